This design comes from an exercise in tuning for small area, a short achievable clock period and few clock cycles on the open sky130 flow, not from production work.
RTL that was checked went through simulation tests only; none was proved equivalent to the original.
Runs are listed by start time; runs that overlapped did not see each other's results, and the first one shown may already differ from the original design.
Some runs may be left out. An edit can pass the tests and still lose a function that they never use.
For runs 5 to 10, only the layout was checked, not whether the RTL still works.
Power figures rest on the tool's default switching activity, not on a simulated workload.

$ cat run.sh
#!/bin/bash
# synth_recipe.tcl (not shown) runs the flow's synth.tcl, then flattens the netlist and writes it again
# the make line also repeats each setting of config.mk as NAME=value (left out here)
make -C /OpenROAD-flow-scripts/flow DESIGN_CONFIG=/design/flow/config.mk WORK_HOME=/design/flow/orfs CLKGATE_MAP_FILE= SYNTH_SCRIPT=/design/flow/synth_recipe.tcl finish
$ cat config.mk
export PLATFORM = sky130hd
export DESIGN_NAME = dvl_datagram_velocity_parser_top
export DESIGN_NICKNAME = dvl_datagram_velocity_parser_top
export VERILOG_FILES = /design/flow/design.v
export SDC_FILE = /design/flow/constraint.sdc
export NUM_CORES = 4
export LEC_CHECK = 0
export CAP_MARGIN = 20
export CORE_MARGIN = 2
export CORE_UTILIZATION = 40
export SLEW_MARGIN = 20
$ cat constraint.sdc
create_clock -name core_clock -period 4.5 [get_ports {clock}]
set_input_delay 0.9000 -clock core_clock [delete_from_list [all_inputs] [get_ports {clock}]]
set_output_delay 0.9000 -clock core_clock [all_outputs]
set_load 0.01 [all_outputs]
$ cat design.v
package dvl_pkg;
   localparam int DEFAULT_MAX_FRAMES = 4;
   localparam int HEADER_LEN = 6;
   localparam logic [7:0]  SYNC_BYTE_RST   = 8'h7f;
   localparam logic [7:0]  HEADER_BYTE_RST = 8'h7f;
   localparam logic [15:0] VEL_ID_RST      = 16'h0358;
   localparam logic [15:0] RANGE_ID_RST    = 16'h0458;
   localparam int CSR_IDX_W  = 3;
   localparam int CSR_DATA_W = 16;
   typedef enum logic [CSR_IDX_W-1:0] {
      CSR_SYNC_BYTE   = 3'd0,
      CSR_HEADER_BYTE = 3'd1,
      CSR_VEL_ID      = 3'd2,
      CSR_RANGE_ID    = 3'd3,
      CSR_COUNT_LO    = 3'd4,
      CSR_COUNT_HI    = 3'd5
   } csr_idx_type;
   typedef enum logic [3:0] {
      PH_SYNC    = 4'd0,
      PH_HEADER  = 4'd1,
      PH_SIZE_LO = 4'd2,
      PH_SIZE_HI = 4'd3,
      PH_SPARE   = 4'd4,
      PH_COUNT   = 4'd5,
      PH_OFFSETS = 4'd6,
      PH_WAIT    = 4'd7,
      PH_ID_LO   = 4'd8,
      PH_VEL_SB  = 4'd9,
      PH_VEL_FW  = 4'd10,
      PH_VEL_UP  = 4'd11,
      PH_RANGE   = 4'd12
   } phase_type;
   typedef struct packed {
      logic [7:0]  sync_byte;
      logic [7:0]  header_byte;
      logic [15:0] vel_id;
      logic [15:0] range_id;
   } cfg_type;
   typedef struct packed {
      logic signed [31:0] vel_starboard;
      logic signed [31:0] vel_forward;
      logic signed [31:0] vel_upward;
      logic signed [31:0] bottom_range;
      logic [31:0]        update_count;
   } result_type;
endpackage
module dvl_parser #(
   parameter int MAX_FRAMES = dvl_pkg::DEFAULT_MAX_FRAMES
) (
   input  logic               clock,
   input  logic               reset,
   input  logic               byte_valid,
   input  logic [7:0]         rx_byte,
   input  dvl_pkg::cfg_type   cfg,
   input  logic               cnt_wr_lo,
   input  logic               cnt_wr_hi,
   input  logic [15:0]        cnt_wdata,
   output logic               res_valid,
   output dvl_pkg::result_type res
);
   localparam int CNT_W = $clog2(MAX_FRAMES + 1);
   localparam int IDX_W = (MAX_FRAMES > 1) ? $clog2(MAX_FRAMES) : 1;
   localparam int OBI_W = CNT_W + 1;
   dvl_pkg::phase_type          phase_ff, phase_in;
   logic [CNT_W-1:0]   total_ff, total_in;
   logic [15:0]        offsets_ff [MAX_FRAMES];
   logic [OBI_W-1:0]   obi_ff, obi_in;
   logic [15:0]        pos_ff, pos_in;
   logic [CNT_W-1:0]   nfi_ff, nfi_in;
   logic [7:0]         fid_hi_ff, fid_hi_in;
   logic [1:0]         vbi_ff, vbi_in;
   logic [31:0]        held_ff [4];
   logic [31:0]        count_ff, count_in, count_wr;
   logic               hdr_ok, count_bad, offsets_last, wait_done, wait_hit;
   logic               is_vel, is_range, is_value, value_last;
   logic [15:0]        fid_word;
   logic [CNT_W-1:0]   slot;
   logic [1:0]         held_sel;
   logic [31:0]        held_new;
   logic [OBI_W:0]     obi_next;
   assign hdr_ok       = (rx_byte == cfg.header_byte);
   assign count_bad    = (rx_byte == 8'd0) || (rx_byte > 8'(MAX_FRAMES));
   assign obi_next     = {1'b0, obi_ff} + (OBI_W+1)'(1);
   assign offsets_last = obi_next >= {1'b0, total_ff, 1'b0};
   assign slot         = obi_ff[OBI_W-1:1];
   assign wait_done    = (nfi_ff >= total_ff);
   assign wait_hit     = (pos_ff == offsets_ff[nfi_ff[IDX_W-1:0]]);
   assign fid_word     = {fid_hi_ff, rx_byte};
   assign is_vel       = (fid_word == cfg.vel_id);
   assign is_range     = (fid_word == cfg.range_id);
   assign value_last   = (vbi_ff == 2'd3);
   always_comb begin
      is_value = 1'b1;
      held_sel = 2'd0;
      case (phase_ff)
         dvl_pkg::PH_VEL_SB: held_sel = 2'd0;
         dvl_pkg::PH_VEL_FW: held_sel = 2'd1;
         dvl_pkg::PH_VEL_UP: held_sel = 2'd2;
         dvl_pkg::PH_RANGE:  held_sel = 2'd3;
         default:   is_value = 1'b0;
      endcase
   end
   always_comb begin
      held_new = held_ff[held_sel];
      if (vbi_ff == 2'd0) begin
         held_new = {24'd0, rx_byte};
      end else begin
         for (int k = 1; k < 4; k++) begin
            if (vbi_ff == 2'(k)) begin
               held_new[k*8 +: 8] = rx_byte;
            end
         end
      end
   end
   always_comb begin
      phase_in = phase_ff;
      unique case (phase_ff)
         dvl_pkg::PH_SYNC:    if (rx_byte == cfg.sync_byte) phase_in = dvl_pkg::PH_HEADER;
         dvl_pkg::PH_HEADER:  phase_in = hdr_ok ? dvl_pkg::PH_SIZE_LO : dvl_pkg::PH_SYNC;
         dvl_pkg::PH_SIZE_LO: phase_in = dvl_pkg::PH_SIZE_HI;
         dvl_pkg::PH_SIZE_HI: phase_in = dvl_pkg::PH_SPARE;
         dvl_pkg::PH_SPARE:   phase_in = dvl_pkg::PH_COUNT;
         dvl_pkg::PH_COUNT:   phase_in = count_bad ? dvl_pkg::PH_SYNC : dvl_pkg::PH_OFFSETS;
         dvl_pkg::PH_OFFSETS: if (offsets_last) phase_in = dvl_pkg::PH_WAIT;
         dvl_pkg::PH_WAIT: begin
            if (wait_done) begin
               phase_in = dvl_pkg::PH_SYNC;
            end else if (wait_hit) begin
               phase_in = dvl_pkg::PH_ID_LO;
            end
         end
         dvl_pkg::PH_ID_LO: begin
            if (is_vel) begin
               phase_in = dvl_pkg::PH_VEL_SB;
            end else if (is_range) begin
               phase_in = dvl_pkg::PH_RANGE;
            end else begin
               phase_in = dvl_pkg::PH_WAIT;
            end
         end
         dvl_pkg::PH_VEL_SB:  if (value_last) phase_in = dvl_pkg::PH_VEL_FW;
         dvl_pkg::PH_VEL_FW:  if (value_last) phase_in = dvl_pkg::PH_VEL_UP;
         dvl_pkg::PH_VEL_UP:  if (value_last) phase_in = dvl_pkg::PH_WAIT;
         dvl_pkg::PH_RANGE:   if (value_last) phase_in = dvl_pkg::PH_SYNC;
         default:    phase_in = dvl_pkg::PH_SYNC;
      endcase
   end
   always_comb begin
      total_in  = total_ff;
      obi_in    = obi_ff;
      pos_in    = pos_ff;
      nfi_in    = nfi_ff;
      fid_hi_in = fid_hi_ff;
      vbi_in    = vbi_ff;
      count_in  = count_ff;
      res_valid = 1'b0;
      res.vel_starboard = held_ff[0];
      res.vel_forward   = held_ff[1];
      res.vel_upward    = held_ff[2];
      res.bottom_range  = held_new;
      res.update_count  = count_ff + 32'd1;
      case (phase_ff)
         dvl_pkg::PH_COUNT: begin
            total_in = rx_byte[CNT_W-1:0];
            obi_in   = '0;
         end
         dvl_pkg::PH_OFFSETS: begin
            if (offsets_last) begin
               pos_in = 16'(dvl_pkg::HEADER_LEN) + 16'({total_ff, 1'b0});
               nfi_in = '0;
            end else begin
               obi_in = obi_next[OBI_W-1:0];
            end
         end
         dvl_pkg::PH_WAIT: begin
            if (!wait_done) begin
               pos_in = pos_ff + 16'd1;
               if (wait_hit) begin
                  fid_hi_in = rx_byte;
                  nfi_in    = nfi_ff + CNT_W'(1);
               end
            end
         end
         dvl_pkg::PH_ID_LO: begin
            pos_in = pos_ff + 16'd1;
            vbi_in = 2'd0;
         end
         default: begin
            if (is_value) begin
               pos_in = pos_ff + 16'd1;
               vbi_in = value_last ? 2'd0 : vbi_ff + 2'd1;
               if (phase_ff == dvl_pkg::PH_RANGE && value_last) begin
                  res_valid = 1'b1;
                  count_in  = count_ff + 32'd1;
               end
            end
         end
      endcase
      if (!byte_valid) begin
         res_valid = 1'b0;
      end
   end
   always_ff @(posedge clock) begin
      if (reset) begin
         phase_ff  <= dvl_pkg::PH_SYNC;
         total_ff  <= '0;
         obi_ff    <= '0;
         pos_ff    <= '0;
         nfi_ff    <= '0;
         fid_hi_ff <= '0;
         vbi_ff    <= '0;
         for (int k = 0; k < 4; k++) begin
            held_ff[k] <= '0;
         end
      end else if (byte_valid) begin
         phase_ff  <= phase_in;
         total_ff  <= total_in;
         obi_ff    <= obi_in;
         pos_ff    <= pos_in;
         nfi_ff    <= nfi_in;
         fid_hi_ff <= fid_hi_in;
         vbi_ff    <= vbi_in;
         if (is_value) begin
            held_ff[held_sel] <= held_new;
         end
      end
   end
   always_comb begin
      count_wr = byte_valid ? count_in : count_ff;
      if (cnt_wr_lo) begin
         count_wr[15:0] = cnt_wdata;
      end
      if (cnt_wr_hi) begin
         count_wr[31:16] = cnt_wdata;
      end
   end
   always_ff @(posedge clock) begin
      if (reset) begin
         count_ff <= '0;
      end else begin
         count_ff <= count_wr;
      end
   end
   always_ff @(posedge clock) begin
      if (byte_valid && phase_ff == dvl_pkg::PH_OFFSETS) begin
         if (!obi_ff[0]) begin
            offsets_ff[slot[IDX_W-1:0]] <= {8'd0, rx_byte};
         end else begin
            offsets_ff[slot[IDX_W-1:0]][15:8] <= rx_byte;
         end
      end
   end
endmodule
module dvl_out_buf (
   input  logic                clock,
   input  logic                reset,
   input  logic                push,
   input  dvl_pkg::result_type push_data,
   output logic                full,
   output logic                out_valid,
   input  logic                out_stall,
   output dvl_pkg::result_type out_data
);
   logic       out_valid_ff, out_valid_in;
   logic       skid_valid_ff, skid_valid_in;
   dvl_pkg::result_type out_ff, out_in;
   dvl_pkg::result_type skid_ff, skid_in;
   logic       pop;
   assign pop       = out_valid_ff && !out_stall;
   assign full      = skid_valid_ff;
   assign out_valid = out_valid_ff;
   assign out_data  = out_ff;
   always_comb begin
      out_valid_in  = out_valid_ff;
      skid_valid_in = skid_valid_ff;
      out_in        = out_ff;
      skid_in       = skid_ff;
      if (skid_valid_ff) begin
         if (pop) begin
            out_in        = skid_ff;
            skid_valid_in = 1'b0;
         end
      end else if (push) begin
         if (!out_valid_ff || pop) begin
            out_in       = push_data;
            out_valid_in = 1'b1;
         end else begin
            skid_in       = push_data;
            skid_valid_in = 1'b1;
         end
      end else if (pop) begin
         out_valid_in = 1'b0;
      end
   end
   always_ff @(posedge clock) begin
      if (reset) begin
         out_valid_ff  <= 1'b0;
         skid_valid_ff <= 1'b0;
      end else begin
         out_valid_ff  <= out_valid_in;
         skid_valid_ff <= skid_valid_in;
      end
   end
   always_ff @(posedge clock) begin
      out_ff  <= out_in;
      skid_ff <= skid_in;
   end
endmodule
module dvl_datagram_velocity_parser_top #(
   parameter int MAX_FRAMES = dvl_pkg::DEFAULT_MAX_FRAMES
) (
   input  logic                              clock,
   input  logic                              reset,
   input  logic                              req_valid,
   output logic                              req_stall,
   input  logic [7:0]                        req_rx_byte,
   output logic                              rsp_valid,
   input  logic                              rsp_stall,
   output logic signed [31:0]                rsp_vel_starboard,
   output logic signed [31:0]                rsp_vel_forward,
   output logic signed [31:0]                rsp_vel_upward,
   output logic signed [31:0]                rsp_bottom_range,
   output logic [31:0]                       rsp_update_count,
   input  logic                              csr_wr_en,
   input  logic [dvl_pkg::CSR_IDX_W-1:0]     csr_index,
   input  logic [dvl_pkg::CSR_DATA_W-1:0]    csr_wdata
);
   dvl_pkg::cfg_type    cfg_ff;
   logic       byte_accept;
   logic       res_valid;
   dvl_pkg::result_type res;
   dvl_pkg::result_type out_data;
   logic       buf_full;
   logic       cnt_wr_lo;
   logic       cnt_wr_hi;
   always_ff @(posedge clock) begin
      if (reset) begin
         cfg_ff.sync_byte   <= dvl_pkg::SYNC_BYTE_RST;
         cfg_ff.header_byte <= dvl_pkg::HEADER_BYTE_RST;
         cfg_ff.vel_id      <= dvl_pkg::VEL_ID_RST;
         cfg_ff.range_id    <= dvl_pkg::RANGE_ID_RST;
      end else if (csr_wr_en) begin
         unique case (csr_index)
            dvl_pkg::CSR_SYNC_BYTE:   cfg_ff.sync_byte   <= csr_wdata[7:0];
            dvl_pkg::CSR_HEADER_BYTE: cfg_ff.header_byte <= csr_wdata[7:0];
            dvl_pkg::CSR_VEL_ID:      cfg_ff.vel_id      <= csr_wdata;
            dvl_pkg::CSR_RANGE_ID:    cfg_ff.range_id    <= csr_wdata;
            default: begin
            end
         endcase
      end
   end
   assign cnt_wr_lo = csr_wr_en && (csr_index == dvl_pkg::CSR_COUNT_LO);
   assign cnt_wr_hi = csr_wr_en && (csr_index == dvl_pkg::CSR_COUNT_HI);
   assign req_stall   = buf_full;
   assign byte_accept = req_valid && !buf_full;
   dvl_parser #(
      .MAX_FRAMES (MAX_FRAMES)
   ) u_parser (
      .clock      (clock),
      .reset      (reset),
      .byte_valid (byte_accept),
      .rx_byte    (req_rx_byte),
      .cfg        (cfg_ff),
      .cnt_wr_lo  (cnt_wr_lo),
      .cnt_wr_hi  (cnt_wr_hi),
      .cnt_wdata  (csr_wdata),
      .res_valid  (res_valid),
      .res        (res)
   );
   dvl_out_buf u_out_buf (
      .clock     (clock),
      .reset     (reset),
      .push      (res_valid),
      .push_data (res),
      .full      (buf_full),
      .out_valid (rsp_valid),
      .out_stall (rsp_stall),
      .out_data  (out_data)
   );
   assign rsp_vel_starboard = out_data.vel_starboard;
   assign rsp_vel_forward   = out_data.vel_forward;
   assign rsp_vel_upward    = out_data.vel_upward;
   assign rsp_bottom_range  = out_data.bottom_range;
   assign rsp_update_count  = out_data.update_count;
endmodule
==> flow_summary.rst, run 1 <==
.. list-table::
   :header-rows: 1

   * - Metric
     - Value
   * - 1st-iter DRT viols
     - 1448
   * - Fraction of synthesis flops using an asynchronous set or reset pin
     - 0%
   * - Post-synthesis area per instance
     - 13.3 µm²
   * - Synth unique cells
     - 60
   * - Number of antenna violations at the first check in global routing
     - 0
   * - Cell accounting for the most synthesized area
     - sky130_fd_sc_hd__edfxtp_1
   * - Number of buffers added by the clock tree synthesis step
     - 69
   * - Final clock period utilization by the worst path
     - 80.4%
   * - Net Count, Synth
     - 2053
   * - Top-level I/O count
     - 194
   * - Worst IR Drop VDD
     - 0.000270 V
   * - Pin count of the biggest net entering global routing
     - 178
   * - CTS resizes
     - 0
   * - Top-area cell type share of the netlist area
     - 57.6%
   * - Max capacitance violation total
     - 0
   * - Congestion Overflow GR
     - 0
   * - Relative slew slack
     - 31.5%
   * - Clk pin slew, worst setup/hold paths
     - 60 ps
   * - Leak Pwr
     - 0.0107 µW
   * - Share of the yosys chip area belonging to registers
     - 66.9%
   * - Synthesis Warnings
     - 3
   * - Final-report setup violation count
     - 0
   * - Power density over cell area
     - 410 mW/mm²
   * - Number of standard cells after synthesis
     - 2006
   * - Routed Wire Length
     - 66900 µm
   * - Global-route total usage across every layer
     - 19.1%
   * - 1st-pass router iterations
     - 6
   * - Vias per cell
     - 5.41
   * - Number of buffers inserted by hold repair at cts
     - 0
   * - Effective utilization at floorplan
     - 40.5%
   * - Vias in the first global route
     - 16800
   * - Buffer cell driving the clock tree root
     - sky130_fd_sc_hd__clkbuf_16
   * - Post-synthesis cell area
     - 0.0267 mm²
   * - Antenna diode instance count
     - 0
   * - Buffer count from post-CTS setup fixing
     - 0
   * - Final worst clock skew
     - 31.9 ps
   * - Y dimension of the die
     - 262 µm
   * - Hold depth
     - 0
   * - Startpoint of the worst-slack reg-to-reg timing path
     - u_parser.obi_ff[0]
   * - CP required
     - 4940 ps
   * - Global-route wire length before repair
     - 102000 µm
   * - Area growth syn-to-layout
     - 19.3%
   * - Fraction of final layout cells sized beyond drive strength 1
     - 14.7%
   * - Actual transition at the worst max-transition pin
     - 1020 ps
   * - Max Slew Vio Count
     - 0
   * - Post-route core utilization
     - 48.3%
   * - Placeable Area
     - 0.0659 mm²
   * - Cell depth of the worst flop-to-flop path
     - 9
   * - Die Outline Area
     - 0.0688 mm²
   * - Clock latency on the worst-skew pair
     - 610 ps
   * - Routed length per instance
     - 21.5 µm
   * - Number of buffers on the longest clock path
     - 3
   * - Hold wc startpoint
     - u_parser.held_ff[0][28]
   * - Hold crit path type
     - flop to flop
   * - Net count reported at finish
     - 2248
   * - Maximum operating frequency
     - 0.276 GHz
   * - Final Hold Fails
     - 0
   * - Buffers on Ports
     - 193
   * - Number of H-tree branching levels
     - 3
   * - Via count
     - 16900
   * - Flop and latch count out of synthesis
     - 636
   * - Count of nets left with antenna violations after detail routing
     - 0
   * - Critical path origin
     - u_parser.obi_ff[0]
   * - Number of flops mapped to enable cells by yosys
     - 512
   * - Drc violations
     - 0
   * - Top cells by area in the synthesized netlist
     - sky130_fd_sc_hd__edfxtp_1, sky130_fd_sc_hd__dfxtp_1, sky130_fd_sc_hd__mux2_2, sky130_fd_sc_hd__nor2_1, sky130_fd_sc_hd__nand2_1
   * - Kind of capture point of the worst setup path
     - flop
   * - Die outline width
     - 262 µm
   * - Pwr Total
     - 13100 µW
   * - Startpoint-to-endpoint class of the critical path
     - flop to flop
   * - Period minus WS final
     - 3620 ps
   * - Setup WS post-layout
     - 880 ps
   * - Site Rows
     - 94
   * - Crit path arrival time
     - 4060 ps
   * - Number of clock sinks seen by CTS
     - 636
   * - Pre-CTS setup slack
     - 845 ps
   * - Worst hold path endpoint
     - u_out_buf.skid_ff[156]
   * - Final RePlAce weighted congestion
     - 0.824
   * - Crit-path max FO
     - 22
   * - Worst R2R Setup Slack
     - 880 ps
   * - Outcome
     - complete, no violations
   * - Placed wire-length estimate after detailed placement
     - 43000 µm
   * - Top FF cell, synth
     - sky130_fd_sc_hd__edfxtp_1
   * - End of the worst register-to-register path
     - u_parser.pos_ff[15]
   * - Unrepaired setup endpoints after global routing
     - no
   * - TritonCTS clock tree
     - built
   * - Nature of the critical path startpoint
     - flop
==> worst max-delay path by stage <==
stage / endpoint / cells after the start
finish: u_parser.pos_ff[15] / 9
global route: u_parser.pos_ff[15] / 9
CTS: u_parser.pos_ff[15] / 9
detailed placement: u_parser.phase_ff[1] / 7
global placement: u_parser.phase_ff[0] / 7
floorplan: u_out_buf.out_ff[0] / 6
==> cell usage in the layout (no fill, tap or decap), types with 40 or more instances in the layout <==
cell type,n
sky130_fd_sc_hd__a21oi_1,56
sky130_fd_sc_hd__clkbuf_16,69
sky130_fd_sc_hd__clkdlybuf4s50_1,192
sky130_fd_sc_hd__dfxtp_1,123
sky130_fd_sc_hd__edfxtp_1,512
sky130_fd_sc_hd__inv_1,72
sky130_fd_sc_hd__mux2_2,150
sky130_fd_sc_hd__mux2i_1,43
sky130_fd_sc_hd__nand2_1,191
sky130_fd_sc_hd__nand3_1,41
sky130_fd_sc_hd__nor2_1,206
sky130_fd_sc_hd__o21ai_0,40
sky130_fd_sc_hd__xnor2_1,82
sky130_fd_sc_hd__xor2_1,46
==> synth_stat cells (2+ instances only) <==
cell type	n
sky130_fd_sc_hd__o22ai_1	2
sky130_fd_sc_hd__nor4_1	16
sky130_fd_sc_hd__a211oi_1	37
sky130_fd_sc_hd__nor2b_1	6
sky130_fd_sc_hd__a22oi_1	2
sky130_fd_sc_hd__or2_2	2
sky130_fd_sc_hd__a221o_1	23
sky130_fd_sc_hd__a21oi_1	58
sky130_fd_sc_hd__edfxtp_1	512
sky130_fd_sc_hd__buf_2	10
sky130_fd_sc_hd__o211ai_1	2
sky130_fd_sc_hd__nand2_1	197
sky130_fd_sc_hd__inv_1	72
sky130_fd_sc_hd__nand2b_1	15
sky130_fd_sc_hd__mux2i_1	43
sky130_fd_sc_hd__a221oi_1	26
sky130_fd_sc_hd__nand3_1	41
sky130_fd_sc_hd__a311oi_1	6
sky130_fd_sc_hd__a31oi_1	2
sky130_fd_sc_hd__nand4_1	26
sky130_fd_sc_hd__o21ai_1	11
sky130_fd_sc_hd__xnor2_1	82
sky130_fd_sc_hd__and3_1	16
sky130_fd_sc_hd__or3_1	11
sky130_fd_sc_hd__and2_1	2
sky130_fd_sc_hd__nor3b_1	3
sky130_fd_sc_hd__nand3b_1	5
sky130_fd_sc_hd__nor2_1	209
sky130_fd_sc_hd__clkbuf_1	84
sky130_fd_sc_hd__o31ai_1	8
sky130_fd_sc_hd__mux4_2	16
sky130_fd_sc_hd__ha_1	15
sky130_fd_sc_hd__or4_1	9
sky130_fd_sc_hd__mux2_2	150
sky130_fd_sc_hd__o21ai_0	41
sky130_fd_sc_hd__nor4_2	3
sky130_fd_sc_hd__a2111oi_0	3
sky130_fd_sc_hd__o221ai_1	2
sky130_fd_sc_hd__dfxtp_1	124
sky130_fd_sc_hd__a21o_1	4
sky130_fd_sc_hd__buf_6	2
sky130_fd_sc_hd__xor2_1	46
sky130_fd_sc_hd__o311ai_0	3
sky130_fd_sc_hd__nor3_1	28
sky130_fd_sc_hd__buf_1	16
==> cells by family (layout without fill, tap and decap cells) <==
group,count (synthesis),after routing,synth area share (%)
muxes,209,209,9.29
and+or+nand+nor,595,595,10.1
DFF,636,636,66.9
AOI/OAI and AO/OA,238,238,6.12
buffers and inverters,185,429,2.72
xor gates and xnor gates,128,128,4.20
adders and majority gates,15,15,0.703
==> flip-flops by register name (all words and copies together), names as in the netlist, named ones only <==
signal	cells
u_parser.nfi_ff	3
u_parser.obi_ff	4
u_parser.held_ff	128
cfg_ff	48
u_out_buf.out_valid_ff	1
u_parser.vbi_ff	2
u_parser.total_ff	3
u_parser.fid_hi_ff	8
u_parser.phase_ff	4
u_parser.pos_ff	16
u_parser.offsets_ff	64
u_out_buf.skid_valid_ff	1
u_parser.count_ff	32
u_out_buf.skid_ff	160
u_out_buf.out_ff	160
==> cell type report <==
type	instances	area (µm²)
fillers	5710	34000
flip-flops and latches	636	17900
multi-input cells	1185	8190
repair buffers	237	2340
clock buffers	93	1840
well taps	864	1080
inverters	72	270
clock inverters	27	264
==> metrics by stage <==
stage,std cells,cell area (µm²),setup TNS [ps],hold WS [ps]
floorplan,2006,26700,-16600,436
CTS,3114,31800,0,470
finish,3114,31800,0,465
global route,3114,31800,0,492
global placement,2994,29700,0,458
detailed placement,2994,29700,0,452
==> worst max-delay path: stages, from the launching register on <==
cell and delay [ps]:
sky130_fd_sc_hd__dfxtp_1 690, sky130_fd_sc_hd__ha_1 330, sky130_fd_sc_hd__xor2_1 90, sky130_fd_sc_hd__ha_1 290
sky130_fd_sc_hd__o21ai_0 90, sky130_fd_sc_hd__a31oi_1 340, sky130_fd_sc_hd__o31ai_2 200, sky130_fd_sc_hd__a211o_1 540
sky130_fd_sc_hd__o21ai_1 780, sky130_fd_sc_hd__nor2_1 110
==> where the power goes <==
part | switching [µW] | internal, µW
Clock | 2280 | 3100
Combinational | 701 | 365
Sequential | 153 | 6460
==> routing by layer <==
metal | GRT usage, % | wire length [µm] | vias up
met3 | 3.24 | 3910 | 122
met2 | 32.0 | 32800 | 562
met5 | 0 | 0 | -
met4 | 5.90 | 1500 | 0
li1 | - | - | 7753
met1 | 25.5 | 28700 | 8415
Testbench counts, summed over its fixed seeds: cycles 48,162.
==> inputs of run 2 (changes only) <==
==> design.v (replaced) <==
package dvl_pkg;
   localparam int DEFAULT_MAX_FRAMES = 4;
   localparam int HEADER_LEN = 6;
   localparam logic [7:0]  SYNC_BYTE_RST   = 8'h7f;
   localparam logic [7:0]  HEADER_BYTE_RST = 8'h7f;
   localparam logic [15:0] VEL_ID_RST      = 16'h0358;
   localparam logic [15:0] RANGE_ID_RST    = 16'h0458;
   localparam int CSR_IDX_W  = 3;
   localparam int CSR_DATA_W = 16;
   typedef enum logic [CSR_IDX_W-1:0] {
      CSR_SYNC_BYTE   = 3'd0,
      CSR_HEADER_BYTE = 3'd1,
      CSR_VEL_ID      = 3'd2,
      CSR_RANGE_ID    = 3'd3,
      CSR_COUNT_LO    = 3'd4,
      CSR_COUNT_HI    = 3'd5
   } csr_idx_type;
   typedef enum logic [3:0] {
      PH_SYNC    = 4'd0,
      PH_HEADER  = 4'd1,
      PH_SIZE_LO = 4'd2,
      PH_SIZE_HI = 4'd3,
      PH_SPARE   = 4'd4,
      PH_COUNT   = 4'd5,
      PH_OFFSETS = 4'd6,
      PH_WAIT    = 4'd7,
      PH_ID_LO   = 4'd8,
      PH_VEL_SB  = 4'd9,
      PH_VEL_FW  = 4'd10,
      PH_VEL_UP  = 4'd11,
      PH_RANGE   = 4'd12
   } phase_type;
   typedef struct packed {
      logic [7:0]  sync_byte;
      logic [7:0]  header_byte;
      logic [15:0] vel_id;
      logic [15:0] range_id;
   } cfg_type;
   typedef struct packed {
      logic signed [31:0] vel_starboard;
      logic signed [31:0] vel_forward;
      logic signed [31:0] vel_upward;
      logic signed [31:0] bottom_range;
      logic [31:0]        update_count;
   } result_type;
endpackage
module dvl_datagram_velocity_parser_top #(
   parameter int MAX_FRAMES = dvl_pkg::DEFAULT_MAX_FRAMES
) (
   input  logic                              clock,
   input  logic                              reset,
   input  logic                              req_valid,
   output logic                              req_stall,
   input  logic [7:0]                        req_rx_byte,
   output logic                              rsp_valid,
   input  logic                              rsp_stall,
   output logic signed [31:0]                rsp_vel_starboard,
   output logic signed [31:0]                rsp_vel_forward,
   output logic signed [31:0]                rsp_vel_upward,
   output logic signed [31:0]                rsp_bottom_range,
   output logic [31:0]                       rsp_update_count,
   input  logic                              csr_wr_en,
   input  logic [dvl_pkg::CSR_IDX_W-1:0]     csr_index,
   input  logic [dvl_pkg::CSR_DATA_W-1:0]    csr_wdata
);
   localparam int S_SYNC = 0;    
   localparam int S_HEAD = 1;    
   localparam int S_OFF  = 2;    
   localparam int S_WAIT = 3;    
   localparam int S_IDLO = 4;    
   localparam int S_VEL  = 5;    
   localparam int S_RNG  = 6;    
   logic [6:0]  ph;
   logic [15:0] pos;             
   logic [2:0]  total;           
   logic [2:0]  nfi;             
   logic [3:0]  vcnt;            
   logic [7:0]  fid_hi;
   logic [7:0]  off_lo [4];      
   logic [7:0]  off_hi [4];
   logic [7:0]  vel_b [12];      
   logic [7:0]  rng_b [4];       
   logic [31:0] cnt_live;        
   logic [31:0] cnt_out;         
   logic        out_v;
   logic [7:0]  cfg_sync, cfg_hdr;
   logic [15:0] cfg_vel, cfg_rng;
   logic [7:0]  b;
   logic        acc, take, fin;
   logic        hit, done, is_vel, is_rng, off_last, cnt_bad;
   logic [1:0]  rslot;
   logic [6:0]  ph_n;
   logic [31:0] cnt_inc, cnt_n;
   logic [7:0]  b_rst;
   assign b         = req_rx_byte;
   assign req_stall = out_v & (ph[S_VEL] | ph[S_RNG]);
   assign acc       = req_valid & ~req_stall;
   assign take      = out_v & ~rsp_stall;
   assign fin       = acc & ph[S_RNG] & (vcnt[1:0] == 2'd3);
   always_ff @(posedge clock) begin
      if (reset) begin
         cfg_sync <= dvl_pkg::SYNC_BYTE_RST;
         cfg_hdr  <= dvl_pkg::HEADER_BYTE_RST;
         cfg_vel  <= dvl_pkg::VEL_ID_RST;
         cfg_rng  <= dvl_pkg::RANGE_ID_RST;
      end else if (csr_wr_en) begin
         case (csr_index)
            3'd0: cfg_sync <= csr_wdata[7:0];
            3'd1: cfg_hdr  <= csr_wdata[7:0];
            3'd2: cfg_vel  <= csr_wdata;
            3'd3: cfg_rng  <= csr_wdata;
            default: ;
         endcase
      end
   end
   assign rslot    = nfi[1:0] + 2'd3;    
   assign hit      = (pos == {off_hi[rslot], off_lo[rslot]});
   assign done     = (nfi == total);
   assign is_vel   = ({fid_hi, b} == cfg_vel);
   assign is_rng   = ({fid_hi, b} == cfg_rng);
   assign off_last = pos[0] & (pos[3:1] == total + 3'd2);
   assign cnt_bad  = (b == 8'd0) || (b > 8'(MAX_FRAMES));
   always_comb begin
      ph_n = '0;
      case (1'b1)
         ph[S_SYNC]: if (b == cfg_sync) ph_n[S_HEAD] = 1'b1; else ph_n[S_SYNC] = 1'b1;
         ph[S_HEAD]: begin
            if ((pos[2:0] == 3'd1 && b != cfg_hdr) || (pos[2:0] == 3'd5 && cnt_bad))
               ph_n[S_SYNC] = 1'b1;
            else if (pos[2:0] == 3'd5)
               ph_n[S_OFF] = 1'b1;
            else
               ph_n[S_HEAD] = 1'b1;
         end
         ph[S_OFF]:  if (off_last) ph_n[S_WAIT] = 1'b1; else ph_n[S_OFF] = 1'b1;
         ph[S_WAIT]: begin
            if (done)     ph_n[S_SYNC] = 1'b1;
            else if (hit) ph_n[S_IDLO] = 1'b1;
            else          ph_n[S_WAIT] = 1'b1;
         end
         ph[S_IDLO]: begin
            if (is_vel)      ph_n[S_VEL]  = 1'b1;
            else if (is_rng) ph_n[S_RNG]  = 1'b1;
            else             ph_n[S_WAIT] = 1'b1;
         end
         ph[S_VEL]:  if (vcnt == 4'd11) ph_n[S_WAIT] = 1'b1; else ph_n[S_VEL] = 1'b1;
         ph[S_RNG]:  if (vcnt[1:0] == 2'd3) ph_n[S_SYNC] = 1'b1; else ph_n[S_RNG] = 1'b1;
         default:    ph_n[S_SYNC] = 1'b1;
      endcase
   end
   always_ff @(posedge clock) begin
      if (reset) begin
         ph <= 7'(1 << S_SYNC);
      end else if (acc) begin
         ph <= ph_n;
      end
   end
   always_ff @(posedge clock) begin
      if (acc) begin
         pos <= ph[S_SYNC] ? 16'd1 : pos + 16'd1;
         if (ph[S_HEAD]) begin
            total <= b[2:0];
            nfi   <= 3'd0;
         end
         if (ph[S_WAIT] && hit) begin
            nfi    <= nfi + 3'd1;
            fid_hi <= b;
         end
         vcnt <= ph[S_IDLO] ? 4'd0 : vcnt + 4'd1;
      end
   end
   always_ff @(posedge clock) begin
      for (int s = 0; s < 4; s++) begin
         if (acc && ph[S_OFF] && pos[2:1] == 2'(s)) begin
            if (pos[0]) off_hi[s] <= b;
            else        off_lo[s] <= b;
         end
      end
   end
   assign b_rst = b & {8{~reset}};
   always_ff @(posedge clock) begin
      for (int k = 0; k < 12; k++) begin
         if (reset || (acc && ph[S_VEL] && vcnt == 4'(k))) vel_b[k] <= b_rst;
      end
      for (int k = 0; k < 4; k++) begin
         if (acc && ph[S_RNG] && vcnt[1:0] == 2'(k)) rng_b[k] <= b;
      end
   end
   assign cnt_inc = cnt_live + 32'd1;
   always_comb begin
      cnt_n = fin ? cnt_inc : cnt_live;
      if (csr_wr_en && csr_index == 3'd4) cnt_n[15:0]  = csr_wdata;
      if (csr_wr_en && csr_index == 3'd5) cnt_n[31:16] = csr_wdata;
   end
   always_ff @(posedge clock) begin
      if (reset) cnt_live <= '0;
      else       cnt_live <= cnt_n;
      if (fin) cnt_out <= cnt_inc;
   end
   always_ff @(posedge clock) begin
      if (reset)     out_v <= 1'b0;
      else if (fin)  out_v <= 1'b1;
      else if (take) out_v <= 1'b0;
   end
   assign rsp_valid         = out_v;
   assign rsp_vel_starboard = {vel_b[3], vel_b[2], vel_b[1], vel_b[0]};
   assign rsp_vel_forward   = {vel_b[7], vel_b[6], vel_b[5], vel_b[4]};
   assign rsp_vel_upward    = {vel_b[11], vel_b[10], vel_b[9], vel_b[8]};
   assign rsp_bottom_range  = {rng_b[3], rng_b[2], rng_b[1], rng_b[0]};
   assign rsp_update_count  = cnt_out;
endmodule
==> run 2 against run 1 <==
Effect of this change: critical endpoint is now nfi[0]; worst setup slack gained 110 ps; synthesized cell count shrank 46%; largest cell class unchanged; fmax increased by 3.3%; critical path depth fell by 1; total power fell by 45%; first-iteration DRC count is 47% lower; sequential share of layout area is 3.2 points lower.
==> flow_summary.rst, run 2 <==
.. list-table::
   :header-rows: 1

   * - Metric
     - Value
   * - Pin count of the biggest net entering global routing
     - 61
   * - Pre-CTS setup slack
     - 969 ps
   * - 1st-pass router iterations
     - 6
   * - Net Count, Synth
     - 1135
   * - Crit path arrival time
     - 3730 ps
   * - Largest reg by FF count
     - vel_b
   * - Worst IR Drop VDD
     - 0.000214 V
   * - Routed Wire Length
     - 35600 µm
   * - Commonest cells after routing, fill and taps aside
     - sky130_fd_sc_hd__edfxtp_1, sky130_fd_sc_hd__clkdlybuf4s50_1, sky130_fd_sc_hd__nand2_1
   * - TritonCTS clock tree
     - built
   * - Startpoint-to-endpoint class of the critical path
     - flop to flop
   * - Buffers on Ports
     - 193
   * - Crit-path max FO
     - 23
   * - CTS resizes
     - 0
   * - Non-filler instance count after layout
     - 1791
   * - Maximum operating frequency
     - 0.285 GHz
   * - Number of standard cells after synthesis
     - 1091
   * - Vias in the first global route
     - 9159
   * - Share of the yosys chip area belonging to registers
     - 67.0%
   * - Number of flip-flops in the largest register
     - 96
   * - Number of buffers on the longest clock path
     - 3
   * - Number of buffers inserted by hold repair at cts
     - 0
   * - Drc violations
     - 0
   * - List of cells traversed by the critical path
     - inv_1, ha_1, mux2i_1, xnor2_1, nand4_1, nor4_4, and2_1, or2_2
   * - Outcome
     - complete, no violations
   * - Vias per cell
     - 5.17
   * - Final cell area excluding filler cells
     - 0.0180 mm²
   * - Final clock period utilization by the worst path
     - 77.9%
   * - Period minus WS final
     - 3510 ps
   * - Actual transition at the worst max-transition pin
     - 1070 ps
   * - Cell depth of the worst flop-to-flop path
     - 8
   * - Leak Pwr
     - 0.00618 µW
   * - Number of H-tree branching levels
     - 2
   * - Count of nets left with antenna violations after detail routing
     - 0
   * - Clock latency on the worst-skew pair
     - 520 ps
   * - Global-route total usage across every layer
     - 19.3%
   * - Synth unique cells
     - 57
   * - Flop and latch count out of synthesis
     - 346
   * - Max capacitance violation total
     - 0
   * - Net count reported at finish
     - 1342
   * - Placed wire-length estimate after detailed placement
     - 24000 µm
   * - Buffer cell driving the clock tree root
     - sky130_fd_sc_hd__clkbuf_16
   * - Worst stage delay on the critical path
     - 860 ps
   * - Clk pin slew, worst setup/hold paths
     - 60 ps
   * - Routed length per instance
     - 19.9 µm
   * - Capturing element of the worst setup path
     - nfi[0]
   * - Power density over cell area
     - 398 mW/mm²
   * - Most common cell after layout, fill and taps aside
     - sky130_fd_sc_hd__edfxtp_1
   * - Die Outline Area
     - 0.0370 mm²
   * - Placed instance count
     - 1719
   * - Global-route wire length before repair
     - 54500 µm
   * - Pwr Total
     - 7160 µW
   * - CP required
     - 4730 ps
   * - Y dimension of the die
     - 192 µm
   * - Slowest cell on the critical path
     - sky130_fd_sc_hd__ha_1
   * - Top FF cell, synth
     - sky130_fd_sc_hd__edfxtp_1
   * - Setup WS post-layout
     - 995 ps
   * - Final worst clock skew
     - 9.57 ps
   * - Post-synthesis cell area
     - 0.0142 mm²
   * - Critical path origin
     - nfi[1]
   * - Final Hold Fails
     - 0
   * - Worst R2R Setup Slack
     - 990 ps
   * - Placeable Area
     - 0.0352 mm²
   * - Placed standard-cell area
     - 0.0167 mm²
   * - Congestion Overflow GR
     - 0
   * - Fraction of final layout cells sized beyond drive strength 1
     - 7.91%
   * - Crit path max-delay family
     - simple AND/OR/NAND/NOR gates
   * - Effective utilization at floorplan
     - 40.3%
   * - Synthesis Warnings
     - 5
   * - Unrepaired setup endpoints after global routing
     - no
   * - Buffer count from post-CTS setup fixing
     - 0
   * - Stages on the worst setup path
     - 8
   * - Commonest cells in the synthesized netlist
     - sky130_fd_sc_hd__edfxtp_1, sky130_fd_sc_hd__nand2_1, sky130_fd_sc_hd__dfxtp_1
   * - Number of flops mapped to enable cells by yosys
     - 258
   * - Top-area cell type share of the netlist area
     - 54.6%
   * - Post-route setup TNS
     - 0 ps
   * - Fraction of synthesis flops using an asynchronous set or reset pin
     - 0%
   * - Area growth syn-to-layout
     - 26.7%
   * - Cell accounting for the most synthesized area
     - sky130_fd_sc_hd__edfxtp_1
   * - Top-level I/O count
     - 194
   * - Max Slew Vio Count
     - 0
   * - End of the worst register-to-register path
     - nfi[0]
   * - Startpoint of the worst-slack reg-to-reg timing path
     - nfi[1]
   * - Count of fill cells added during filler insertion
     - 3074
   * - Site Rows
     - 69
   * - 1st-iter DRT viols
     - 769
   * - Via count
     - 9267
   * - Final-report setup violation count
     - 0
   * - Count of buffer and inverter cells on the critical path
     - 1
   * - Final RePlAce weighted congestion
     - 0.807
   * - Hold crit path type
     - flop to flop
   * - Number of antenna violations at the first check in global routing
     - 2
   * - Top cells by area in the synthesized netlist
     - sky130_fd_sc_hd__edfxtp_1, sky130_fd_sc_hd__dfxtp_1, sky130_fd_sc_hd__xnor2_1, sky130_fd_sc_hd__xor2_1, sky130_fd_sc_hd__nand2_1
   * - Kind of capture point of the worst setup path
     - flop
   * - Library cell with the highest instance count after synthesis
     - sky130_fd_sc_hd__edfxtp_1
   * - Post-synthesis area per instance
     - 13.0 µm²
   * - Number of clock sinks seen by CTS
     - 346
   * - Die outline width
     - 192 µm
   * - Number of buffers added by the clock tree synthesis step
     - 38
   * - Relative slew slack
     - 28.6%
   * - Nature of the critical path startpoint
     - flop
run 2: where the power goes:
| group | internal, µW | switching, µW | total [µW] |
|---|---|---|---|
| Combinational | 209 | 238 | 448 |
| Clock | 1890 | 1230 | 3120 |
| Sequential | 3530 | 60.3 | 3590 |
| Total | 5630 | 1530 | 7160 |
run 2: cell families (layout without fill, tap and decap cells):
group	Yosys count	after routing	share of synthesized area [%]
AND/OR/NAND/NOR	356	356	12.9
buffers and inverters	86	322	2.46
multiplexers	15	15	1.06
adder cells (fa/ha/maj)	12	12	1.06
other	0	3	0
XOR/XNOR	137	137	8.45
flip-flops	346	346	67.0
AO/OA/AOI/OAI	139	139	7.07
run 2: routing by layer:
layer | vias to the layer above | GRT usage, % | wire length (µm)
li1 | 4388 | - | -
met2 | 271 | 31.9 | 17500
met1 | 4566 | 26.5 | 15400
met5 | - | 0 | 0
met3 | 42 | 3.33 | 2000
met4 | 0 | 5.11 | 694
run 2: layout make-up:
class | count | area (µm²) | area share (%)
repair buffers | 226 | 2180 | 12.1
clock inverters | 22 | 185 | 1.03
well taps | 461 | 577 | 3.21
flip-flops and latches | 346 | 9510 | 52.9
multi-input cells | 659 | 4350 | 24.2
clock buffers | 47 | 1090 | 6.06
inverters | 27 | 101 | 0.563
diodes | 3 | 7.51 | 0.0417
run 2: how the worst min path moves through the flow:
stage | start | endpoint | slack, ps | depth (start not counted)
floorplan | cfg_rng[5] | cfg_rng[5] | 450 | 2
global placement | cfg_vel[5] | cfg_vel[5] | 450 | 2
detailed placement | cfg_rng[13] | cfg_rng[13] | 460 | 2
CTS | cfg_rng[13] | cfg_rng[13] | 470 | 2
global route | cfg_rng[7] | cfg_rng[7] | 480 | 2
finish | cfg_vel[13] | cfg_vel[13] | 460 | 2
run 2: per-stage QoR:
stage / hold WS, ps / util (%)
after floorplan: 448 / -
after global placement: 453 / 47.4
after detailed placement: 459 / 47.4
after CTS: 466 / 51.1
after global routing: 482 / 51.1
final: 465 / 51.1
run 2: tightest hold or removal path: cells and delay by family, from the launching register on:
kind / cells / cell delay [ps]
and+or+nand+nor: 1 / 50
AOI/OAI and AO/OA: 1 / 50
DFF: 1 / 310
Testbench counts for the RTL of run 2, summed over its fixed seeds: cycles 48,753.
==> inputs of run 3 (changes only) <==
--- a/config.mk
+++ b/config.mk
@@ -5,7 +5,9 @@
 export SDC_FILE = /design/flow/constraint.sdc
 export NUM_CORES = 4
 export LEC_CHECK = 0
+export ABC_CLOCK_PERIOD_IN_PS = 2000
 export CAP_MARGIN = 20
 export CORE_MARGIN = 2
 export CORE_UTILIZATION = 40
+export SETUP_SLACK_MARGIN = 2.5
 export SLEW_MARGIN = 20
==> run 3 against run 2 <==
Effect of this change: design area up 4.6%; clock power is 6.4% lower; critical endpoint unchanged; first-iteration DRC count decreased by 17%; sequential share of layout area shrank 2.1 points; core utilization is 2.3 points higher; largest cell class unchanged; register-to-register slack gained 600 ps; global-route usage increased by 0.99 points; combinational power grew 1%; total power decreased by 2.8%; still clean; synthesized cell count did not move.
==> flow_summary.rst, run 3 <==
.. list-table::
   :header-rows: 1

   * - Metric
     - Value
   * - Combinational power share
     - 6.5%
   * - Placed instance count
     - 1709
   * - Buffers on Ports
     - 193
   * - 1st-iter DRT viols
     - 635
   * - Outcome
     - complete, no violations
   * - Drc violations
     - 0
   * - Largest reg by FF count
     - vel_b
   * - Commonest cells in the synthesized netlist
     - sky130_fd_sc_hd__edfxtp_1, sky130_fd_sc_hd__nand2_1, sky130_fd_sc_hd__dfxtp_1
   * - Synthesis Warnings
     - 5
   * - Post-synthesis area per instance
     - 13.0 µm²
   * - Power density over cell area
     - 370 mW/mm²
   * - Global routing met1 resource utilization
     - 26.6%
   * - Power share of the clock group
     - 42.0%
   * - Maximum operating frequency
     - 0.344 GHz
   * - Grt met2 use
     - 33.8%
   * - Post-route setup TNS
     - 0 ps
   * - Die outline width
     - 192 µm
   * - Kind of capture point of the worst setup path
     - flop
   * - Library cell with the highest instance count after synthesis
     - sky130_fd_sc_hd__edfxtp_1
   * - Number of H-tree branching levels
     - 2
   * - Period minus WS final
     - 2900 ps
   * - Count of fill cells added during filler insertion
     - 3025
   * - Net count reported at finish
     - 1435
   * - Number of standard cells after synthesis
     - 1091
   * - Final-report setup violation count
     - 0
   * - Post-synthesis cell area
     - 0.0142 mm²
   * - Share of the yosys chip area belonging to registers
     - 67.0%
   * - Placed wire-length estimate after detailed placement
     - 24100 µm
   * - Top-level I/O count
     - 194
   * - Leak Pwr
     - 0.00690 µW
   * - Worst stage delay on the critical path
     - 760 ps
   * - Number of buffers on the longest clock path
     - 3
   * - Cell accounting for the most synthesized area
     - sky130_fd_sc_hd__edfxtp_1
   * - Relative slew slack
     - 40.8%
   * - Most common cell after layout, fill and taps aside
     - sky130_fd_sc_hd__edfxtp_1
   * - Count of nets left with antenna violations after detail routing
     - 0
   * - Synth unique cells
     - 57
   * - Final hold slack
     - 466 ps
   * - Crit path arrival time
     - 3150 ps
   * - Congestion Overflow GR
     - 0
   * - Buffer cell driving the clock tree root
     - sky130_fd_sc_hd__clkbuf_16
   * - Switching share of power
     - 22.2%
   * - Max Slew Vio Count
     - 0
   * - Global-route total usage across every layer
     - 20.3%
   * - Switching power total
     - 1540 µW
   * - Via count
     - 9708
   * - Unrepaired setup endpoints after global routing
     - yes
   * - Vias per cell
     - 5.17
   * - Pin count of the biggest net entering global routing
     - 56
   * - Met3 Use GR
     - 3.49%
   * - GRT busiest layer
     - met2
   * - Effective utilization at floorplan
     - 40.3%
   * - Fraction of synthesis flops using an asynchronous set or reset pin
     - 0%
   * - Area growth syn-to-layout
     - 32.5%
   * - Max capacitance violation total
     - 0
   * - Clk pin slew, worst setup/hold paths
     - 60 ps
   * - Routed Wire Length
     - 39000 µm
   * - Global-route wire length before repair
     - 56600 µm
   * - Routed length per instance
     - 20.7 µm
   * - Non-filler instance count after layout
     - 1879
   * - Y dimension of the die
     - 192 µm
   * - Flop and latch count out of synthesis
     - 346
   * - Top cells by area in the synthesized netlist
     - sky130_fd_sc_hd__edfxtp_1, sky130_fd_sc_hd__dfxtp_1, sky130_fd_sc_hd__xnor2_1, sky130_fd_sc_hd__xor2_1, sky130_fd_sc_hd__nand2_1
   * - Final RePlAce weighted congestion
     - 0.813
   * - Final Hold Fails
     - 0
   * - Net Count, Synth
     - 1135
   * - Internal power
     - 5420 µW
   * - Final clock period utilization by the worst path
     - 64.5%
   * - Nature of the critical path startpoint
     - flop
   * - Fraction of final layout cells sized beyond drive strength 1
     - 33.9%
   * - Worst IR Drop VDD
     - 0.000296 V
   * - Actual transition at the worst max-transition pin
     - 886 ps
   * - Slowest cell on the critical path
     - sky130_fd_sc_hd__a222oi_1
   * - Antenna diode instance count
     - 0
   * - Number of buffers added by the clock tree synthesis step
     - 38
   * - Clock latency on the worst-skew pair
     - 520 ps
   * - Top FF cell, synth
     - sky130_fd_sc_hd__edfxtp_1
   * - List of cells traversed by the critical path
     - inv_2, ha_4, a222oi_1, mux2i_1, o211ai_1, nand4_1, nor4_4, and2_4, or2_4
   * - Seq pwr share
     - 51.5%
   * - Top-area cell type share of the netlist area
     - 54.6%
   * - CP required
     - 4740 ps
   * - Crit-path max FO
     - 7
   * - Number of flip-flops in the largest register
     - 96
   * - Vias in the first global route
     - 9286
   * - Startpoint-to-endpoint class of the critical path
     - flop to flop
   * - Placeable Area
     - 0.0352 mm²
   * - Crit path max-delay family
     - compound AO/OA/AOI/OAI gates
   * - Site Rows
     - 69
   * - Die Outline Area
     - 0.0370 mm²
   * - TritonCTS clock tree
     - built
   * - Count of buffer and inverter cells on the critical path
     - 1
   * - Number of antenna violations at the first check in global routing
     - 0
   * - Final worst clock skew
     - 15.2 ps
   * - Number of flops mapped to enable cells by yosys
     - 258
   * - 1st-pass router iterations
     - 5
   * - Hold crit path type
     - flop to flop
   * - Number of clock sinks seen by CTS
     - 346
   * - Commonest cells after routing, fill and taps aside
     - sky130_fd_sc_hd__edfxtp_1, sky130_fd_sc_hd__buf_2, sky130_fd_sc_hd__nand2_1
## run 3: power groups by stage
stage	logic [µW]	clock network [µW]	registers (µW)
floorplan	161	0	3680
global placement	448	0	3660
detailed placement	450	0	3660
CTS	422	2980	3590
global route	487	3110	3600
finish	453	2920	3590
## run 3: area by class of cell
cell class	instances	area [µm²]	area share, %
flip-flops and latches	346	9550	50.8
multi-input cells	661	5070	26.9
clock inverters	10	82.6	0.439
clock buffers	57	1070	5.70
well taps	461	577	3.06
inverters	27	121	0.645
repair buffers	314	2290	12.2
repair inverters	3	50.0	0.266
## run 3: per-layer routing
metal	part of all wire, %	up-vias
met3	4.6	82
met5	0	-
li1	-	4571
met4	3.9	0
met1	43	4775
met2	49	280
## run 3: final timing paths
path | from | endpoint | slack, ps | cells past startpoint
hold / removal | cfg_vel[5] | cfg_vel[5] | 470 | 2
setup / recovery | nfi[0] | nfi[0] | 1600 | 9
hold reg to reg | cfg_vel[5] | cfg_vel[5] | 470 | 2
setup reg to reg | nfi[0] | nfi[0] | 1600 | 9
## run 3: per-stage QoR
step / worst slack (ps) / total power [µW] / utilization, % / cell area, µm²
after floorplan: 1870 / 3840 / - / 14500
after global placement: 1080 / 4110 / 47.6 / 16800
after detailed placement: 1040 / 4110 / 47.6 / 16800
after CTS: 1630 / 6990 / 50.6 / 17800
after global routing: 1460 / 7190 / 53.4 / 18800
final: 1600 / 6960 / 53.4 / 18800
## run 3: kinds of logic (layout without fill, tap and decap cells)
logic type / count (synthesis) / in the layout / synth area share, %
fa+ha+maj: 12 / 12 / 1.06
simple gates: 356 / 358 / 12.9
mux: 15 / 15 / 1.06
buf+inv: 86 / 411 / 2.46
xor+xnor: 137 / 137 / 8.45
compound gates: 139 / 139 / 7.07
flops: 346 / 346 / 67.0
## run 3: worst reg2reg max path, cell delays in order (launching register included)
cell	delay (ps)
sky130_fd_sc_hd__edfxtp_1	450
sky130_fd_sc_hd__inv_2	110
sky130_fd_sc_hd__ha_4	210
sky130_fd_sc_hd__a222oi_1	760
sky130_fd_sc_hd__mux2i_1	210
sky130_fd_sc_hd__o211ai_1	120
sky130_fd_sc_hd__nand4_1	150
sky130_fd_sc_hd__nor4_4	250
sky130_fd_sc_hd__and2_4	220
sky130_fd_sc_hd__or2_4	130
## run 3: timing repair
action / 4_1_cts / 5_1_grt
pin swaps: 23 / 41
setup buffers: 40 / 57
endpoints found under the setup margin: 562 / 163
gates cloned: 3 / 3
hold buffers: 0 / 0
gates resized for setup: 787 / 107
==> inputs of run 4 (changes only) <==
--- a/config.mk
+++ b/config.mk
@@ -5,7 +5,6 @@
 export SDC_FILE = /design/flow/constraint.sdc
 export NUM_CORES = 4
 export LEC_CHECK = 0
-export ABC_CLOCK_PERIOD_IN_PS = 2000
 export CAP_MARGIN = 20
 export CORE_MARGIN = 2
 export CORE_UTILIZATION = 40
==> run 4 against run 3 <==
Effect of this change: still clean; non-clock buffer count is the same; wire length did not move; register-to-register slack hardly changed; critical path depth unchanged; final cell count stayed put; first-iteration DRC count stayed put; sequential power is essentially flat; combinational power barely moved; clock skew unchanged; critical endpoint unchanged; highest routed layer unchanged.
==> flow_summary.rst, run 4 <==
.. list-table::
   :header-rows: 1

   * - Metric
     - Value
   * - Top FF cell, synth
     - sky130_fd_sc_hd__edfxtp_1
   * - CP required
     - 4740 ps
   * - Number of flops mapped to enable cells by yosys
     - 258
   * - Synthesis Warnings
     - 5
   * - Placeable Area
     - 0.0352 mm²
   * - Hold wc startpoint
     - cfg_vel[5]
   * - Pin count of the biggest net entering global routing
     - 56
   * - Outcome
     - complete, no violations
   * - Max capacitance violation total
     - 0
   * - Slowest cell on the critical path
     - sky130_fd_sc_hd__a222oi_1
   * - Hold crit path type
     - flop to flop
   * - Placed wire-length estimate after detailed placement
     - 24100 µm
   * - Post-route core utilization
     - 53.4%
   * - Final clock period utilization by the worst path
     - 64.5%
   * - Number of clock sinks seen by CTS
     - 346
   * - Site Rows
     - 69
   * - Post-route setup TNS
     - 0 ps
   * - Number of buffers on the longest clock path
     - 3
   * - Unrepaired setup endpoints after global routing
     - yes
   * - Largest reg by FF count
     - vel_b
   * - Final cell area excluding filler cells
     - 0.0188 mm²
   * - Nature of the critical path startpoint
     - flop
   * - Final Hold Fails
     - 0
   * - Number of antenna violations at the first check in global routing
     - 0
   * - Routed length per instance
     - 20.7 µm
   * - Kind of capture point of the worst setup path
     - flop
   * - Flop and latch count out of synthesis
     - 346
   * - Period minus WS final
     - 2900 ps
   * - Startpoint of the worst-slack reg-to-reg timing path
     - nfi[0]
   * - Worst stage delay on the critical path
     - 760 ps
   * - Count of fill cells added during filler insertion
     - 3025
   * - Area growth syn-to-layout
     - 32.5%
   * - Number of buffers added by the clock tree synthesis step
     - 38
   * - Library cell with the highest instance count after synthesis
     - sky130_fd_sc_hd__edfxtp_1
   * - Cell accounting for the most synthesized area
     - sky130_fd_sc_hd__edfxtp_1
   * - Effective utilization at floorplan
     - 40.3%
   * - Global routing met1 resource utilization
     - 26.6%
   * - Top cells by area in the synthesized netlist
     - sky130_fd_sc_hd__edfxtp_1, sky130_fd_sc_hd__dfxtp_1, sky130_fd_sc_hd__xnor2_1, sky130_fd_sc_hd__xor2_1, sky130_fd_sc_hd__nand2_1
   * - Pre-CTS setup slack
     - 1040 ps
   * - Met3 Use GR
     - 3.49%
   * - Commonest cells in the synthesized netlist
     - sky130_fd_sc_hd__edfxtp_1, sky130_fd_sc_hd__nand2_1, sky130_fd_sc_hd__dfxtp_1
   * - Startpoint-to-endpoint class of the critical path
     - flop to flop
   * - Power density over cell area
     - 370 mW/mm²
   * - List of cells traversed by the critical path
     - inv_2, ha_4, a222oi_1, mux2i_1, o211ai_1, nand4_1, nor4_4, and2_4, or2_4
   * - Fraction of synthesis flops using an asynchronous set or reset pin
     - 0%
   * - Grt met2 use
     - 33.8%
   * - Antenna diode instance count
     - 0
   * - Fraction of final layout cells sized beyond drive strength 1
     - 33.9%
   * - Synth unique cells
     - 57
   * - TritonCTS clock tree
     - built
   * - 1st-iter DRT viols
     - 635
   * - Sequential cell area
     - 0.00955 mm²
   * - Crit path arrival time
     - 3150 ps
   * - Commonest cells after routing, fill and taps aside
     - sky130_fd_sc_hd__edfxtp_1, sky130_fd_sc_hd__buf_2, sky130_fd_sc_hd__nand2_1
   * - Buffers on Ports
     - 193
   * - Via count
     - 9708
   * - Max Slew Vio Count
     - 0
   * - Critical path origin
     - nfi[0]
   * - Clk pin slew, worst setup/hold paths
     - 60 ps
   * - GRT busiest layer
     - met2
   * - Leak Pwr
     - 0.00690 µW
   * - Multi-input gate area
     - 0.00507 mm²
   * - Number of flip-flops in the largest register
     - 96
   * - Top-area cell type share of the netlist area
     - 54.6%
   * - Final-report setup violation count
     - 0
   * - Post-synthesis cell area
     - 0.0142 mm²
   * - Drc violations
     - 0
   * - Global-route wire length before repair
     - 56600 µm
   * - Placed standard-cell area
     - 0.0168 mm²
   * - Buffer cell driving the clock tree root
     - sky130_fd_sc_hd__clkbuf_16
   * - Post-synthesis area per instance
     - 13.0 µm²
   * - Net Count, Synth
     - 1135
   * - Worst IR Drop VDD
     - 0.000296 V
   * - Clock latency on the worst-skew pair
     - 520 ps
   * - Y dimension of the die
     - 192 µm
   * - Final worst clock skew
     - 15.2 ps
   * - Setup WS post-layout
     - 1600 ps
   * - Most common cell after layout, fill and taps aside
     - sky130_fd_sc_hd__edfxtp_1
   * - Crit-path max FO
     - 7
   * - Count of nets left with antenna violations after detail routing
     - 0
   * - Vias per cell
     - 5.17
   * - Global-route total usage across every layer
     - 20.3%
   * - Congestion Overflow GR
     - 0
   * - Share of the yosys chip area belonging to registers
     - 67.0%
   * - Vias in the first global route
     - 9286
   * - 1st-pass router iterations
     - 5
   * - Actual transition at the worst max-transition pin
     - 886 ps
   * - Routed Wire Length
     - 39000 µm
   * - Net count reported at finish
     - 1435
   * - Final RePlAce weighted congestion
     - 0.813
   * - Die Outline Area
     - 0.0370 mm²
   * - Die outline width
     - 192 µm
   * - Relative slew slack
     - 40.8%
   * - Number of H-tree branching levels
     - 2
   * - Number of standard cells after synthesis
     - 1091
   * - Maximum operating frequency
     - 0.344 GHz
   * - Top-level I/O count
     - 194
[run 4: final timing paths]
kind | endpoint | slack, ps | cells after the start
worst max-delay path | nfi[0] | 1600 | 9
worst min-delay path | cfg_vel[5] | 470 | 2
worst max register to register | nfi[0] | 1600 | 9
worst min register to register | cfg_vel[5] | 470 | 2
[run 4: timing repair]
item                                   in CTS  in global routing
hold buffers                                0                  0
setup buffers                              40                 57
resized for setup                         787                107
endpoints found under the hold margin       0                  0
pin swaps                                  23                 41
cloned                                      3                  3
setup endpoints to repair                 562                163
[run 4: logic make-up after synthesis]
family / count (synthesis) / synth area share (%)
compound gates: 139 / 7.07
xor+xnor: 137 / 8.45
fa+ha+maj: 12 / 1.06
buf+inv: 86 / 2.46
flops: 346 / 67.0
mux: 15 / 1.06
simple gates: 356 / 12.9
[run 4: worst max-delay path: cells and delay by family (launching register included)]
family | cells | cell delay (ps)
muxes | 1 | 200
buffers and inverters | 1 | 110
adders and majority gates | 1 | 210
AOI/OAI and AO/OA | 2 | 880
and+or+nand+nor | 4 | 750
DFF | 1 | 450
[run 4: power by group]
part / switching (µW) / internal (µW) / leakage (µW)
Sequential: 57.9 / 3530 / 0.00310
Clock: 1220 / 1710 / 0.000564
Combinational: 270 / 183 / 0.00324
Total: 1540 / 5420 / 0.00690
[run 4: area by class of cell]
class                   count  area share [%]
flip-flops and latches    346            50.8
multi-input cells         661            26.9
repair buffers            314            12.2
clock buffers              57            5.70
well taps                 461            3.06
inverters                  27           0.645
clock inverters            10           0.439
repair inverters            3           0.266
[run 4: routing by layer]
metal | part of all wire [%] | routed length, µm
met5 | 0 | 0
met4 | 3.9 | 1510
met3 | 4.6 | 1780
met2 | 49 | 19000
met1 | 43 | 16700
[run 4: per-stage QoR]
step           hold WS [ps]  total power, µW  std cells
2_1_floorplan           448             3840       1091
3_3_place_gp            457             4110       1709
3_5_place_dp            461             4110       1709
4_1_cts                 468             6990       1819
5_1_grt                 480             7190       1879
6_report                466             6960       1879
==> inputs of run 5 (changes only) <==
--- a/design.v
+++ b/design.v
@@ -72,29 +72,31 @@
    localparam int S_RNG  = 6;    
    logic [6:0]  ph;
    logic [15:0] pos;             
-   logic [2:0]  total;           
-   logic [2:0]  nfi;             
+   logic [3:0]  sel;             
+   logic [3:0]  lastsel;         
+   logic        done;            
    logic [3:0]  vcnt;            
-   logic [7:0]  fid_hi;
    logic [7:0]  off_lo [4];      
-   logic [7:0]  off_hi [4];
+   logic [7:0]  off_hi [4];      
    logic [7:0]  vel_b [12];      
    logic [7:0]  rng_b [4];       
    logic [31:0] cnt_live;        
    logic [31:0] cnt_out;         
    logic        out_v;
+   logic        stall;
    logic [7:0]  cfg_sync, cfg_hdr;
    logic [15:0] cfg_vel, cfg_rng;
    logic [7:0]  b;
-   logic        acc, take, fin;
-   logic        hit, done, is_vel, is_rng, off_last, cnt_bad;
-   logic [1:0]  rslot;
-   logic [6:0]  ph_n;
+   logic        acc, take, fin, out_v_n;
+   logic        hit, is_vel, is_rng, off_last, cnt_bad, tbl_hi;
+   logic [6:0]  ph_n, ph_next;
    logic [31:0] cnt_inc, cnt_n;
    logic [7:0]  b_rst;
+   logic [7:0]  cur_lo, cur_hi;
+   logic [3:0]  tbl_slot;
    assign b         = req_rx_byte;
-   assign req_stall = out_v & (ph[S_VEL] | ph[S_RNG]);
-   assign acc       = req_valid & ~req_stall;
+   assign req_stall = stall;
+   assign acc       = req_valid & ~stall;
    assign take      = out_v & ~rsp_stall;
    assign fin       = acc & ph[S_RNG] & (vcnt[1:0] == 2'd3);
    always_ff @(posedge clock) begin
@@ -113,12 +115,22 @@
          endcase
       end
    end
-   assign rslot    = nfi[1:0] + 2'd3;    
-   assign hit      = (pos == {off_hi[rslot], off_lo[rslot]});
-   assign done     = (nfi == total);
-   assign is_vel   = ({fid_hi, b} == cfg_vel);
-   assign is_rng   = ({fid_hi, b} == cfg_rng);
-   assign off_last = pos[0] & (pos[3:1] == total + 3'd2);
+   always_comb begin
+      cur_lo = '0;
+      cur_hi = '0;
+      for (int s = 0; s < 4; s++) begin
+         cur_lo = cur_lo | (off_lo[s] & {8{sel[s]}});
+         cur_hi = cur_hi | (off_hi[s] & {8{sel[s]}});
+      end
+   end
+   always_comb begin
+      for (int s = 0; s < 4; s++) tbl_slot[s] = (pos[3:1] == 3'(s + 3));
+   end
+   assign tbl_hi = pos[0];
+   assign hit      = (pos == {cur_hi, cur_lo});
+   assign is_vel   = ({cur_lo, b} == cfg_vel);
+   assign is_rng   = ({cur_lo, b} == cfg_rng);
+   assign off_last = tbl_hi & |(tbl_slot & lastsel);
    assign cnt_bad  = (b == 8'd0) || (b > 8'(MAX_FRAMES));
    always_comb begin
       ph_n = '0;
@@ -148,33 +160,32 @@
          default:    ph_n[S_SYNC] = 1'b1;
       endcase
    end
-   always_ff @(posedge clock) begin
-      if (reset) begin
-         ph <= 7'(1 << S_SYNC);
-      end else if (acc) begin
-         ph <= ph_n;
-      end
+   assign ph_next = acc ? ph_n : ph;
+   always_ff @(posedge clock) begin
+      if (reset) ph <= 7'(1 << S_SYNC);
+      else       ph <= ph_next;
    end
    always_ff @(posedge clock) begin
       if (acc) begin
          pos <= ph[S_SYNC] ? 16'd1 : pos + 16'd1;
          if (ph[S_HEAD]) begin
-            total <= b[2:0];
-            nfi   <= 3'd0;
-         end
-         if (ph[S_WAIT] && hit) begin
-            nfi    <= nfi + 3'd1;
-            fid_hi <= b;
+            sel     <= 4'b0001;
+            done    <= 1'b0;
+            for (int s = 0; s < 4; s++) lastsel[s] <= (b[2:0] == 3'(s + 1));
+         end
+         if (ph[S_IDLO]) begin
+            sel  <= {sel[2:0], sel[3]};
+            done <= |(sel & lastsel);
          end
          vcnt <= ph[S_IDLO] ? 4'd0 : vcnt + 4'd1;
       end
    end
    always_ff @(posedge clock) begin
       for (int s = 0; s < 4; s++) begin
-         if (acc && ph[S_OFF] && pos[2:1] == 2'(s)) begin
-            if (pos[0]) off_hi[s] <= b;
-            else        off_lo[s] <= b;
-         end
+         if (acc && ((ph[S_OFF] && tbl_slot[s] && !tbl_hi) || (ph[S_WAIT] && hit && sel[s])))
+            off_lo[s] <= b;
+         if (acc && ph[S_OFF] && tbl_slot[s] && tbl_hi)
+            off_hi[s] <= b;
       end
    end
    assign b_rst = b & {8{~reset}};
@@ -197,10 +208,15 @@
       else       cnt_live <= cnt_n;
       if (fin) cnt_out <= cnt_inc;
    end
-   always_ff @(posedge clock) begin
-      if (reset)     out_v <= 1'b0;
-      else if (fin)  out_v <= 1'b1;
-      else if (take) out_v <= 1'b0;
+   assign out_v_n = fin | (out_v & ~take);
+   always_ff @(posedge clock) begin
+      if (reset) begin
+         out_v <= 1'b0;
+         stall <= 1'b0;
+      end else begin
+         out_v <= out_v_n;
+         stall <= out_v_n & (ph_next[S_VEL] | ph_next[S_RNG]);
+      end
    end
    assign rsp_valid         = out_v;
    assign rsp_vel_starboard = {vel_b[3], vel_b[2], vel_b[1], vel_b[0]};
==> run 5 against run 4 <==
Effect of this change: total power increased by 1.9%; synthesized cell count increased by 0.64%; clock-buffer cell count decreased by 14; critical path type unchanged; largest power group unchanged.
==> flow_summary.rst, run 5 <==
.. list-table::
   :header-rows: 1

   * - Metric
     - Value
   * - Count of nets left with antenna violations after detail routing
     - 0
   * - Post-route core utilization
     - 53.0%
   * - Antenna diode instance count
     - 0
   * - Die Outline Area
     - 0.0365 mm²
   * - Pin count of the biggest net entering global routing
     - 43
   * - Post-route setup TNS
     - 0 ps
   * - Crit path max-delay family
     - simple AND/OR/NAND/NOR gates
   * - Commonest cells after routing, fill and taps aside
     - sky130_fd_sc_hd__edfxtp_1, sky130_fd_sc_hd__buf_2, sky130_fd_sc_hd__nand2_1
   * - Net Count, Synth
     - 1137
   * - List of cells traversed by the critical path
     - buf_4, a22oi_2, nand2_2, xor2_1, nor4_2, nand4_1, buf_6, o22a_1, nor2_4
   * - Number of H-tree branching levels
     - 2
   * - Post-synthesis cell area
     - 0.0140 mm²
   * - Hold wc startpoint
     - cfg_vel[5]
   * - 1st-pass router iterations
     - 5
   * - Congestion Overflow GR
     - 0
   * - Maximum operating frequency
     - 0.385 GHz
   * - Hold depth
     - 2
   * - Site Rows
     - 68
   * - Proportion of synthesized area in mux cells
     - 1.22%
   * - Buffer cell driving the clock tree root
     - sky130_fd_sc_hd__clkbuf_16
   * - Effective utilization at floorplan
     - 40.6%
   * - Worst hold path endpoint
     - cfg_vel[5]
   * - Kind of capture point of the worst setup path
     - flop
   * - Xor/xnor cell area share of the yosys netlist
     - 7.89%
   * - Top cells by area in the synthesized netlist
     - sky130_fd_sc_hd__edfxtp_1, sky130_fd_sc_hd__dfxtp_1, sky130_fd_sc_hd__xor2_1, sky130_fd_sc_hd__nand2_1, sky130_fd_sc_hd__xnor2_1
   * - Placed standard-cell area
     - 0.0166 mm²
   * - Internal power
     - 5540 µW
   * - Setup WS post-layout
     - 1900 ps
   * - Crit path arrival time
     - 2800 ps
   * - Flop and latch count out of synthesis
     - 342
   * - Startpoint of the worst-slack reg-to-reg timing path
     - sel[0]
   * - Library cell with the highest instance count after synthesis
     - sky130_fd_sc_hd__edfxtp_1
   * - Fraction of synthesis flops using an asynchronous set or reset pin
     - 0%
   * - Global-route total usage across every layer
     - 20.6%
   * - Seq pwr share
     - 49.9%
   * - Vias per cell
     - 5.16
   * - Outcome
     - complete, no violations
   * - Worst stage delay on the critical path
     - 450 ps
   * - Post-synthesis area per instance
     - 12.7 µm²
   * - Final-report setup violation count
     - 0
   * - Final clock period utilization by the worst path
     - 57.7%
   * - Via count
     - 9556
   * - Count of buffer and inverter cells on the critical path
     - 2
   * - Power density over cell area
     - 388 mW/mm²
   * - Final RePlAce weighted congestion
     - 0.798
   * - End of the worst register-to-register path
     - off_lo[1][3]
   * - Actual transition at the worst max-transition pin
     - 875 ps
   * - Crit-path max FO
     - 9
   * - Top-area cell type share of the netlist area
     - 54.3%
   * - Drc violations
     - 0
   * - Max Slew Vio Count
     - 0
   * - Area growth syn-to-layout
     - 30.6%
   * - Largest reg by FF count
     - vel_b
   * - Pwr Total
     - 7090 µW
   * - Routed length per instance
     - 20.6 µm
   * - Clk pin slew, worst setup/hold paths
     - 60 ps
   * - CP required
     - 4710 ps
   * - Switching share of power
     - 21.8%
   * - Count of fill cells added during filler insertion
     - 3009
   * - Worst R2R Setup Slack
     - 1900 ps
   * - Combinational family with the most area after synthesis
     - simple AND/OR/NAND/NOR gates
   * - Global-route wire length before repair
     - 56900 µm
   * - Cell depth of the worst flop-to-flop path
     - 9
   * - Cell accounting for the most synthesized area
     - sky130_fd_sc_hd__edfxtp_1
   * - Vias in the first global route
     - 9546
   * - Hold crit path type
     - flop to flop
   * - Top-level I/O count
     - 194
   * - Y dimension of the die
     - 191 µm
   * - Number of clock sinks seen by CTS
     - 342
   * - Max capacitance violation total
     - 0
   * - Period minus WS final
     - 2600 ps
   * - Die outline width
     - 191 µm
   * - Share of the synthesized area in compound gates (AO/OA/AOI/OAI)
     - 6.55%
   * - Commonest cells in the synthesized netlist
     - sky130_fd_sc_hd__edfxtp_1, sky130_fd_sc_hd__nand2_1, sky130_fd_sc_hd__dfxtp_1
   * - Placeable Area
     - 0.0345 mm²
   * - Critical path origin
     - sel[0]
   * - Buffers on Ports
     - 193
   * - Number of flops mapped to enable cells by yosys
     - 253
   * - Synth unique cells
     - 60
   * - Number of buffers added by the clock tree synthesis step
     - 38
   * - Synthesis Warnings
     - 5
   * - Final worst clock skew
     - 12.0 ps
   * - Pre-CTS setup slack
     - 1090 ps
   * - Post-synthesis adder-cell area fraction
     - 0.626%
   * - Multi-input gate area
     - 0.00493 mm²
   * - Placed wire-length estimate after detailed placement
     - 24400 µm
   * - Nature of the critical path startpoint
     - flop
   * - Power share of the clock group
     - 44.3%
   * - Worst IR Drop VDD
     - 0.000218 V
   * - Switching power total
     - 1550 µW
   * - Final cell area excluding filler cells
     - 0.0183 mm²
   * - Relative slew slack
     - 41.6%
   * - 1st-iter DRT viols
     - 619
   * - TritonCTS clock tree
     - built
   * - Routed Wire Length
     - 38200 µm
   * - Top FF cell, synth
     - sky130_fd_sc_hd__edfxtp_1
   * - Leak Pwr
     - 0.00666 µW
   * - Final Hold Fails
     - 0
   * - Number of flip-flops in the largest register
     - 96
   * - Number of buffers on the longest clock path
     - 3
   * - Fraction of final layout cells sized beyond drive strength 1
     - 34.0%
   * - Number of antenna violations at the first check in global routing
     - 0
   * - Number of standard cells after synthesis
     - 1098
   * - Share of the yosys chip area belonging to registers
     - 67.0%
   * - Most common cell after layout, fill and taps aside
     - sky130_fd_sc_hd__edfxtp_1
   * - Combinational power share
     - 5.8%
   * - Sequential cell area
     - 0.00943 mm²
   * - Net count reported at finish
     - 1407
   * - Clock latency on the worst-skew pair
     - 530 ps
   * - Unrepaired setup endpoints after global routing
     - yes
   * - Startpoint-to-endpoint class of the critical path
     - flop to flop
   * - Area share of and/or/nand/nor cells after synthesis
     - 14.1%
   * - Slowest cell on the critical path
     - sky130_fd_sc_hd__edfxtp_1
-- run 5: cell types whose count changed after synthesis, moves of 10 or more --
cell / previous run / this run
sky130_fd_sc_hd__nor2b_1: 27 / 14
sky130_fd_sc_hd__xor2_1: 67 / 83
sky130_fd_sc_hd__xnor2_1: 70 / 43
sky130_fd_sc_hd__inv_1: 26 / 16
sky130_fd_sc_hd__nand3b_1: 10 / 0
sky130_fd_sc_hd__buf_2: 14 / 1
sky130_fd_sc_hd__nand2_1: 112 / 149
sky130_fd_sc_hd__a211o_1: 14 / 0
sky130_fd_sc_hd__nand3_1: 27 / 37
sky130_fd_sc_hd__a22oi_1: 5 / 34
sky130_fd_sc_hd__a222oi_1: 14 / 0
sky130_fd_sc_hd__a21o_1: 14 / 0
-- run 5: metal layers --
metal,wire [µm],track usage (%)
met1,16200,26.4
met2,19100,35.1
met3,1710,3.32
met4,1160,7.66
met5,0,0
-- run 5: per-stage QoR --
| step | std cells | hold WS, ps |
|---|---|---|
| finish | 1851 | 465 |
| global route | 1851 | 489 |
| CTS | 1830 | 468 |
| detailed placement | 1705 | 460 |
| global placement | 1705 | 457 |
| floorplan | 1098 | 448 |
-- run 5: area by class of cell --
class                      count  area share, %
timing repair inverter         2         0.0959
multi-input combinational    683           27.0
clock inverter                25           1.56
tap                          455           3.12
timing repair buffer         283           10.8
sequential                   342           51.6
inverter                      18          0.486
clock buffer                  43           5.36
-- run 5: cells by family after synthesis --
logic type      after synthesis
compound gates              138
xor+xnor                    126
fa+ha+maj                     7
buf+inv                      74
flops                       342
mux                          17
simple gates                394
-- run 5: worst reg2reg max path, stage by stage, from the launching register on --
cell and delay, ps:
sky130_fd_sc_hd__edfxtp_1 450, sky130_fd_sc_hd__buf_4 220, sky130_fd_sc_hd__a22oi_2 190, sky130_fd_sc_hd__nand2_2 120
sky130_fd_sc_hd__xor2_1 170, sky130_fd_sc_hd__nor4_2 330, sky130_fd_sc_hd__nand4_1 150, sky130_fd_sc_hd__buf_6 160
sky130_fd_sc_hd__o22a_1 230, sky130_fd_sc_hd__nor2_4 260
-- run 5: worst max path at each step --
stage	to	slack [ps]	cells past startpoint
finish	off_lo[1][3]	1900	9
global route	off_lo[1][5]	1820	9
detailed placement	stall	1090	8
global placement	stall	1060	8
CTS	off_lo[1][5]	1960	9
floorplan	off_lo[1][0]	2090	9
-- run 5: power by group through the flow --
stage               clock network [µW]  logic (µW)  registers [µW]
detailed placement                   0         446            3610
CTS                               3200         403            3540
global route                      3330         443            3550
floorplan                            0         160            3640
finish                            3140         413            3540
global placement                     0         445            3610
-- run 5: what timing repair did --
item	CTS	global route
setup endpoints to repair	570	230
hold buffers	0	0
pin swaps	30	36
cloned	4	1
setup buffers	53	20
gates resized for setup	761	70
==> inputs of run 6 (changes only) <==
--- a/config.mk
+++ b/config.mk
@@ -8,5 +8,5 @@
 export CAP_MARGIN = 20
 export CORE_MARGIN = 2
 export CORE_UTILIZATION = 40
-export SETUP_SLACK_MARGIN = 2.5
+export SETUP_SLACK_MARGIN = 3.0
 export SLEW_MARGIN = 20
==> run 6 against run 5 <==
Effect of this change: wire length rose by 6.8%; worst hold slack improved by 2.2 ps; synthesized cell count did not move; design area rose by 9.4%; first-iteration DRC count rose by 2.3%; sequential share of layout area fell by 4.4 points; largest cell class unchanged; largest power group unchanged.
==> flow_summary.rst, run 6 <==
.. list-table::
   :header-rows: 1

   * - Metric
     - Value
   * - Outcome
     - complete, no violations
   * - Post-route setup TNS
     - 0 ps
   * - Period minus WS final
     - 2670 ps
   * - Net Count, Synth
     - 1137
   * - Unrepaired setup endpoints after global routing
     - yes
   * - Top cells by area in the synthesized netlist
     - sky130_fd_sc_hd__edfxtp_1, sky130_fd_sc_hd__dfxtp_1, sky130_fd_sc_hd__xor2_1, sky130_fd_sc_hd__nand2_1, sky130_fd_sc_hd__xnor2_1
   * - Non-filler instance count after layout
     - 1929
   * - Number of buffers added by the clock tree synthesis step
     - 37
   * - Clock latency on the worst-skew pair
     - 530 ps
   * - Final-report setup violation count
     - 0
   * - Placeable Area
     - 0.0345 mm²
   * - Slowest cell on the critical path
     - sky130_fd_sc_hd__edfxtp_1
   * - Pin count of the biggest net entering global routing
     - 74
   * - Top-area cell type share of the netlist area
     - 54.3%
   * - Crit path arrival time
     - 2910 ps
   * - Worst stage delay on the critical path
     - 520 ps
   * - Routed length per instance
     - 21.1 µm
   * - Most used cell, CP
     - sky130_fd_sc_hd__buf_6
   * - Die Outline Area
     - 0.0365 mm²
   * - Worst R2R Setup Slack
     - 1830 ps
   * - Max Slew Vio Count
     - 0
   * - Top-level I/O count
     - 194
   * - Hold crit path type
     - flop to flop
   * - Synthesis Warnings
     - 5
   * - Post-synthesis cell area
     - 0.0140 mm²
   * - Synth unique cells
     - 60
   * - Effective utilization at floorplan
     - 40.6%
   * - Final worst clock skew
     - 13.9 ps
   * - 1st-iter DRT viols
     - 633
   * - 1st-pass router iterations
     - 5
   * - Placed wire-length estimate after detailed placement
     - 24600 µm
   * - Final Hold Fails
     - 0
   * - Area growth syn-to-layout
     - 42.8%
   * - Max capacitance violation total
     - 0
   * - Commonest cells in the synthesized netlist
     - sky130_fd_sc_hd__edfxtp_1, sky130_fd_sc_hd__nand2_1, sky130_fd_sc_hd__dfxtp_1
   * - Via count
     - 10100
   * - Most common cell after layout, fill and taps aside
     - sky130_fd_sc_hd__edfxtp_1
   * - Worst IR Drop VDD
     - 0.000272 V
   * - Capturing element of the worst setup path
     - off_lo[1][0]
   * - Antenna diode instance count
     - 0
   * - Count of fill cells added during filler insertion
     - 2762
   * - Number of standard cells after synthesis
     - 1098
   * - End of the worst register-to-register path
     - off_lo[1][0]
   * - Relative slew slack
     - 47.6%
   * - Number of buffers on the longest clock path
     - 3
   * - Share of the yosys chip area belonging to registers
     - 67.0%
   * - Routed Wire Length
     - 40800 µm
   * - Buffer cell driving the clock tree root
     - sky130_fd_sc_hd__clkbuf_16
   * - Fraction of synthesis flops using an asynchronous set or reset pin
     - 0%
   * - Buffers on Ports
     - 193
   * - Flop and latch count out of synthesis
     - 342
   * - Startpoint of the worst-slack reg-to-reg timing path
     - sel[0]
   * - Vias per cell
     - 5.21
   * - CP required
     - 4740 ps
   * - Cell depth of the worst flop-to-flop path
     - 10
   * - Y dimension of the die
     - 191 µm
   * - Nature of the critical path startpoint
     - flop
   * - Critical path origin
     - sel[0]
   * - Top FF cell, synth
     - sky130_fd_sc_hd__edfxtp_1
   * - Final clock period utilization by the worst path
     - 59.3%
   * - Number of H-tree branching levels
     - 2
   * - List of cells traversed by the critical path
     - buf_6, a22oi_2, a21oi_2, nor4_2, and4_4, nand4_1, buf_6, o22a_1, nor2_4, buf_12
   * - Number of buffers inserted by hold repair at cts
     - 0
   * - Number of flops mapped to enable cells by yosys
     - 253
   * - Crit-path max FO
     - 8
   * - Final RePlAce weighted congestion
     - 0.802
   * - TritonCTS clock tree
     - built
   * - Vias in the first global route
     - 9832
   * - Largest reg by FF count
     - vel_b
   * - Maximum operating frequency
     - 0.375 GHz
   * - Die outline width
     - 191 µm
   * - Cell accounting for the most synthesized area
     - sky130_fd_sc_hd__edfxtp_1
   * - Number of antenna violations at the first check in global routing
     - 0
   * - Global-route wire length before repair
     - 60200 µm
   * - Actual transition at the worst max-transition pin
     - 785 ps
   * - Pwr Total
     - 7010 µW
   * - Post-synthesis area per instance
     - 12.7 µm²
   * - Global-route total usage across every layer
     - 21.9%
   * - Site Rows
     - 68
   * - Drc violations
     - 0
   * - Startpoint-to-endpoint class of the critical path
     - flop to flop
   * - Library cell with the highest instance count after synthesis
     - sky130_fd_sc_hd__edfxtp_1
   * - Number of flip-flops in the largest register
     - 96
   * - Clk pin slew, worst setup/hold paths
     - 60 ps
   * - Kind of capture point of the worst setup path
     - flop
   * - Leak Pwr
     - 0.00745 µW
   * - Power density over cell area
     - 351 mW/mm²
   * - Net count reported at finish
     - 1485
   * - Count of nets left with antenna violations after detail routing
     - 0
   * - Commonest cells after routing, fill and taps aside
     - sky130_fd_sc_hd__edfxtp_1, sky130_fd_sc_hd__buf_2, sky130_fd_sc_hd__nand2_1
   * - Fraction of final layout cells sized beyond drive strength 1
     - 43.8%
   * - Number of clock sinks seen by CTS
     - 342
   * - Placed instance count
     - 1701
   * - Congestion Overflow GR
     - 0
run 6: worst max-delay path, delay by kind of cell (launching register included):
kind	cells	cell delay [ps]
simple gates	4	800
compound gates	3	550
flops	1	520
buf+inv	3	500
run 6: area by class of cell:
| type | instances | area [µm²] | area share [%] |
|---|---|---|---|
| Clock buffer | 56 | 1110 | 5.56 |
| Timing Repair Buffer | 356 | 3000 | 15.0 |
| Tap cell | 455 | 569 | 2.85 |
| Inverter | 18 | 96.3 | 0.482 |
| Clock inverter | 11 | 78.8 | 0.394 |
| Multi-Input combinational cell | 685 | 5590 | 28.0 |
| Sequential cell | 342 | 9440 | 47.2 |
| Timing Repair inverter | 6 | 100 | 0.501 |
run 6: worst min path at each step:
stage                            from           to  slack [ps]  cells past startpoint
after global placement    cfg_rng[13]  cfg_rng[13]         460                      2
after detailed placement  cfg_vel[10]  cfg_vel[10]         460                      2
final                     cfg_rng[13]  cfg_rng[13]         470                      2
after floorplan            cfg_rng[0]   cfg_rng[0]         450                      2
after global routing      cfg_vel[14]  cfg_vel[14]         490                      2
after CTS                 cfg_vel[10]  cfg_vel[10]         470                      2
run 6: cell families (layout without fill, tap and decap cells):
group           after synthesis  count (layout)  synth area share, %
xor+xnor                    126             126                 7.89
mux                          17              17                 1.22
simple gates                394             397                 14.1
flops                       342             342                 67.0
fa+ha+maj                     7               7                0.626
compound gates              138             138                 6.55
buf+inv                      74             447                 2.60
run 6: where the power goes:
part	switching (µW)	internal, µW	total [µW]	leakage [µW]
registers	57.2	3480	3540	0.00309
logic	291	202	493	0.00377
clock network	1210	1760	2970	0.000586
run 6: layer usage:
metal | GRT usage, % | vias to the layer above | share of wire, %
met4 | 6.62 | 0 | 3.1
met5 | 0 | - | 0
met2 | 39.3 | 249 | 52
li1 | - | 4678 | -
met1 | 27.3 | 5061 | 41
met3 | 2.96 | 64 | 4.3
run 6: metrics by stage:
stage	setup WS (ps)	cell area, µm²	hold slack [ps]	utilization, %
finish	1830	20000	467	58.0
global route	1690	20000	493	58.0
CTS	1900	19100	468	55.6
detailed placement	1150	16900	460	49.0
global placement	1200	16900	456	49.0
floorplan	2100	14800	448	-
run 6: what timing repair did:
| item | CTS | global route |
|---|---|---|
| pin swaps | 112 | 75 |
| gates cloned | 9 | 1 |
| setup buffers | 106 | 45 |
| setup endpoints to repair | 724 | 518 |
| resized for setup | 935 | 99 |
==> inputs of run 7 (changes only) <==
--- a/design.v
+++ b/design.v
@@ -73,11 +73,13 @@
    logic [6:0]  ph;
    logic [15:0] pos;             
    logic [3:0]  sel;             
+   logic        hit;             
+   logic [7:0]  pb;              
    logic [3:0]  lastsel;         
    logic        done;            
    logic [3:0]  vcnt;            
    logic [7:0]  off_lo [4];      
-   logic [7:0]  off_hi [4];      
+   logic [7:0]  off_hi [4];
    logic [7:0]  vel_b [12];      
    logic [7:0]  rng_b [4];       
    logic [31:0] cnt_live;        
@@ -88,7 +90,7 @@
    logic [15:0] cfg_vel, cfg_rng;
    logic [7:0]  b;
    logic        acc, take, fin, out_v_n;
-   logic        hit, is_vel, is_rng, off_last, cnt_bad, tbl_hi;
+   logic        hit_n, fwd, is_vel, is_rng, off_last, cnt_bad, tbl_hi;
    logic [6:0]  ph_n, ph_next;
    logic [31:0] cnt_inc, cnt_n;
    logic [7:0]  b_rst;
@@ -127,9 +129,10 @@
       for (int s = 0; s < 4; s++) tbl_slot[s] = (pos[3:1] == 3'(s + 3));
    end
    assign tbl_hi = pos[0];
-   assign hit      = (pos == {cur_hi, cur_lo});
-   assign is_vel   = ({cur_lo, b} == cfg_vel);
-   assign is_rng   = ({cur_lo, b} == cfg_rng);
+   assign is_vel   = ({pb, b} == cfg_vel);
+   assign is_rng   = ({pb, b} == cfg_rng);
+   assign fwd      = ph[S_OFF] & tbl_hi & tbl_slot[0];
+   assign hit_n    = ((pos + 16'd1) == {fwd ? b : cur_hi, cur_lo});
    assign off_last = tbl_hi & |(tbl_slot & lastsel);
    assign cnt_bad  = (b == 8'd0) || (b > 8'(MAX_FRAMES));
    always_comb begin
@@ -173,16 +176,18 @@
             done    <= 1'b0;
             for (int s = 0; s < 4; s++) lastsel[s] <= (b[2:0] == 3'(s + 1));
          end
-         if (ph[S_IDLO]) begin
+         if (ph[S_WAIT] && !done && hit) begin
             sel  <= {sel[2:0], sel[3]};
             done <= |(sel & lastsel);
          end
+         hit <= hit_n;
+         pb  <= b;
          vcnt <= ph[S_IDLO] ? 4'd0 : vcnt + 4'd1;
       end
    end
    always_ff @(posedge clock) begin
       for (int s = 0; s < 4; s++) begin
-         if (acc && ((ph[S_OFF] && tbl_slot[s] && !tbl_hi) || (ph[S_WAIT] && hit && sel[s])))
+         if (acc && ph[S_OFF] && tbl_slot[s] && !tbl_hi)
             off_lo[s] <= b;
          if (acc && ph[S_OFF] && tbl_slot[s] && tbl_hi)
             off_hi[s] <= b;
--- a/config.mk
+++ b/config.mk
@@ -8,5 +8,5 @@
 export CAP_MARGIN = 20
 export CORE_MARGIN = 2
 export CORE_UTILIZATION = 40
-export SETUP_SLACK_MARGIN = 3.0
+export SETUP_SLACK_MARGIN = 2.7
 export SLEW_MARGIN = 20
==> run 7 against run 6 <==
Effect of this change: still clean on timing, DRC and antenna; final cell count decreased by 1.9%; wire length decreased by 5.4%; first-iteration DRC count down 8.5%; critical endpoint is now hit; largest cell class unchanged.
==> flow_summary.rst, run 7 <==
.. list-table::
   :header-rows: 1

   * - Metric
     - Value
   * - Outcome
     - complete, no violations
   * - Worst IR Drop VDD
     - 0.000276 V
   * - Number of buffers added by the clock tree synthesis step
     - 38
   * - Top FF cell, synth
     - sky130_fd_sc_hd__edfxtp_1
   * - Final RePlAce weighted congestion
     - 0.799
   * - Congestion Overflow GR
     - 0
   * - Period minus WS final
     - 2250 ps
   * - Antenna diode instance count
     - 0
   * - Pwr Total
     - 7210 µW
   * - Worst R2R Setup Slack
     - 2250 ps
   * - Slowest cell on the critical path
     - sky130_fd_sc_hd__edfxtp_1
   * - Worst stage delay on the critical path
     - 420 ps
   * - Library cell with the highest instance count after synthesis
     - sky130_fd_sc_hd__edfxtp_1
   * - Area growth syn-to-layout
     - 33.9%
   * - Routed Wire Length
     - 38600 µm
   * - Net Count, Synth
     - 1148
   * - Placeable Area
     - 0.0354 mm²
   * - Final-report setup violation count
     - 0
   * - Global-route total usage across every layer
     - 20.4%
   * - Startpoint-to-endpoint class of the critical path
     - flop to flop
   * - Post-route setup TNS
     - 0 ps
   * - Placed wire-length estimate after detailed placement
     - 23500 µm
   * - TritonCTS clock tree
     - built
   * - Y dimension of the die
     - 193 µm
   * - Hold crit path type
     - flop to flop
   * - Vias in the first global route
     - 9553
   * - Final Hold Fails
     - 0
   * - Buffer cell driving the clock tree root
     - sky130_fd_sc_hd__clkbuf_16
   * - Number of antenna violations at the first check in global routing
     - 0
   * - Top cells by area in the synthesized netlist
     - sky130_fd_sc_hd__edfxtp_1, sky130_fd_sc_hd__dfxtp_1, sky130_fd_sc_hd__xnor2_1, sky130_fd_sc_hd__xor2_1, sky130_fd_sc_hd__nand2_1
   * - Most common cell after layout, fill and taps aside
     - sky130_fd_sc_hd__edfxtp_1
   * - Site Rows
     - 69
   * - CP required
     - 4820 ps
   * - Largest reg by FF count
     - vel_b
   * - Global-route wire length before repair
     - 57500 µm
   * - Leak Pwr
     - 0.00708 µW
   * - Fraction of synthesis flops using an asynchronous set or reset pin
     - 0%
   * - Number of buffers on the longest clock path
     - 3
   * - Nature of the critical path startpoint
     - flop
   * - Crit path arrival time
     - 2570 ps
   * - Hold depth
     - 2
   * - Clk pin slew, worst setup/hold paths
     - 70 ps
   * - Cell accounting for the most synthesized area
     - sky130_fd_sc_hd__edfxtp_1
   * - Clock latency on the worst-skew pair
     - 520 ps
   * - Power density over cell area
     - 376 mW/mm²
   * - Number of H-tree branching levels
     - 2
   * - Startpoint of the worst-slack reg-to-reg timing path
     - sel[1]
   * - Synth unique cells
     - 50
   * - Fraction of final layout cells sized beyond drive strength 1
     - 34.7%
   * - 1st-pass router iterations
     - 5
   * - Commonest cells in the synthesized netlist
     - sky130_fd_sc_hd__edfxtp_1, sky130_fd_sc_hd__nand2_1, sky130_fd_sc_hd__dfxtp_1
   * - End of the worst register-to-register path
     - hit
   * - Kind of capture point of the worst setup path
     - flop
   * - Buffers on Ports
     - 193
   * - Actual transition at the worst max-transition pin
     - 716 ps
   * - Die outline width
     - 193 µm
   * - Worst hold path endpoint
     - cfg_vel[2]
   * - Drc violations
     - 0
   * - Max Slew Vio Count
     - 0
   * - Final worst clock skew
     - 14.0 ps
   * - Relative slew slack
     - 52.1%
   * - Final clock period utilization by the worst path
     - 50.1%
   * - Commonest cells after routing, fill and taps aside
     - sky130_fd_sc_hd__edfxtp_1, sky130_fd_sc_hd__buf_2, sky130_fd_sc_hd__nand2_1
   * - Routed length per instance
     - 20.4 µm
   * - Vias per cell
     - 5.25
   * - Flop and latch count out of synthesis
     - 351
   * - Count of nets left with antenna violations after detail routing
     - 0
   * - Final hold slack
     - 465 ps
   * - Effective utilization at floorplan
     - 40.4%
   * - Share of the yosys chip area belonging to registers
     - 67.5%
   * - Net count reported at finish
     - 1442
   * - List of cells traversed by the critical path
     - buf_4, a22o_1, a221oi_2, xnor2_1, nor4_1, nand4_1, nor4_4
   * - Cell depth of the worst flop-to-flop path
     - 7
   * - Hold wc startpoint
     - cfg_vel[2]
   * - Number of flip-flops in the largest register
     - 96
   * - Max capacitance violation total
     - 0
   * - Die Outline Area
     - 0.0373 mm²
   * - Number of buffers inserted by hold repair at cts
     - 0
   * - Post-synthesis cell area
     - 0.0143 mm²
   * - Pin count of the biggest net entering global routing
     - 74
   * - Maximum operating frequency
     - 0.444 GHz
   * - Synthesis Warnings
     - 5
   * - 1st-iter DRT viols
     - 579
   * - Top-level I/O count
     - 194
   * - Crit-path max FO
     - 4
   * - Number of flops mapped to enable cells by yosys
     - 262
   * - Via count
     - 9935
   * - Unrepaired setup endpoints after global routing
     - yes
   * - Post-synthesis area per instance
     - 12.9 µm²
   * - Top-area cell type share of the netlist area
     - 55.0%
   * - Number of standard cells after synthesis
     - 1109
   * - Number of clock sinks seen by CTS
     - 351
## run 7: cell types whose count changed in the layout (fill, tap and decap cells not counted), moves of 12 or more
cell	delta
sky130_fd_sc_hd__nor2b_1	+12
sky130_fd_sc_hd__buf_4	+19
sky130_fd_sc_hd__xnor2_1	+35
sky130_fd_sc_hd__a211o_1	+14
sky130_fd_sc_hd__xor2_1	-24
sky130_fd_sc_hd__nand2_1	+22
sky130_fd_sc_hd__nor2_1	+14
sky130_fd_sc_hd__buf_6	-42
sky130_fd_sc_hd__a21o_4	+12
sky130_fd_sc_hd__a22oi_2	-14
sky130_fd_sc_hd__nand2_2	-44
sky130_fd_sc_hd__buf_12	-17
## run 7: what timing repair did
item | in CTS | in global routing
pin swaps | 34 | 47
gates resized for setup | 820 | 66
gates cloned | 5 | 2
setup buffers | 78 | 23
setup endpoints to repair | 653 | 384
endpoints found under the hold margin | 0 | 0
## run 7: routing by layer
layer	global-route usage, %	up-vias	wire, µm
met1	27.9	4902	16600
met5	0	-	0
met4	5.48	0	833
li1	-	4619	-
met2	34.0	360	18800
met3	3.00	54	2330
## run 7: report_power, final
group,internal [µW],switching (µW),total [µW],leakage (µW)
sequential,3580,61.8,3650,0.00320
combinational,199,282,481,0.00328
clock,1870,1220,3080,0.000605
## run 7: worst max-delay path by stage
| stage | start | end |
|---|---|---|
| after global routing | pos[0] | hit |
| after detailed placement | req_valid | cnt_live[9] |
| final | sel[1] | hit |
| after floorplan | req_valid | off_lo[3][0] |
| after global placement | req_valid | cnt_live[9] |
| after CTS | sel[0] | hit |
## run 7: layout make-up
| type | instances | area [µm²] |
|---|---|---|
| repair buffers | 313 | 2360 |
| flip-flops and latches | 351 | 9710 |
| clock buffers | 53 | 1090 |
| well taps | 461 | 577 |
| repair inverters | 2 | 17.5 |
| fillers | 2973 | 16200 |
| clock inverters | 15 | 156 |
| inverters | 16 | 81.3 |
| multi-input cells | 681 | 5170 |
## run 7: worst max-delay path, delay by kind of cell (launching register included)
family	cells	cell delay [ps]
AOI/OAI and AO/OA	2	460
xor gates and xnor gates	1	100
buffers and inverters	1	190
DFF	1	420
and+or+nand+nor	3	890
## run 7: metrics by stage
step | area [µm²] | setup slack [ps] | utilization (%) | cells
2_1_floorplan | 14900 | 2310 | - | 1109
3_3_place_gp | 17100 | 1140 | 48.2 | 1716
3_5_place_dp | 17100 | 1120 | 48.2 | 1716
4_1_cts | 18600 | 2240 | 52.7 | 1867
5_1_grt | 19200 | 2200 | 54.1 | 1892
6_report | 19200 | 2250 | 54.1 | 1892
## run 7: logic make-up (layout without fill, tap and decap cells)
logic type | count (synthesis) | in the layout | share of synthesized area [%]
compound gates | 147 | 147 | 7.27
buf+inv | 78 | 399 | 2.26
simple gates | 380 | 381 | 13.2
xor+xnor | 135 | 135 | 8.46
mux | 11 | 11 | 0.770
fa+ha+maj | 7 | 7 | 0.612
flops | 351 | 351 | 67.5
==> inputs of run 8 (changes only) <==
--- a/design.v
+++ b/design.v
@@ -93,7 +93,7 @@
    logic        hit_n, fwd, is_vel, is_rng, off_last, cnt_bad, tbl_hi;
    logic [6:0]  ph_n, ph_next;
    logic [31:0] cnt_inc, cnt_n;
-   logic [7:0]  b_rst;
+   logic [7:0]  b_rst, b_m1, b_hi_m1;
    logic [7:0]  cur_lo, cur_hi;
    logic [3:0]  tbl_slot;
    assign b         = req_rx_byte;
@@ -132,7 +132,9 @@
    assign is_vel   = ({pb, b} == cfg_vel);
    assign is_rng   = ({pb, b} == cfg_rng);
    assign fwd      = ph[S_OFF] & tbl_hi & tbl_slot[0];
-   assign hit_n    = ((pos + 16'd1) == {fwd ? b : cur_hi, cur_lo});
+   assign b_m1     = b - 8'd1;
+   assign b_hi_m1  = (pb == 8'd0) ? b_m1 : b;
+   assign hit_n    = (pos == {fwd ? b_hi_m1 : cur_hi, cur_lo});
    assign off_last = tbl_hi & |(tbl_slot & lastsel);
    assign cnt_bad  = (b == 8'd0) || (b > 8'(MAX_FRAMES));
    always_comb begin
@@ -188,9 +190,9 @@
    always_ff @(posedge clock) begin
       for (int s = 0; s < 4; s++) begin
          if (acc && ph[S_OFF] && tbl_slot[s] && !tbl_hi)
-            off_lo[s] <= b;
+            off_lo[s] <= b_m1;
          if (acc && ph[S_OFF] && tbl_slot[s] && tbl_hi)
-            off_hi[s] <= b;
+            off_hi[s] <= b_hi_m1;
       end
    end
    assign b_rst = b & {8{~reset}};
--- a/config.mk
+++ b/config.mk
@@ -8,5 +8,5 @@
 export CAP_MARGIN = 20
 export CORE_MARGIN = 2
 export CORE_UTILIZATION = 40
-export SETUP_SLACK_MARGIN = 2.7
+export SETUP_SLACK_MARGIN = 2.5
 export SLEW_MARGIN = 20
==> run 8 against run 7 <==
Effect of this change: first-iteration DRC count grew 8.3%; via count grew 2.2%; final cell count grew 2.6%; clock skew grew 15 ps; sequential share of layout area shrank 0.19 points; die area grew 2.6%; worst hold slack gained 1.0 ps; critical path type is now primary input to flop.
==> flow_summary.rst, run 8 <==
.. list-table::
   :header-rows: 1

   * - Metric
     - Value
   * - Clock latency on the worst-skew pair
     - 540 ps
   * - Hold depth
     - 2
   * - Top cells by area in the synthesized netlist
     - sky130_fd_sc_hd__edfxtp_1, sky130_fd_sc_hd__dfxtp_1, sky130_fd_sc_hd__xnor2_1, sky130_fd_sc_hd__xor2_1, sky130_fd_sc_hd__nand2_1
   * - Maximum operating frequency
     - 0.420 GHz
   * - Vias per cell
     - 5.23
   * - Vias in the first global route
     - 9924
   * - Actual transition at the worst max-transition pin
     - 971 ps
   * - Placed wire-length estimate after detailed placement
     - 25000 µm
   * - Net count reported at finish
     - 1488
   * - Area growth syn-to-layout
     - 30.5%
   * - Number of flops mapped to enable cells by yosys
     - 262
   * - Pin count of the biggest net entering global routing
     - 81
   * - Final worst clock skew
     - 29.4 ps
   * - Outcome
     - complete, no violations
   * - Hold wc startpoint
     - cfg_rng[0]
   * - Net Count, Synth
     - 1212
   * - Post-synthesis cell area
     - 0.0147 mm²
   * - Number of buffers added by the clock tree synthesis step
     - 38
   * - Number of antenna violations at the first check in global routing
     - 1
   * - Final clock period utilization by the worst path
     - 52.9%
   * - Period minus WS final
     - 2380 ps
   * - Sequential cell area
     - 0.00968 mm²
   * - Synth unique cells
     - 58
   * - Max capacitance violation total
     - 0
   * - Top FF cell, synth
     - sky130_fd_sc_hd__edfxtp_1
   * - 1st-pass router iterations
     - 4
   * - Hold crit path type
     - flop to flop
   * - Effective utilization at floorplan
     - 40.4%
   * - List of cells traversed by the critical path
     - buf_6, or4_4, nor4_4, mux2_4, or3_1, o211ai_1, nor4_2
   * - Buffers on Ports
     - 193
   * - Worst hold path endpoint
     - cfg_rng[0]
   * - Final Hold Fails
     - 0
   * - Fraction of synthesis flops using an asynchronous set or reset pin
     - 0%
   * - CP required
     - 4780 ps
   * - Number of standard cells after synthesis
     - 1168
   * - Multi-input gate area
     - 0.00546 mm²
   * - Global-route total usage across every layer
     - 20.1%
   * - Switching power total
     - 1640 µW
   * - Startpoint-to-endpoint class of the critical path
     - primary input to flop
   * - Final hold slack
     - 466 ps
   * - Commonest cells after routing, fill and taps aside
     - sky130_fd_sc_hd__edfxtp_1, sky130_fd_sc_hd__buf_2, sky130_fd_sc_hd__nand2_1
   * - Unrepaired setup endpoints after global routing
     - yes
   * - Nature of the critical path startpoint
     - primary input
   * - Cell depth of the worst flop-to-flop path
     - 6
   * - TritonCTS clock tree
     - built
   * - Clk pin slew, worst setup/hold paths
     - 60 ps
   * - End of the worst register-to-register path
     - hit
   * - Top-area cell type share of the netlist area
     - 53.6%
   * - Post-route setup TNS
     - 0 ps
   * - Flop and latch count out of synthesis
     - 351
   * - Crit path arrival time
     - 2660 ps
   * - Cell accounting for the most synthesized area
     - sky130_fd_sc_hd__edfxtp_1
   * - Count of nets left with antenna violations after detail routing
     - 0
   * - Global-route wire length before repair
     - 59100 µm
   * - Worst stage delay on the critical path
     - 580 ps
   * - Drc violations
     - 0
   * - Final-report setup violation count
     - 0
   * - Combinational power share
     - 6.9%
   * - Max Slew Vio Count
     - 0
   * - Startpoint of the worst-slack reg-to-reg timing path
     - pb[5]
   * - Pwr Total
     - 7200 µW
   * - Die Outline Area
     - 0.0383 mm²
   * - Most common cell after layout, fill and taps aside
     - sky130_fd_sc_hd__edfxtp_1
   * - Placeable Area
     - 0.0363 mm²
   * - Slowest cell on the critical path
     - sky130_fd_sc_hd__or4_4
   * - Leak Pwr
     - 0.00697 µW
   * - Number of flip-flops in the largest register
     - 96
   * - Kind of capture point of the worst setup path
     - flop
   * - Share of the yosys chip area belonging to registers
     - 65.7%
   * - Routed length per instance
     - 20.2 µm
   * - Largest reg by FF count
     - vel_b
   * - Site Rows
     - 70
   * - Number of buffers on the longest clock path
     - 3
   * - Crit path max-delay family
     - simple AND/OR/NAND/NOR gates
   * - Count of buffer and inverter cells on the critical path
     - 1
   * - Worst R2R Setup Slack
     - 2140 ps
   * - Routed Wire Length
     - 39200 µm
   * - Synthesis Warnings
     - 5
   * - Number of clock sinks seen by CTS
     - 351
   * - Power share of the clock group
     - 42.5%
   * - Buffer cell driving the clock tree root
     - sky130_fd_sc_hd__clkbuf_16
   * - Seq pwr share
     - 50.6%
   * - Die outline width
     - 196 µm
   * - Post-synthesis area per instance
     - 12.6 µm²
   * - Congestion Overflow GR
     - 0
   * - Post-route core utilization
     - 52.7%
   * - Number of H-tree branching levels
     - 2
   * - Commonest cells in the synthesized netlist
     - sky130_fd_sc_hd__edfxtp_1, sky130_fd_sc_hd__nand2_1, sky130_fd_sc_hd__nor2_1
   * - Count of fill cells added during filler insertion
     - 3124
   * - Top-level I/O count
     - 194
   * - Y dimension of the die
     - 196 µm
   * - Library cell with the highest instance count after synthesis
     - sky130_fd_sc_hd__edfxtp_1
   * - Switching share of power
     - 22.7%
   * - Worst IR Drop VDD
     - 0.000246 V
   * - Via count
     - 10200
   * - Final RePlAce weighted congestion
     - 0.869
   * - Internal power
     - 5570 µW
   * - Relative slew slack
     - 35.1%
   * - Antenna diode instance count
     - 0
   * - Crit-path max FO
     - 2
   * - Number of buffers inserted by hold repair at cts
     - 0
   * - 1st-iter DRT viols
     - 627
   * - Power density over cell area
     - 376 mW/mm²
   * - Fraction of final layout cells sized beyond drive strength 1
     - 32.2%
run 8: cell types whose count changed after synthesis, sizes merged, moves of 4 or more:
cell    previous run  this run
nand3             28        37
and3               6        13
mux2i             11         4
nand3b             9        16
o31ai              2         9
o211ai             0         6
o21ai             11        17
or2                2         8
xnor2             72        78
ha                 7        12
nand2            116       111
nor2              87        92
nand4             18        14
run 8: worst max-delay path by stage:
stage | from | endpoint | slack, ps | cells after the start
floorplan | req_rx_byte[3] | hit | 1640 | 7
global placement | req_rx_byte[0] | hit | 1100 | 9
detailed placement | req_rx_byte[0] | hit | 1100 | 9
CTS | req_rx_byte[6] | hit | 2000 | 7
global route | pb[1] | hit | 2040 | 7
finish | req_rx_byte[6] | hit | 2120 | 7
run 8: metrics by stage:
step | std cells | cell area (µm²) | worst slack [ps]
final | 1942 | 19200 | 2120
after global placement | 1785 | 17400 | 1100
after detailed placement | 1785 | 17400 | 1100
after floorplan | 1168 | 15200 | 1640
after CTS | 1904 | 18500 | 2000
after global routing | 1942 | 19200 | 2040
run 8: layout make-up:
class                   count  area share [%]
repair buffers            295            10.8
multi-input cells         737            28.5
inverters                  18           0.601
well taps                 468            3.06
clock buffers              47            5.46
repair inverters            3           0.137
flip-flops and latches    351            50.5
clock inverters            23           0.973
run 8: worst reg2reg max path, delay by kind of cell, from the launching register on:
family          cells  cell delay, ps
compound gates      1             110
flops               1             390
mux                 1             340
simple gates        4            1270
run 8: logic make-up (layout without fill, tap and decap cells):
logic type | count (synthesis) | in the layout | synth area share [%]
and+or+nand+nor | 410 | 410 | 14.2
DFF | 351 | 351 | 65.7
AOI/OAI and AO/OA | 173 | 173 | 8.36
xor gates and xnor gates | 137 | 137 | 8.17
buffers and inverters | 80 | 386 | 2.16
adders and majority gates | 12 | 12 | 1.02
muxes | 5 | 5 | 0.349
run 8: power by group through the flow:
stage               Sequential (µW)  Combinational (µW)  Clock, µW
floorplan                      3740                 213          0
global placement               3730                 486          0
detailed placement             3730                 489          0
CTS                            3650                 461       3120
global route                   3660                 531       3240
finish                         3650                 495       3060
run 8: repair_timing:
item,CTS,global route
pin swaps,28,33
setup endpoints to repair,572,138
setup buffers,46,37
gates cloned,3,1
gates resized for setup,752,75
run 8: routing by layer:
layer  share of wire (%)  vias up  track usage, %
met2                  48      332            33.2
met5               0.028        -               0
li1                    -     4827               -
met3                 5.6       82            3.30
met4                 3.3        2            7.55
met1                  43     4911            26.6
==> inputs of run 9 (changes only) <==
--- a/config.mk
+++ b/config.mk
@@ -7,6 +7,6 @@
 export LEC_CHECK = 0
 export CAP_MARGIN = 20
 export CORE_MARGIN = 2
-export CORE_UTILIZATION = 40
+export CORE_UTILIZATION = 60
 export SETUP_SLACK_MARGIN = 2.5
 export SLEW_MARGIN = 20
==> run 9 against run 8 <==
Effect of this change: still clean; final cell count is 8.0% lower; area after synthesis stayed put; critical path depth stayed put; synthesized cell count stayed put; die area is 33% lower; clock power is 7.2% lower.
==> flow_summary.rst, run 9 <==
.. list-table::
   :header-rows: 1

   * - Metric
     - Value
   * - Unrepaired setup endpoints after global routing
     - yes
   * - Final Hold Fails
     - 0
   * - Crit path arrival time
     - 2790 ps
   * - Area growth syn-to-layout
     - 28.6%
   * - Synthesis Warnings
     - 5
   * - Placeable Area
     - 0.0242 mm²
   * - Placed wire-length estimate after detailed placement
     - 24300 µm
   * - Worst stage delay on the critical path
     - 580 ps
   * - Period minus WS final
     - 2520 ps
   * - Post-synthesis area per instance
     - 12.6 µm²
   * - Cell depth of the worst flop-to-flop path
     - 6
   * - Area share of and/or/nand/nor cells after synthesis
     - 14.2%
   * - Final clock period utilization by the worst path
     - 56.1%
   * - Fraction of synthesis flops using an asynchronous set or reset pin
     - 0%
   * - Share of the synthesized area in compound gates (AO/OA/AOI/OAI)
     - 8.36%
   * - Slowest cell on the critical path
     - sky130_fd_sc_hd__or4_4
   * - Worst IR Drop VDD
     - 0.000405 V
   * - Hold crit path type
     - flop to flop
   * - Relative slew slack
     - 28.3%
   * - End of the worst register-to-register path
     - hit
   * - Final RePlAce weighted congestion
     - 0.856
   * - Effective utilization at floorplan
     - 60.7%
   * - Combinational family with the most area after synthesis
     - simple AND/OR/NAND/NOR gates
   * - Max Slew Vio Count
     - 0
   * - Leak Pwr
     - 0.00689 µW
   * - Final worst clock skew
     - 10.9 ps
   * - Post-route core utilization
     - 78.1%
   * - Number of buffers on the longest clock path
     - 3
   * - Worst R2R Setup Slack
     - 2060 ps
   * - Library cell with the highest instance count after synthesis
     - sky130_fd_sc_hd__edfxtp_1
   * - Die Outline Area
     - 0.0257 mm²
   * - Top FF cell, synth
     - sky130_fd_sc_hd__edfxtp_1
   * - Antenna diode instance count
     - 0
   * - Net count reported at finish
     - 1478
   * - Hold depth
     - 2
   * - Hold wc startpoint
     - cfg_vel[13]
   * - Setup WS post-layout
     - 1980 ps
   * - Buffers on Ports
     - 193
   * - Die outline width
     - 160 µm
   * - Pre-CTS setup slack
     - 1020 ps
   * - TritonCTS clock tree
     - built
   * - Crit path max-delay family
     - simple AND/OR/NAND/NOR gates
   * - Count of buffer and inverter cells on the critical path
     - 1
   * - Commonest cells after routing, fill and taps aside
     - sky130_fd_sc_hd__edfxtp_1, sky130_fd_sc_hd__buf_2, sky130_fd_sc_hd__nand2_1
   * - Max capacitance violation total
     - 0
   * - Startpoint-to-endpoint class of the critical path
     - primary input to flop
   * - Y dimension of the die
     - 160 µm
   * - Net Count, Synth
     - 1212
   * - Clk pin slew, worst setup/hold paths
     - 60 ps
   * - 1st-iter DRT viols
     - 895
   * - Post-synthesis cell area
     - 0.0147 mm²
   * - Synth unique cells
     - 58
   * - Proportion of synthesized area in mux cells
     - 0.349%
   * - Vias in the first global route
     - 9990
   * - Largest reg by FF count
     - vel_b
   * - List of cells traversed by the critical path
     - buf_6, or4_4, nor4_4, mux2_4, or3_1, o211ai_1, nor4_2
   * - Number of flip-flops in the largest register
     - 96
   * - Global-route total usage across every layer
     - 29.7%
   * - Number of buffers inserted by hold repair at cts
     - 0
   * - Drc violations
     - 0
   * - Congestion Overflow GR
     - 0
   * - Maximum operating frequency
     - 0.396 GHz
   * - Share of the yosys chip area belonging to registers
     - 65.7%
   * - Fraction of final layout cells sized beyond drive strength 1
     - 31.8%
   * - Number of H-tree branching levels
     - 2
   * - Buffer cell driving the clock tree root
     - sky130_fd_sc_hd__clkbuf_16
   * - CP required
     - 4770 ps
   * - Post-synthesis adder-cell area fraction
     - 1.02%
   * - Crit-path max FO
     - 2
   * - Routed Wire Length
     - 39200 µm
   * - Top-area cell type share of the netlist area
     - 53.6%
   * - Vias per cell
     - 5.87
   * - 1st-pass router iterations
     - 6
   * - Top cells by area in the synthesized netlist
     - sky130_fd_sc_hd__edfxtp_1, sky130_fd_sc_hd__dfxtp_1, sky130_fd_sc_hd__xnor2_1, sky130_fd_sc_hd__xor2_1, sky130_fd_sc_hd__nand2_1
   * - Global-route wire length before repair
     - 58500 µm
   * - Via count
     - 10500
   * - Most common cell after layout, fill and taps aside
     - sky130_fd_sc_hd__edfxtp_1
   * - Number of antenna violations at the first check in global routing
     - 0
   * - Number of standard cells after synthesis
     - 1168
   * - Number of flops mapped to enable cells by yosys
     - 262
   * - Xor/xnor cell area share of the yosys netlist
     - 8.17%
   * - Routed length per instance
     - 22.0 µm
   * - Commonest cells in the synthesized netlist
     - sky130_fd_sc_hd__edfxtp_1, sky130_fd_sc_hd__nand2_1, sky130_fd_sc_hd__nor2_1
   * - Startpoint of the worst-slack reg-to-reg timing path
     - pb[5]
   * - Outcome
     - complete, no violations
   * - Cell accounting for the most synthesized area
     - sky130_fd_sc_hd__edfxtp_1
   * - Flop and latch count out of synthesis
     - 351
   * - Number of buffers added by the clock tree synthesis step
     - 37
   * - Clock latency on the worst-skew pair
     - 530 ps
   * - Number of clock sinks seen by CTS
     - 351
   * - Kind of capture point of the worst setup path
     - flop
   * - Actual transition at the worst max-transition pin
     - 1070 ps
   * - Worst hold path endpoint
     - cfg_vel[13]
   * - Final-report setup violation count
     - 0
   * - Pin count of the biggest net entering global routing
     - 82
   * - Count of nets left with antenna violations after detail routing
     - 0
   * - Post-route setup TNS
     - 0 ps
   * - Site Rows
     - 57
   * - Nature of the critical path startpoint
     - primary input
   * - Top-level I/O count
     - 194
   * - Power density over cell area
     - 371 mW/mm²
[run 9: how the worst max path moves through the flow]
stage                         startpoint   to  slack (ps)  cells past startpoint
after floorplan           req_rx_byte[3]  hit        1640                      7
final                     req_rx_byte[4]  hit        1980                      7
after global placement    req_rx_byte[3]  hit        1010                      8
after CTS                 req_rx_byte[4]  hit        1990                      7
after global routing      req_rx_byte[6]  hit        1940                      7
after detailed placement  req_rx_byte[3]  hit        1020                      8
[run 9: logic make-up after synthesis]
kind of cell	count (synthesis)
AOI/OAI and AO/OA	173
xor gates and xnor gates	137
adders and majority gates	12
buffers and inverters	80
DFF	351
muxes	5
and+or+nand+nor	410
[run 9: metrics by stage]
stage	instances	cell area, µm²	total power [µW]	hold WS (ps)
2_1_floorplan	1168	15200	3960	448
3_3_place_gp	1636	17200	4200	453
3_5_place_dp	1636	17200	4210	460
4_1_cts	1754	18200	6980	468
5_1_grt	1787	18900	7190	486
6_report	1787	18900	7000	470
[run 9: layout make-up]
| type | instances | area [µm²] |
|---|---|---|
| clock buffers | 45 | 966 |
| repair buffers | 285 | 1990 |
| clock inverters | 23 | 155 |
| repair inverters | 4 | 35.0 |
| flip-flops and latches | 351 | 9680 |
| well taps | 324 | 405 |
| fillers | 1504 | 5300 |
| inverters | 18 | 115 |
| multi-input cells | 737 | 5530 |
[run 9: what timing repair did]
item | 4_1_cts | 5_1_grt
setup buffers | 46 | 33
endpoints found under the setup margin | 621 | 147
gates resized for setup | 756 | 85
pin swaps | 27 | 35
gates cloned | 4 | 0
[run 9: per-layer routing]
metal  up-vias  global-route usage [%]  routed length (µm)
met5         -                       0                   0
met4         0                    9.83                1300
met3       101                    5.68                2990
met2       474                    50.9               19800
met1      5116                    38.5               15200
li1       4804                       -                   -
[run 9: power breakdown]
part | internal (µW) | switching, µW | total, µW
Clock | 1600 | 1240 | 2840
Sequential | 3590 | 63.5 | 3650
Combinational | 199 | 302 | 502
Total | 5390 | 1610 | 7000
[run 9: worst min-delay path: cells and delay by family, from the launching register on]
family	cells	cell delay [ps]
flip-flops	1	320
AO/OA/AOI/OAI	1	50
AND/OR/NAND/NOR	1	50
==> inputs of run 10 (changes only) <==
--- a/design.v
+++ b/design.v
@@ -134,7 +134,8 @@
    assign fwd      = ph[S_OFF] & tbl_hi & tbl_slot[0];
    assign b_m1     = b - 8'd1;
    assign b_hi_m1  = (pb == 8'd0) ? b_m1 : b;
-   assign hit_n    = (pos == {fwd ? b_hi_m1 : cur_hi, cur_lo});
+   assign hit_n    = fwd ? (cur_lo == 8'd7 && b == {7'd0, pb == 8'd0})
+                         : (pos == {cur_hi, cur_lo});
    assign off_last = tbl_hi & |(tbl_slot & lastsel);
    assign cnt_bad  = (b == 8'd0) || (b > 8'(MAX_FRAMES));
    always_comb begin
--- a/config.mk
+++ b/config.mk
@@ -7,6 +7,6 @@
 export LEC_CHECK = 0
 export CAP_MARGIN = 20
 export CORE_MARGIN = 2
-export CORE_UTILIZATION = 60
+export CORE_UTILIZATION = 40
 export SETUP_SLACK_MARGIN = 2.5
 export SLEW_MARGIN = 20
==> run 10 against run 9 <==
Effect of this change: area after synthesis fell by 0.88%; sequential power barely moved; critical path type is now flop to flop; synthesized cell count fell by 2.5%; global-route usage fell by 9.8 points; via count fell by 5.8%; non-clock buffer count rose by 11; sequential cell count did not move; die area rose by 47%; sequential share of layout area rose by 0.084 points; still clean on timing, DRC and antenna; register-to-register slack improved by 370 ps.
==> flow_summary.rst, run 10 <==
.. list-table::
   :header-rows: 1

   * - Metric
     - Value
   * - Outcome
     - complete, no violations
   * - Post-route core utilization
     - 52.8%
   * - Hold crit path type
     - flop to flop
   * - Hold depth
     - 2
   * - Pwr Total
     - 7190 µW
   * - Synthesis Warnings
     - 5
   * - Largest reg by FF count
     - vel_b
   * - Top-area cell type share of the netlist area
     - 54.1%
   * - Via count
     - 9882
   * - Flop and latch count out of synthesis
     - 351
   * - Nature of the critical path startpoint
     - flop
   * - Most common cell after layout, fill and taps aside
     - sky130_fd_sc_hd__edfxtp_1
   * - Number of standard cells after synthesis
     - 1139
   * - Kind of capture point of the worst setup path
     - flop
   * - Area growth syn-to-layout
     - 29.6%
   * - Cell accounting for the most synthesized area
     - sky130_fd_sc_hd__edfxtp_1
   * - Site Rows
     - 69
   * - Clock latency on the worst-skew pair
     - 540 ps
   * - Sequential cell area
     - 0.00969 mm²
   * - Placed wire-length estimate after detailed placement
     - 25000 µm
   * - Fraction of synthesis flops using an asynchronous set or reset pin
     - 0%
   * - Net Count, Synth
     - 1183
   * - Share of the yosys chip area belonging to registers
     - 66.3%
   * - Post-synthesis area per instance
     - 12.8 µm²
   * - Relative slew slack
     - 43.8%
   * - Count of nets left with antenna violations after detail routing
     - 0
   * - Period minus WS final
     - 2070 ps
   * - Global-route total usage across every layer
     - 20.0%
   * - Buffers on Ports
     - 193
   * - TritonCTS clock tree
     - built
   * - Vias per cell
     - 5.18
   * - Final cell area excluding filler cells
     - 0.0189 mm²
   * - Setup WS post-layout
     - 2430 ps
   * - Number of buffers inserted by hold repair at cts
     - 0
   * - Power density over cell area
     - 381 mW/mm²
   * - Final worst clock skew
     - 26.4 ps
   * - Buffer cell driving the clock tree root
     - sky130_fd_sc_hd__clkbuf_16
   * - Cell depth of the worst flop-to-flop path
     - 6
   * - Number of flip-flops in the largest register
     - 96
   * - Worst stage delay on the critical path
     - 490 ps
   * - Congestion Overflow GR
     - 0
   * - 1st-iter DRT viols
     - 656
   * - Synth unique cells
     - 56
   * - Worst hold path endpoint
     - cfg_vel[13]
   * - Number of buffers on the longest clock path
     - 3
   * - Max capacitance violation total
     - 0
   * - Worst R2R Setup Slack
     - 2430 ps
   * - Pre-CTS setup slack
     - 1080 ps
   * - 1st-pass router iterations
     - 5
   * - Hold wc startpoint
     - cfg_vel[13]
   * - Number of buffers added by the clock tree synthesis step
     - 39
   * - Post-synthesis cell area
     - 0.0146 mm²
   * - Routed length per instance
     - 20.1 µm
   * - Crit-path max FO
     - 6
   * - Commonest cells after routing, fill and taps aside
     - sky130_fd_sc_hd__edfxtp_1, sky130_fd_sc_hd__buf_2, sky130_fd_sc_hd__nand2_1
   * - List of cells traversed by the critical path
     - nor4_4, nand2_4, xnor2_2, nor4b_1, nand2_1, o21ai_1
   * - Final-report setup violation count
     - 0
   * - Die outline width
     - 195 µm
   * - Number of clock sinks seen by CTS
     - 351
   * - Maximum operating frequency
     - 0.482 GHz
   * - Effective utilization at floorplan
     - 40.7%
   * - Post-route setup TNS
     - 0 ps
   * - Clk pin slew, worst setup/hold paths
     - 60 ps
   * - Worst IR Drop VDD
     - 0.000265 V
   * - Top FF cell, synth
     - sky130_fd_sc_hd__edfxtp_1
   * - Commonest cells in the synthesized netlist
     - sky130_fd_sc_hd__edfxtp_1, sky130_fd_sc_hd__nand2_1, sky130_fd_sc_hd__nor2_1
   * - Count of buffer and inverter cells on the critical path
     - 0
   * - Die Outline Area
     - 0.0379 mm²
   * - Number of flops mapped to enable cells by yosys
     - 262
   * - Crit path arrival time
     - 2440 ps
   * - Final Hold Fails
     - 0
   * - Placed standard-cell area
     - 0.0171 mm²
   * - Crit path max-delay family
     - simple AND/OR/NAND/NOR gates
   * - Library cell with the highest instance count after synthesis
     - sky130_fd_sc_hd__edfxtp_1
   * - Multi-input gate area
     - 0.00522 mm²
   * - Number of antenna violations at the first check in global routing
     - 0
   * - Max Slew Vio Count
     - 0
   * - Actual transition at the worst max-transition pin
     - 843 ps
   * - Final clock period utilization by the worst path
     - 46.1%
   * - Final RePlAce weighted congestion
     - 0.821
   * - Antenna diode instance count
     - 0
   * - Placeable Area
     - 0.0357 mm²
   * - Unrepaired setup endpoints after global routing
     - yes
   * - Fraction of final layout cells sized beyond drive strength 1
     - 32.5%
   * - End of the worst register-to-register path
     - hit
   * - Startpoint of the worst-slack reg-to-reg timing path
     - pb[7]
   * - Pin count of the biggest net entering global routing
     - 80
   * - Leak Pwr
     - 0.00691 µW
   * - Slowest cell on the critical path
     - sky130_fd_sc_hd__edfxtp_1
   * - Count of fill cells added during filler insertion
     - 3094
   * - Startpoint-to-endpoint class of the critical path
     - flop to flop
   * - Drc violations
     - 0
   * - Number of H-tree branching levels
     - 2
   * - Global-route wire length before repair
     - 58600 µm
   * - Net count reported at finish
     - 1459
   * - Top cells by area in the synthesized netlist
     - sky130_fd_sc_hd__edfxtp_1, sky130_fd_sc_hd__dfxtp_1, sky130_fd_sc_hd__xnor2_1, sky130_fd_sc_hd__xor2_1, sky130_fd_sc_hd__nand2_1
   * - CP required
     - 4870 ps
   * - Y dimension of the die
     - 195 µm
   * - Vias in the first global route
     - 9887
   * - Routed Wire Length
     - 38300 µm
   * - Top-level I/O count
     - 194
[run 10: cell count changes in the layout (fill, tap and decap cells not counted), sizes merged, moves of 8 or more]
cell and delta:
buf +11, a22oi -13, nand4 +8, xnor2 +9, nand2 +8, o31ai -9
[run 10: where the power goes]
group          switching, µW  internal [µW]  leakage, µW
clock                   1280           1790     0.000616
combinational            279            184      0.00308
sequential              66.7           3590      0.00321
[run 10: per-stage QoR]
| stage | std cells | hold slack (ps) |
|---|---|---|
| final | 1907 | 468 |
| after floorplan | 1139 | 449 |
| after CTS | 1888 | 468 |
| after detailed placement | 1754 | 460 |
| after global placement | 1754 | 455 |
| after global routing | 1907 | 483 |
[run 10: final cells by class]
| type | instances | area share [%] |
|---|---|---|
| clock buffers | 48 | 5.57 |
| clock inverters | 24 | 1.02 |
| inverters | 17 | 0.498 |
| multi-input cells | 710 | 27.7 |
| flip-flops and latches | 351 | 51.4 |
| well taps | 461 | 3.06 |
| repair buffers | 296 | 10.8 |
[run 10: worst max path at each step]
stage / startpoint / to / slack, ps / cells past startpoint
finish: pb[7] / hit / 2430 / 6
global route: pb[7] / hit / 2280 / 6
CTS: csr_index[2] / cfg_rng[9] / 2420 / 5
detailed placement: req_rx_byte[1] / off_hi[3][6] / 1080 / 6
global placement: req_rx_byte[1] / ph[0] / 1100 / 7
floorplan: req_valid / off_lo[0][0] / 2290 / 5
[run 10: tightest hold or removal path, stage by stage, from the launching register on]
cell and delay, ps:
sky130_fd_sc_hd__dfxtp_1 310, sky130_fd_sc_hd__nand2_1 50, sky130_fd_sc_hd__a21oi_1 50
[run 10: per-layer routing]
metal	part of all wire, %	track usage (%)	vias to the layer above
met4	2.4	5.97	0
met2	49	34.0	303
met3	6.1	4.10	66
li1	-	-	4701
met1	42	25.8	4812
met5	0	0	-
[run 10: cells by family (layout without fill, tap and decap cells)]
logic type               Yosys count  count (layout)  synth area share (%)
AND/OR/NAND/NOR                  398             398                  13.7
multiplexers                       3               3                 0.206
AO/OA/AOI/OAI                    153             153                  7.64
buffers and inverters             78             385                  2.44
adder cells (fa/ha/maj)           12              12                  1.03
flip-flops                       351             351                  66.3
XOR/XNOR                         144             144                  8.67
[run 10: repair_timing]
| action | 4_1_cts | 5_1_grt |
|---|---|---|
| resized for setup | 782 | 48 |
| endpoints found under the setup margin | 595 | 237 |
| pin swaps | 21 | 18 |
| setup buffers | 61 | 19 |
| cloned | 1 | 0 |
==> inputs of run 11 (changes only) <==
--- a/design.v
+++ b/design.v
@@ -134,7 +134,7 @@
    assign fwd      = ph[S_OFF] & tbl_hi & tbl_slot[0];
    assign b_m1     = b - 8'd1;
    assign b_hi_m1  = (pb == 8'd0) ? b_m1 : b;
-   assign hit_n    = fwd ? (cur_lo == 8'd7 && b == {7'd0, pb == 8'd0})
+   assign hit_n    = fwd ? (cur_lo == 8'd7 && b == 8'd0)
                          : (pos == {cur_hi, cur_lo});
    assign off_last = tbl_hi & |(tbl_slot & lastsel);
    assign cnt_bad  = (b == 8'd0) || (b > 8'(MAX_FRAMES));
--- a/config.mk
+++ b/config.mk
@@ -8,5 +8,7 @@
 export CAP_MARGIN = 20
 export CORE_MARGIN = 2
 export CORE_UTILIZATION = 40
+export CTS_CLUSTER_DIAMETER = 60
+export CTS_CLUSTER_SIZE = 24
 export SETUP_SLACK_MARGIN = 2.5
 export SLEW_MARGIN = 20
==> run 11 against run 10 <==
Effect of this change: sequential cell count did not move; first-iteration DRC count grew 1.2%; worst hold slack better by 7.3 ps; die area shrank 0.17%; worst setup slack got worse by 28 ps; wire length fell by 1.2%; combinational power fell by 4.8%; sequential share of layout area is 0.92 points higher; critical path depth did not move; critical endpoint is now ph[3]; highest routed layer unchanged.
==> flow_summary.rst, run 11 <==
.. list-table::
   :header-rows: 1

   * - Metric
     - Value
   * - Crit path arrival time
     - 2610 ps
   * - Flop and latch count out of synthesis
     - 351
   * - Vias in the first global route
     - 9853
   * - Unrepaired setup endpoints after global routing
     - yes
   * - Site Rows
     - 69
   * - Period minus WS final
     - 2100 ps
   * - Y dimension of the die
     - 195 µm
   * - Max Slew Vio Count
     - 0
   * - Final worst clock skew
     - 10.9 ps
   * - Top FF cell, synth
     - sky130_fd_sc_hd__edfxtp_1
   * - Largest reg by FF count
     - vel_b
   * - Global-route wire length before repair
     - 57900 µm
   * - Number of clock sinks seen by CTS
     - 351
   * - Clock latency on the worst-skew pair
     - 580 ps
   * - Worst stage delay on the critical path
     - 470 ps
   * - Area growth syn-to-layout
     - 27.6%
   * - Max capacitance violation total
     - 0
   * - Hold wc startpoint
     - cfg_vel[1]
   * - Fraction of synthesis flops using an asynchronous set or reset pin
     - 0%
   * - Worst R2R Setup Slack
     - 2400 ps
   * - Number of antenna violations at the first check in global routing
     - 0
   * - Routed Wire Length
     - 37800 µm
   * - Die Outline Area
     - 0.0379 mm²
   * - Most common cell after layout, fill and taps aside
     - sky130_fd_sc_hd__edfxtp_1
   * - Nature of the critical path startpoint
     - flop
   * - Number of flops mapped to enable cells by yosys
     - 262
   * - Post-route setup TNS
     - 0 ps
   * - Top-level I/O count
     - 194
   * - Buffer cell driving the clock tree root
     - sky130_fd_sc_hd__clkbuf_16
   * - End of the worst register-to-register path
     - ph[3]
   * - Post-synthesis cell area
     - 0.0145 mm²
   * - Relative slew slack
     - 32.7%
   * - Synth unique cells
     - 62
   * - Share of the yosys chip area belonging to registers
     - 66.4%
   * - Startpoint-to-endpoint class of the critical path
     - flop to flop
   * - Hold depth
     - 2
   * - Number of H-tree branching levels
     - 1
   * - Cell depth of the worst flop-to-flop path
     - 6
   * - Slowest cell on the critical path
     - sky130_fd_sc_hd__edfxtp_1
   * - Die outline width
     - 195 µm
   * - Outcome
     - complete, no violations
   * - Commonest cells after routing, fill and taps aside
     - sky130_fd_sc_hd__edfxtp_1, sky130_fd_sc_hd__buf_2, sky130_fd_sc_hd__nand2_1
   * - Fraction of final layout cells sized beyond drive strength 1
     - 31.0%
   * - Global-route total usage across every layer
     - 19.6%
   * - Cell accounting for the most synthesized area
     - sky130_fd_sc_hd__edfxtp_1
   * - Pin count of the biggest net entering global routing
     - 69
   * - Via count
     - 9721
   * - Routed length per instance
     - 20.2 µm
   * - Buffers on Ports
     - 193
   * - Power density over cell area
     - 370 mW/mm²
   * - Maximum operating frequency
     - 0.476 GHz
   * - Number of buffers on the longest clock path
     - 3
   * - 1st-pass router iterations
     - 4
   * - Actual transition at the worst max-transition pin
     - 1010 ps
   * - 1st-iter DRT viols
     - 664
   * - TritonCTS clock tree
     - built
   * - Post-route core utilization
     - 52.0%
   * - Startpoint of the worst-slack reg-to-reg timing path
     - pos[2]
   * - Final-report setup violation count
     - 0
   * - Final clock period utilization by the worst path
     - 46.7%
   * - Congestion Overflow GR
     - 0
   * - Drc violations
     - 0
   * - Clk pin slew, worst setup/hold paths
     - 80 ps
   * - Library cell with the highest instance count after synthesis
     - sky130_fd_sc_hd__edfxtp_1
   * - Worst IR Drop VDD
     - 0.000301 V
   * - Net Count, Synth
     - 1176
   * - Count of nets left with antenna violations after detail routing
     - 0
   * - Placeable Area
     - 0.0357 mm²
   * - Number of buffers added by the clock tree synthesis step
     - 30
   * - Commonest cells in the synthesized netlist
     - sky130_fd_sc_hd__edfxtp_1, sky130_fd_sc_hd__nand2_1, sky130_fd_sc_hd__dfxtp_1
   * - List of cells traversed by the critical path
     - nand3b_1, or2_4, and3_4, or4_1, or3_1, a31oi_1
   * - Number of standard cells after synthesis
     - 1132
   * - Final RePlAce weighted congestion
     - 0.850
   * - Final Hold Fails
     - 0
   * - Antenna diode instance count
     - 0
   * - Effective utilization at floorplan
     - 40.8%
   * - CP required
     - 5000 ps
   * - Crit-path max FO
     - 5
   * - Vias per cell
     - 5.18
   * - Top-area cell type share of the netlist area
     - 54.1%
   * - Leak Pwr
     - 0.00683 µW
   * - Count of fill cells added during filler insertion
     - 3118
   * - Worst hold path endpoint
     - cfg_vel[1]
   * - Synthesis Warnings
     - 5
   * - Top cells by area in the synthesized netlist
     - sky130_fd_sc_hd__edfxtp_1, sky130_fd_sc_hd__dfxtp_1, sky130_fd_sc_hd__xnor2_1, sky130_fd_sc_hd__xor2_1, sky130_fd_sc_hd__nand2_1
   * - Hold crit path type
     - flop to flop
   * - Number of flip-flops in the largest register
     - 96
   * - Placed wire-length estimate after detailed placement
     - 25400 µm
   * - Kind of capture point of the worst setup path
     - flop
   * - Net count reported at finish
     - 1435
   * - Post-synthesis area per instance
     - 12.8 µm²
## run 11: worst max-delay path by stage
stage	startpoint	end	depth (start not counted)
6_report	pos[2]	ph[3]	6
4_1_cts	pb[6]	stall	6
3_3_place_gp	req_valid	cnt_live[15]	9
5_1_grt	pb[7]	stall	6
3_5_place_dp	req_valid	cnt_live[15]	9
2_1_floorplan	req_rx_byte[2]	ph[6]	7
## run 11: worst max-delay path: cells and delay by family (launching register included)
family / cells / cell delay, ps
AOI/OAI and AO/OA: 1 / 170
DFF: 1 / 470
and+or+nand+nor: 5 / 1380
## run 11: kinds of logic (layout without fill, tap and decap cells)
family                   after synthesis  count (layout)  share of synthesized area, %
AO/OA/AOI/OAI                        152             152                          7.47
XOR/XNOR                             148             148                          8.92
multiplexers                           3               3                         0.207
adder cells (fa/ha/maj)               12              12                          1.03
AND/OR/NAND/NOR                      390             390                          13.7
flip-flops                           351             351                          66.4
buffers and inverters                 76             359                          2.27
## run 11: final cells by class
type | count | area, µm² | area share, %
clock buffers | 30 | 751 | 4.05
clock inverters | 26 | 359 | 1.94
inverters | 16 | 109 | 0.587
multi-input cells | 705 | 5120 | 27.6
flip-flops and latches | 351 | 9690 | 52.3
well taps | 461 | 577 | 3.11
repair buffers | 286 | 1930 | 10.4
repair inverters | 1 | 8.76 | 0.0472
## run 11: layer usage
metal | up-vias | routed length, µm | track usage (%) | share of wire (%)
li1 | 4646 | - | - | -
met1 | 4758 | 16600 | 25.9 | 44
met2 | 256 | 18500 | 33.5 | 49
met3 | 61 | 1830 | 2.88 | 4.8
met4 | 0 | 957 | 5.81 | 2.5
met5 | - | 0 | 0 | 0
## run 11: metrics by stage
stage | total power, µW | area, µm² | setup WS (ps) | hold slack [ps] | cells
after CTS | 6910 | 18200 | 2370 | 475 | 1859
after global routing | 7110 | 18500 | 2310 | 490 | 1876
final | 6860 | 18500 | 2400 | 475 | 1876
after global placement | 4140 | 17100 | 1100 | 461 | 1745
after floorplan | 3920 | 14900 | 2060 | 448 | 1132
after detailed placement | 4140 | 17100 | 1080 | 465 | 1745
## run 11: power by group
part | switching, µW | total [µW] | internal, µW
clock | 1440 | 2800 | 1360
sequential | 56.8 | 3620 | 3560
combinational | 265 | 441 | 176
## run 11: what timing repair did
item | 4_1_cts | 5_1_grt
gates resized for setup | 754 | 50
setup buffers | 57 | 17
setup endpoints to repair | 595 | 266
hold buffers | 0 | 0
gates cloned | 1 | 0
pin swaps | 18 | 15
Testbench counts for the RTL of run 11, summed over its fixed seeds: cycles 48,753.
==> inputs of run 12 (changes only) <==
--- a/config.mk
+++ b/config.mk
@@ -8,7 +8,7 @@
 export CAP_MARGIN = 20
 export CORE_MARGIN = 2
 export CORE_UTILIZATION = 40
-export CTS_CLUSTER_DIAMETER = 60
-export CTS_CLUSTER_SIZE = 24
+export CTS_CLUSTER_DIAMETER = 80
+export CTS_CLUSTER_SIZE = 30
 export SETUP_SLACK_MARGIN = 2.5
 export SLEW_MARGIN = 20
==> run 12 against run 11 <==
Effect of this change: sequential power about the same; still clean on timing, DRC and antenna; fmax increased by 0.18%; clock skew rose by 25 ps; clock-buffer cell count decreased by 5; total power down 12%; via count decreased by 0.66%; area after synthesis is the same; final cell count decreased by 1.1%; critical path type unchanged; core utilization shrank 1.2 points; global-route usage grew 0.19 points; clock power fell by 29%; critical path depth increased by 2; highest routed layer unchanged; largest cell class unchanged.
==> flow_summary.rst, run 12 <==
.. list-table::
   :header-rows: 1

   * - Metric
     - Value
   * - List of cells traversed by the critical path
     - buf_12, buf_4, a22o_1, a221oi_2, xnor2_1, nor4_1, nand3_1, o21ai_2
   * - Top-area cell type share of the netlist area
     - 54.1%
   * - Number of clock sinks seen by CTS
     - 351
   * - Site Rows
     - 69
   * - Synthesis Warnings
     - 5
   * - Placed wire-length estimate after detailed placement
     - 25400 µm
   * - Die outline width
     - 195 µm
   * - Count of nets left with antenna violations after detail routing
     - 0
   * - Crit path max-delay family
     - compound AO/OA/AOI/OAI gates
   * - Nature of the critical path startpoint
     - flop
   * - Placeable Area
     - 0.0357 mm²
   * - Via count
     - 9657
   * - Largest reg by FF count
     - vel_b
   * - Switching share of power
     - 23.7%
   * - Global-route total usage across every layer
     - 19.8%
   * - Cell accounting for the most synthesized area
     - sky130_fd_sc_hd__edfxtp_1
   * - Buffers on Ports
     - 193
   * - Number of flip-flops in the largest register
     - 96
   * - Actual transition at the worst max-transition pin
     - 1020 ps
   * - Count of fill cells added during filler insertion
     - 3152
   * - Flop and latch count out of synthesis
     - 351
   * - Combinational power share
     - 7.3%
   * - Drc violations
     - 0
   * - Top FF cell, synth
     - sky130_fd_sc_hd__edfxtp_1
   * - Number of antenna violations at the first check in global routing
     - 0
   * - Relative slew slack
     - 31.8%
   * - Routed length per instance
     - 20.6 µm
   * - Global-route wire length before repair
     - 58200 µm
   * - Final clock period utilization by the worst path
     - 46.6%
   * - Area growth syn-to-layout
     - 24.8%
   * - Synth unique cells
     - 62
   * - Share of the yosys chip area belonging to registers
     - 66.4%
   * - Clk pin slew, worst setup/hold paths
     - 120 ps
   * - Leak Pwr
     - 0.00665 µW
   * - Top cells by area in the synthesized netlist
     - sky130_fd_sc_hd__edfxtp_1, sky130_fd_sc_hd__dfxtp_1, sky130_fd_sc_hd__xnor2_1, sky130_fd_sc_hd__xor2_1, sky130_fd_sc_hd__nand2_1
   * - Max Slew Vio Count
     - 0
   * - Commonest cells after routing, fill and taps aside
     - sky130_fd_sc_hd__edfxtp_1, sky130_fd_sc_hd__buf_2, sky130_fd_sc_hd__nand2_1
   * - Clock latency on the worst-skew pair
     - 540 ps
   * - Hold crit path type
     - flop to flop
   * - Final Hold Fails
     - 0
   * - Internal power
     - 4610 µW
   * - Commonest cells in the synthesized netlist
     - sky130_fd_sc_hd__edfxtp_1, sky130_fd_sc_hd__nand2_1, sky130_fd_sc_hd__dfxtp_1
   * - Most common cell after layout, fill and taps aside
     - sky130_fd_sc_hd__edfxtp_1
   * - Final-report setup violation count
     - 0
   * - Routed Wire Length
     - 38200 µm
   * - Number of buffers added by the clock tree synthesis step
     - 18
   * - Unrepaired setup endpoints after global routing
     - yes
   * - Count of buffer and inverter cells on the critical path
     - 2
   * - Power share of the clock group
     - 32.8%
   * - Pwr Total
     - 6050 µW
   * - Fraction of final layout cells sized beyond drive strength 1
     - 30.2%
   * - Pin count of the biggest net entering global routing
     - 69
   * - Effective utilization at floorplan
     - 40.8%
   * - Library cell with the highest instance count after synthesis
     - sky130_fd_sc_hd__edfxtp_1
   * - Kind of capture point of the worst setup path
     - flop
   * - Slowest cell on the critical path
     - sky130_fd_sc_hd__edfxtp_1
   * - CP required
     - 4870 ps
   * - Crit path arrival time
     - 2460 ps
   * - Number of buffers on the longest clock path
     - 3
   * - Vias in the first global route
     - 9759
   * - Post-synthesis cell area
     - 0.0145 mm²
   * - Die Outline Area
     - 0.0379 mm²
   * - Congestion Overflow GR
     - 0
   * - Number of standard cells after synthesis
     - 1132
   * - Post-route setup TNS
     - 0 ps
   * - Period minus WS final
     - 2100 ps
   * - TritonCTS clock tree
     - built
   * - Max capacitance violation total
     - 0
   * - Final worst clock skew
     - 36.2 ps
   * - Buffer cell driving the clock tree root
     - sky130_fd_sc_hd__clkbuf_16
   * - Setup WS post-layout
     - 2400 ps
   * - Final RePlAce weighted congestion
     - 0.850
   * - Startpoint-to-endpoint class of the critical path
     - flop to flop
   * - Crit-path max FO
     - 9
   * - Post-synthesis area per instance
     - 12.8 µm²
   * - Net Count, Synth
     - 1176
   * - Outcome
     - complete, no violations
   * - Number of H-tree branching levels
     - 1
   * - Y dimension of the die
     - 195 µm
   * - Net count reported at finish
     - 1427
   * - Fraction of synthesis flops using an asynchronous set or reset pin
     - 0%
   * - Vias per cell
     - 5.20
   * - Top-level I/O count
     - 194
   * - Worst IR Drop VDD
     - 0.000305 V
   * - Number of flops mapped to enable cells by yosys
     - 262
   * - 1st-pass router iterations
     - 4
   * - Seq pwr share
     - 59.9%
   * - Maximum operating frequency
     - 0.477 GHz
   * - Antenna diode instance count
     - 0
   * - Power density over cell area
     - 334 mW/mm²
   * - Number of buffers inserted by hold repair at cts
     - 0
   * - Worst stage delay on the critical path
     - 510 ps
   * - 1st-iter DRT viols
     - 654
   * - Pre-CTS setup slack
     - 1080 ps
   * - Switching power total
     - 1430 µW
## run 12: cell types whose count changed in the layout (fill, tap and decap cells not counted), sizes merged
cell,before,now
dlymetal6s2s,0,3
clkbuf,31,26
inv,30,20
clkinv,12,6
clkdlybuf4s15,2,1
clkinvlp,1,0
clkdlybuf4s50,21,18
buf,262,265
## run 12: cell families after synthesis
kind of cell,Yosys count,share of synthesized area (%)
fa+ha+maj,12,1.03
mux,3,0.207
flops,351,66.4
xor+xnor,148,8.92
compound gates,152,7.47
buf+inv,76,2.27
simple gates,390,13.7
## run 12: timing repair
action / CTS / global route
pin swaps: 19 / 15
resized for setup: 773 / 42
gates cloned: 3 / 0
setup buffers: 64 / 12
endpoints found under the setup margin: 607 / 218
## run 12: tightest hold or removal path: stages (launching register included)
cell	delay (ps)
sky130_fd_sc_hd__dfxtp_1	340
sky130_fd_sc_hd__nand2_1	50
sky130_fd_sc_hd__a21oi_1	50
## run 12: layer usage
| metal | up-vias | share of wire, % | GRT usage (%) |
|---|---|---|---|
| met5 | - | 0 | 0 |
| met4 | 0 | 2.7 | 5.13 |
| met3 | 57 | 4.0 | 2.60 |
| met2 | 229 | 49 | 34.3 |
| met1 | 4769 | 44 | 26.2 |
| li1 | 4602 | - | - |
## run 12: layout make-up
class	count	area, µm²	share of cell area, %
tap	461	577	3.18
multi-input combinational	705	5150	28.4
timing repair buffer	288	1930	10.6
sequential	351	9700	53.5
clock inverter	7	116	0.642
timing repair inverter	3	33.8	0.186
inverter	16	109	0.600
clock buffer	25	519	2.86
## run 12: power groups by stage
stage	clock, µW	combinational, µW	sequential [µW]
floorplan	0	205	3710
global placement	0	436	3710
detailed placement	0	439	3700
CTS	2030	434	3620
global route	2140	478	3630
finish	1980	443	3620
## run 12: path summary, 6_finish.rpt
kind                            startpoint          to  slack (ps)  depth (start not counted)
worst max-delay path                sel[1]         hit        2400                          8
worst min-delay path            cfg_rng[0]  cfg_rng[0]         480                          2
worst max register to register      sel[1]         hit        2400                          8
worst min register to register  cfg_rng[0]  cfg_rng[0]         480                          2
## run 12: per-stage QoR
step,area [µm²],utilization (%),std cells,hold WS [ps]
2_1_floorplan,14900,-,1132,448
3_3_place_gp,17100,48.1,1745,461
3_5_place_dp,17100,48.1,1745,465
4_1_cts,17900,50.1,1844,482
5_1_grt,18100,50.9,1856,492
6_report,18100,50.9,1856,480
==> inputs of run 13 (changes only) <==
--- a/config.mk
+++ b/config.mk
@@ -7,8 +7,8 @@
 export LEC_CHECK = 0
 export CAP_MARGIN = 20
 export CORE_MARGIN = 2
-export CORE_UTILIZATION = 40
-export CTS_CLUSTER_DIAMETER = 80
-export CTS_CLUSTER_SIZE = 30
+export CORE_UTILIZATION = 50
+export CTS_CLUSTER_DIAMETER = 70
+export CTS_CLUSTER_SIZE = 28
 export SETUP_SLACK_MARGIN = 2.5
 export SLEW_MARGIN = 20
==> run 13 against run 12 <==
Effect of this change: largest cell class unchanged; non-clock buffer count increased by 27; worst hold slack got worse by 6.4 ps; area after synthesis unchanged; die area decreased by 20%; still clean.
==> flow_summary.rst, run 13 <==
.. list-table::
   :header-rows: 1

   * - Metric
     - Value
   * - Max Slew Vio Count
     - 0
   * - Relative slew slack
     - 30.8%
   * - Library cell with the highest instance count after synthesis
     - sky130_fd_sc_hd__edfxtp_1
   * - TritonCTS clock tree
     - built
   * - 1st-pass router iterations
     - 5
   * - Y dimension of the die
     - 174 µm
   * - Placed standard-cell area
     - 0.0170 mm²
   * - Power density over cell area
     - 325 mW/mm²
   * - Number of standard cells after synthesis
     - 1132
   * - Commonest cells after routing, fill and taps aside
     - sky130_fd_sc_hd__edfxtp_1, sky130_fd_sc_hd__buf_2, sky130_fd_sc_hd__nand2_1
   * - Vias in the first global route
     - 9600
   * - Synthesis Warnings
     - 5
   * - Drc violations
     - 0
   * - Number of flops mapped to enable cells by yosys
     - 262
   * - Hold crit path type
     - flop to flop
   * - Commonest cells in the synthesized netlist
     - sky130_fd_sc_hd__edfxtp_1, sky130_fd_sc_hd__nand2_1, sky130_fd_sc_hd__dfxtp_1
   * - Grt met2 use
     - 40.7%
   * - Top-level I/O count
     - 194
   * - Number of antenna violations at the first check in global routing
     - 0
   * - Startpoint-to-endpoint class of the critical path
     - primary input to flop
   * - Kind of capture point of the worst setup path
     - flop
   * - Die Outline Area
     - 0.0304 mm²
   * - Global routing met1 resource utilization
     - 31.6%
   * - Post-route setup TNS
     - 0 ps
   * - Top-area cell type share of the netlist area
     - 54.1%
   * - Worst IR Drop VDD
     - 0.000373 V
   * - Site Rows
     - 62
   * - Actual transition at the worst max-transition pin
     - 1040 ps
   * - Clk pin slew, worst setup/hold paths
     - 100 ps
   * - Final worst clock skew
     - 29.4 ps
   * - Leak Pwr
     - 0.00689 µW
   * - Effective utilization at floorplan
     - 50.8%
   * - GRT busiest layer
     - met2
   * - Antenna diode instance count
     - 0
   * - Maximum operating frequency
     - 0.470 GHz
   * - Placed instance count
     - 1664
   * - Share of the yosys chip area belonging to registers
     - 66.4%
   * - Synth unique cells
     - 62
   * - CP required
     - 4940 ps
   * - Congestion Overflow GR
     - 0
   * - Clock latency on the worst-skew pair
     - 530 ps
   * - Number of buffers added by the clock tree synthesis step
     - 19
   * - Final Hold Fails
     - 0
   * - Most common cell after layout, fill and taps aside
     - sky130_fd_sc_hd__edfxtp_1
   * - Crit path arrival time
     - 2570 ps
   * - Period minus WS final
     - 2130 ps
   * - Number of H-tree branching levels
     - 1
   * - Top cells by area in the synthesized netlist
     - sky130_fd_sc_hd__edfxtp_1, sky130_fd_sc_hd__dfxtp_1, sky130_fd_sc_hd__xnor2_1, sky130_fd_sc_hd__xor2_1, sky130_fd_sc_hd__nand2_1
   * - Number of buffers on the longest clock path
     - 3
   * - Via count
     - 9950
   * - Final cell area excluding filler cells
     - 0.0186 mm²
   * - Met3 Use GR
     - 3.02%
   * - Vias per cell
     - 5.51
   * - Post-route core utilization
     - 64.8%
   * - Fraction of synthesis flops using an asynchronous set or reset pin
     - 0%
   * - Die outline width
     - 174 µm
   * - Outcome
     - complete, no violations
   * - Post-synthesis area per instance
     - 12.8 µm²
   * - Number of buffers inserted by hold repair at cts
     - 0
   * - Largest reg by FF count
     - vel_b
   * - Final RePlAce weighted congestion
     - 0.831
   * - Max capacitance violation total
     - 0
   * - Routed Wire Length
     - 37700 µm
   * - Unrepaired setup endpoints after global routing
     - yes
   * - Final clock period utilization by the worst path
     - 47.3%
   * - Nature of the critical path startpoint
     - primary input
   * - Buffer cell driving the clock tree root
     - sky130_fd_sc_hd__clkbuf_16
   * - Placed wire-length estimate after detailed placement
     - 24200 µm
   * - Net count reported at finish
     - 1455
   * - Cell accounting for the most synthesized area
     - sky130_fd_sc_hd__edfxtp_1
   * - 1st-iter DRT viols
     - 712
   * - Global-route total usage across every layer
     - 23.8%
   * - Buffers on Ports
     - 193
   * - Post-synthesis cell area
     - 0.0145 mm²
   * - Routed length per instance
     - 20.9 µm
   * - Fraction of final layout cells sized beyond drive strength 1
     - 32.3%
   * - Final-report setup violation count
     - 0
   * - Global-route wire length before repair
     - 56100 µm
   * - Crit-path max FO
     - 2
   * - Top FF cell, synth
     - sky130_fd_sc_hd__edfxtp_1
   * - Placeable Area
     - 0.0286 mm²
   * - Number of clock sinks seen by CTS
     - 351
   * - Pin count of the biggest net entering global routing
     - 69
   * - Flop and latch count out of synthesis
     - 351
   * - Pwr Total
     - 6030 µW
   * - Number of flip-flops in the largest register
     - 96
   * - Count of nets left with antenna violations after detail routing
     - 0
   * - Area growth syn-to-layout
     - 27.7%
   * - Non-filler instance count after layout
     - 1807
   * - Net Count, Synth
     - 1176
-- run 13: critical path, stage by stage --
cell and delay (ps):
sky130_fd_sc_hd__buf_8 100, sky130_fd_sc_hd__buf_12 110, sky130_fd_sc_hd__xor2_1 130, sky130_fd_sc_hd__nor4_1 260, sky130_fd_sc_hd__nand2_1 130, sky130_fd_sc_hd__or4_4 440
sky130_fd_sc_hd__a2111o_1 380, sky130_fd_sc_hd__a21oi_2 120
-- run 13: repair_timing --
item,CTS,global route
setup buffers,53,53
gates resized for setup,772,93
endpoints found under the setup margin,614,264
gates cloned,2,2
pin swaps,19,57
-- run 13: power breakdown --
group | switching [µW] | total [µW] | internal (µW)
combinational | 276 | 471 | 195
clock | 1100 | 1940 | 839
sequential | 57.3 | 3620 | 3560
total | 1440 | 6030 | 4600
-- run 13: routing by layer --
layer | vias up | routed length [µm]
li1 | 4665 | -
met1 | 4932 | 15900
met2 | 289 | 18700
met3 | 64 | 1770
met4 | 0 | 1210
met5 | - | 0
-- run 13: kinds of logic after synthesis --
logic type | synth area share (%)
AO/OA/AOI/OAI | 7.47
AND/OR/NAND/NOR | 13.7
multiplexers | 0.207
flip-flops | 66.4
adder cells (fa/ha/maj) | 1.03
buffers and inverters | 2.27
XOR/XNOR | 8.92
-- run 13: worst paths after layout --
kind | startpoint | end | slack, ps | cells past startpoint
hold / removal | cfg_vel[7] | cfg_vel[7] | 470 | 2
setup / recovery | req_rx_byte[2] | ph[6] | 2370 | 8
setup reg to reg | pb[6] | ph[6] | 2420 | 6
hold reg to reg | cfg_vel[7] | cfg_vel[7] | 470 | 2
-- run 13: final cells by class --
cell class	instances	area (µm²)
inverter	16	109
multi-input combinational	705	5310
fill	2221	10100
timing repair buffer	315	2310
clock inverter	9	116
tap	384	480
timing repair inverter	3	31.3
clock buffer	24	494
sequential	351	9700
-- run 13: per-stage QoR --
stage	hold slack, ps	setup slack (ps)
4_1_cts	474	2210
2_1_floorplan	448	2060
6_report	474	2370
3_3_place_gp	456	1150
3_5_place_dp	459	1140
5_1_grt	493	2290
==> inputs of run 14 (changes only) <==
--- a/config.mk
+++ b/config.mk
@@ -7,8 +7,9 @@
 export LEC_CHECK = 0
 export CAP_MARGIN = 20
 export CORE_MARGIN = 2
-export CORE_UTILIZATION = 50
-export CTS_CLUSTER_DIAMETER = 70
-export CTS_CLUSTER_SIZE = 28
+export CORE_UTILIZATION = 40
+export CTS_CLUSTER_DIAMETER = 80
+export CTS_CLUSTER_SIZE = 30
 export SETUP_SLACK_MARGIN = 2.5
 export SLEW_MARGIN = 20
+export TNS_END_PERCENT = 10
==> run 14 against run 13 <==
Effect of this change: fmax fell by 1.5%; clock power about the same; register-to-register slack lost 30 ps; global-route usage decreased by 4.7 points; highest routed layer unchanged; die area is 24% higher.
==> flow_summary.rst, run 14 <==
.. list-table::
   :header-rows: 1

   * - Metric
     - Value
   * - End of the worst register-to-register path
     - stall
   * - Drc violations
     - 0
   * - Final cell area excluding filler cells
     - 0.0183 mm²
   * - List of cells traversed by the critical path
     - dlygate4sd2_1
   * - Number of buffers on the longest clock path
     - 3
   * - Worst IR Drop VDD
     - 0.000234 V
   * - Clk pin slew, worst setup/hold paths
     - 110 ps
   * - Relative slew slack
     - 34.6%
   * - Hold wc startpoint
     - cfg_rng[11]
   * - Worst R2R Setup Slack
     - 2390 ps
   * - Unrepaired setup endpoints after global routing
     - yes
   * - Buffer cell driving the clock tree root
     - sky130_fd_sc_hd__clkbuf_16
   * - Leak Pwr
     - 0.00665 µW
   * - Max Slew Vio Count
     - 0
   * - Period minus WS final
     - 2160 ps
   * - Number of standard cells after synthesis
     - 1132
   * - 1st-pass router iterations
     - 5
   * - Critical path origin
     - cnt_out[29]
   * - Post-route setup TNS
     - 0 ps
   * - Number of H-tree branching levels
     - 1
   * - Synth unique cells
     - 62
   * - Slowest cell on the critical path
     - sky130_fd_sc_hd__edfxtp_1
   * - Actual transition at the worst max-transition pin
     - 979 ps
   * - Final clock period utilization by the worst path
     - 48.0%
   * - Library cell with the highest instance count after synthesis
     - sky130_fd_sc_hd__edfxtp_1
   * - Commonest cells after routing, fill and taps aside
     - sky130_fd_sc_hd__edfxtp_1, sky130_fd_sc_hd__dlygate4sd2_1, sky130_fd_sc_hd__nand2_1
   * - Seq pwr share
     - 60.6%
   * - Share of the yosys chip area belonging to registers
     - 66.4%
   * - Net count reported at finish
     - 1404
   * - Crit path max-delay family
     - flip-flops
   * - Top FF cell, synth
     - sky130_fd_sc_hd__edfxtp_1
   * - Top-area cell type share of the netlist area
     - 54.1%
   * - Vias in the first global route
     - 9401
   * - Worst stage delay on the critical path
     - 410 ps
   * - Power density over cell area
     - 327 mW/mm²
   * - Largest reg by FF count
     - vel_b
   * - Cell depth of the worst flop-to-flop path
     - 6
   * - Die outline width
     - 195 µm
   * - Top cells by area in the synthesized netlist
     - sky130_fd_sc_hd__edfxtp_1, sky130_fd_sc_hd__dfxtp_1, sky130_fd_sc_hd__xnor2_1, sky130_fd_sc_hd__xor2_1, sky130_fd_sc_hd__nand2_1
   * - Flop and latch count out of synthesis
     - 351
   * - Placeable Area
     - 0.0357 mm²
   * - Antenna diode instance count
     - 0
   * - Final worst clock skew
     - 45.6 ps
   * - Final Hold Fails
     - 0
   * - Number of buffers added by the clock tree synthesis step
     - 18
   * - Power share of the clock group
     - 32.1%
   * - Startpoint of the worst-slack reg-to-reg timing path
     - pb[6]
   * - CP required
     - 3600 ps
   * - Crit-path max FO
     - 1
   * - Congestion Overflow GR
     - 0
   * - Commonest cells in the synthesized netlist
     - sky130_fd_sc_hd__edfxtp_1, sky130_fd_sc_hd__nand2_1, sky130_fd_sc_hd__dfxtp_1
   * - Final-report setup violation count
     - 0
   * - Pin count of the biggest net entering global routing
     - 64
   * - Stages on the worst setup path
     - 1
   * - Fraction of final layout cells sized beyond drive strength 1
     - 15.3%
   * - Count of buffer and inverter cells on the critical path
     - 1
   * - Post-synthesis area per instance
     - 12.8 µm²
   * - Capturing element of the worst setup path
     - rsp_update_count[29]
   * - Synthesis Warnings
     - 5
   * - Final RePlAce weighted congestion
     - 0.830
   * - Number of flip-flops in the largest register
     - 96
   * - Combinational power share
     - 7.3%
   * - Internal power
     - 4550 µW
   * - Cell accounting for the most synthesized area
     - sky130_fd_sc_hd__edfxtp_1
   * - Number of clock sinks seen by CTS
     - 351
   * - Area growth syn-to-layout
     - 25.8%
   * - Count of nets left with antenna violations after detail routing
     - 0
   * - Max capacitance violation total
     - 0
   * - Buffers on Ports
     - 193
   * - Post-synthesis cell area
     - 0.0145 mm²
   * - Outcome
     - complete, no violations
   * - Startpoint-to-endpoint class of the critical path
     - flop to output pin
   * - Net Count, Synth
     - 1176
   * - Die Outline Area
     - 0.0379 mm²
   * - Placed wire-length estimate after detailed placement
     - 24100 µm
   * - Nature of the critical path startpoint
     - flop
   * - Kind of capture point of the worst setup path
     - output pin
   * - Number of antenna violations at the first check in global routing
     - 0
   * - Number of flops mapped to enable cells by yosys
     - 262
   * - Routed length per instance
     - 20.1 µm
   * - Maximum operating frequency
     - 0.463 GHz
   * - Vias per cell
     - 5.18
   * - Fraction of synthesis flops using an asynchronous set or reset pin
     - 0%
   * - Most common cell after layout, fill and taps aside
     - sky130_fd_sc_hd__edfxtp_1
   * - Global-route total usage across every layer
     - 19.0%
   * - Via count
     - 9489
   * - Clock latency on the worst-skew pair
     - 540 ps
   * - Top-level I/O count
     - 194
   * - Y dimension of the die
     - 195 µm
   * - Site Rows
     - 69
   * - Global-route wire length before repair
     - 56300 µm
   * - Switching power total
     - 1430 µW
   * - Crit path arrival time
     - 1260 ps
   * - 1st-iter DRT viols
     - 492
   * - TritonCTS clock tree
     - built
   * - Effective utilization at floorplan
     - 40.8%
   * - Routed Wire Length
     - 36800 µm
   * - Hold crit path type
     - flop to flop
   * - Placed standard-cell area
     - 0.0170 mm²
   * - Switching share of power
     - 23.9%
run 14: routing by layer:
layer | track usage (%) | vias to the layer above | share of wire (%)
met4 | 4.19 | 0 | 1.9
met1 | 25.9 | 4678 | 45
met3 | 3.12 | 40 | 4.9
met2 | 32.0 | 215 | 48
li1 | - | 4556 | -
met5 | 0 | - | 0
run 14: worst min-delay path: cells and delay by family, from the launching register on:
family,cells,cell delay (ps)
AO/OA/AOI/OAI,1,50
flip-flops,1,330
AND/OR/NAND/NOR,1,50
run 14: through the flow:
stage | util, % | setup slack [ps] | hold slack (ps) | total power [µW] | instances
CTS | 50.5 | 2210 | 476 | 6010 | 1822
global route | 51.3 | 2260 | 496 | 6190 | 1833
floorplan | - | 2060 | 448 | 3900 | 1132
global placement | 47.7 | 1100 | 456 | 4130 | 1745
detailed placement | 47.7 | 1070 | 460 | 4130 | 1745
finish | 51.3 | 2340 | 475 | 5980 | 1833
run 14: worst min path at each step:
stage	to	cells after the start	slack [ps]
after detailed placement	cfg_vel[11]	2	460
final	cfg_rng[11]	2	470
after floorplan	cfg_rng[0]	2	450
after CTS	cfg_vel[11]	2	480
after global placement	cfg_rng[11]	2	460
after global routing	cfg_rng[13]	2	500
run 14: cells by family after synthesis:
family,share of synthesized area [%]
AO/OA/AOI/OAI,7.47
AND/OR/NAND/NOR,13.7
XOR/XNOR,8.92
multiplexers,0.207
flip-flops,66.4
adder cells (fa/ha/maj),1.03
buffers and inverters,2.27
run 14: what timing repair did:
item,4_1_cts,5_1_grt
hold buffers,0,0
pin swaps,14,16
endpoints found under the setup margin,576,308
gates resized for setup,251,56
cloned,1,0
setup buffers,44,10
run 14: power groups by stage:
| stage | clock (µW) | combinational, µW | sequential [µW] |
|---|---|---|---|
| 2_1_floorplan | 0 | 192 | 3710 |
| 3_3_place_gp | 0 | 426 | 3700 |
| 3_5_place_dp | 0 | 429 | 3700 |
| 4_1_cts | 1960 | 430 | 3620 |
| 5_1_grt | 2080 | 474 | 3630 |
| 6_report | 1920 | 438 | 3620 |
run 14: final cells by class:
cell class | instances | area, µm²
repair buffers | 267 | 2330
clock inverters | 10 | 144
multi-input cells | 705 | 4970
well taps | 461 | 577
repair inverters | 1 | 8.76
fillers | 3132 | 17400
clock buffers | 22 | 465
inverters | 16 | 103
flip-flops and latches | 351 | 9680
==> inputs of run 15 (changes only) <==
--- a/config.mk
+++ b/config.mk
@@ -10,6 +10,5 @@
 export CORE_UTILIZATION = 40
 export CTS_CLUSTER_DIAMETER = 80
 export CTS_CLUSTER_SIZE = 30
-export SETUP_SLACK_MARGIN = 2.5
+export SETUP_SLACK_MARGIN = 2.2
 export SLEW_MARGIN = 20
-export TNS_END_PERCENT = 10
==> run 15 against run 14 <==
Effect of this change: worst hold slack better by 1.3 ps; still clean on timing, DRC and antenna; register-to-register slack worse by 80 ps; final cell count down 0.87%; worst setup slack worse by 64 ps; highest routed layer unchanged; clock power up 4%; critical endpoint is now cnt_live[22].
==> flow_summary.rst, run 15 <==
.. list-table::
   :header-rows: 1

   * - Metric
     - Value
   * - Routed Wire Length
     - 37000 µm
   * - Startpoint of the worst-slack reg-to-reg timing path
     - pb[7]
   * - Number of clock sinks seen by CTS
     - 351
   * - Vias in the first global route
     - 9402
   * - Relative slew slack
     - 38.2%
   * - Y dimension of the die
     - 195 µm
   * - Hold crit path type
     - flop to flop
   * - Number of H-tree branching levels
     - 1
   * - Power density over cell area
     - 337 mW/mm²
   * - Number of buffers added by the clock tree synthesis step
     - 18
   * - Worst IR Drop VDD
     - 0.000256 V
   * - Seq pwr share
     - 60.3%
   * - Non-filler instance count after layout
     - 1817
   * - Buffer cell driving the clock tree root
     - sky130_fd_sc_hd__clkbuf_16
   * - Count of nets left with antenna violations after detail routing
     - 0
   * - Commonest cells in the synthesized netlist
     - sky130_fd_sc_hd__edfxtp_1, sky130_fd_sc_hd__nand2_1, sky130_fd_sc_hd__dfxtp_1
   * - Final RePlAce weighted congestion
     - 0.820
   * - Die outline width
     - 195 µm
   * - Net count reported at finish
     - 1388
   * - Synthesis Warnings
     - 5
   * - Global-route wire length before repair
     - 56500 µm
   * - Cell accounting for the most synthesized area
     - sky130_fd_sc_hd__edfxtp_1
   * - Commonest cells after routing, fill and taps aside
     - sky130_fd_sc_hd__edfxtp_1, sky130_fd_sc_hd__dlygate4sd2_1, sky130_fd_sc_hd__nand2_1
   * - Top cells by area in the synthesized netlist
     - sky130_fd_sc_hd__edfxtp_1, sky130_fd_sc_hd__dfxtp_1, sky130_fd_sc_hd__xnor2_1, sky130_fd_sc_hd__xor2_1, sky130_fd_sc_hd__nand2_1
   * - Combinational power share
     - 6.7%
   * - Area growth syn-to-layout
     - 22.9%
   * - Flop and latch count out of synthesis
     - 351
   * - Synth unique cells
     - 62
   * - Routed length per instance
     - 20.4 µm
   * - Final Hold Fails
     - 0
   * - Placeable Area
     - 0.0357 mm²
   * - Post-synthesis cell area
     - 0.0145 mm²
   * - Final cell area excluding filler cells
     - 0.0179 mm²
   * - Antenna diode instance count
     - 0
   * - Top-level I/O count
     - 194
   * - Capturing element of the worst setup path
     - cnt_live[22]
   * - Pre-CTS setup slack
     - 1070 ps
   * - Top-area cell type share of the netlist area
     - 54.1%
   * - Crit path arrival time
     - 2650 ps
   * - End of the worst register-to-register path
     - stall
   * - Placed wire-length estimate after detailed placement
     - 24700 µm
   * - Placed instance count
     - 1749
   * - Global-route total usage across every layer
     - 19.2%
   * - Switching share of power
     - 23.3%
   * - Post-synthesis area per instance
     - 12.8 µm²
   * - Actual transition at the worst max-transition pin
     - 925 ps
   * - Leak Pwr
     - 0.00656 µW
   * - 1st-pass router iterations
     - 5
   * - Maximum operating frequency
     - 0.450 GHz
   * - Crit-path max FO
     - 8
   * - Clock latency on the worst-skew pair
     - 530 ps
   * - Unrepaired setup endpoints after global routing
     - no
   * - Number of flops mapped to enable cells by yosys
     - 262
   * - Outcome
     - complete, no violations
   * - Power share of the clock group
     - 33.1%
   * - Number of standard cells after synthesis
     - 1132
   * - Largest reg by FF count
     - vel_b
   * - Setup WS post-layout
     - 2280 ps
   * - Fraction of final layout cells sized beyond drive strength 1
     - 11.4%
   * - Max capacitance violation total
     - 0
   * - Share of the yosys chip area belonging to registers
     - 66.4%
   * - Most common cell after layout, fill and taps aside
     - sky130_fd_sc_hd__edfxtp_1
   * - Pin count of the biggest net entering global routing
     - 84
   * - Startpoint-to-endpoint class of the critical path
     - primary input to flop
   * - Library cell with the highest instance count after synthesis
     - sky130_fd_sc_hd__edfxtp_1
   * - Internal power
     - 4620 µW
   * - CP required
     - 4920 ps
   * - Nature of the critical path startpoint
     - primary input
   * - Site Rows
     - 69
   * - Number of buffers on the longest clock path
     - 3
   * - Via count
     - 9511
   * - Top FF cell, synth
     - sky130_fd_sc_hd__edfxtp_1
   * - Pwr Total
     - 6020 µW
   * - Worst R2R Setup Slack
     - 2310 ps
   * - Vias per cell
     - 5.23
   * - 1st-iter DRT viols
     - 549
   * - Number of flip-flops in the largest register
     - 96
   * - Net Count, Synth
     - 1176
   * - Period minus WS final
     - 2220 ps
   * - Congestion Overflow GR
     - 0
   * - Number of antenna violations at the first check in global routing
     - 0
   * - Clk pin slew, worst setup/hold paths
     - 100 ps
   * - Placed standard-cell area
     - 0.0170 mm²
   * - Final worst clock skew
     - 25.5 ps
   * - Kind of capture point of the worst setup path
     - flop
   * - Final clock period utilization by the worst path
     - 49.4%
   * - Post-route setup TNS
     - 0 ps
   * - Number of buffers inserted by hold repair at cts
     - 0
   * - Switching power total
     - 1400 µW
   * - Die Outline Area
     - 0.0379 mm²
   * - Cell depth of the worst flop-to-flop path
     - 6
   * - Critical path origin
     - req_valid
   * - Buffers on Ports
     - 193
   * - Max Slew Vio Count
     - 0
   * - Drc violations
     - 0
   * - TritonCTS clock tree
     - built
   * - Fraction of synthesis flops using an asynchronous set or reset pin
     - 0%
   * - Final-report setup violation count
     - 0
   * - Effective utilization at floorplan
     - 40.8%
## run 15: cell counts after synthesis
No cell type changed its count.
## run 15: power by group through the flow
stage	sequential, µW	combinational (µW)	clock [µW]
3_3_place_gp	3710	423	0
5_1_grt	3640	437	2150
4_1_cts	3630	406	2040
3_5_place_dp	3710	427	0
2_1_floorplan	3710	191	0
6_report	3630	403	1990
## run 15: repair_timing
action | 4_1_cts | 5_1_grt
resized for setup | 196 | 35
setup buffers | 32 | 4
endpoints found under the setup margin | 483 | 87
endpoints found under the hold margin | 0 | 0
pin swaps | 4 | 2
## run 15: final cells by class
type / count / area [µm²]
Clock buffer: 21 / 483
Sequential cell: 351 / 9660
Timing Repair Buffer: 252 / 2180
Fill cell: 3178 / 17800
Tap cell: 461 / 577
Multi-Input combinational cell: 705 / 4740
Inverter: 16 / 67.6
Clock inverter: 11 / 144
## run 15: critical path: stages
cell                            delay [ps]
sky130_fd_sc_hd__dlygate4sd2_1         220
sky130_fd_sc_hd__nand2b_1               90
sky130_fd_sc_hd__buf_6                 140
sky130_fd_sc_hd__inv_8                  80
sky130_fd_sc_hd__nand3_4               110
sky130_fd_sc_hd__or4_4                 510
sky130_fd_sc_hd__or3_1                 320
sky130_fd_sc_hd__a311oi_1              280
## run 15: worst min-delay path by stage
stage	from	end	slack, ps	depth (start not counted)
final	cfg_rng[7]	cfg_rng[7]	480	2
after global routing	cfg_vel[12]	cfg_vel[12]	490	2
after CTS	cfg_rng[7]	cfg_rng[7]	480	2
after detailed placement	cfg_rng[7]	cfg_rng[7]	460	2
after global placement	cfg_rng[11]	cfg_rng[11]	460	2
after floorplan	cfg_rng[0]	cfg_rng[0]	450	2
## run 15: routing by layer
layer | vias to the layer above | wire, µm | part of all wire (%) | global-route usage, %
li1 | 4519 | - | - | -
met1 | 4679 | 16700 | 45 | 26.3
met2 | 278 | 17900 | 48 | 32.7
met3 | 35 | 1800 | 4.9 | 2.60
met4 | 0 | 589 | 1.6 | 3.59
met5 | - | 0 | 0 | 0
## run 15: kinds of logic (layout without fill, tap and decap cells)
kind of cell / after synthesis / after routing / synth area share (%)
DFF: 351 / 351 / 66.4
AOI/OAI and AO/OA: 152 / 152 / 7.47
adders and majority gates: 12 / 12 / 1.03
and+or+nand+nor: 390 / 390 / 13.7
buffers and inverters: 76 / 300 / 2.27
xor gates and xnor gates: 148 / 148 / 8.92
muxes: 3 / 3 / 0.207
## run 15: metrics by stage
step                      hold slack (ps)  utilization, %
final                                 476            50.1
after global routing                  487            50.1
after CTS                             477            49.8
after detailed placement              464            47.7
after global placement                459            47.7
after floorplan                       448               -
==> inputs of run 16 (changes only) <==
--- a/design.v
+++ b/design.v
@@ -70,11 +70,18 @@
    localparam int S_IDLO = 4;    
    localparam int S_VEL  = 5;    
    localparam int S_RNG  = 6;    
+   logic        pv;              
+   logic [7:0]  pb;              
+   logic        f_sync;          
+   logic        f_hdr;           
+   logic        f_bad;           
+   logic        f_vel;           
+   logic        f_rng;           
+   logic        f_z;             
    logic [6:0]  ph;
-   logic [15:0] pos;             
+   logic [15:0] pos;
    logic [3:0]  sel;             
    logic        hit;             
-   logic [7:0]  pb;              
    logic [3:0]  lastsel;         
    logic        done;            
    logic [3:0]  vcnt;            
@@ -85,22 +92,24 @@
    logic [31:0] cnt_live;        
    logic [31:0] cnt_out;         
    logic        out_v;
+   logic        fin_d;           
    logic        stall;
    logic [7:0]  cfg_sync, cfg_hdr;
    logic [15:0] cfg_vel, cfg_rng;
    logic [7:0]  b;
    logic        acc, take, fin, out_v_n;
-   logic        hit_n, fwd, is_vel, is_rng, off_last, cnt_bad, tbl_hi;
-   logic [6:0]  ph_n, ph_next;
+   logic        hit_n, fwd, off_last, tbl_hi;
+   logic [6:0]  ph_n;
    logic [31:0] cnt_inc, cnt_n;
-   logic [7:0]  b_rst, b_m1, b_hi_m1;
+   logic [7:0]  pb_rst, pb_m1, pb_hi_m1;
    logic [7:0]  cur_lo, cur_hi;
    logic [3:0]  tbl_slot;
    assign b         = req_rx_byte;
    assign req_stall = stall;
    assign acc       = req_valid & ~stall;
    assign take      = out_v & ~rsp_stall;
-   assign fin       = acc & ph[S_RNG] & (vcnt[1:0] == 2'd3);
+   assign fin       = acc & ph[S_RNG] &
+                      (pv ? (vcnt[1:0] == 2'd2) : (vcnt[1:0] == 2'd3));
    always_ff @(posedge clock) begin
       if (reset) begin
          cfg_sync <= dvl_pkg::SYNC_BYTE_RST;
@@ -117,6 +126,19 @@
          endcase
       end
    end
+   always_ff @(posedge clock) begin
+      if (reset) pv <= 1'b0;
+      else       pv <= acc;
+      if (acc) begin
+         pb     <= b;
+         f_sync <= (b == cfg_sync);
+         f_hdr  <= (b == cfg_hdr);
+         f_bad  <= (b == 8'd0) || (b > 8'(MAX_FRAMES));
+         f_vel  <= ({pb, b} == cfg_vel);
+         f_rng  <= ({pb, b} == cfg_rng);
+         f_z    <= (pb == 8'd0);
+      end
+   end
    always_comb begin
       cur_lo = '0;
       cur_hi = '0;
@@ -128,22 +150,19 @@
    always_comb begin
       for (int s = 0; s < 4; s++) tbl_slot[s] = (pos[3:1] == 3'(s + 3));
    end
-   assign tbl_hi = pos[0];
-   assign is_vel   = ({pb, b} == cfg_vel);
-   assign is_rng   = ({pb, b} == cfg_rng);
+   assign tbl_hi   = pos[0];
+   assign off_last = tbl_hi & |(tbl_slot & lastsel);
+   assign pb_m1    = pb - 8'd1;
+   assign pb_hi_m1 = f_z ? pb_m1 : pb;
    assign fwd      = ph[S_OFF] & tbl_hi & tbl_slot[0];
-   assign b_m1     = b - 8'd1;
-   assign b_hi_m1  = (pb == 8'd0) ? b_m1 : b;
-   assign hit_n    = fwd ? (cur_lo == 8'd7 && b == 8'd0)
+   assign hit_n    = fwd ? (cur_lo == 8'd7 && pb == 8'd0)
                          : (pos == {cur_hi, cur_lo});
-   assign off_last = tbl_hi & |(tbl_slot & lastsel);
-   assign cnt_bad  = (b == 8'd0) || (b > 8'(MAX_FRAMES));
    always_comb begin
       ph_n = '0;
       case (1'b1)
-         ph[S_SYNC]: if (b == cfg_sync) ph_n[S_HEAD] = 1'b1; else ph_n[S_SYNC] = 1'b1;
+         ph[S_SYNC]: if (f_sync) ph_n[S_HEAD] = 1'b1; else ph_n[S_SYNC] = 1'b1;
          ph[S_HEAD]: begin
-            if ((pos[2:0] == 3'd1 && b != cfg_hdr) || (pos[2:0] == 3'd5 && cnt_bad))
+            if ((pos[2:0] == 3'd1 && !f_hdr) || (pos[2:0] == 3'd5 && f_bad))
                ph_n[S_SYNC] = 1'b1;
             else if (pos[2:0] == 3'd5)
                ph_n[S_OFF] = 1'b1;
@@ -157,52 +176,50 @@
             else          ph_n[S_WAIT] = 1'b1;
          end
          ph[S_IDLO]: begin
-            if (is_vel)      ph_n[S_VEL]  = 1'b1;
-            else if (is_rng) ph_n[S_RNG]  = 1'b1;
-            else             ph_n[S_WAIT] = 1'b1;
+            if (f_vel)      ph_n[S_VEL]  = 1'b1;
+            else if (f_rng) ph_n[S_RNG]  = 1'b1;
+            else            ph_n[S_WAIT] = 1'b1;
          end
          ph[S_VEL]:  if (vcnt == 4'd11) ph_n[S_WAIT] = 1'b1; else ph_n[S_VEL] = 1'b1;
          ph[S_RNG]:  if (vcnt[1:0] == 2'd3) ph_n[S_SYNC] = 1'b1; else ph_n[S_RNG] = 1'b1;
          default:    ph_n[S_SYNC] = 1'b1;
       endcase
    end
-   assign ph_next = acc ? ph_n : ph;
-   always_ff @(posedge clock) begin
-      if (reset) ph <= 7'(1 << S_SYNC);
-      else       ph <= ph_next;
-   end
-   always_ff @(posedge clock) begin
-      if (acc) begin
+   always_ff @(posedge clock) begin
+      if (reset)   ph <= 7'(1 << S_SYNC);
+      else if (pv) ph <= ph_n;
+   end
+   always_ff @(posedge clock) begin
+      if (pv) begin
          pos <= ph[S_SYNC] ? 16'd1 : pos + 16'd1;
          if (ph[S_HEAD]) begin
             sel     <= 4'b0001;
             done    <= 1'b0;
-            for (int s = 0; s < 4; s++) lastsel[s] <= (b[2:0] == 3'(s + 1));
+            for (int s = 0; s < 4; s++) lastsel[s] <= (pb[2:0] == 3'(s + 1));
          end
          if (ph[S_WAIT] && !done && hit) begin
             sel  <= {sel[2:0], sel[3]};
             done <= |(sel & lastsel);
          end
-         hit <= hit_n;
-         pb  <= b;
+         hit  <= hit_n;
          vcnt <= ph[S_IDLO] ? 4'd0 : vcnt + 4'd1;
       end
    end
    always_ff @(posedge clock) begin
       for (int s = 0; s < 4; s++) begin
-         if (acc && ph[S_OFF] && tbl_slot[s] && !tbl_hi)
-            off_lo[s] <= b_m1;
-         if (acc && ph[S_OFF] && tbl_slot[s] && tbl_hi)
-            off_hi[s] <= b_hi_m1;
-      end
-   end
-   assign b_rst = b & {8{~reset}};
+         if (pv && ph[S_OFF] && tbl_slot[s] && !tbl_hi)
+            off_lo[s] <= pb_m1;
+         if (pv && ph[S_OFF] && tbl_slot[s] && tbl_hi)
+            off_hi[s] <= pb_hi_m1;
+      end
+   end
+   assign pb_rst = pb & {8{~reset}};
    always_ff @(posedge clock) begin
       for (int k = 0; k < 12; k++) begin
-         if (reset || (acc && ph[S_VEL] && vcnt == 4'(k))) vel_b[k] <= b_rst;
+         if (reset || (pv && ph[S_VEL] && vcnt == 4'(k))) vel_b[k] <= pb_rst;
       end
       for (int k = 0; k < 4; k++) begin
-         if (acc && ph[S_RNG] && vcnt[1:0] == 2'(k)) rng_b[k] <= b;
+         if (pv && ph[S_RNG] && vcnt[1:0] == 2'(k)) rng_b[k] <= pb;
       end
    end
    assign cnt_inc = cnt_live + 32'd1;
@@ -216,14 +233,16 @@
       else       cnt_live <= cnt_n;
       if (fin) cnt_out <= cnt_inc;
    end
-   assign out_v_n = fin | (out_v & ~take);
+   assign out_v_n = (pv & ph[S_RNG] & (vcnt[1:0] == 2'd3)) | (out_v & ~take);
    always_ff @(posedge clock) begin
       if (reset) begin
          out_v <= 1'b0;
          stall <= 1'b0;
       end else begin
          out_v <= out_v_n;
-         stall <= out_v_n & (ph_next[S_VEL] | ph_next[S_RNG]);
+         stall <= out_v_n & (ph[S_IDLO] | ph[S_VEL] |
+                             (ph[S_RNG] & ~(pv & vcnt[1:0] == 2'd3)) |
+                             (ph[S_WAIT] & hit & ~done & pv));
       end
    end
    assign rsp_valid         = out_v;
--- a/config.mk
+++ b/config.mk
@@ -10,5 +10,5 @@
 export CORE_UTILIZATION = 40
 export CTS_CLUSTER_DIAMETER = 80
 export CTS_CLUSTER_SIZE = 30
-export SETUP_SLACK_MARGIN = 2.2
+export SETUP_SLACK_MARGIN = 2.8
 export SLEW_MARGIN = 20
==> run 16 against run 15 <==
Effect of this change: clock power hardly changed; die area rose by 1.8%; global-route usage is 2.2 points higher; worst setup slack got worse by 3.8 ps; core utilization up 5.4 points; total power rose by 2.7%; worst hold slack worse by 3.4 ps; fmax shrank 0.17%; register-to-register slack lost 40 ps; non-clock buffer count rose by 116; via count rose by 12%.
==> flow_summary.rst, run 16 <==
.. list-table::
   :header-rows: 1

   * - Metric
     - Value
   * - Post-route setup TNS
     - 0 ps
   * - Pwr Total
     - 6190 µW
   * - TritonCTS clock tree
     - built
   * - Placed wire-length estimate after detailed placement
     - 25300 µm
   * - Count of nets left with antenna violations after detail routing
     - 0
   * - Routed length per instance
     - 22.1 µm
   * - Kind of capture point of the worst setup path
     - flop
   * - Via count
     - 10700
   * - Number of clock sinks seen by CTS
     - 358
   * - Fraction of final layout cells sized beyond drive strength 1
     - 40.1%
   * - Commonest cells in the synthesized netlist
     - sky130_fd_sc_hd__edfxtp_1, sky130_fd_sc_hd__nand2_1, sky130_fd_sc_hd__nor2_1
   * - Library cell with the highest instance count after synthesis
     - sky130_fd_sc_hd__edfxtp_1
   * - Power density over cell area
     - 305 mW/mm²
   * - Max Slew Vio Count
     - 0
   * - 1st-pass router iterations
     - 9
   * - Number of H-tree branching levels
     - 1
   * - Top-area cell type share of the netlist area
     - 54.4%
   * - Congestion Overflow GR
     - 0
   * - Area growth syn-to-layout
     - 37.1%
   * - Buffers on Ports
     - 193
   * - Net Count, Synth
     - 1218
   * - Global-route total usage across every layer
     - 21.4%
   * - Clk pin slew, worst setup/hold paths
     - 100 ps
   * - Top cells by area in the synthesized netlist
     - sky130_fd_sc_hd__edfxtp_1, sky130_fd_sc_hd__dfxtp_1, sky130_fd_sc_hd__xnor2_1, sky130_fd_sc_hd__nand2_1, sky130_fd_sc_hd__nor2_1
   * - Max capacitance violation total
     - 0
   * - Post-synthesis cell area
     - 0.0148 mm²
   * - Final-report setup violation count
     - 0
   * - Hold crit path type
     - flop to flop
   * - Antenna diode instance count
     - 0
   * - Multi-input gate area
     - 0.00604 mm²
   * - Global-route wire length before repair
     - 62800 µm
   * - Count of fill cells added during filler insertion
     - 2980
   * - Unrepaired setup endpoints after global routing
     - yes
   * - Flop and latch count out of synthesis
     - 358
   * - Final RePlAce weighted congestion
     - 0.784
   * - Number of standard cells after synthesis
     - 1174
   * - Number of buffers on the longest clock path
     - 3
   * - Worst IR Drop VDD
     - 0.000259 V
   * - CP required
     - 4850 ps
   * - Period minus WS final
     - 2230 ps
   * - Largest reg by FF count
     - vel_b
   * - Startpoint-to-endpoint class of the critical path
     - flop to flop
   * - Effective utilization at floorplan
     - 40.5%
   * - Post-synthesis area per instance
     - 12.6 µm²
   * - Pin count of the biggest net entering global routing
     - 81
   * - Net count reported at finish
     - 1538
   * - Final Hold Fails
     - 0
   * - Number of buffers added by the clock tree synthesis step
     - 18
   * - Post-route core utilization
     - 55.5%
   * - Buffer cell driving the clock tree root
     - sky130_fd_sc_hd__clkbuf_16
   * - Number of flip-flops in the largest register
     - 96
   * - Placeable Area
     - 0.0365 mm²
   * - Actual transition at the worst max-transition pin
     - 744 ps
   * - Number of flops mapped to enable cells by yosys
     - 268
   * - Nature of the critical path startpoint
     - flop
   * - Synth unique cells
     - 54
   * - Commonest cells after routing, fill and taps aside
     - sky130_fd_sc_hd__edfxtp_1, sky130_fd_sc_hd__buf_2, sky130_fd_sc_hd__buf_4
   * - Vias per cell
     - 5.41
   * - Crit path arrival time
     - 2580 ps
   * - Sequential cell area
     - 0.00993 mm²
   * - Share of the yosys chip area belonging to registers
     - 66.6%
   * - Relative slew slack
     - 50.3%
   * - Routed Wire Length
     - 43500 µm
   * - Outcome
     - complete, no violations
   * - Drc violations
     - 0
   * - Number of buffers inserted by hold repair at cts
     - 0
   * - Cell accounting for the most synthesized area
     - sky130_fd_sc_hd__edfxtp_1
   * - Most common cell after layout, fill and taps aside
     - sky130_fd_sc_hd__edfxtp_1
   * - Final worst clock skew
     - 21.9 ps
   * - Die Outline Area
     - 0.0385 mm²
   * - Final clock period utilization by the worst path
     - 49.5%
   * - Number of antenna violations at the first check in global routing
     - 0
   * - Crit-path max FO
     - 7
   * - Top-level I/O count
     - 194
   * - Leak Pwr
     - 0.00757 µW
   * - Vias in the first global route
     - 10300
   * - Fraction of synthesis flops using an asynchronous set or reset pin
     - 0%
   * - Site Rows
     - 70
   * - Maximum operating frequency
     - 0.449 GHz
   * - Clock latency on the worst-skew pair
     - 540 ps
   * - Synthesis Warnings
     - 5
   * - 1st-iter DRT viols
     - 844
   * - Y dimension of the die
     - 196 µm
   * - Die outline width
     - 196 µm
   * - Top FF cell, synth
     - sky130_fd_sc_hd__edfxtp_1
## run 16: cell count changes after synthesis, sizes merged, moves of 10 or more
| cell | before | now |
|---|---|---|
| a22oi | 8 | 22 |
| clkbuf | 48 | 61 |
| nand2 | 117 | 107 |
| nand3 | 37 | 27 |
| nor2 | 78 | 98 |
| xnor2 | 77 | 94 |
| xor2 | 71 | 40 |
## run 16: logic make-up (layout without fill, tap and decap cells)
logic type                 count (synthesis)  after routing  synth area share [%]
AOI/OAI and AO/OA                        163            163                  7.72
xor gates and xnor gates                 134            134                  7.93
adders and majority gates                 12             12                  1.01
buffers and inverters                     92            421                  2.42
DFF                                      358            358                  66.6
muxes                                      4              4                 0.288
and+or+nand+nor                          411            412                  14.0
## run 16: layer usage
layer / up-vias / wire (µm) / global-route usage (%) / share of wire [%]
met4: 0 / 900 / 4.97 / 2.1
met3: 56 / 2110 / 2.53 / 4.9
met5: - / 0 / 0 / 0
li1: 4891 / - / - / -
met2: 328 / 22100 / 37.2 / 51
met1: 5388 / 18400 / 28.6 / 42
## run 16: layout make-up
cell class | count | area share [%]
sequential | 358 | 49.0
multi-input combinational | 725 | 29.8
timing repair buffer | 368 | 14.5
tap | 468 | 2.89
clock buffer | 19 | 2.34
clock inverter | 11 | 0.716
inverter | 20 | 0.463
timing repair inverter | 3 | 0.309
## run 16: path summary, 6_finish.rpt
kind / start / endpoint / slack, ps / cells after the start
setup reg to reg: sel[3] / hit / 2270 / 6
hold / removal: cfg_rng[7] / cfg_rng[7] / 470 / 2
setup / recovery: sel[3] / hit / 2270 / 6
hold reg to reg: cfg_rng[7] / cfg_rng[7] / 470 / 2
## run 16: critical path, cell delays in order (launching register included)
cell	delay [ps]
sky130_fd_sc_hd__edfxtp_1	550
sky130_fd_sc_hd__buf_4	230
sky130_fd_sc_hd__a22o_1	230
sky130_fd_sc_hd__a221oi_4	290
sky130_fd_sc_hd__nand3_1	130
sky130_fd_sc_hd__or4_4	530
sky130_fd_sc_hd__o31ai_4	90
## run 16: report_power, final
group,total [µW],leakage [µW],internal (µW),switching (µW)
clock,2000,0.000296,876,1120
sequential,3700,0.00330,3630,63.4
combinational,490,0.00398,200,290
## run 16: per-stage QoR
stage / setup WS (ps) / std cells / instance area [µm²] / hold slack (ps)
floorplan: 2300 / 1174 / 15300 / 449
global placement: 1400 / 1769 / 17400 / 454
detailed placement: 1390 / 1769 / 17400 / 459
CTS: 2310 / 1924 / 19300 / 475
global route: 2200 / 1972 / 20300 / 495
finish: 2270 / 1972 / 20300 / 472
## run 16: timing repair
item                       in CTS  in global routing
setup endpoints to repair     596                468
gates resized for setup       881                117
cloned                          7                  0
setup buffers                 118                 48
pin swaps                      93                 52
Testbench counts for the RTL of run 16, summed over its fixed seeds: cycles 48,874.
==> inputs of run 17 (changes only) <==
--- a/config.mk
+++ b/config.mk
@@ -10,5 +10,5 @@
 export CORE_UTILIZATION = 40
 export CTS_CLUSTER_DIAMETER = 80
 export CTS_CLUSTER_SIZE = 30
-export SETUP_SLACK_MARGIN = 2.8
+export SETUP_SLACK_MARGIN = 2.5
 export SLEW_MARGIN = 20
==> run 17 against run 16 <==
Effect of this change: global-route usage decreased by 1.4 points; register-to-register slack improved by 98 ps; clock-buffer cell count increased by 6; worst hold slack improved by 3.2 ps; fmax increased by 4.6%; area after synthesis unchanged; sequential cell count unchanged; critical endpoint unchanged; largest power group unchanged; non-clock buffer count decreased by 74.
==> flow_summary.rst, run 17 <==
.. list-table::
   :header-rows: 1

   * - Metric
     - Value
   * - Outcome
     - complete, no violations
   * - Global-route wire length before repair
     - 59400 µm
   * - Placed instance count
     - 1767
   * - 1st-pass router iterations
     - 5
   * - Grt met2 use
     - 33.5%
   * - Congestion Overflow GR
     - 0
   * - Post-synthesis cell area
     - 0.0148 mm²
   * - Post-synthesis area per instance
     - 12.6 µm²
   * - Y dimension of the die
     - 196 µm
   * - Final-report setup violation count
     - 0
   * - Relative slew slack
     - 26.9%
   * - Worst R2R Setup Slack
     - 2370 ps
   * - Buffers on Ports
     - 193
   * - Worst hold path endpoint
     - cfg_rng[2]
   * - Synthesis Warnings
     - 5
   * - Nature of the critical path startpoint
     - flop
   * - Final worst clock skew
     - 39.5 ps
   * - Non-filler instance count after layout
     - 1900
   * - Number of buffers added by the clock tree synthesis step
     - 18
   * - Actual transition at the worst max-transition pin
     - 1090 ps
   * - GRT busiest layer
     - met2
   * - Clk pin slew, worst setup/hold paths
     - 110 ps
   * - Maximum operating frequency
     - 0.469 GHz
   * - Antenna diode instance count
     - 0
   * - Post-route core utilization
     - 50.9%
   * - Area growth syn-to-layout
     - 25.6%
   * - End of the worst register-to-register path
     - hit
   * - 1st-iter DRT viols
     - 654
   * - Largest reg by FF count
     - vel_b
   * - Top-area cell type share of the netlist area
     - 54.4%
   * - Effective utilization at floorplan
     - 40.5%
   * - CP required
     - 4860 ps
   * - Hold depth
     - 2
   * - Hold wc startpoint
     - cfg_rng[2]
   * - Seq pwr share
     - 60.5%
   * - Fraction of synthesis flops using an asynchronous set or reset pin
     - 0%
   * - Routed Wire Length
     - 39500 µm
   * - Crit-path max FO
     - 7
   * - Crit path arrival time
     - 2490 ps
   * - Max capacitance violation total
     - 0
   * - Post-route setup TNS
     - 0 ps
   * - Top FF cell, synth
     - sky130_fd_sc_hd__edfxtp_1
   * - Clock latency on the worst-skew pair
     - 540 ps
   * - Via count
     - 10100
   * - Die outline width
     - 196 µm
   * - Vias in the first global route
     - 9897
   * - Number of flip-flops in the largest register
     - 96
   * - Combinational power share
     - 7.1%
   * - Vias per cell
     - 5.30
   * - Hold crit path type
     - flop to flop
   * - Commonest cells after routing, fill and taps aside
     - sky130_fd_sc_hd__edfxtp_1, sky130_fd_sc_hd__buf_2, sky130_fd_sc_hd__nand2_1
   * - Net count reported at finish
     - 1464
   * - Synth unique cells
     - 54
   * - Number of buffers on the longest clock path
     - 3
   * - Final clock period utilization by the worst path
     - 47.3%
   * - Share of the yosys chip area belonging to registers
     - 66.6%
   * - Pin count of the biggest net entering global routing
     - 80
   * - Final RePlAce weighted congestion
     - 0.790
   * - Flop and latch count out of synthesis
     - 358
   * - Placed wire-length estimate after detailed placement
     - 24500 µm
   * - Site Rows
     - 70
   * - Top-level I/O count
     - 194
   * - Number of antenna violations at the first check in global routing
     - 4
   * - Power share of the clock group
     - 32.4%
   * - Fraction of final layout cells sized beyond drive strength 1
     - 29.3%
   * - Global-route total usage across every layer
     - 19.9%
   * - Commonest cells in the synthesized netlist
     - sky130_fd_sc_hd__edfxtp_1, sky130_fd_sc_hd__nand2_1, sky130_fd_sc_hd__nor2_1
   * - Leak Pwr
     - 0.00684 µW
   * - Net Count, Synth
     - 1218
   * - Met3 Use GR
     - 3.34%
   * - Unrepaired setup endpoints after global routing
     - yes
   * - Startpoint-to-endpoint class of the critical path
     - flop to flop
   * - Final Hold Fails
     - 0
   * - Routed length per instance
     - 20.8 µm
   * - Number of flops mapped to enable cells by yosys
     - 268
   * - Max Slew Vio Count
     - 0
   * - Startpoint of the worst-slack reg-to-reg timing path
     - sel[1]
   * - Library cell with the highest instance count after synthesis
     - sky130_fd_sc_hd__edfxtp_1
   * - TritonCTS clock tree
     - built
   * - Internal power
     - 4680 µW
   * - Cell depth of the worst flop-to-flop path
     - 7
   * - Cell accounting for the most synthesized area
     - sky130_fd_sc_hd__edfxtp_1
   * - Switching power total
     - 1440 µW
   * - Most common cell after layout, fill and taps aside
     - sky130_fd_sc_hd__edfxtp_1
   * - Period minus WS final
     - 2130 ps
   * - Power density over cell area
     - 329 mW/mm²
   * - Number of clock sinks seen by CTS
     - 358
   * - Global routing met1 resource utilization
     - 27.3%
   * - Top cells by area in the synthesized netlist
     - sky130_fd_sc_hd__edfxtp_1, sky130_fd_sc_hd__dfxtp_1, sky130_fd_sc_hd__xnor2_1, sky130_fd_sc_hd__nand2_1, sky130_fd_sc_hd__nor2_1
   * - Number of buffers inserted by hold repair at cts
     - 0
   * - Worst IR Drop VDD
     - 0.000239 V
   * - Number of standard cells after synthesis
     - 1174
   * - Buffer cell driving the clock tree root
     - sky130_fd_sc_hd__clkbuf_16
   * - Kind of capture point of the worst setup path
     - flop
   * - Count of nets left with antenna violations after detail routing
     - 0
   * - Die Outline Area
     - 0.0385 mm²
   * - Switching share of power
     - 23.5%
   * - Drc violations
     - 0
   * - Placeable Area
     - 0.0365 mm²
   * - Number of H-tree branching levels
     - 1
==> run 17: routing by layer <==
| layer | vias to the layer above | wire length (µm) |
|---|---|---|
| met1 | 4958 | 17400 |
| met5 | - | 31 |
| met4 | 6 | 786 |
| met3 | 58 | 2460 |
| li1 | 4731 | - |
| met2 | 325 | 18800 |
==> run 17: how the worst max path moves through the flow <==
| stage | from | end | slack, ps | depth (start not counted) |
|---|---|---|---|---|
| floorplan | req_valid | cnt_live[14] | 2300 | 6 |
| global placement | req_valid | cnt_live[14] | 1160 | 7 |
| detailed placement | req_valid | cnt_live[14] | 1100 | 7 |
| CTS | csr_wr_en | cfg_vel[5] | 2360 | 5 |
| global route | pb[2] | hit | 2310 | 5 |
| finish | sel[1] | hit | 2370 | 7 |
==> run 17: final cells by class <==
class                      count  area (µm²)
inverter                      20         101
tap                          468         586
fill                        3200       17900
sequential                   358        9920
timing repair buffer         294        2090
clock buffer                  25         519
timing repair inverter         2        32.5
clock inverter                 7         103
multi-input combinational    726        5220
==> run 17: worst max-delay path: stages (launching register included) <==
cell and delay [ps]:
sky130_fd_sc_hd__edfxtp_1 370, sky130_fd_sc_hd__buf_4 190, sky130_fd_sc_hd__buf_4 180, sky130_fd_sc_hd__a22o_1 230, sky130_fd_sc_hd__or3_1 350, sky130_fd_sc_hd__a211oi_1 240
sky130_fd_sc_hd__nand4_1 170, sky130_fd_sc_hd__o31ai_2 230
==> run 17: through the flow <==
step	area [µm²]	worst slack (ps)	hold slack [ps]	total power [µW]
final	18600	2370	476	6110
after global routing	18600	2310	498	6320
after global placement	17200	1160	454	4200
after detailed placement	17200	1100	459	4210
after CTS	18100	2360	474	6150
after floorplan	14900	2300	449	3980
==> run 17: logic make-up after synthesis <==
group / Yosys count / synth area share, %
AOI/OAI and AO/OA: 163 / 7.72
xor gates and xnor gates: 134 / 7.93
adders and majority gates: 12 / 1.01
buffers and inverters: 92 / 2.42
DFF: 358 / 66.6
muxes: 4 / 0.288
and+or+nand+nor: 411 / 14.0
==> run 17: what timing repair did <==
item | 4_1_cts | 5_1_grt
setup buffers | 71 | 24
endpoints found under the hold margin | 0 | 0
gates cloned | 6 | 0
pin swaps | 22 | 24
setup endpoints to repair | 504 | 370
resized for setup | 746 | 67
==> run 17: power groups by stage <==
stage | registers, µW | logic, µW | clock network (µW)
2_1_floorplan | 3790 | 192 | 0
3_3_place_gp | 3790 | 408 | 0
3_5_place_dp | 3800 | 411 | 0
4_1_cts | 3700 | 414 | 2040
5_1_grt | 3710 | 465 | 2150
6_report | 3700 | 434 | 1980
==> inputs of run 18 (changes only) <==
==> design.v: back to that of run 11 <==
--- a/config.mk
+++ b/config.mk
@@ -5,6 +5,7 @@
 export SDC_FILE = /design/flow/constraint.sdc
 export NUM_CORES = 4
 export LEC_CHECK = 0
+export ABC_AREA = 1
 export CAP_MARGIN = 20
 export CORE_MARGIN = 2
 export CORE_UTILIZATION = 40
==> run 18 against run 17 <==
Effect of this change: worst setup slack better by 100 ps; core utilization down 0.64 points; sequential share of layout area shrank 0.75 points; first-iteration DRC count is 24% higher; total power rose by 0.66%; sequential cell count decreased by 7; wire length rose by 3.9%; fmax up 5.0%; clock skew is 14 ps lower; critical endpoint is now rsp_update_count[28].
==> flow_summary.rst, run 18 <==
.. list-table::
   :header-rows: 1

   * - Metric
     - Value
   * - Site Rows
     - 70
   * - Post-synthesis adder-cell area fraction
     - 1.01%
   * - Placeable Area
     - 0.0365 mm²
   * - Largest reg by FF count
     - vel_b
   * - Fraction of final layout cells sized beyond drive strength 1
     - 26.1%
   * - Number of antenna violations at the first check in global routing
     - 0
   * - Worst IR Drop VDD
     - 0.000196 V
   * - Cell depth of the worst flop-to-flop path
     - 11
   * - Number of flip-flops in the largest register
     - 96
   * - Number of flops mapped to enable cells by yosys
     - 262
   * - Y dimension of the die
     - 197 µm
   * - Number of standard cells after synthesis
     - 1389
   * - Vias per cell
     - 5.06
   * - Pre-CTS setup slack
     - 1150 ps
   * - Outcome
     - complete, no violations
   * - Startpoint-to-endpoint class of the critical path
     - flop to output pin
   * - Final Hold Fails
     - 0
   * - Hold crit path type
     - flop to flop
   * - Share of the yosys chip area belonging to registers
     - 65.0%
   * - Number of buffers added by the clock tree synthesis step
     - 18
   * - Top FF cell, synth
     - sky130_fd_sc_hd__edfxtp_1
   * - Flop and latch count out of synthesis
     - 351
   * - Net Count, Synth
     - 1433
   * - Clock latency on the worst-skew pair
     - 540 ps
   * - Relative slew slack
     - 49.7%
   * - Area growth syn-to-layout
     - 23.7%
   * - Final-report setup violation count
     - 0
   * - Crit path max-delay family
     - flip-flops
   * - Critical path origin
     - cnt_out[28]
   * - Commonest cells in the synthesized netlist
     - sky130_fd_sc_hd__nand2_1, sky130_fd_sc_hd__edfxtp_1, sky130_fd_sc_hd__nor2_1
   * - Library cell with the highest instance count after synthesis
     - sky130_fd_sc_hd__nand2_1
   * - Setup WS post-layout
     - 2470 ps
   * - Final worst clock skew
     - 26.0 ps
   * - Vias in the first global route
     - 10500
   * - Buffers on Ports
     - 193
   * - Net count reported at finish
     - 1690
   * - Top cells by area in the synthesized netlist
     - sky130_fd_sc_hd__edfxtp_1, sky130_fd_sc_hd__dfxtp_1, sky130_fd_sc_hd__nand2_1, sky130_fd_sc_hd__nor2_1, sky130_fd_sc_hd__inv_1
   * - Crit-path max FO
     - 1
   * - Die Outline Area
     - 0.0386 mm²
   * - Via count
     - 10700
   * - Final cell area excluding filler cells
     - 0.0183 mm²
   * - Number of clock sinks seen by CTS
     - 351
   * - Power density over cell area
     - 335 mW/mm²
   * - Post-route setup TNS
     - 0 ps
   * - Buffer cell driving the clock tree root
     - sky130_fd_sc_hd__clkbuf_16
   * - Clk pin slew, worst setup/hold paths
     - 110 ps
   * - Number of buffers on the longest clock path
     - 3
   * - Kind of capture point of the worst setup path
     - output pin
   * - Share of the synthesized area in compound gates (AO/OA/AOI/OAI)
     - 7.79%
   * - Final clock period utilization by the worst path
     - 45.1%
   * - Pin count of the biggest net entering global routing
     - 38
   * - List of cells traversed by the critical path
     - buf_2
   * - Nature of the critical path startpoint
     - flop
   * - Global-route wire length before repair
     - 62400 µm
   * - Effective utilization at floorplan
     - 40.6%
   * - Max Slew Vio Count
     - 0
   * - Global-route total usage across every layer
     - 21.1%
   * - Count of nets left with antenna violations after detail routing
     - 0
   * - Leak Pwr
     - 0.00702 µW
   * - Xor/xnor cell area share of the yosys netlist
     - 3.69%
   * - 1st-pass router iterations
     - 5
   * - Post-synthesis cell area
     - 0.0148 mm²
   * - Cell accounting for the most synthesized area
     - sky130_fd_sc_hd__edfxtp_1
   * - Startpoint of the worst-slack reg-to-reg timing path
     - pos[0]
   * - Final RePlAce weighted congestion
     - 0.913
   * - Die outline width
     - 197 µm
   * - TritonCTS clock tree
     - built
   * - Proportion of synthesized area in mux cells
     - 0%
   * - 1st-iter DRT viols
     - 809
   * - Antenna diode instance count
     - 0
   * - Top-area cell type share of the netlist area
     - 53.0%
   * - Placed standard-cell area
     - 0.0177 mm²
   * - CP required
     - 3600 ps
   * - Worst stage delay on the critical path
     - 430 ps
   * - Synthesis Warnings
     - 5
   * - Routed length per instance
     - 19.3 µm
   * - Hold depth
     - 2
   * - Count of buffer and inverter cells on the critical path
     - 1
   * - Congestion Overflow GR
     - 0
   * - Period minus WS final
     - 2030 ps
   * - Fraction of synthesis flops using an asynchronous set or reset pin
     - 0%
   * - Top-level I/O count
     - 194
   * - Most common cell after layout, fill and taps aside
     - sky130_fd_sc_hd__nand2_1
   * - Slowest cell on the critical path
     - sky130_fd_sc_hd__edfxtp_1
   * - Number of H-tree branching levels
     - 1
   * - Area share of and/or/nand/nor cells after synthesis
     - 18.0%
   * - Hold wc startpoint
     - cfg_vel[2]
   * - Unrepaired setup endpoints after global routing
     - yes
   * - Stages on the worst setup path
     - 1
   * - Pwr Total
     - 6150 µW
   * - Crit path arrival time
     - 1130 ps
   * - Post-synthesis area per instance
     - 10.7 µm²
   * - Placed wire-length estimate after detailed placement
     - 28000 µm
   * - Combinational family with the most area after synthesis
     - simple AND/OR/NAND/NOR gates
   * - Count of fill cells added during filler insertion
     - 3357
   * - Max capacitance violation total
     - 0
   * - Drc violations
     - 0
   * - Actual transition at the worst max-transition pin
     - 751 ps
   * - Routed Wire Length
     - 41000 µm
   * - Maximum operating frequency
     - 0.493 GHz
   * - Commonest cells after routing, fill and taps aside
     - sky130_fd_sc_hd__nand2_1, sky130_fd_sc_hd__edfxtp_1, sky130_fd_sc_hd__buf_2
   * - Synth unique cells
     - 49
run 18: worst reg2reg max path, cell delays in order, from the launching register on:
cell                       delay, ps
sky130_fd_sc_hd__edfxtp_1        410
sky130_fd_sc_hd__ha_2            210
sky130_fd_sc_hd__nand2_2          60
sky130_fd_sc_hd__inv_2            60
sky130_fd_sc_hd__nand2_2          60
sky130_fd_sc_hd__nor2_2          110
sky130_fd_sc_hd__nand2_2          80
sky130_fd_sc_hd__nor2_4          140
sky130_fd_sc_hd__nand4_1         160
sky130_fd_sc_hd__nor3_2          210
sky130_fd_sc_hd__nand3_1          90
sky130_fd_sc_hd__nor3b_2         160
run 18: area by class of cell:
class	instances	area (µm²)	share of cell area, %
Clock inverter	10	151	0.825
Inverter	126	541	2.95
Tap cell	468	586	3.19
Sequential cell	351	9660	52.7
Timing Repair Buffer	280	1890	10.3
Multi-Input combinational cell	869	5030	27.4
Clock buffer	22	487	2.65
run 18: per-stage QoR:
| stage | std cells | util, % | hold slack (ps) |
|---|---|---|---|
| finish | 2126 | 50.2 | 472 |
| global route | 2126 | 50.2 | 487 |
| floorplan | 1389 | - | 444 |
| detailed placement | 2032 | 48.3 | 457 |
| global placement | 2032 | 48.3 | 454 |
| CTS | 2113 | 49.5 | 473 |
run 18: cells by family (layout without fill, tap and decap cells):
family,after synthesis,count (layout)
simple gates,606,606
flops,351,351
compound gates,192,192
buf+inv,169,438
xor+xnor,59,59
fa+ha+maj,12,12
run 18: report_power, final:
| group | switching [µW] | internal [µW] | total, µW |
|---|---|---|---|
| sequential | 58.9 | 3580 | 3640 |
| combinational | 341 | 180 | 522 |
| clock | 1110 | 889 | 1990 |
run 18: final timing paths:
path	endpoint	slack (ps)
min reg2reg	cfg_vel[2]	470
max	rsp_update_count[28]	2470
max reg2reg	pos[14]	2490
min	cfg_vel[2]	470
run 18: repair_timing:
action	CTS	global route
endpoints found under the setup margin	534	323
setup buffers	49	13
resized for setup	716	65
pin swaps	15	21
hold buffers	0	0
run 18: per-layer routing:
metal	global-route usage (%)	wire length (µm)
met1	28.9	18100
met2	35.5	19700
met3	3.20	2300
met4	5.12	969
met5	0	0
Testbench counts for the RTL of run 18, summed over its fixed seeds: cycles 48,753.
==> inputs of run 19 (changes only) <==
==> design.v: back to that of run 16 <==
==> run 19 against run 18 <==
Effect of this change: die area increased by 2.5%; synthesized cell count increased by 6.2%; worst setup slack improved by 3.4 ps; core utilization decreased by 1.9 points; area after synthesis increased by 2.5%; still clean on timing, DRC and antenna; fmax increased by 0.17%.
==> flow_summary.rst, run 19 <==
.. list-table::
   :header-rows: 1

   * - Metric
     - Value
   * - Vias per cell
     - 4.98
   * - Pwr Total
     - 6130 µW
   * - Number of flops mapped to enable cells by yosys
     - 268
   * - Hold depth
     - 1
   * - Final worst clock skew
     - 41.1 ps
   * - Vias in the first global route
     - 10300
   * - Number of flip-flops in the largest register
     - 96
   * - End of the worst register-to-register path
     - off_hi[2][3]
   * - Most common cell after layout, fill and taps aside
     - sky130_fd_sc_hd__nand2_1
   * - Top cells by area in the synthesized netlist
     - sky130_fd_sc_hd__edfxtp_1, sky130_fd_sc_hd__dfxtp_1, sky130_fd_sc_hd__nand2_1, sky130_fd_sc_hd__nor2_1, sky130_fd_sc_hd__inv_1
   * - Top FF cell, synth
     - sky130_fd_sc_hd__edfxtp_1
   * - Y dimension of the die
     - 199 µm
   * - Unrepaired setup endpoints after global routing
     - yes
   * - Sequential cell area
     - 0.00986 mm²
   * - Crit path arrival time
     - 1130 ps
   * - Buffer cell driving the clock tree root
     - sky130_fd_sc_hd__clkbuf_16
   * - Switching power total
     - 1460 µW
   * - Clock latency on the worst-skew pair
     - 550 ps
   * - Max Slew Vio Count
     - 0
   * - Drc violations
     - 0
   * - Internal power
     - 4670 µW
   * - Kind of capture point of the worst setup path
     - output pin
   * - Number of H-tree branching levels
     - 1
   * - Startpoint-to-endpoint class of the critical path
     - flop to output pin
   * - Switching share of power
     - 23.9%
   * - Net Count, Synth
     - 1519
   * - Crit path max-delay family
     - flip-flops
   * - Flop and latch count out of synthesis
     - 358
   * - Count of buffer and inverter cells on the critical path
     - 1
   * - Global-route wire length before repair
     - 61600 µm
   * - Outcome
     - complete, no violations
   * - Final Hold Fails
     - 0
   * - Startpoint of the worst-slack reg-to-reg timing path
     - pb[1]
   * - Placed standard-cell area
     - 0.0177 mm²
   * - Post-synthesis area per instance
     - 10.3 µm²
   * - Antenna diode instance count
     - 0
   * - Number of clock sinks seen by CTS
     - 358
   * - Die Outline Area
     - 0.0396 mm²
   * - 1st-pass router iterations
     - 5
   * - Global-route total usage across every layer
     - 20.6%
   * - Worst IR Drop VDD
     - 0.000285 V
   * - Multi-input gate area
     - 0.00493 mm²
   * - 1st-iter DRT viols
     - 806
   * - Routed length per instance
     - 18.8 µm
   * - Die outline width
     - 199 µm
   * - Area growth syn-to-layout
     - 19.4%
   * - Synthesis Warnings
     - 5
   * - Placeable Area
     - 0.0376 mm²
   * - Power density over cell area
     - 338 mW/mm²
   * - Slowest cell on the critical path
     - sky130_fd_sc_hd__edfxtp_1
   * - Library cell with the highest instance count after synthesis
     - sky130_fd_sc_hd__nand2_1
   * - Clk pin slew, worst setup/hold paths
     - 100 ps
   * - Top-level I/O count
     - 194
   * - CP required
     - 3600 ps
   * - Top-area cell type share of the netlist area
     - 52.9%
   * - Hold crit path type
     - flop to flop
   * - Crit-path max FO
     - 1
   * - Worst stage delay on the critical path
     - 420 ps
   * - Seq pwr share
     - 60.2%
   * - Site Rows
     - 71
   * - Final clock period utilization by the worst path
     - 45.0%
   * - Cell depth of the worst flop-to-flop path
     - 5
   * - Power share of the clock group
     - 32.8%
   * - TritonCTS clock tree
     - built
   * - Share of the yosys chip area belonging to registers
     - 64.8%
   * - Relative slew slack
     - 31.6%
   * - Count of nets left with antenna violations after detail routing
     - 0
   * - Via count
     - 11000
   * - Post-route setup TNS
     - 0 ps
   * - Hold wc startpoint
     - stall
   * - Routed Wire Length
     - 41700 µm
   * - Commonest cells after routing, fill and taps aside
     - sky130_fd_sc_hd__nand2_1, sky130_fd_sc_hd__edfxtp_1, sky130_fd_sc_hd__nor2_1
   * - Effective utilization at floorplan
     - 40.5%
   * - Congestion Overflow GR
     - 0
   * - Number of buffers on the longest clock path
     - 3
   * - Final cell area excluding filler cells
     - 0.0181 mm²
   * - Combinational power share
     - 7.0%
   * - Leak Pwr
     - 0.00709 µW
   * - Final-report setup violation count
     - 0
   * - Commonest cells in the synthesized netlist
     - sky130_fd_sc_hd__nand2_1, sky130_fd_sc_hd__edfxtp_1, sky130_fd_sc_hd__nor2_1
   * - Nature of the critical path startpoint
     - flop
   * - Actual transition at the worst max-transition pin
     - 1020 ps
   * - Net count reported at finish
     - 1735
   * - Number of buffers inserted by hold repair at cts
     - 0
   * - Placed wire-length estimate after detailed placement
     - 29500 µm
   * - Fraction of synthesis flops using an asynchronous set or reset pin
     - 0%
   * - Pin count of the biggest net entering global routing
     - 43
   * - Worst hold path endpoint
     - pv
   * - Largest reg by FF count
     - vel_b
   * - Post-synthesis cell area
     - 0.0152 mm²
   * - List of cells traversed by the critical path
     - buf_2
   * - Final RePlAce weighted congestion
     - 0.898
   * - Maximum operating frequency
     - 0.494 GHz
   * - Synth unique cells
     - 43
   * - Fraction of final layout cells sized beyond drive strength 1
     - 20.7%
   * - Critical path origin
     - vel_b[4][3]
   * - Worst R2R Setup Slack
     - 2540 ps
   * - Number of standard cells after synthesis
     - 1475
   * - Cell accounting for the most synthesized area
     - sky130_fd_sc_hd__edfxtp_1
   * - Max capacitance violation total
     - 0
   * - Buffers on Ports
     - 193
   * - Number of buffers added by the clock tree synthesis step
     - 19
   * - Number of antenna violations at the first check in global routing
     - 0
   * - Period minus WS final
     - 2030 ps
   * - Count of fill cells added during filler insertion
     - 3522
==> run 19: through the flow <==
stage	instances	hold slack, ps	setup slack [ps]	util [%]
after floorplan	1475	443	2120	-
after global placement	2139	463	1280	47.0
after detailed placement	2139	467	1210	47.0
after CTS	2195	451	2460	47.4
after global routing	2215	469	2430	48.3
final	2215	450	2470	48.3
==> run 19: cell families after synthesis <==
group / count (synthesis) / synth area share, %
flops: 358 / 64.8
buf+inv: 159 / 4.37
fa+ha+maj: 12 / 0.987
xor+xnor: 65 / 3.94
compound gates: 154 / 5.45
simple gates: 727 / 20.5
==> run 19: what timing repair did <==
action / CTS / global route
resized for setup: 685 / 44
pin swaps: 5 / 5
cloned: 1 / 2
setup endpoints to repair: 440 / 265
setup buffers: 21 / 18
==> run 19: cell type report <==
class                           count  share of cell area, %
Tap cell                          511                   3.52
Timing Repair Buffer              236                   8.95
Sequential cell                   358                   54.3
Inverter                          115                   2.54
Clock buffer                       21                   2.66
Multi-Input combinational cell    960                   27.2
Clock inverter                     13                  0.807
Timing Repair inverter              1                 0.0414
==> run 19: how the worst max path moves through the flow <==
stage,depth (start not counted),to,slack [ps]
CTS,1,rsp_vel_starboard[27],2460
global route,1,rsp_vel_forward[3],2430
detailed placement,6,cnt_out[24],1210
global placement,6,cnt_out[24],1280
finish,1,rsp_vel_forward[3],2470
floorplan,6,cnt_out[0],2120
==> run 19: power groups by stage <==
stage / combinational [µW] / clock, µW / sequential, µW
after floorplan: 188 / 0 / 3780
after global placement: 430 / 0 / 3780
after detailed placement: 433 / 0 / 3780
after CTS: 412 / 2060 / 3700
after global routing: 467 / 2170 / 3700
final: 429 / 2010 / 3690
==> run 19: metal layers <==
metal	global-route usage [%]	part of all wire (%)	vias up
met5	0	0	-
met4	5.17	2.3	0
met3	2.71	5.0	53
met2	35.3	50	286
met1	27.7	43	5354
li1	-	-	5348
Testbench counts for the RTL of run 19, summed over its fixed seeds: cycles 48,874.
==> inputs of run 20 (changes only) <==
--- a/config.mk
+++ b/config.mk
@@ -8,8 +8,8 @@
 export ABC_AREA = 1
 export CAP_MARGIN = 20
 export CORE_MARGIN = 2
-export CORE_UTILIZATION = 40
+export CORE_UTILIZATION = 55
 export CTS_CLUSTER_DIAMETER = 80
 export CTS_CLUSTER_SIZE = 30
-export SETUP_SLACK_MARGIN = 2.5
+export SETUP_SLACK_MARGIN = 2.6
 export SLEW_MARGIN = 20
==> run 20 against run 19 <==
Effect of this change: still clean on timing, DRC and antenna; global-route usage up 6.3 points; final cell count down 7.0%; sequential power about the same; synthesized cell count unchanged; non-clock buffer count up 22; critical path type unchanged; largest power group unchanged.
==> flow_summary.rst, run 20 <==
.. list-table::
   :header-rows: 1

   * - Metric
     - Value
   * - Top-area cell type share of the netlist area
     - 52.9%
   * - Top FF cell, synth
     - sky130_fd_sc_hd__edfxtp_1
   * - Placed standard-cell area
     - 0.0175 mm²
   * - Hold crit path type
     - flop to flop
   * - Crit-path max FO
     - 1
   * - Routed length per instance
     - 19.4 µm
   * - Combinational power share
     - 7.3%
   * - Global-route total usage across every layer
     - 26.9%
   * - Final Hold Fails
     - 0
   * - Number of flip-flops in the largest register
     - 96
   * - Commonest cells after routing, fill and taps aside
     - sky130_fd_sc_hd__nand2_1, sky130_fd_sc_hd__edfxtp_1, sky130_fd_sc_hd__nor2_1
   * - Final clock period utilization by the worst path
     - 45.1%
   * - Max capacitance violation total
     - 0
   * - Most common cell after layout, fill and taps aside
     - sky130_fd_sc_hd__nand2_1
   * - Nature of the critical path startpoint
     - flop
   * - Placed wire-length estimate after detailed placement
     - 26900 µm
   * - Congestion Overflow GR
     - 0
   * - Clock latency on the worst-skew pair
     - 530 ps
   * - Final hold slack
     - 487 ps
   * - Vias per cell
     - 5.42
   * - Number of buffers added by the clock tree synthesis step
     - 16
   * - Cell accounting for the most synthesized area
     - sky130_fd_sc_hd__edfxtp_1
   * - Number of buffers inserted by hold repair at cts
     - 0
   * - Share of the yosys chip area belonging to registers
     - 64.8%
   * - Setup WS post-layout
     - 2470 ps
   * - Power density over cell area
     - 324 mW/mm²
   * - Buffer cell driving the clock tree root
     - sky130_fd_sc_hd__clkbuf_16
   * - Effective utilization at floorplan
     - 56.3%
   * - Commonest cells in the synthesized netlist
     - sky130_fd_sc_hd__nand2_1, sky130_fd_sc_hd__edfxtp_1, sky130_fd_sc_hd__nor2_1
   * - Via count
     - 11200
   * - Routed Wire Length
     - 39900 µm
   * - Startpoint-to-endpoint class of the critical path
     - flop to output pin
   * - Relative slew slack
     - 31.1%
   * - Switching share of power
     - 23.1%
   * - Actual transition at the worst max-transition pin
     - 1030 ps
   * - Worst stage delay on the critical path
     - 440 ps
   * - Leak Pwr
     - 0.00721 µW
   * - Number of standard cells after synthesis
     - 1475
   * - Die Outline Area
     - 0.0290 mm²
   * - Number of clock sinks seen by CTS
     - 358
   * - Vias in the first global route
     - 10500
   * - Largest reg by FF count
     - vel_b
   * - Pre-CTS setup slack
     - 1230 ps
   * - Period minus WS final
     - 2030 ps
   * - Synth unique cells
     - 43
   * - Count of buffer and inverter cells on the critical path
     - 1
   * - Max Slew Vio Count
     - 0
   * - Post-route setup TNS
     - 0 ps
   * - List of cells traversed by the critical path
     - buf_2
   * - Slowest cell on the critical path
     - sky130_fd_sc_hd__edfxtp_1
   * - Number of antenna violations at the first check in global routing
     - 0
   * - Drc violations
     - 0
   * - Maximum operating frequency
     - 0.493 GHz
   * - Number of flops mapped to enable cells by yosys
     - 268
   * - Y dimension of the die
     - 170 µm
   * - Number of H-tree branching levels
     - 1
   * - Library cell with the highest instance count after synthesis
     - sky130_fd_sc_hd__nand2_1
   * - Pin count of the biggest net entering global routing
     - 52
   * - Final worst clock skew
     - 16.8 ps
   * - Flop and latch count out of synthesis
     - 358
   * - Global-route wire length before repair
     - 59400 µm
   * - Final cell area excluding filler cells
     - 0.0182 mm²
   * - Switching power total
     - 1360 µW
   * - Final RePlAce weighted congestion
     - 0.888
   * - Clk pin slew, worst setup/hold paths
     - 120 ps
   * - Crit path max-delay family
     - flip-flops
   * - Kind of capture point of the worst setup path
     - output pin
   * - Crit path arrival time
     - 1130 ps
   * - Count of nets left with antenna violations after detail routing
     - 0
   * - CP required
     - 3600 ps
   * - Die outline width
     - 170 µm
   * - TritonCTS clock tree
     - built
   * - Site Rows
     - 60
   * - Outcome
     - complete, no violations
   * - Post-synthesis cell area
     - 0.0152 mm²
   * - Buffers on Ports
     - 193
   * - Net Count, Synth
     - 1519
   * - Antenna diode instance count
     - 0
   * - Area growth syn-to-layout
     - 19.4%
   * - 1st-iter DRT viols
     - 1084
   * - Unrepaired setup endpoints after global routing
     - yes
   * - Placeable Area
     - 0.0270 mm²
   * - Post-synthesis area per instance
     - 10.3 µm²
   * - Net count reported at finish
     - 1754
   * - Seq pwr share
     - 62.8%
   * - Count of fill cells added during filler insertion
     - 2177
   * - 1st-pass router iterations
     - 5
   * - Number of buffers on the longest clock path
     - 3
   * - Top cells by area in the synthesized netlist
     - sky130_fd_sc_hd__edfxtp_1, sky130_fd_sc_hd__dfxtp_1, sky130_fd_sc_hd__nand2_1, sky130_fd_sc_hd__nor2_1, sky130_fd_sc_hd__inv_1
   * - Synthesis Warnings
     - 5
   * - Fraction of synthesis flops using an asynchronous set or reset pin
     - 0%
   * - Power share of the clock group
     - 29.9%
   * - Worst IR Drop VDD
     - 0.000319 V
   * - Internal power
     - 4530 µW
   * - Final-report setup violation count
     - 0
   * - Fraction of final layout cells sized beyond drive strength 1
     - 23.1%
   * - Top-level I/O count
     - 194
run 20: cell count changes in the layout (fill, tap and decap cells not counted), sizes merged:
cell,previous run,this run
buf,206,226
bufbuf,0,1
bufinv,1,0
clkbuf,21,24
clkdlybuf4s50,22,18
clkinv,5,2
clkinvlp,6,4
dlygate4sd2,1,4
dlymetal6s2s,7,8
inv,117,115
nor2,206,207
o21ai,88,87
run 20: path summary, 6_finish.rpt:
kind | from | endpoint | slack [ps] | depth (start not counted)
worst max register to register | vcnt[0] | cnt_out[29] | 2610 | 9
worst max-delay path | cnt_out[0] | rsp_update_count[0] | 2470 | 1
worst min-delay path | cfg_hdr[2] | cfg_hdr[2] | 490 | 2
worst min register to register | cfg_hdr[2] | cfg_hdr[2] | 490 | 2
run 20: repair_timing:
item,in CTS,in global routing
cloned,4,1
pin swaps,8,10
setup endpoints to repair,598,435
setup buffers,43,15
gates resized for setup,697,78
run 20: tightest hold or removal path: stages (launching register included):
cell	delay [ps]
sky130_fd_sc_hd__dfxtp_1	330
sky130_fd_sc_hd__nand2_1	60
sky130_fd_sc_hd__nand3_1	50
run 20: area by class of cell:
| cell class | instances | area (µm²) | area share, % |
|---|---|---|---|
| Clock buffer | 23 | 458 | 2.52 |
| Tap cell | 341 | 427 | 2.35 |
| Inverter | 115 | 465 | 2.56 |
| Clock inverter | 5 | 41.3 | 0.227 |
| Timing Repair Buffer | 258 | 1790 | 9.87 |
| Sequential cell | 358 | 9860 | 54.3 |
| Multi-Input combinational cell | 960 | 5100 | 28.1 |
| Timing Repair inverter | 1 | 7.51 | 0.0414 |
run 20: metrics by stage:
step | cells | util [%] | total power [µW]
after floorplan | 1475 | - | 3970
after global placement | 1970 | 64.6 | 4200
after detailed placement | 1970 | 64.6 | 4210
after CTS | 2045 | 65.6 | 5900
after global routing | 2061 | 67.2 | 6070
final | 2061 | 67.2 | 5890
run 20: kinds of logic (layout without fill, tap and decap cells):
logic type | Yosys count | after routing | synth area share, %
AND/OR/NAND/NOR | 727 | 729 | 20.5
flip-flops | 358 | 358 | 64.8
buffers and inverters | 159 | 402 | 4.37
AO/OA/AOI/OAI | 154 | 154 | 5.45
XOR/XNOR | 65 | 65 | 3.94
adder cells (fa/ha/maj) | 12 | 12 | 0.987
run 20: power groups by stage:
stage                     sequential, µW  clock [µW]  combinational (µW)
after CTS                           3700        1790                 409
final                               3700        1760                 429
after floorplan                     3780           0                 189
after global routing                3710        1900                 466
after global placement              3780           0                 415
after detailed placement            3790           0                 421
run 20: routing by layer:
layer	vias to the layer above	routed length (µm)	track usage (%)
met3	71	2440	3.33
met1	5318	16500	36.2
li1	5389	-	-
met5	-	0	0
met4	0	1090	7.28
met2	394	20000	46.3
==> inputs of run 21 (changes only) <==
--- a/config.mk
+++ b/config.mk
@@ -8,8 +8,8 @@
 export ABC_AREA = 1
 export CAP_MARGIN = 20
 export CORE_MARGIN = 2
-export CORE_UTILIZATION = 55
-export CTS_CLUSTER_DIAMETER = 80
+export CORE_UTILIZATION = 50
+export CTS_CLUSTER_DIAMETER = 150
 export CTS_CLUSTER_SIZE = 30
-export SETUP_SLACK_MARGIN = 2.6
+export SETUP_SLACK_MARGIN = 2.55
 export SLEW_MARGIN = 20
==> run 21 against run 20 <==
Effect of this change: fmax is 1.3% lower; critical endpoint unchanged; core utilization is 6.7 points lower; sequential share of layout area is 0.43 points higher; first-iteration DRC count is 30% lower; die area is 9.8% higher.
==> flow_summary.rst, run 21 <==
.. list-table::
   :header-rows: 1

   * - Metric
     - Value
   * - Post-synthesis cell area
     - 0.0152 mm²
   * - Fraction of final layout cells sized beyond drive strength 1
     - 21.1%
   * - Actual transition at the worst max-transition pin
     - 934 ps
   * - Y dimension of the die
     - 178 µm
   * - Effective utilization at floorplan
     - 51.0%
   * - Maximum operating frequency
     - 0.486 GHz
   * - Drc violations
     - 0
   * - Leak Pwr
     - 0.00710 µW
   * - WL met3
     - 2270 µm
   * - Final worst clock skew
     - 17.6 ps
   * - Vias in the first global route
     - 10200
   * - Uppermost routed layer
     - met4
   * - Top cells by area in the synthesized netlist
     - sky130_fd_sc_hd__edfxtp_1, sky130_fd_sc_hd__dfxtp_1, sky130_fd_sc_hd__nand2_1, sky130_fd_sc_hd__nor2_1, sky130_fd_sc_hd__inv_1
   * - Routed metal-1 wire length
     - 17200 µm
   * - Max Slew Vio Count
     - 0
   * - Commonest cells in the synthesized netlist
     - sky130_fd_sc_hd__nand2_1, sky130_fd_sc_hd__edfxtp_1, sky130_fd_sc_hd__nor2_1
   * - Top-level I/O count
     - 194
   * - Share of the yosys chip area belonging to registers
     - 64.8%
   * - Number of H-tree branching levels
     - 1
   * - Worst IR Drop VDD
     - 0.000204 V
   * - Die Outline Area
     - 0.0318 mm²
   * - Via count
     - 11000
   * - Global-route wire length before repair
     - 60000 µm
   * - Switching power total
     - 1310 µW
   * - List of cells traversed by the critical path
     - buf_2
   * - Nature of the critical path startpoint
     - flop
   * - Routed length per instance
     - 19.2 µm
   * - Power density over cell area
     - 319 mW/mm²
   * - Slowest cell on the critical path
     - sky130_fd_sc_hd__edfxtp_1
   * - Worst R2R Setup Slack
     - 2570 ps
   * - Worst stage delay on the critical path
     - 470 ps
   * - Kind of capture point of the worst setup path
     - output pin
   * - Post-route setup TNS
     - 0 ps
   * - Number of flip-flops in the largest register
     - 96
   * - Count of nets left with antenna violations after detail routing
     - 0
   * - Startpoint-to-endpoint class of the critical path
     - flop to output pin
   * - Fraction of synthesis flops using an asynchronous set or reset pin
     - 0%
   * - Power share of the clock group
     - 28.3%
   * - Net count reported at finish
     - 1746
   * - Pin count of the biggest net entering global routing
     - 34
   * - Most common cell after layout, fill and taps aside
     - sky130_fd_sc_hd__nand2_1
   * - Crit path arrival time
     - 1160 ps
   * - Buffer cell driving the clock tree root
     - sky130_fd_sc_hd__clkbuf_16
   * - Max capacitance violation total
     - 0
   * - Post-synthesis area per instance
     - 10.3 µm²
   * - Top FF cell, synth
     - sky130_fd_sc_hd__edfxtp_1
   * - Number of flops mapped to enable cells by yosys
     - 268
   * - Seq pwr share
     - 64.2%
   * - Buffers on Ports
     - 193
   * - Clk pin slew, worst setup/hold paths
     - 120 ps
   * - Largest reg by FF count
     - vel_b
   * - Post-route core utilization
     - 60.4%
   * - Number of buffers inserted by hold repair at cts
     - 0
   * - Cell accounting for the most synthesized area
     - sky130_fd_sc_hd__edfxtp_1
   * - Vias per cell
     - 5.22
   * - Number of clock sinks seen by CTS
     - 358
   * - Outcome
     - complete, no violations
   * - Top-area cell type share of the netlist area
     - 52.9%
   * - Length of routed met2 wiring
     - 20000 µm
   * - Final clock period utilization by the worst path
     - 45.7%
   * - CP required
     - 3600 ps
   * - Hold crit path type
     - flop to flop
   * - Site Rows
     - 63
   * - Count of buffer and inverter cells on the critical path
     - 1
   * - Unrepaired setup endpoints after global routing
     - yes
   * - Library cell with the highest instance count after synthesis
     - sky130_fd_sc_hd__nand2_1
   * - Antenna diode instance count
     - 0
   * - Number of buffers added by the clock tree synthesis step
     - 15
   * - Final RePlAce weighted congestion
     - 0.905
   * - Internal power
     - 4440 µW
   * - Die outline width
     - 178 µm
   * - Placeable Area
     - 0.0298 mm²
   * - Final-report setup violation count
     - 0
   * - Net Count, Synth
     - 1519
   * - Number of standard cells after synthesis
     - 1475
   * - 1st-iter DRT viols
     - 757
   * - TritonCTS clock tree
     - built
   * - Switching share of power
     - 22.7%
   * - Crit-path max FO
     - 1
   * - Synth unique cells
     - 43
   * - Synthesis Warnings
     - 5
   * - Period minus WS final
     - 2060 ps
   * - 1st-pass router iterations
     - 7
   * - Global-route total usage across every layer
     - 24.9%
   * - Number of antenna violations at the first check in global routing
     - 0
   * - Crit path max-delay family
     - flip-flops
   * - Commonest cells after routing, fill and taps aside
     - sky130_fd_sc_hd__nand2_1, sky130_fd_sc_hd__edfxtp_1, sky130_fd_sc_hd__nor2_1
   * - Clock latency on the worst-skew pair
     - 520 ps
   * - Flop and latch count out of synthesis
     - 358
   * - Combinational power share
     - 7.5%
   * - Final Hold Fails
     - 0
   * - Congestion Overflow GR
     - 0
   * - Routed Wire Length
     - 40300 µm
   * - Placed wire-length estimate after detailed placement
     - 27100 µm
   * - Relative slew slack
     - 37.5%
   * - Area growth syn-to-layout
     - 18.4%
   * - Number of buffers on the longest clock path
     - 3
## run 21: power groups by stage
stage	Combinational, µW	Sequential (µW)	Clock [µW]
detailed placement	427	3780	0
finish	431	3690	1630
global route	470	3700	1780
CTS	412	3700	1660
floorplan	189	3780	0
global placement	423	3780	0
## run 21: metal layers
layer	global-route usage [%]	vias to the layer above
met2	42.5	333
met4	5.59	0
li1	-	5349
met3	2.73	41
met5	0	-
met1	34.4	5242
## run 21: repair_timing
action	4_1_cts	5_1_grt
endpoints found under the hold margin	0	0
gates resized for setup	691	40
pin swaps	10	12
cloned	2	2
setup buffers	32	20
setup endpoints to repair	559	387
## run 21: final timing paths
check | from | end | depth (start not counted)
worst max-delay path | cnt_out[0] | rsp_update_count[0] | 1
worst min-delay path | cfg_hdr[2] | cfg_hdr[2] | 2
worst max register to register | pb[4] | off_hi[2][7] | 6
worst min register to register | cfg_hdr[2] | cfg_hdr[2] | 2
## run 21: layout make-up
type | instances | area (µm²)
Clock buffer | 25 | 423
Fill cell | 2582 | 11800
Inverter | 115 | 465
Multi-Input combinational cell | 960 | 5010
Sequential cell | 358 | 9860
Tap cell | 390 | 488
Timing Repair Buffer | 251 | 1750
Timing Repair inverter | 1 | 7.51
## run 21: stage by stage
stage	cells	area [µm²]	setup slack, ps	power [µW]	hold WS [ps]
5_1_grt	2100	18000	2410	5950	502
2_1_floorplan	1475	15300	2120	3970	443
3_3_place_gp	2018	17500	762	4200	462
6_report	2100	18000	2440	5750	485
3_5_place_dp	2019	17500	682	4210	464
4_1_cts	2078	17600	2440	5770	489
## run 21: cell families (layout without fill, tap and decap cells)
family	after synthesis	after routing	share of synthesized area, %
and+or+nand+nor	727	729	20.5
DFF	358	358	64.8
buffers and inverters	159	392	4.37
AOI/OAI and AO/OA	154	154	5.45
xor gates and xnor gates	65	65	3.94
adders and majority gates	12	12	0.987
==> inputs of run 22 (changes only) <==
--- a/config.mk
+++ b/config.mk
@@ -8,8 +8,8 @@
 export ABC_AREA = 1
 export CAP_MARGIN = 20
 export CORE_MARGIN = 2
-export CORE_UTILIZATION = 50
+export CORE_UTILIZATION = 40
 export CTS_CLUSTER_DIAMETER = 150
 export CTS_CLUSTER_SIZE = 30
-export SETUP_SLACK_MARGIN = 2.55
+export SETUP_SLACK_MARGIN = 2.5
 export SLEW_MARGIN = 20
==> run 22 against run 21 <==
Effect of this change: non-clock buffer count is 10 lower; sequential power barely moved; largest cell class unchanged; clock skew decreased by 1.2 ps; combinational power hardly changed; die area rose by 24%; register-to-register slack worse by 30 ps; core utilization decreased by 13 points; fmax increased by 3.4%; total power increased by 0.27%; highest routed layer unchanged.
==> flow_summary.rst, run 22 <==
.. list-table::
   :header-rows: 1

   * - Metric
     - Value
   * - Outcome
     - complete, no violations
   * - Cell depth of the worst flop-to-flop path
     - 5
   * - Net count reported at finish
     - 1736
   * - Crit path arrival time
     - 1090 ps
   * - Max Slew Vio Count
     - 0
   * - Count of buffer and inverter cells on the critical path
     - 1
   * - Vias per cell
     - 5.02
   * - Placeable Area
     - 0.0376 mm²
   * - Slowest cell on the critical path
     - sky130_fd_sc_hd__edfxtp_1
   * - Via count
     - 11100
   * - 1st-pass router iterations
     - 5
   * - Number of flip-flops in the largest register
     - 96
   * - Commonest cells in the synthesized netlist
     - sky130_fd_sc_hd__nand2_1, sky130_fd_sc_hd__edfxtp_1, sky130_fd_sc_hd__nor2_1
   * - Final worst clock skew
     - 16.4 ps
   * - Switching power total
     - 1320 µW
   * - Number of buffers on the longest clock path
     - 3
   * - Final-report setup violation count
     - 0
   * - Y dimension of the die
     - 199 µm
   * - Final RePlAce weighted congestion
     - 0.898
   * - Unrepaired setup endpoints after global routing
     - yes
   * - End of the worst register-to-register path
     - off_hi[2][3]
   * - Startpoint of the worst-slack reg-to-reg timing path
     - pb[1]
   * - Worst IR Drop VDD
     - 0.000198 V
   * - Switching share of power
     - 22.9%
   * - Internal power
     - 4450 µW
   * - Top cells by area in the synthesized netlist
     - sky130_fd_sc_hd__edfxtp_1, sky130_fd_sc_hd__dfxtp_1, sky130_fd_sc_hd__nand2_1, sky130_fd_sc_hd__nor2_1, sky130_fd_sc_hd__inv_1
   * - Pin count of the biggest net entering global routing
     - 43
   * - Vias in the first global route
     - 10300
   * - Max capacitance violation total
     - 0
   * - Routed length per instance
     - 18.8 µm
   * - Top-area cell type share of the netlist area
     - 52.9%
   * - Number of flops mapped to enable cells by yosys
     - 268
   * - Worst stage delay on the critical path
     - 410 ps
   * - Effective utilization at floorplan
     - 40.5%
   * - Site Rows
     - 71
   * - Stages on the worst setup path
     - 1
   * - Actual transition at the worst max-transition pin
     - 1010 ps
   * - Final Hold Fails
     - 0
   * - Fraction of final layout cells sized beyond drive strength 1
     - 19.9%
   * - Net Count, Synth
     - 1519
   * - Post-synthesis cell area
     - 0.0152 mm²
   * - Period minus WS final
     - 1990 ps
   * - Die outline width
     - 199 µm
   * - Number of buffers added by the clock tree synthesis step
     - 15
   * - Global-route wire length before repair
     - 61700 µm
   * - Seq pwr share
     - 64.0%
   * - Maximum operating frequency
     - 0.503 GHz
   * - Clock latency on the worst-skew pair
     - 530 ps
   * - Crit path max-delay family
     - flip-flops
   * - Fraction of synthesis flops using an asynchronous set or reset pin
     - 0%
   * - Combinational power share
     - 7.5%
   * - Power density over cell area
     - 320 mW/mm²
   * - Worst R2R Setup Slack
     - 2540 ps
   * - Commonest cells after routing, fill and taps aside
     - sky130_fd_sc_hd__nand2_1, sky130_fd_sc_hd__edfxtp_1, sky130_fd_sc_hd__nor2_1
   * - Crit-path max FO
     - 1
   * - Hold crit path type
     - flop to flop
   * - Leak Pwr
     - 0.00702 µW
   * - Area growth syn-to-layout
     - 18.3%
   * - Number of clock sinks seen by CTS
     - 358
   * - Antenna diode instance count
     - 0
   * - Final clock period utilization by the worst path
     - 44.2%
   * - Placed wire-length estimate after detailed placement
     - 29500 µm
   * - Top FF cell, synth
     - sky130_fd_sc_hd__edfxtp_1
   * - CP required
     - 3600 ps
   * - Number of H-tree branching levels
     - 1
   * - Top-level I/O count
     - 194
   * - Flop and latch count out of synthesis
     - 358
   * - Cell accounting for the most synthesized area
     - sky130_fd_sc_hd__edfxtp_1
   * - Power share of the clock group
     - 28.5%
   * - Relative slew slack
     - 32.2%
   * - Kind of capture point of the worst setup path
     - output pin
   * - Count of fill cells added during filler insertion
     - 3543
   * - Buffers on Ports
     - 193
   * - Final hold slack
     - 450 ps
   * - Count of nets left with antenna violations after detail routing
     - 0
   * - Drc violations
     - 0
   * - Share of the yosys chip area belonging to registers
     - 64.8%
   * - Startpoint-to-endpoint class of the critical path
     - flop to output pin
   * - Routed Wire Length
     - 41600 µm
   * - Clk pin slew, worst setup/hold paths
     - 120 ps
   * - Buffer cell driving the clock tree root
     - sky130_fd_sc_hd__clkbuf_16
   * - Nature of the critical path startpoint
     - flop
   * - 1st-iter DRT viols
     - 854
   * - Congestion Overflow GR
     - 0
   * - Number of standard cells after synthesis
     - 1475
   * - Global-route total usage across every layer
     - 20.6%
   * - Post-route setup TNS
     - 0 ps
   * - Die Outline Area
     - 0.0396 mm²
   * - Post-synthesis area per instance
     - 10.3 µm²
   * - Synthesis Warnings
     - 5
   * - Most common cell after layout, fill and taps aside
     - sky130_fd_sc_hd__nand2_1
   * - TritonCTS clock tree
     - built
   * - Number of antenna violations at the first check in global routing
     - 0
   * - Number of buffers inserted by hold repair at cts
     - 0
   * - Capturing element of the worst setup path
     - rsp_vel_starboard[11]
   * - List of cells traversed by the critical path
     - buf_2
   * - Library cell with the highest instance count after synthesis
     - sky130_fd_sc_hd__nand2_1
   * - Synth unique cells
     - 43
   * - Largest reg by FF count
     - vel_b
   * - Critical path origin
     - vel_b[1][3]
[run 22: cell counts after synthesis]
Identical to the previous run, type by type.
[run 22: layout make-up]
cell class	instances	area [µm²]	share of cell area [%]
clock buffers	25	423	2.35
clock inverters	1	8.76	0.0487
inverters	115	462	2.57
multi-input cells	960	4920	27.3
flip-flops and latches	358	9860	54.8
well taps	511	639	3.55
repair buffers	241	1680	9.34
repair inverters	1	7.51	0.0417
[run 22: cell families (layout without fill, tap and decap cells)]
group / count (synthesis) / in the layout / synth area share (%)
AOI/OAI and AO/OA: 154 / 155 / 5.45
and+or+nand+nor: 727 / 728 / 20.5
DFF: 358 / 358 / 64.8
adders and majority gates: 12 / 12 / 0.987
xor gates and xnor gates: 65 / 65 / 3.94
buffers and inverters: 159 / 383 / 4.37
[run 22: worst min-delay path by stage]
stage	end	cells after the start	from	slack (ps)
CTS	pv	1	stall	450
floorplan	cfg_hdr[0]	2	cfg_hdr[0]	440
global route	pv	1	stall	470
finish	pv	1	stall	450
detailed placement	cfg_hdr[4]	2	cfg_hdr[4]	470
global placement	cfg_vel[4]	2	cfg_vel[4]	460
[run 22: timing repair]
action,in CTS,in global routing
setup buffers,24,20
setup endpoints to repair,442,207
pin swaps,5,6
gates resized for setup,685,34
gates cloned,1,2
[run 22: routing by layer]
| metal | wire length, µm | track usage [%] |
|---|---|---|
| met1 | 18000 | 27.8 |
| met2 | 20800 | 35.4 |
| met3 | 1820 | 2.56 |
| met4 | 969 | 5.06 |
| met5 | 0 | 0 |
[run 22: power by group through the flow]
stage | clock network (µW) | registers (µW) | logic, µW
3_5_place_dp | 0 | 3780 | 433
3_3_place_gp | 0 | 3780 | 430
6_report | 1640 | 3690 | 432
5_1_grt | 1800 | 3700 | 470
4_1_cts | 1700 | 3700 | 414
2_1_floorplan | 0 | 3780 | 188
[run 22: stage by stage]
stage | instance area [µm²] | worst slack [ps] | util (%) | cells | power, µW
floorplan | 15300 | 2120 | - | 1475 | 3970
global placement | 17700 | 1280 | 47.0 | 2139 | 4210
detailed placement | 17700 | 1210 | 47.0 | 2139 | 4210
CTS | 17700 | 2460 | 47.0 | 2190 | 5810
global route | 18000 | 2440 | 47.9 | 2212 | 5970
finish | 18000 | 2510 | 47.9 | 2212 | 5770
==> inputs of run 23 (changes only) <==
==> flow/run.sh (new file) <==
#!/bin/bash
# The standard layout, with clock tree synthesis told not to add dummy
# loads to the clock tree (same clustering as config.mk sets).
set -euo pipefail
export CTS_ARGS="-sink_clustering_enable -repair_clock_nets -sink_clustering_size 30 -sink_clustering_max_diameter 150 -dont_use_dummy_load"
bash ./standard.sh > standard.log 2>&1
==> standard.sh (new file) <==
#!/bin/bash
# synth_recipe.tcl (not shown) runs the flow's synth.tcl, then flattens the netlist and writes it again
# the make line also repeats each setting of config.mk as NAME=value (left out here)
make -C /OpenROAD-flow-scripts/flow DESIGN_CONFIG=/design/flow/config.mk WORK_HOME=/design/flow/orfs CLKGATE_MAP_FILE= SYNTH_SCRIPT=/design/flow/synth_recipe.tcl "${@:-finish}"
removed: run.sh
==> run 23 against run 22 <==
Effect of this change: clock-buffer cell count shrank 10; clock power shrank 5%; fmax hardly changed; worst setup slack better by 1.1 ps; design area fell by 0.49%; core utilization down 0.23 points; via count decreased by 1.0%; area after synthesis unchanged; non-clock buffer count is 4 lower; sequential cell count did not move; critical endpoint is now rsp_vel_forward[3]; largest cell class unchanged; largest power group unchanged; highest routed layer unchanged.
==> flow_summary.rst, run 23 <==
.. list-table::
   :header-rows: 1

   * - Metric
     - Value
   * - Post-route setup TNS
     - 0 ps
   * - Placed standard-cell area
     - 0.0177 mm²
   * - Global routing met1 resource utilization
     - 27.8%
   * - Flop and latch count out of synthesis
     - 358
   * - Final cell area excluding filler cells
     - 0.0179 mm²
   * - Share of the yosys chip area belonging to registers
     - 64.8%
   * - Final RePlAce weighted congestion
     - 0.898
   * - Global-route wire length before repair
     - 61700 µm
   * - GRT busiest layer
     - met2
   * - Number of clock sinks seen by CTS
     - 358
   * - Synthesis Warnings
     - 5
   * - Crit path arrival time
     - 1090 ps
   * - Met3 Use GR
     - 2.46%
   * - Final clock period utilization by the worst path
     - 44.2%
   * - Largest reg by FF count
     - vel_b
   * - Routed Wire Length
     - 41600 µm
   * - Number of buffers inserted by hold repair at cts
     - 0
   * - Fraction of final layout cells sized beyond drive strength 1
     - 19.9%
   * - Startpoint-to-endpoint class of the critical path
     - flop to output pin
   * - Worst R2R Setup Slack
     - 2530 ps
   * - Grt met2 use
     - 35.6%
   * - Kind of capture point of the worst setup path
     - output pin
   * - Top-level I/O count
     - 194
   * - Crit path max-delay family
     - flip-flops
   * - Drc violations
     - 0
   * - Most common cell after layout, fill and taps aside
     - sky130_fd_sc_hd__nand2_1
   * - Pin count of the biggest net entering global routing
     - 43
   * - Clk pin slew, worst setup/hold paths
     - 110 ps
   * - Placed wire-length estimate after detailed placement
     - 29500 µm
   * - Switching share of power
     - 22.8%
   * - Net count reported at finish
     - 1732
   * - Power density over cell area
     - 317 mW/mm²
   * - Global-route total usage across every layer
     - 20.7%
   * - TritonCTS clock tree
     - built
   * - Unrepaired setup endpoints after global routing
     - yes
   * - Vias in the first global route
     - 10300
   * - CP required
     - 3600 ps
   * - Net Count, Synth
     - 1519
   * - Power share of the clock group
     - 27.5%
   * - Slowest cell on the critical path
     - sky130_fd_sc_hd__edfxtp_1
   * - 1st-iter DRT viols
     - 827
   * - Commonest cells after routing, fill and taps aside
     - sky130_fd_sc_hd__nand2_1, sky130_fd_sc_hd__edfxtp_1, sky130_fd_sc_hd__nor2_1
   * - Actual transition at the worst max-transition pin
     - 1020 ps
   * - Commonest cells in the synthesized netlist
     - sky130_fd_sc_hd__nand2_1, sky130_fd_sc_hd__edfxtp_1, sky130_fd_sc_hd__nor2_1
   * - Combinational power share
     - 7.6%
   * - Number of flip-flops in the largest register
     - 96
   * - Via count
     - 11000
   * - Nature of the critical path startpoint
     - flop
   * - Worst IR Drop VDD
     - 0.000191 V
   * - Effective utilization at floorplan
     - 40.5%
   * - Leak Pwr
     - 0.00695 µW
   * - Buffer cell driving the clock tree root
     - sky130_fd_sc_hd__clkbuf_16
   * - Buffers on Ports
     - 193
   * - Crit-path max FO
     - 1
   * - Count of buffer and inverter cells on the critical path
     - 1
   * - Y dimension of the die
     - 199 µm
   * - Setup WS post-layout
     - 2510 ps
   * - Post-synthesis cell area
     - 0.0152 mm²
   * - Synth unique cells
     - 43
   * - Library cell with the highest instance count after synthesis
     - sky130_fd_sc_hd__nand2_1
   * - Clock latency on the worst-skew pair
     - 530 ps
   * - Number of H-tree branching levels
     - 1
   * - Top FF cell, synth
     - sky130_fd_sc_hd__edfxtp_1
   * - Period minus WS final
     - 1990 ps
   * - Outcome
     - complete, no violations
   * - Final Hold Fails
     - 0
   * - Seq pwr share
     - 64.9%
   * - Routed length per instance
     - 18.9 µm
   * - Cell accounting for the most synthesized area
     - sky130_fd_sc_hd__edfxtp_1
   * - Final worst clock skew
     - 29.9 ps
   * - Switching power total
     - 1290 µW
   * - Pre-CTS setup slack
     - 1210 ps
   * - Placeable Area
     - 0.0376 mm²
   * - Die Outline Area
     - 0.0396 mm²
   * - Number of buffers added by the clock tree synthesis step
     - 15
   * - Number of antenna violations at the first check in global routing
     - 0
   * - Top cells by area in the synthesized netlist
     - sky130_fd_sc_hd__edfxtp_1, sky130_fd_sc_hd__dfxtp_1, sky130_fd_sc_hd__nand2_1, sky130_fd_sc_hd__nor2_1, sky130_fd_sc_hd__inv_1
   * - Fraction of synthesis flops using an asynchronous set or reset pin
     - 0%
   * - Max Slew Vio Count
     - 0
   * - Site Rows
     - 71
   * - Internal power
     - 4390 µW
   * - Congestion Overflow GR
     - 0
   * - Max capacitance violation total
     - 0
   * - List of cells traversed by the critical path
     - buf_2
   * - Hold crit path type
     - flop to flop
   * - Count of nets left with antenna violations after detail routing
     - 0
   * - Antenna diode instance count
     - 0
   * - Number of buffers on the longest clock path
     - 3
   * - Vias per cell
     - 5.01
   * - Number of standard cells after synthesis
     - 1475
   * - Maximum operating frequency
     - 0.503 GHz
   * - Worst stage delay on the critical path
     - 410 ps
   * - Die outline width
     - 199 µm
   * - Area growth syn-to-layout
     - 17.8%
   * - Top-area cell type share of the netlist area
     - 52.9%
   * - Post-synthesis area per instance
     - 10.3 µm²
   * - Final-report setup violation count
     - 0
   * - Number of flops mapped to enable cells by yosys
     - 268
   * - Relative slew slack
     - 31.8%
   * - 1st-pass router iterations
     - 5
-- run 23: area by class of cell --
class                   instances  area, µm²
fillers                      3549      19700
flip-flops and latches        358       9860
multi-input cells             960       4940
repair buffers                237       1620
well taps                     511        639
inverters                     115        467
clock buffers                  15        375
repair inverters                1       7.51
-- run 23: per-stage QoR --
| stage | std cells | power [µW] | utilization [%] | hold slack (ps) |
|---|---|---|---|---|
| 2_1_floorplan | 1475 | 3970 | - | 443 |
| 3_3_place_gp | 2139 | 4210 | 47.0 | 463 |
| 5_1_grt | 2197 | 5880 | 47.7 | 468 |
| 6_report | 2197 | 5690 | 47.7 | 449 |
| 3_5_place_dp | 2139 | 4210 | 47.0 | 467 |
| 4_1_cts | 2179 | 5710 | 46.8 | 453 |
-- run 23: what timing repair did --
| action | in CTS | in global routing |
|---|---|---|
| setup endpoints to repair | 437 | 221 |
| setup buffers | 22 | 18 |
| gates resized for setup | 687 | 41 |
| pin swaps | 6 | 3 |
| cloned | 3 | 0 |
-- run 23: kinds of logic after synthesis --
family                   after synthesis  share of synthesized area [%]
adder cells (fa/ha/maj)               12                          0.987
AND/OR/NAND/NOR                      727                           20.5
XOR/XNOR                              65                           3.94
buffers and inverters                159                           4.37
flip-flops                           358                           64.8
AO/OA/AOI/OAI                        154                           5.45
-- run 23: path summary, 6_finish.rpt --
kind,cells after the start,startpoint,endpoint
hold reg to reg,1,stall,pv
hold / removal,1,stall,pv
setup / recovery,1,vel_b[4][3],rsp_vel_forward[3]
setup reg to reg,5,pb[1],off_hi[1][3]
-- run 23: power by group through the flow --
| stage | Clock [µW] | Combinational, µW | Sequential, µW |
|---|---|---|---|
| after global placement | 0 | 430 | 3780 |
| after floorplan | 0 | 188 | 3780 |
| final | 1560 | 431 | 3690 |
| after global routing | 1710 | 469 | 3700 |
| after detailed placement | 0 | 433 | 3780 |
| after CTS | 1610 | 412 | 3700 |
-- run 23: routing by layer --
layer	routed length [µm]	vias to the layer above	share of wire, %
li1	-	5324	-
met1	18100	5358	43
met2	21100	264	51
met3	1610	50	3.9
met4	874	0	2.1
met5	0	-	0
==> inputs of run 24 (changes only) <==
==> flow/run.sh (replaced) <==
#!/bin/bash
# The standard layout, with clock tree synthesis told not to add dummy
# loads to the clock tree (same clustering as config.mk sets), and every
# port buffered with buf_2 instead of the cell buffer_ports picks itself.
set -euo pipefail
export CTS_ARGS="-sink_clustering_enable -repair_clock_nets -sink_clustering_size 30 -sink_clustering_max_diameter 150 -dont_use_dummy_load"
export BUFFER_PORTS_ARGS="-buffer_cell sky130_fd_sc_hd__buf_2"
bash ./standard.sh > standard.log 2>&1
==> run 24 against run 23 <==
Effect of this change: still clean on timing, DRC and antenna; sequential share of layout area up 0.89 points; sequential power about the same; fmax up 0.23%; die area unchanged; design area down 1.6%; final cell count down 0.18%; sequential cell count unchanged; first-iteration DRC count down 15%; critical endpoint is now rsp_update_count[16].
==> flow_summary.rst, run 24 <==
.. list-table::
   :header-rows: 1

   * - Metric
     - Value
   * - Outcome
     - complete, no violations
   * - Number of antenna violations at the first check in global routing
     - 1
   * - Count of nets left with antenna violations after detail routing
     - 0
   * - Period minus WS final
     - 1980 ps
   * - Multi-input gate area
     - 0.00488 mm²
   * - Global-route wire length before repair
     - 60100 µm
   * - Final hold slack
     - 450 ps
   * - Flop and latch count out of synthesis
     - 358
   * - Number of flops mapped to enable cells by yosys
     - 268
   * - TritonCTS clock tree
     - built
   * - Fraction of final layout cells sized beyond drive strength 1
     - 20.8%
   * - Uppermost routed layer
     - met4
   * - Y dimension of the die
     - 199 µm
   * - Via count
     - 11000
   * - Largest reg by FF count
     - vel_b
   * - Effective utilization at floorplan
     - 40.5%
   * - CP required
     - 3600 ps
   * - Fraction of synthesis flops using an asynchronous set or reset pin
     - 0%
   * - Area growth syn-to-layout
     - 15.9%
   * - Number of standard cells after synthesis
     - 1475
   * - Count of fill cells added during filler insertion
     - 3483
   * - Non-filler instance count after layout
     - 2193
   * - Global-route total usage across every layer
     - 20.0%
   * - Most common cell after layout, fill and taps aside
     - sky130_fd_sc_hd__nand2_1
   * - Vias in the first global route
     - 10200
   * - Final clock period utilization by the worst path
     - 44.1%
   * - Post-synthesis cell area
     - 0.0152 mm²
   * - Synth unique cells
     - 43
   * - Length of routed met2 wiring
     - 20400 µm
   * - Buffers on Ports
     - 193
   * - Pwr Total
     - 5660 µW
   * - Relative slew slack
     - 27.6%
   * - Max capacitance violation total
     - 0
   * - Clock latency on the worst-skew pair
     - 510 ps
   * - Final worst clock skew
     - 26.4 ps
   * - Crit-path max FO
     - 1
   * - Number of buffers on the longest clock path
     - 3
   * - Nature of the critical path startpoint
     - flop
   * - Power density over cell area
     - 321 mW/mm²
   * - Kind of capture point of the worst setup path
     - output pin
   * - Commonest cells after routing, fill and taps aside
     - sky130_fd_sc_hd__nand2_1, sky130_fd_sc_hd__edfxtp_1, sky130_fd_sc_hd__buf_2
   * - List of cells traversed by the critical path
     - buf_2
   * - Sequential cell area
     - 0.00986 mm²
   * - Routed Wire Length
     - 40400 µm
   * - Count of buffer and inverter cells on the critical path
     - 1
   * - Top FF cell, synth
     - sky130_fd_sc_hd__edfxtp_1
   * - Post-route core utilization
     - 46.9%
   * - Number of flip-flops in the largest register
     - 96
   * - Cell accounting for the most synthesized area
     - sky130_fd_sc_hd__edfxtp_1
   * - Top cells by area in the synthesized netlist
     - sky130_fd_sc_hd__edfxtp_1, sky130_fd_sc_hd__dfxtp_1, sky130_fd_sc_hd__nand2_1, sky130_fd_sc_hd__nor2_1, sky130_fd_sc_hd__inv_1
   * - Post-synthesis area per instance
     - 10.3 µm²
   * - Top-area cell type share of the netlist area
     - 52.9%
   * - 1st-iter DRT viols
     - 699
   * - Final-report setup violation count
     - 0
   * - Net Count, Synth
     - 1519
   * - Final RePlAce weighted congestion
     - 0.882
   * - Clk pin slew, worst setup/hold paths
     - 110 ps
   * - Actual transition at the worst max-transition pin
     - 1080 ps
   * - Number of H-tree branching levels
     - 1
   * - Worst stage delay on the critical path
     - 410 ps
   * - Net count reported at finish
     - 1727
   * - Maximum operating frequency
     - 0.504 GHz
   * - Final Hold Fails
     - 0
   * - Placed wire-length estimate after detailed placement
     - 28500 µm
   * - Vias per cell
     - 5.00
   * - Share of the yosys chip area belonging to registers
     - 64.8%
   * - Placeable Area
     - 0.0376 mm²
   * - Number of clock sinks seen by CTS
     - 358
   * - Worst IR Drop VDD
     - 0.000198 V
   * - Synthesis Warnings
     - 5
   * - Slowest cell on the critical path
     - sky130_fd_sc_hd__edfxtp_1
   * - Number of buffers added by the clock tree synthesis step
     - 15
   * - Commonest cells in the synthesized netlist
     - sky130_fd_sc_hd__nand2_1, sky130_fd_sc_hd__edfxtp_1, sky130_fd_sc_hd__nor2_1
   * - Unrepaired setup endpoints after global routing
     - yes
   * - Drc violations
     - 0
   * - Routed metal-1 wire length
     - 17100 µm
   * - Hold crit path type
     - flop to flop
   * - Top-level I/O count
     - 194
   * - Congestion Overflow GR
     - 0
   * - Die outline width
     - 199 µm
   * - Buffer cell driving the clock tree root
     - sky130_fd_sc_hd__clkbuf_16
   * - Leak Pwr
     - 0.00688 µW
   * - Crit path arrival time
     - 1080 ps
   * - Library cell with the highest instance count after synthesis
     - sky130_fd_sc_hd__nand2_1
   * - Startpoint-to-endpoint class of the critical path
     - flop to output pin
   * - Crit path max-delay family
     - flip-flops
   * - Placed instance count
     - 2138
   * - Max Slew Vio Count
     - 0
   * - 1st-pass router iterations
     - 5
   * - Routed length per instance
     - 18.4 µm
   * - Die Outline Area
     - 0.0396 mm²
   * - Site Rows
     - 71
   * - Pin count of the biggest net entering global routing
     - 61
   * - Post-route setup TNS
     - 0 ps
   * - WL met3
     - 2130 µm
-- run 24: cell count changes in the layout (fill, tap and decap cells not counted), moves of 3 or more --
| cell | delta |
|---|---|
| sky130_fd_sc_hd__buf_2 | +33 |
| sky130_fd_sc_hd__buf_4 | -3 |
| sky130_fd_sc_hd__buf_6 | -4 |
| sky130_fd_sc_hd__clkdlybuf4s50_1 | -21 |
| sky130_fd_sc_hd__dlygate4sd2_1 | -4 |
| sky130_fd_sc_hd__dlymetal6s2s_1 | -5 |
| sky130_fd_sc_hd__inv_1 | +6 |
| sky130_fd_sc_hd__inv_2 | -5 |
| sky130_fd_sc_hd__nor2_2 | +3 |
| sky130_fd_sc_hd__nor2_4 | -5 |
-- run 24: cell families after synthesis --
group,share of synthesized area (%)
flops,64.8
xor+xnor,3.94
fa+ha+maj,0.987
compound gates,5.45
simple gates,20.5
buf+inv,4.37
-- run 24: metal layers --
layer  track usage, %  up-vias
met3             2.15       47
met4             5.20        0
met5                0        -
met2             34.0      320
li1                 -     5298
met1             27.3     5302
-- run 24: layout make-up --
cell class                      count  share of cell area (%)
Antenna cell                        1                  0.0142
Inverter                          115                    2.58
Multi-Input combinational cell    959                    27.7
Sequential cell                   358                    55.9
Tap cell                          511                    3.63
Timing Repair Buffer              233                    7.99
Timing Repair inverter              1                  0.0426
Clock buffer                       15                    2.13
-- run 24: timing repair --
item                                   CTS  global route
pin swaps                                3             2
gates cloned                             2             0
setup buffers                           14            23
setup endpoints to repair              383           177
endpoints found under the hold margin    0             0
resized for setup                       24            18
hold buffers                             0             0
-- run 24: path summary, 6_finish.rpt --
kind / start / to / slack (ps) / cells after the start
max: cnt_out[16] / rsp_update_count[16] / 2520 / 1
min: stall / pv / 450 / 1
max reg2reg: pv / off_hi[3][2] / 2550 / 5
min reg2reg: stall / pv / 450 / 1
-- run 24: stage by stage --
step | cell area (µm²) | setup WS [ps]
final | 17600 | 2520
after global routing | 17600 | 2430
after CTS | 17300 | 2480
after detailed placement | 16700 | 1220
after global placement | 16700 | 1270
after floorplan | 15300 | 2120
-- run 24: report_power, final --
group / internal, µW / total [µW] / switching [µW]
sequential: 3640 / 3690 / 52.9
clock: 608 / 1560 / 953
combinational: 128 / 403 / 276
total: 4370 / 5660 / 1280
==> inputs of run 25 (changes only) <==
==> flow/run.sh (replaced) <==
#!/bin/bash
# The standard layout, with clock tree synthesis told not to add dummy
# loads to the clock tree (same clustering as config.mk sets), and every
# port buffered with buf_2 instead of the cell buffer_ports picks itself.
set -euo pipefail
export CTS_ARGS="-sink_clustering_enable -repair_clock_nets -sink_clustering_size 25 -sink_clustering_max_diameter 150 -dont_use_dummy_load"
export BUFFER_PORTS_ARGS="-buffer_cell sky130_fd_sc_hd__buf_2"
bash ./standard.sh > standard.log 2>&1
--- a/config.mk
+++ b/config.mk
@@ -10,6 +10,6 @@
 export CORE_MARGIN = 2
 export CORE_UTILIZATION = 40
 export CTS_CLUSTER_DIAMETER = 150
-export CTS_CLUSTER_SIZE = 30
+export CTS_CLUSTER_SIZE = 25
 export SETUP_SLACK_MARGIN = 2.5
 export SLEW_MARGIN = 20
==> run 25 against run 24 <==
Effect of this change: design area up 0.99%; critical path type unchanged; total power rose by 2.8%; worst setup slack worse by 20 ps; non-clock buffer count grew 8; via count is 1.4% higher; largest power group unchanged.
==> flow_summary.rst, run 25 <==
.. list-table::
   :header-rows: 1

   * - Metric
     - Value
   * - Crit path max-delay family
     - flip-flops
   * - Number of standard cells after synthesis
     - 1475
   * - Area growth syn-to-layout
     - 17.1%
   * - Die outline width
     - 199 µm
   * - Number of H-tree branching levels
     - 1
   * - Net count reported at finish
     - 1740
   * - Multi-input gate area
     - 0.00493 mm²
   * - Crit-path max FO
     - 1
   * - Worst stage delay on the critical path
     - 410 ps
   * - Slowest cell on the critical path
     - sky130_fd_sc_hd__edfxtp_1
   * - Leak Pwr
     - 0.00696 µW
   * - Post-synthesis area per instance
     - 10.3 µm²
   * - CP required
     - 3600 ps
   * - Top cells by area in the synthesized netlist
     - sky130_fd_sc_hd__edfxtp_1, sky130_fd_sc_hd__dfxtp_1, sky130_fd_sc_hd__nand2_1, sky130_fd_sc_hd__nor2_1, sky130_fd_sc_hd__inv_1
   * - Die Outline Area
     - 0.0396 mm²
   * - Global-route wire length before repair
     - 60300 µm
   * - Maximum operating frequency
     - 0.499 GHz
   * - Hold wc startpoint
     - stall
   * - Relative slew slack
     - 28.9%
   * - Cell accounting for the most synthesized area
     - sky130_fd_sc_hd__edfxtp_1
   * - Share of the yosys chip area belonging to registers
     - 64.8%
   * - Max Slew Vio Count
     - 0
   * - Buffer cell driving the clock tree root
     - sky130_fd_sc_hd__clkbuf_16
   * - Top FF cell, synth
     - sky130_fd_sc_hd__edfxtp_1
   * - Net Count, Synth
     - 1519
   * - Worst IR Drop VDD
     - 0.000181 V
   * - Pin count of the biggest net entering global routing
     - 61
   * - Cell depth of the worst flop-to-flop path
     - 6
   * - Final clock period utilization by the worst path
     - 44.5%
   * - Crit path arrival time
     - 1100 ps
   * - Clk pin slew, worst setup/hold paths
     - 100 ps
   * - Top-area cell type share of the netlist area
     - 52.9%
   * - Commonest cells after routing, fill and taps aside
     - sky130_fd_sc_hd__nand2_1, sky130_fd_sc_hd__edfxtp_1, sky130_fd_sc_hd__buf_2
   * - Fraction of final layout cells sized beyond drive strength 1
     - 21.6%
   * - Count of nets left with antenna violations after detail routing
     - 0
   * - Final-report setup violation count
     - 0
   * - Buffers on Ports
     - 193
   * - Vias per cell
     - 5.04
   * - Global-route total usage across every layer
     - 20.1%
   * - Startpoint-to-endpoint class of the critical path
     - flop to output pin
   * - Final cell area excluding filler cells
     - 0.0178 mm²
   * - Number of flip-flops in the largest register
     - 96
   * - Largest reg by FF count
     - vel_b
   * - Number of antenna violations at the first check in global routing
     - 1
   * - 1st-iter DRT viols
     - 712
   * - Startpoint of the worst-slack reg-to-reg timing path
     - pb[1]
   * - Number of buffers inserted by hold repair at cts
     - 0
   * - Top-level I/O count
     - 194
   * - Site Rows
     - 71
   * - Max capacitance violation total
     - 0
   * - Outcome
     - complete, no violations
   * - Unrepaired setup endpoints after global routing
     - yes
   * - Count of fill cells added during filler insertion
     - 3460
   * - Actual transition at the worst max-transition pin
     - 1060 ps
   * - Vias in the first global route
     - 10300
   * - Via count
     - 11100
   * - Fraction of synthesis flops using an asynchronous set or reset pin
     - 0%
   * - Sequential cell area
     - 0.00985 mm²
   * - Routed Wire Length
     - 40900 µm
   * - Y dimension of the die
     - 199 µm
   * - List of cells traversed by the critical path
     - buf_2
   * - Synth unique cells
     - 43
   * - Number of buffers on the longest clock path
     - 3
   * - Placed wire-length estimate after detailed placement
     - 28500 µm
   * - 1st-pass router iterations
     - 5
   * - Number of buffers added by the clock tree synthesis step
     - 18
   * - Worst R2R Setup Slack
     - 2590 ps
   * - Congestion Overflow GR
     - 0
   * - Routed length per instance
     - 18.6 µm
   * - Nature of the critical path startpoint
     - flop
   * - Post-synthesis cell area
     - 0.0152 mm²
   * - Final Hold Fails
     - 0
   * - Hold depth
     - 1
   * - Final worst clock skew
     - 82.3 ps
   * - Synthesis Warnings
     - 5
   * - Count of buffer and inverter cells on the critical path
     - 1
   * - Kind of capture point of the worst setup path
     - output pin
   * - Placed standard-cell area
     - 0.0167 mm²
   * - Power density over cell area
     - 327 mW/mm²
   * - Most common cell after layout, fill and taps aside
     - sky130_fd_sc_hd__nand2_1
   * - Post-route core utilization
     - 47.4%
   * - Number of flops mapped to enable cells by yosys
     - 268
   * - Flop and latch count out of synthesis
     - 358
   * - Clock latency on the worst-skew pair
     - 540 ps
   * - Effective utilization at floorplan
     - 40.5%
   * - Final RePlAce weighted congestion
     - 0.882
   * - TritonCTS clock tree
     - built
   * - Post-route setup TNS
     - 0 ps
   * - Library cell with the highest instance count after synthesis
     - sky130_fd_sc_hd__nand2_1
   * - Drc violations
     - 0
   * - Hold crit path type
     - flop to flop
   * - Number of clock sinks seen by CTS
     - 358
   * - Worst hold path endpoint
     - pv
   * - Period minus WS final
     - 2000 ps
   * - Commonest cells in the synthesized netlist
     - sky130_fd_sc_hd__nand2_1, sky130_fd_sc_hd__edfxtp_1, sky130_fd_sc_hd__nor2_1
   * - Placeable Area
     - 0.0376 mm²
   * - End of the worst register-to-register path
     - off_hi[0][6]
run 25: cell types whose count changed in the layout (fill, tap and decap cells not counted), sizes merged:
cell,change
nor2,+1
clkbuf,+4
buf,+7
o21ai,+1
run 25: timing repair:
action                     CTS  global route
cloned                       3             2
setup buffers               14            30
pin swaps                    3             5
gates resized for setup     23            26
setup endpoints to repair  364           262
run 25: stage by stage:
stage	worst slack, ps	hold WS (ps)	cells	power [µW]
final	2500	452	2206	5810
after CTS	2490	457	2173	5830
after floorplan	2120	443	1475	3970
after global placement	1270	458	2138	4140
after detailed placement	1220	466	2138	4150
after global routing	2450	480	2205	6010
run 25: cell families (layout without fill, tap and decap cells):
group                      Yosys count  in the layout  share of synthesized area (%)
and+or+nand+nor                    727            729                           20.5
DFF                                358            358                           64.8
buffers and inverters              159            375                           4.37
AOI/OAI and AO/OA                  154            155                           5.45
xor gates and xnor gates            65             65                           3.94
adders and majority gates           12             12                          0.987
other                                0              1                              0
run 25: metal layers:
layer | share of wire [%] | track usage [%] | up-vias
met1 | 43 | 27.1 | 5383
li1 | - | - | 5350
met2 | 50 | 34.1 | 326
met4 | 2.2 | 6.14 | 0
met5 | 0 | 0 | -
met3 | 4.9 | 2.36 | 59
run 25: where the power goes:
part	internal, µW	switching, µW
Sequential	3640	53.6
Combinational	132	278
Clock	720	991
Total	4490	1320
run 25: layout make-up:
type / count / area share (%)
timing repair buffer: 241 / 8.20
inverter: 115 / 2.55
multi-input combinational: 961 / 27.7
tap: 511 / 3.59
sequential: 358 / 55.4
antenna: 1 / 0.0141
clock buffer: 18 / 2.53
timing repair inverter: 1 / 0.0422
run 25: how the worst max path moves through the flow:
| stage | startpoint | endpoint | slack [ps] | depth (start not counted) |
|---|---|---|---|---|
| finish | vel_b[5][7] | rsp_vel_forward[15] | 2500 | 1 |
| global route | pb[1] | off_hi[0][6] | 2450 | 6 |
| floorplan | req_valid | cnt_out[0] | 2120 | 6 |
| CTS | vel_b[11][7] | rsp_vel_upward[31] | 2490 | 1 |
| global placement | req_valid | cnt_out[24] | 1270 | 5 |
| detailed placement | req_valid | cnt_out[24] | 1220 | 5 |
==> inputs of run 26 (changes only) <==
--- a/config.mk
+++ b/config.mk
@@ -8,7 +8,7 @@
 export ABC_AREA = 1
 export CAP_MARGIN = 20
 export CORE_MARGIN = 2
-export CORE_UTILIZATION = 40
+export CORE_UTILIZATION = 55
 export CTS_CLUSTER_DIAMETER = 150
 export CTS_CLUSTER_SIZE = 25
 export SETUP_SLACK_MARGIN = 2.5
==> run 26 against run 25 <==
Effect of this change: sequential cell count is the same; via count is 1.4% lower; synthesized cell count unchanged; combinational power down 3%; non-clock buffer count decreased by 9; area after synthesis is the same; worst hold slack gained 15 ps; critical path depth stayed put; register-to-register slack got worse by 40 ps.
==> flow_summary.rst, run 26 <==
.. list-table::
   :header-rows: 1

   * - Metric
     - Value
   * - TritonCTS clock tree
     - built
   * - Clock latency on the worst-skew pair
     - 520 ps
   * - Final worst clock skew
     - 53.4 ps
   * - Leak Pwr
     - 0.00691 µW
   * - Vias per cell
     - 5.41
   * - Post-route setup TNS
     - 0 ps
   * - Setup WS post-layout
     - 2480 ps
   * - Site Rows
     - 60
   * - Count of buffer and inverter cells on the critical path
     - 1
   * - Number of H-tree branching levels
     - 1
   * - Relative slew slack
     - 30.3%
   * - Area growth syn-to-layout
     - 14.8%
   * - Clk pin slew, worst setup/hold paths
     - 100 ps
   * - Via count
     - 11000
   * - Synthesis Warnings
     - 5
   * - Count of nets left with antenna violations after detail routing
     - 0
   * - Number of buffers inserted by hold repair at cts
     - 0
   * - Number of antenna violations at the first check in global routing
     - 0
   * - Top-level I/O count
     - 194
   * - Y dimension of the die
     - 170 µm
   * - Routed length per instance
     - 18.9 µm
   * - Drc violations
     - 0
   * - Fraction of synthesis flops using an asynchronous set or reset pin
     - 0%
   * - Number of flip-flops in the largest register
     - 96
   * - Most common cell after layout, fill and taps aside
     - sky130_fd_sc_hd__nand2_1
   * - Cell accounting for the most synthesized area
     - sky130_fd_sc_hd__edfxtp_1
   * - Die Outline Area
     - 0.0290 mm²
   * - 1st-iter DRT viols
     - 829
   * - List of cells traversed by the critical path
     - buf_2
   * - Maximum operating frequency
     - 0.495 GHz
   * - Net count reported at finish
     - 1729
   * - Fraction of final layout cells sized beyond drive strength 1
     - 21.0%
   * - CP required
     - 3600 ps
   * - Hold crit path type
     - flop to flop
   * - Top-area cell type share of the netlist area
     - 52.9%
   * - Period minus WS final
     - 2020 ps
   * - Final RePlAce weighted congestion
     - 0.874
   * - Global-route wire length before repair
     - 57200 µm
   * - Worst stage delay on the critical path
     - 450 ps
   * - Crit path arrival time
     - 1120 ps
   * - Effective utilization at floorplan
     - 56.3%
   * - Power density over cell area
     - 331 mW/mm²
   * - Number of flops mapped to enable cells by yosys
     - 268
   * - Startpoint-to-endpoint class of the critical path
     - flop to output pin
   * - Worst IR Drop VDD
     - 0.000220 V
   * - Outcome
     - complete, no violations
   * - Actual transition at the worst max-transition pin
     - 1040 ps
   * - Number of buffers added by the clock tree synthesis step
     - 18
   * - Commonest cells after routing, fill and taps aside
     - sky130_fd_sc_hd__nand2_1, sky130_fd_sc_hd__edfxtp_1, sky130_fd_sc_hd__buf_2
   * - Startpoint of the worst-slack reg-to-reg timing path
     - pb[0]
   * - Top cells by area in the synthesized netlist
     - sky130_fd_sc_hd__edfxtp_1, sky130_fd_sc_hd__dfxtp_1, sky130_fd_sc_hd__nand2_1, sky130_fd_sc_hd__nor2_1, sky130_fd_sc_hd__inv_1
   * - Commonest cells in the synthesized netlist
     - sky130_fd_sc_hd__nand2_1, sky130_fd_sc_hd__edfxtp_1, sky130_fd_sc_hd__nor2_1
   * - Number of clock sinks seen by CTS
     - 358
   * - Library cell with the highest instance count after synthesis
     - sky130_fd_sc_hd__nand2_1
   * - Hold wc startpoint
     - stall
   * - Largest reg by FF count
     - vel_b
   * - Die outline width
     - 170 µm
   * - Crit path max-delay family
     - flip-flops
   * - Antenna diode instance count
     - 0
   * - Share of the yosys chip area belonging to registers
     - 64.8%
   * - Nature of the critical path startpoint
     - flop
   * - Number of standard cells after synthesis
     - 1475
   * - Max Slew Vio Count
     - 0
   * - Flop and latch count out of synthesis
     - 358
   * - Max capacitance violation total
     - 0
   * - Post-synthesis cell area
     - 0.0152 mm²
   * - Vias in the first global route
     - 10200
   * - Pin count of the biggest net entering global routing
     - 49
   * - Kind of capture point of the worst setup path
     - output pin
   * - Synth unique cells
     - 43
   * - Number of buffers on the longest clock path
     - 3
   * - Routed Wire Length
     - 38300 µm
   * - Final-report setup violation count
     - 0
   * - Slowest cell on the critical path
     - sky130_fd_sc_hd__edfxtp_1
   * - Final Hold Fails
     - 0
   * - Top FF cell, synth
     - sky130_fd_sc_hd__edfxtp_1
   * - Buffers on Ports
     - 193
   * - Pre-CTS setup slack
     - 1710 ps
   * - Net Count, Synth
     - 1519
   * - 1st-pass router iterations
     - 4
   * - Buffer cell driving the clock tree root
     - sky130_fd_sc_hd__clkbuf_16
   * - Global-route total usage across every layer
     - 25.8%
   * - Placeable Area
     - 0.0270 mm²
   * - Placed wire-length estimate after detailed placement
     - 26400 µm
   * - Crit-path max FO
     - 1
   * - Critical path origin
     - cnt_out[0]
   * - Unrepaired setup endpoints after global routing
     - yes
   * - Final clock period utilization by the worst path
     - 44.9%
   * - Congestion Overflow GR
     - 0
   * - Post-synthesis area per instance
     - 10.3 µm²
   * - Pwr Total
     - 5780 µW
-- run 26: cell counts after synthesis --
No cell type changed its count.
-- run 26: cells by family after synthesis --
family | Yosys count | share of synthesized area (%)
AO/OA/AOI/OAI | 154 | 5.45
XOR/XNOR | 65 | 3.94
adder cells (fa/ha/maj) | 12 | 0.987
buffers and inverters | 159 | 4.37
flip-flops | 358 | 64.8
AND/OR/NAND/NOR | 727 | 20.5
-- run 26: layout make-up --
| type | count | area, µm² |
|---|---|---|
| flip-flops and latches | 358 | 9850 |
| fillers | 2219 | 9570 |
| multi-input cells | 959 | 4890 |
| repair buffers | 232 | 1370 |
| inverters | 115 | 459 |
| clock buffers | 18 | 450 |
| well taps | 341 | 427 |
| repair inverters | 1 | 7.51 |
-- run 26: timing repair --
| item | 4_1_cts | 5_1_grt |
|---|---|---|
| endpoints found under the hold margin | 0 | 0 |
| cloned | 1 | 2 |
| endpoints found under the setup margin | 352 | 199 |
| pin swaps | 1 | 5 |
| resized for setup | 15 | 27 |
| setup buffers | 12 | 22 |
-- run 26: worst paths after layout --
path                         endpoint  slack, ps  cells after the start
hold reg to reg                    pv        470                      1
setup reg to reg         off_hi[2][3]       2550                      5
hold / removal                     pv        470                      1
setup / recovery  rsp_update_count[0]       2480                      1
-- run 26: per-stage QoR --
| stage | hold WS (ps) | instance area (µm²) | instances | utilization [%] |
|---|---|---|---|---|
| finish | 468 | 17500 | 2024 | 64.6 |
| global route | 488 | 17500 | 2024 | 64.6 |
| global placement | 459 | 16500 | 1969 | 61.0 |
| CTS | 469 | 17100 | 2000 | 63.2 |
| detailed placement | 464 | 16500 | 1969 | 61.0 |
| floorplan | 443 | 15300 | 1475 | - |
-- run 26: where the power goes --
group	internal (µW)	switching, µW	leakage (µW)	total (µW)
clock network	720	968	0.000222	1690
registers	3640	53.8	0.00329	3690
logic	127	270	0.00339	397
total	4490	1290	0.00691	5780
-- run 26: layer usage --
layer | GRT usage (%) | part of all wire (%) | vias up
met5 | 0 | 0 | -
met4 | 8.77 | 3.4 | 0
met3 | 2.65 | 5.4 | 71
met2 | 43.0 | 48 | 353
met1 | 35.8 | 43 | 5229
li1 | - | - | 5304

## what the ideal ports hide
Ports are ideal in the flow. The routed layouts listed here were re-timed in OpenROAD. Step 1: set_driving_cell puts a clkbuf_16 on clock and a buf_2 on each other input, an assumption about the parent block. Step 2 times the ports against the registers' clock, not the clock port: input delays grow and output delays shrink by t, the midpoint of the rising clock arrivals with the driver on. Three values: no drivers, after step 1, after step 2; two values: the first two.
run	shift t [ns]	slack for setup (ns)	hold slack, ns	clock arrival spread, ns
run 1	0.658	0.880 / 0.880 / 0.720	0.465 / 0.465 / 0.465	0.036 / 0.036
run 2	0.560	0.995 / 0.995 / 0.911	0.465 / 0.465 / 0.465	0.010 / 0.010
run 3	0.565	1.596 / 1.596 / 1.596	0.466 / 0.466 / 0.466	0.016 / 0.016
run 4	0.565	1.596 / 1.596 / 1.596	0.466 / 0.466 / 0.466	0.016 / 0.016
run 5	0.573	1.903 / 1.903 / 1.849	0.465 / 0.465 / 0.465	0.013 / 0.013
run 6	0.579	1.831 / 1.831 / 1.831	0.467 / 0.467 / 0.467	0.018 / 0.017
run 7	0.565	2.247 / 2.247 / 2.042	0.465 / 0.465 / 0.465	0.017 / 0.017
run 8	0.581	2.118 / 2.131 / 1.550	0.466 / 0.466 / 0.466	0.030 / 0.029
run 9	0.573	1.976 / 1.994 / 1.421	0.470 / 0.470 / 0.470	0.012 / 0.012
run 10	0.576	2.427 / 2.427 / 1.884	0.468 / 0.468 / 0.468	0.028 / 0.028
run 11	0.625	2.399 / 2.399 / 1.807	0.475 / 0.475 / 0.475	0.013 / 0.014
run 12	0.571	2.403 / 2.403 / 1.865	0.480 / 0.480 / 0.480	0.041 / 0.040
run 13	0.570	2.372 / 2.387 / 1.817	0.474 / 0.474 / 0.474	0.031 / 0.031
run 14	0.573	2.340 / 2.290 / 1.793	0.475 / 0.475 / 0.475	0.048 / 0.048
run 15	0.569	2.276 / 2.266 / 1.697	0.476 / 0.476 / 0.476	0.026 / 0.026
run 16	0.575	2.272 / 2.272 / 1.886	0.472 / 0.472 / 0.472	0.026 / 0.025
run 17	0.572	2.370 / 2.370 / 1.906	0.476 / 0.476 / 0.476	0.040 / 0.040
run 18	0.579	2.471 / 2.416 / 1.985	0.472 / 0.472 / 0.472	0.026 / 0.026
run 19	0.586	2.475 / 2.417 / 2.004	0.450 / 0.450 / 0.450	0.050 / 0.051
run 20	0.572	2.470 / 2.418 / 2.074	0.487 / 0.487 / 0.487	0.020 / 0.020
run 21	0.559	2.444 / 2.392 / 2.104	0.485 / 0.485 / 0.485	0.018 / 0.017
run 22	0.573	2.511 / 2.454 / 1.986	0.450 / 0.450 / 0.450	0.019 / 0.019
run 23	0.562	2.512 / 2.456 / 2.006	0.449 / 0.449 / 0.449	0.039 / 0.039
run 24	0.553	2.516 / 2.464 / 2.075	0.450 / 0.450 / 0.450	0.027 / 0.027
run 25	0.552	2.496 / 2.442 / 2.018	0.452 / 0.452 / 0.452	0.086 / 0.085
run 26	0.548	2.478 / 2.427 / 2.044	0.468 / 0.468 / 0.468	0.056 / 0.056
After both steps setup and hold are still met in every run listed. For run 11, which loses most, drivers alone change the setup slack by 0.000 ns; drivers and shift together by -0.592 ns.
